From an optimization exercise on the open Yosys and OpenROAD flow, aimed at small area; shortcuts taken in it are not production practice. At most, simulation tests tie the RTL to the original design; equivalence was not proved. Order is by start time. A run may have started before the one above it ended, and the first run may already hold edits. Not every run is shown, and edits may drop behaviour that the tests do not exercise. For run 1, only the layout was checked, not whether the RTL still works.

**design.v**
```verilog
package motor_pkg;
	localparam int COUNT_W = 32;    
	localparam int SPEED_W = 16;    
	localparam int DUTY_W  = 8;     
	localparam int INTEG_W = 24;    
	localparam int IDX_W   = 3;     
	typedef logic signed [COUNT_W-1:0] count_t;
	typedef logic signed [SPEED_W-1:0] speed_t;
	typedef logic signed [INTEG_W-1:0] integ_t;
	typedef logic        [DUTY_W-1:0]  duty_t;
	typedef logic        [IDX_W-1:0]   motor_idx_t;
	typedef enum logic {
		DEB_STABLE   = 1'b0,
		DEB_SETTLING = 1'b1
	} deb_state_e;
	typedef enum logic [1:0] {
		HS_IDLE    = 2'd0,
		HS_ACKED   = 2'd1,
		HS_RELEASE = 2'd2
	} hs_state_e;
	localparam int               DEF_NUM_MOTORS      = 6;
	localparam int               DEF_TICK_CYCLES     = 2000;       
	localparam int               DEF_DEBOUNCE_CYCLES = 4;
	localparam logic [5:0]       DEF_MIRROR_MASK     = 6'b111000;  
	localparam int               KP_SHIFT            = 2;
	localparam int               KI_SHIFT            = 4;
	localparam int               DUTY_MAX            = 255;
endpackage
`timescale 1ns/1ps
module quad_decoder #(
	parameter int DEBOUNCE_CYCLES = motor_pkg::DEF_DEBOUNCE_CYCLES
) (
	input  logic              fpga_clk_50,
	input  logic              hps_fpga_reset_n,
	input  logic              enc_a,
	input  logic              enc_b,
	output motor_pkg::count_t count
);
	localparam int DCNT_W = $clog2(DEBOUNCE_CYCLES + 1);
	logic [1:0]        sync_q1;
	logic [1:0]        sync_q2;
	logic [1:0]        filt;         
	logic [1:0]        filt_prev;    
	motor_pkg::deb_state_e        deb_state [2];
	logic [DCNT_W-1:0] deb_cnt [2];
	logic              step_up;
	logic              step_dn;
	always_ff @(posedge fpga_clk_50 or negedge hps_fpga_reset_n)
	begin
		if (!hps_fpga_reset_n)
		begin
			sync_q1 <= '0;
			sync_q2 <= '0;
		end
		else
		begin
			sync_q1 <= {enc_a, enc_b};
			sync_q2 <= sync_q1;
		end
	end
	always_ff @(posedge fpga_clk_50 or negedge hps_fpga_reset_n)
	begin
		if (!hps_fpga_reset_n)
		begin
			filt <= '0;
			for (int i = 0; i < 2; i++)
			begin
				deb_state[i] <= motor_pkg::DEB_STABLE;
				deb_cnt[i]   <= '0;
			end
		end
		else
		begin
			for (int i = 0; i < 2; i++)
			begin
				case (deb_state[i])
					motor_pkg::DEB_STABLE:
					begin
						if (sync_q2[i] != filt[i])
						begin
							deb_state[i] <= motor_pkg::DEB_SETTLING;
							deb_cnt[i]   <= DCNT_W'(1);    
						end
					end
					default:
					begin
						if (sync_q2[i] == filt[i])
							deb_state[i] <= motor_pkg::DEB_STABLE;   
						else if (deb_cnt[i] >= DCNT_W'(DEBOUNCE_CYCLES - 1))
						begin
							filt[i]      <= sync_q2[i];
							deb_state[i] <= motor_pkg::DEB_STABLE;
						end
						else
							deb_cnt[i] <= deb_cnt[i] + 1'b1;
					end
				endcase
			end
		end
	end
	always_comb
	begin
		step_up = 1'b0;
		step_dn = 1'b0;
		case ({filt_prev, filt})
			4'b00_10, 4'b10_11, 4'b11_01, 4'b01_00: step_up = 1'b1;
			4'b10_00, 4'b11_10, 4'b01_11, 4'b00_01: step_dn = 1'b1;
			default: ;   
		endcase
	end
	always_ff @(posedge fpga_clk_50 or negedge hps_fpga_reset_n)
	begin
		if (!hps_fpga_reset_n)
		begin
			filt_prev <= '0;
			count     <= '0;
		end
		else
		begin
			filt_prev <= filt;
			if (step_up)
				count <= count + 1'b1;
			else if (step_dn)
				count <= count - 1'b1;
		end
	end
endmodule
`timescale 1ns/1ps
module speed_meter #(
	parameter bit MIRROR = 1'b0
) (
	input  logic              fpga_clk_50,
	input  logic              hps_fpga_reset_n,
	input  logic              tick,
	input  motor_pkg::count_t count,
	output motor_pkg::speed_t speed
);
	localparam motor_pkg::count_t SPEED_MAX = motor_pkg::count_t'(2 ** (motor_pkg::SPEED_W - 1) - 1);
	localparam motor_pkg::count_t SPEED_MIN = -motor_pkg::count_t'(2 ** (motor_pkg::SPEED_W - 1));
	motor_pkg::count_t last_count;    
	motor_pkg::count_t delta;         
	always_comb
	begin
		delta = MIRROR ? (last_count - count) : (count - last_count);
	end
	always_ff @(posedge fpga_clk_50 or negedge hps_fpga_reset_n)
	begin
		if (!hps_fpga_reset_n)
		begin
			last_count <= '0;
			speed      <= '0;
		end
		else if (tick)
		begin
			last_count <= count;
			if (delta > SPEED_MAX)
				speed <= motor_pkg::speed_t'(SPEED_MAX);
			else if (delta < SPEED_MIN)
				speed <= motor_pkg::speed_t'(SPEED_MIN);
			else
				speed <= motor_pkg::speed_t'(delta);
		end
	end
endmodule
`timescale 1ns/1ps
module speed_regulator (
	input  logic              fpga_clk_50,
	input  logic              hps_fpga_reset_n,
	input  logic              tick,
	input  motor_pkg::speed_t setpoint,
	input  motor_pkg::speed_t speed,
	output motor_pkg::duty_t  duty,
	output logic              dir_a,
	output logic              dir_b
);
	localparam motor_pkg::integ_t INTEG_MAX = motor_pkg::integ_t'({1'b0, {(motor_pkg::INTEG_W - 1){1'b1}}});
	localparam motor_pkg::integ_t INTEG_MIN = motor_pkg::integ_t'({1'b1, {(motor_pkg::INTEG_W - 1){1'b0}}});
	logic                    tick_d;       
	motor_pkg::integ_t                  integ;
	logic signed [motor_pkg::SPEED_W:0] err;          
	logic signed [motor_pkg::INTEG_W:0] integ_sum;
	motor_pkg::integ_t                  integ_next;
	logic signed [motor_pkg::INTEG_W:0] cmd;
	logic [motor_pkg::INTEG_W:0]        mag;
	motor_pkg::duty_t                   duty_next;
	always_comb
	begin
		err = {setpoint[motor_pkg::SPEED_W-1], setpoint} - {speed[motor_pkg::SPEED_W-1], speed};
		integ_sum = {integ[motor_pkg::INTEG_W-1], integ} + {{(motor_pkg::INTEG_W - motor_pkg::SPEED_W){err[motor_pkg::SPEED_W]}}, err};
		if (integ_sum[motor_pkg::INTEG_W] != integ_sum[motor_pkg::INTEG_W-1])
			integ_next = integ_sum[motor_pkg::INTEG_W] ? INTEG_MIN : INTEG_MAX;
		else
			integ_next = integ_sum[motor_pkg::INTEG_W-1:0];
		cmd = (err >>> motor_pkg::KP_SHIFT) + (integ_next >>> motor_pkg::KI_SHIFT);
		mag = cmd[motor_pkg::INTEG_W] ? -cmd : cmd;
		if (mag > (motor_pkg::INTEG_W + 1)'(motor_pkg::DUTY_MAX))
			duty_next = motor_pkg::duty_t'(motor_pkg::DUTY_MAX);
		else
			duty_next = mag[motor_pkg::DUTY_W-1:0];
	end
	always_ff @(posedge fpga_clk_50 or negedge hps_fpga_reset_n)
	begin
		if (!hps_fpga_reset_n)
		begin
			tick_d <= 1'b0;
			integ  <= '0;
			duty   <= '0;
			dir_a  <= 1'b0;
			dir_b  <= 1'b0;
		end
		else
		begin
			tick_d <= tick;
			if (tick_d)
			begin
				integ <= integ_next;
				duty  <= duty_next;
				dir_a <= !cmd[motor_pkg::INTEG_W] && (cmd != '0);    
				dir_b <= cmd[motor_pkg::INTEG_W];                     
			end
		end
	end
endmodule
`timescale 1ns/1ps
module pwm_generator (
	input  logic             fpga_clk_50,
	input  logic             hps_fpga_reset_n,
	input  motor_pkg::duty_t duty,
	output logic             pwm
);
	motor_pkg::duty_t cnt;       
	motor_pkg::duty_t shadow;    
	always_ff @(posedge fpga_clk_50 or negedge hps_fpga_reset_n)
	begin
		if (!hps_fpga_reset_n)
		begin
			cnt    <= '0;
			shadow <= '0;
		end
		else
		begin
			cnt <= cnt + 1'b1;    
			if (cnt == '1)
				shadow <= duty;
		end
	end
	assign pwm = (cnt < shadow);
endmodule
`timescale 1ns/1ps
module setpoint_scheduler #(
	parameter int NUM_MOTORS  = motor_pkg::DEF_NUM_MOTORS,
	parameter int TICK_CYCLES = motor_pkg::DEF_TICK_CYCLES
) (
	input  logic                  fpga_clk_50,
	input  logic                  hps_fpga_reset_n,
	input  logic                  sp_req,
	input  motor_pkg::motor_idx_t sp_motor,
	input  motor_pkg::speed_t     sp_value,
	output logic                  sp_ack,
	output logic                  tick,
	output logic [NUM_MOTORS*motor_pkg::SPEED_W-1:0] setpoint    
);
	localparam int TCNT_W = $clog2(TICK_CYCLES + 1);
	logic [TCNT_W-1:0] tick_cnt;
	motor_pkg::hs_state_e         hs_state;
	logic [NUM_MOTORS*motor_pkg::SPEED_W-1:0] pending;    
	logic              wr_en;
	always_ff @(posedge fpga_clk_50 or negedge hps_fpga_reset_n)
	begin
		if (!hps_fpga_reset_n)
		begin
			tick_cnt <= '0;
			tick     <= 1'b0;
		end
		else if (tick_cnt == TCNT_W'(TICK_CYCLES - 1))
		begin
			tick_cnt <= '0;
			tick     <= 1'b1;    
		end
		else
		begin
			tick_cnt <= tick_cnt + 1'b1;
			tick     <= 1'b0;
		end
	end
	assign wr_en = (hs_state == motor_pkg::HS_IDLE) && sp_req && (int'(sp_motor) < NUM_MOTORS);
	always_ff @(posedge fpga_clk_50 or negedge hps_fpga_reset_n)
	begin
		if (!hps_fpga_reset_n)
		begin
			hs_state <= motor_pkg::HS_IDLE;
			sp_ack   <= 1'b0;
		end
		else
		begin
			case (hs_state)
				motor_pkg::HS_IDLE:
				begin
					if (sp_req)
					begin
						hs_state <= motor_pkg::HS_ACKED;
						sp_ack   <= 1'b1;
					end
				end
				motor_pkg::HS_ACKED:
				begin
					if (!sp_req)
					begin
						hs_state <= motor_pkg::HS_RELEASE;
						sp_ack   <= 1'b0;    
					end
				end
				default:
					hs_state <= motor_pkg::HS_IDLE;
			endcase
		end
	end
	always_ff @(posedge fpga_clk_50 or negedge hps_fpga_reset_n)
	begin
		if (!hps_fpga_reset_n)
		begin
			pending  <= '0;
			setpoint <= '0;
		end
		else
		begin
			if (wr_en)
				pending[sp_motor*motor_pkg::SPEED_W +: motor_pkg::SPEED_W] <= sp_value;
			if (tick)
				setpoint <= pending;    
		end
	end
endmodule
`timescale 1ns/1ps
module motor_ctrl_top #(
	parameter int                    NUM_MOTORS      = motor_pkg::DEF_NUM_MOTORS,
	parameter int                    TICK_CYCLES     = motor_pkg::DEF_TICK_CYCLES,
	parameter int                    DEBOUNCE_CYCLES = motor_pkg::DEF_DEBOUNCE_CYCLES,
	parameter logic [NUM_MOTORS-1:0] MIRROR_MASK     = motor_pkg::DEF_MIRROR_MASK
) (
	input  logic                  fpga_clk_50,
	input  logic                  hps_fpga_reset_n,
	input  logic [NUM_MOTORS-1:0] enc_a,
	input  logic [NUM_MOTORS-1:0] enc_b,
	input  logic                  sp_req,
	input  motor_pkg::motor_idx_t sp_motor,
	input  motor_pkg::speed_t     sp_value,
	output logic                  sp_ack,
	output logic [NUM_MOTORS-1:0] pwm,
	output logic [NUM_MOTORS-1:0] dir_a,
	output logic [NUM_MOTORS-1:0] dir_b,
	output logic [NUM_MOTORS*motor_pkg::SPEED_W-1:0] meas_speed    
);
	logic   tick;                     
	logic [NUM_MOTORS*motor_pkg::SPEED_W-1:0] setpoint;    
	logic [NUM_MOTORS*motor_pkg::COUNT_W-1:0] count;    
	logic [NUM_MOTORS*motor_pkg::DUTY_W-1:0] duty;    
	setpoint_scheduler #(
		.NUM_MOTORS  (NUM_MOTORS),
		.TICK_CYCLES (TICK_CYCLES)
	) u_sched (
		.fpga_clk_50      (fpga_clk_50),
		.hps_fpga_reset_n (hps_fpga_reset_n),
		.sp_req           (sp_req),
		.sp_motor         (sp_motor),
		.sp_value         (sp_value),
		.sp_ack           (sp_ack),
		.tick             (tick),
		.setpoint         (setpoint)
	);
	for (genvar i = 0; i < NUM_MOTORS; i++)
	begin : g_motor
		quad_decoder #(
			.DEBOUNCE_CYCLES (DEBOUNCE_CYCLES)
		) u_dec (
			.fpga_clk_50      (fpga_clk_50),
			.hps_fpga_reset_n (hps_fpga_reset_n),
			.enc_a            (enc_a[i]),
			.enc_b            (enc_b[i]),
			.count            (count[i*motor_pkg::COUNT_W +: motor_pkg::COUNT_W])
		);
		speed_meter #(
			.MIRROR (MIRROR_MASK[i])    
		) u_meter (
			.fpga_clk_50      (fpga_clk_50),
			.hps_fpga_reset_n (hps_fpga_reset_n),
			.tick             (tick),
			.count            (count[i*motor_pkg::COUNT_W +: motor_pkg::COUNT_W]),
			.speed            (meas_speed[i*motor_pkg::SPEED_W +: motor_pkg::SPEED_W])
		);
		speed_regulator u_reg (
			.fpga_clk_50      (fpga_clk_50),
			.hps_fpga_reset_n (hps_fpga_reset_n),
			.tick             (tick),
			.setpoint         (setpoint[i*motor_pkg::SPEED_W +: motor_pkg::SPEED_W]),
			.speed            (meas_speed[i*motor_pkg::SPEED_W +: motor_pkg::SPEED_W]),
			.duty             (duty[i*motor_pkg::DUTY_W +: motor_pkg::DUTY_W]),
			.dir_a            (dir_a[i]),
			.dir_b            (dir_b[i])
		);
		pwm_generator u_pwm (
			.fpga_clk_50      (fpga_clk_50),
			.hps_fpga_reset_n (hps_fpga_reset_n),
			.duty             (duty[i*motor_pkg::DUTY_W +: motor_pkg::DUTY_W]),
			.pwm              (pwm[i])
		);
	end
endmodule
```
**run.sh**
```bash
#!/bin/bash
# synth_recipe.tcl (not shown) runs the flow's synth.tcl, then flattens the netlist and writes it again
# the make line also repeats each setting of config.mk as NAME=value (left out here)
make -C /OpenROAD-flow-scripts/flow DESIGN_CONFIG=/design/flow/config.mk WORK_HOME=/design/flow/orfs CLKGATE_MAP_FILE= SYNTH_SCRIPT=/design/flow/synth_recipe.tcl finish
```
**config.mk**
```make
export PLATFORM = sky130hd
export DESIGN_NAME = motor_ctrl_top
export DESIGN_NICKNAME = motor_ctrl_top
export VERILOG_FILES = /design/flow/design.v
export SDC_FILE = /design/flow/constraint.sdc
export NUM_CORES = 4
export LEC_CHECK = 0
export CAP_MARGIN = 20
export CORE_MARGIN = 2
export CORE_UTILIZATION = 40
export SLEW_MARGIN = 20
```
**constraint.sdc**
```tcl
create_clock -name core_clock -period 12.0 [get_ports {fpga_clk_50}]
set_input_delay 2.4000 -clock core_clock [delete_from_list [all_inputs] [get_ports {fpga_clk_50}]]
set_output_delay 2.4000 -clock core_clock [all_outputs]
set_load 0.01 [all_outputs]
```
==> summary.txt, run 1 <==
outcome: complete, no violations
ys flop type: dfrtp_1
Final Hold Viols: 0
XOR/XNOR share of the synthesized area: 7.169%
Max Root-Sink Buffers: 3
clock root buffer: clkbuf_16
WL/cell: 17.54 um
fin nets: 10,242
Fill cells: 19,562
first-pass GRT wire length: 347,600 um
# rows: 166
actual slew at the worst max-slew pin: 1.132 ns
asr flop ratio synth: 100.0%
clock insertion delay at the later pin of the skew report: 0.82 ns
Pins Over Slew Limit: 0
hold path startpoint: g_motor[3].u_dec.sync_q1[0]$_DFF_PN0_
Worst Hold Depth: 0
# clock sinks: 1,084
H-tree levels: 4
RSZ-0062 raised after global routing: false
Die Ht: 456.7 um
CTS tree: done
FF+latch area: 0.02713 mm2
GR Overflow Total: 0
setup TNS: 0 ns
Detail Placement HPWL: 159,300 um
reg2reg setup slack: 1.34 ns
Routed Antenna Nets: 0
largest family of logic cells by synthesized area: compound AO/OA/AOI/OAI gates
# IOs: 149
Post-CTS Repair Setup Buffers: 0
Final Cell Area: 0.09121 mm2
highest clock rate: 0.09378 GHz
DRT iter0 DRCs: 5,013
max cap viols: 0
startpoint types: register
share of cells above drive strength 1: 7.741%
Layout Skew: 0.03479 ns
die area: 0.2085 mm2
DP Worst Slack: 1.569 ns
commonest non-fill, non-tap cell in the layout: dfrtp_1
min Tclk post-route: 10.66 ns
sequential area share after synthesis: 33.10%
CTS Hold Bufs: 0
dpl cell area: 0.08636 mm2
DR DRC count: 0
area taken by multi-input logic gates: 0.05145 mm2
flop and latch count out of synthesis: 1,084
mean post-synth cell area: 8.829 um2
final setup fails: 0
placed cells: 11,907
CP most frequent cell: o21ai_0
synth warn: 8
synthesized area: 0.08196 mm2
vias in the first global route: 65,949
Hold EP: g_motor[3].u_dec.sync_q2[0]$_DFF_PN0_
die width: 456.7 um
placer congestion estimate: 0.8988
vias per inst: 5.600
mux cell area share after synthesis: 4.215%
CTS resizes: 0
CTS buffer count: 137
Synth Instances: 9,283
R2R Path End: g_motor[4].u_reg.duty[7]$_DFFE_PN0P_
WS Path Type: reg2reg
Crit. End Element: register
reg2reg start: g_motor[4].u_meter.speed[0]$_DFFE_PN0P_
Worst slew margin: 24.31%
EDFF count, synth: 0
Finished Layout Cells: 12,160
Final period util: 88.86%
compound-cell area share of the yosys netlist: 22.41%
core area: 0.2042 mm2
Starting Density: 40.14%
WP data required: 12.65 ns
Worst path slowest cell: a2111oi_1
largest net degree at the start of global routing: 160
Hold/Removal Path Class: reg2reg
Worst path max stage delay: 0.89 ns
most frequent cells in the layout: dfrtp_1 (1,082), ha_1 (820), nand2_1 (747)
first-pass iteration count of the detailed router: 6
initial antenna violation count: 4
Final WS setup: 1.336 ns
Worst Path Arrival: 11.32 ns
Clock Pin Slew Worst Setup and Hold Paths: 0.06 ns
post-synthesis adder-cell area fraction: 13.56%
simple-gate portion of the synthesized area: 15.29%
Yosys cell types: 104
total track usage: 20.06%
via count: 68,093
PortBufs: 148
Layout area overhead: 11.29%
R2R depth: 38
Synthesized Nets: 10,167
total routed wirelength: 213,300 um
crit path max fanout: 15
-- layer usage --
layer	GRT usage [%]	up-vias	share of wire [%]	wire, um
met5	0	-	0	0
met4	7.467	0	3.4	7343
met3	2.310	304	4.1	8647
met2	32.48	1411	45	96560
met1	27.45	32602	47	100700
li1	-	33776	-	-
-- sequential cells by signal (all words and copies together), names as in the netlist, 36 cells and up --
register / count
g_motor.u_dec.deb_cnt: 36
g_motor.u_pwm.cnt: 48
g_motor.u_dec.count: 192
g_motor.u_meter.last_count: 192
u_sched.pending: 96
g_motor.u_reg.integ: 144
u_sched.setpoint: 96
g_motor.u_reg.duty: 48
g_motor.u_meter.speed: 96
g_motor.u_pwm.shadow: 48
-- metrics by stage --
stage,hold slack [ns],util [%]
after floorplan,0.3312,-
after global placement,0.3334,42.29
after detailed placement,0.3347,42.30
after CTS,0.3449,44.66
after global routing,0.3556,44.67
final,0.3446,44.68
-- worst max-delay path, delay by kind of cell (launching register included) --
family	cells	cell delay, ns
simple gates	8	2.21
compound gates	24	6.25
buf+inv	1	0.20
fa+ha+maj	4	1.35
flops	1	0.40
mux	1	0.12
-- logic make-up (layout without fill, tap and decap cells) --
logic type,after synthesis,after routing
flip-flops,1084,1084
AND/OR/NAND/NOR,2615,2615
multiplexers,310,310
AO/OA/AOI/OAI,2821,2821
adder cells (fa/ha/maj),875,875
other,0,3
buffers and inverters,908,1094
XOR/XNOR,670,670
-- cell usage after synthesis, drive strengths merged, types with 54 or more instances --
library cell / instances / area (um2)
and3: 84 / 525.5
o21ai: 678 / 3393
nor2: 747 / 2811
a21oi: 747 / 3742
ha: 820 / 10260
o21a: 126 / 945.9
a21o: 260 / 1952
o211ai: 56 / 420.4
nand3: 193 / 965.9
o22ai: 61 / 381.6
clkbuf: 249 / 935.9
nand2b: 125 / 782.0
or3: 64 / 405.4
or2: 54 / 337.8
mux2: 281 / 3164
o31ai: 58 / 440.4
nor3: 159 / 795.8
inv: 621 / 2331
nand4: 73 / 456.7
a22o: 79 / 691.9
xor2: 260 / 2277
xnor2: 410 / 3598
and2: 70 / 437.9
a21boi: 60 / 454.2
a31oi: 77 / 481.7
nor2b: 104 / 650.6
a211oi: 86 / 650.6
o21bai: 82 / 615.6
nand2: 747 / 2804
dfrtp: 1084 / 27130
-- worst max-delay path by stage --
stage / startpoint / endpoint / slack, ns / cells past startpoint
final: g_motor[4].u_meter.speed[0]$_DFFE_PN0P_ / g_motor[4].u_reg.duty[7]$_DFFE_PN0P_ / 1.34 / 38
after floorplan: g_motor[4].u_meter.speed[2]$_DFFE_PN0P_ / g_motor[4].u_reg.duty[0]$_DFFE_PN0P_ / 2.75 / 41
after global routing: g_motor[4].u_meter.speed[0]$_DFFE_PN0P_ / g_motor[4].u_reg.duty[7]$_DFFE_PN0P_ / 0.34 / 38
after detailed placement: g_motor[4].u_meter.speed[0]$_DFFE_PN0P_ / g_motor[4].u_reg.duty[4]$_DFFE_PN0P_ / 1.57 / 38
after global placement: g_motor[4].u_meter.speed[0]$_DFFE_PN0P_ / g_motor[4].u_reg.duty[6]$_DFFE_PN0P_ / 1.54 / 38
after CTS: g_motor[4].u_meter.speed[0]$_DFFE_PN0P_ / g_motor[4].u_reg.duty[7]$_DFFE_PN0P_ / 1.41 / 38
-- area by class of cell --
| cell class | instances | area share, % |
|---|---|---|
| antenna | 3 | 0.008230 |
| clock buffer | 178 | 4.225 |
| clock inverter | 72 | 1.064 |
| inverter | 621 | 2.556 |
| multi-input combinational | 7291 | 56.41 |
| sequential | 1084 | 29.75 |
| tap | 2688 | 3.687 |
| timing repair buffer | 223 | 2.302 |
Power of run 1 is not shown: the default activity estimate is doubtful for this run.
==> run 2: changes to the inputs <==
==> design.v (replaced) <==
package motor_pkg;
	localparam int SPEED_W = 16;    
	localparam int WIN_W   = 11;    
	localparam int DUTY_W  = 8;     
	localparam int INTEG_W = 24;    
	localparam int IDX_W   = 3;     
	typedef logic signed [SPEED_W-1:0] speed_t;
	typedef logic signed [WIN_W-1:0]   win_t;
	typedef logic signed [INTEG_W-1:0] integ_t;
	typedef logic        [DUTY_W-1:0]  duty_t;
	typedef logic        [IDX_W-1:0]   motor_idx_t;
	localparam int               DEF_NUM_MOTORS      = 6;
	localparam int               DEF_TICK_CYCLES     = 2000;       
	localparam int               DEF_DEBOUNCE_CYCLES = 4;
	localparam logic [5:0]       DEF_MIRROR_MASK     = 6'b111000;  
	localparam int               KP_SHIFT            = 2;
	localparam int               KI_SHIFT            = 4;
	localparam int               DUTY_MAX            = 255;
endpackage
`timescale 1ns/1ps
module quad_decoder #(
	parameter bit MIRROR = 1'b0
) (
	input  logic              fpga_clk_50,
	input  logic              hps_fpga_reset_n,
	input  logic              enc_a,
	input  logic              enc_b,
	input  logic              tick,      
	output motor_pkg::win_t   win        
);
	logic [1:0] sync_q1;
	logic [1:0] sync_q2;
	logic [1:0] filt;
	logic [1:0] filt_prev;
	logic [1:0] st [2];    
	logic       step_up;
	logic       step_dn;
	always_ff @(posedge fpga_clk_50 or negedge hps_fpga_reset_n)
	begin
		if (!hps_fpga_reset_n)
		begin
			sync_q1   <= '0;
			sync_q2   <= '0;
			filt      <= '0;
			filt_prev <= '0;
			st[0]     <= '0;
			st[1]     <= '0;
		end
		else
		begin
			sync_q1   <= {enc_a, enc_b};
			sync_q2   <= sync_q1;
			filt_prev <= filt;
			for (int i = 0; i < 2; i++)
			begin
				if (sync_q2[i] != filt[i])
				begin
					st[i] <= st[i] + 1'b1;
					if (st[i] == 2'd3)
						filt[i] <= sync_q2[i];
				end
				else
					st[i] <= '0;
			end
		end
	end
	always_comb
	begin
		step_up = 1'b0;
		step_dn = 1'b0;
		case ({filt_prev, filt})
			4'b00_10, 4'b10_11, 4'b11_01, 4'b01_00: step_up = 1'b1;
			4'b10_00, 4'b11_10, 4'b01_11, 4'b00_01: step_dn = 1'b1;
			default: ;
		endcase
	end
	always_ff @(posedge fpga_clk_50 or negedge hps_fpga_reset_n)
	begin
		if (!hps_fpga_reset_n)
			win <= '0;
		else
			win <= (tick ? motor_pkg::win_t'(0) : win)
				+ ((MIRROR ? step_dn : step_up) ? motor_pkg::win_t'(1)
				: (MIRROR ? step_up : step_dn) ? motor_pkg::win_t'(-1) : motor_pkg::win_t'(0));
	end
endmodule
`timescale 1ns/1ps
module speed_meter (
	input  logic              fpga_clk_50,
	input  logic              hps_fpga_reset_n,
	input  logic              tick,
	input  motor_pkg::win_t   win,
	output motor_pkg::speed_t speed
);
	motor_pkg::win_t spd;
	always_ff @(posedge fpga_clk_50 or negedge hps_fpga_reset_n)
	begin
		if (!hps_fpga_reset_n)
			spd <= '0;
		else if (tick)
			spd <= win;
	end
	assign speed = motor_pkg::speed_t'(spd);    
endmodule
`timescale 1ns/1ps
module speed_regulator (
	input  logic              fpga_clk_50,
	input  logic              hps_fpga_reset_n,
	input  logic              tick,        
	input  logic              tick_d,      
	input  motor_pkg::speed_t setpoint,
	input  motor_pkg::win_t   speed,
	output motor_pkg::duty_t  duty,
	output logic              dir_a,
	output logic              dir_b
);
	localparam int IW = motor_pkg::INTEG_W;
	localparam motor_pkg::integ_t INTEG_MAX = motor_pkg::integ_t'({1'b0, {(IW - 1){1'b1}}});
	localparam motor_pkg::integ_t INTEG_MIN = motor_pkg::integ_t'({1'b1, {(IW - 1){1'b0}}});
	motor_pkg::integ_t   integ;
	logic                neg_q;         
	logic signed [16:0]  err;
	logic signed [IW:0]  integ_sum;
	motor_pkg::integ_t   integ_next;
	logic signed [20:0]  cmd;
	logic                sat;
	logic [7:0]          low;
	motor_pkg::duty_t    duty_next;
	always_comb
	begin
		err = 17'(setpoint) - 17'(speed);
		integ_sum = (IW + 1)'(integ) + (IW + 1)'(err);
		if (integ_sum[IW] != integ_sum[IW-1])
			integ_next = integ_sum[IW] ? INTEG_MIN : INTEG_MAX;
		else
			integ_next = integ_sum[IW-1:0];
		cmd = 21'(err >>> motor_pkg::KP_SHIFT) + 21'(integ_next >>> motor_pkg::KI_SHIFT);
		if (cmd[20])
		begin
			sat = !(&cmd[20:8]) || (cmd[7:0] == '0);
			low = -cmd[7:0];
		end
		else
		begin
			sat = |cmd[20:8];
			low = cmd[7:0];
		end
		duty_next = sat ? motor_pkg::duty_t'(motor_pkg::DUTY_MAX) : low;
	end
	always_ff @(posedge fpga_clk_50)
		neg_q <= cmd[20];
	always_ff @(posedge fpga_clk_50 or negedge hps_fpga_reset_n)
	begin
		if (!hps_fpga_reset_n)
		begin
			integ <= '0;
			duty  <= '0;
			dir_a <= 1'b0;
			dir_b <= 1'b0;
		end
		else
		begin
			if (tick)
			begin
				integ <= integ_next;
				duty  <= duty_next;
			end
			if (tick_d)
			begin
				dir_a <= !neg_q && (duty != '0);    
				dir_b <= neg_q;                     
			end
		end
	end
endmodule
`timescale 1ns/1ps
module pwm_generator (
	input  logic             fpga_clk_50,
	input  logic             hps_fpga_reset_n,
	input  motor_pkg::duty_t cnt,
	input  motor_pkg::duty_t duty,
	output logic             pwm
);
	motor_pkg::duty_t shadow;
	always_ff @(posedge fpga_clk_50 or negedge hps_fpga_reset_n)
	begin
		if (!hps_fpga_reset_n)
			shadow <= '0;
		else if (cnt == '1)
			shadow <= duty;
	end
	assign pwm = (cnt < shadow);
endmodule
`timescale 1ns/1ps
module setpoint_scheduler #(
	parameter int NUM_MOTORS = motor_pkg::DEF_NUM_MOTORS
) (
	input  logic                  fpga_clk_50,
	input  logic                  hps_fpga_reset_n,
	input  logic                  sp_req,
	input  motor_pkg::motor_idx_t sp_motor,
	input  motor_pkg::speed_t     sp_value,
	output logic                  sp_ack,
	output motor_pkg::duty_t      pwm_cnt,
	output logic                  tick,      
	output logic                  tick_d,    
	output logic [NUM_MOTORS*motor_pkg::SPEED_W-1:0] pending    
);
	logic [6:0] tick_hi;
	logic [1:0] hs_state;    
	logic       wr_en;
	always_ff @(posedge fpga_clk_50 or negedge hps_fpga_reset_n)
	begin
		if (!hps_fpga_reset_n)
		begin
			pwm_cnt <= '0;
			tick_hi <= '0;
		end
		else
		begin
			pwm_cnt <= pwm_cnt + 1'b1;
			if (pwm_cnt[3:0] == 4'hf)
				tick_hi <= (tick_hi == 7'd124) ? 7'd0 : tick_hi + 1'b1;
		end
	end
	assign tick   = (tick_hi == '0) && (pwm_cnt[3:0] == 4'd0);
	assign tick_d = (tick_hi == '0) && (pwm_cnt[3:0] == 4'd1);
	assign sp_ack = hs_state[0];
	assign wr_en  = (hs_state == 2'b00) && sp_req && (int'(sp_motor) < NUM_MOTORS);
	always_ff @(posedge fpga_clk_50 or negedge hps_fpga_reset_n)
	begin
		if (!hps_fpga_reset_n)
			hs_state <= 2'b00;
		else
			case (hs_state)
				2'b00:   if (sp_req) hs_state <= 2'b01;
				2'b01:   if (!sp_req) hs_state <= 2'b10;
				default: hs_state <= 2'b00;
			endcase
	end
	always_ff @(posedge fpga_clk_50 or negedge hps_fpga_reset_n)
	begin
		if (!hps_fpga_reset_n)
			pending <= '0;
		else if (wr_en)
			pending[sp_motor*motor_pkg::SPEED_W +: motor_pkg::SPEED_W] <= sp_value;
	end
endmodule
`timescale 1ns/1ps
module motor_ctrl_top #(
	parameter int                    NUM_MOTORS      = motor_pkg::DEF_NUM_MOTORS,
	parameter int                    TICK_CYCLES     = motor_pkg::DEF_TICK_CYCLES,
	parameter int                    DEBOUNCE_CYCLES = motor_pkg::DEF_DEBOUNCE_CYCLES,
	parameter logic [NUM_MOTORS-1:0] MIRROR_MASK     = motor_pkg::DEF_MIRROR_MASK
) (
	input  logic                  fpga_clk_50,
	input  logic                  hps_fpga_reset_n,
	input  logic [NUM_MOTORS-1:0] enc_a,
	input  logic [NUM_MOTORS-1:0] enc_b,
	input  logic                  sp_req,
	input  motor_pkg::motor_idx_t sp_motor,
	input  motor_pkg::speed_t     sp_value,
	output logic                  sp_ack,
	output logic [NUM_MOTORS-1:0] pwm,
	output logic [NUM_MOTORS-1:0] dir_a,
	output logic [NUM_MOTORS-1:0] dir_b,
	output logic [NUM_MOTORS*motor_pkg::SPEED_W-1:0] meas_speed    
);
	logic                                     tick;
	logic                                     tick_d;
	motor_pkg::duty_t                         pwm_cnt;
	logic [NUM_MOTORS*motor_pkg::SPEED_W-1:0] pending;
	logic [NUM_MOTORS*motor_pkg::WIN_W-1:0]   win;
	logic [NUM_MOTORS*motor_pkg::WIN_W-1:0]   spd;
	logic [NUM_MOTORS*motor_pkg::DUTY_W-1:0]  duty;
	setpoint_scheduler #(
		.NUM_MOTORS (NUM_MOTORS)
	) u_sched (
		.fpga_clk_50      (fpga_clk_50),
		.hps_fpga_reset_n (hps_fpga_reset_n),
		.sp_req           (sp_req),
		.sp_motor         (sp_motor),
		.sp_value         (sp_value),
		.sp_ack           (sp_ack),
		.pwm_cnt          (pwm_cnt),
		.tick             (tick),
		.tick_d           (tick_d),
		.pending          (pending)
	);
	for (genvar i = 0; i < NUM_MOTORS; i++)
	begin : g_motor
		quad_decoder #(
			.MIRROR (MIRROR_MASK[i])
		) u_dec (
			.fpga_clk_50      (fpga_clk_50),
			.hps_fpga_reset_n (hps_fpga_reset_n),
			.enc_a            (enc_a[i]),
			.enc_b            (enc_b[i]),
			.tick             (tick),
			.win              (win[i*motor_pkg::WIN_W +: motor_pkg::WIN_W])
		);
		speed_meter u_meter (
			.fpga_clk_50      (fpga_clk_50),
			.hps_fpga_reset_n (hps_fpga_reset_n),
			.tick             (tick),
			.win              (win[i*motor_pkg::WIN_W +: motor_pkg::WIN_W]),
			.speed            (meas_speed[i*motor_pkg::SPEED_W +: motor_pkg::SPEED_W])
		);
		speed_regulator u_reg (
			.fpga_clk_50      (fpga_clk_50),
			.hps_fpga_reset_n (hps_fpga_reset_n),
			.tick             (tick),
			.tick_d           (tick_d),
			.setpoint         (pending[i*motor_pkg::SPEED_W +: motor_pkg::SPEED_W]),
			.speed            (win[i*motor_pkg::WIN_W +: motor_pkg::WIN_W]),
			.duty             (duty[i*motor_pkg::DUTY_W +: motor_pkg::DUTY_W]),
			.dir_a            (dir_a[i]),
			.dir_b            (dir_b[i])
		);
		pwm_generator u_pwm (
			.fpga_clk_50      (fpga_clk_50),
			.hps_fpga_reset_n (hps_fpga_reset_n),
			.cnt              (pwm_cnt),
			.duty             (duty[i*motor_pkg::DUTY_W +: motor_pkg::DUTY_W]),
			.pwm              (pwm[i])
		);
	end
endmodule
==> run 2 against run 1 <==
  * Still clean
  * Hold slack better by 0.0026 ns
  * Worst setup slack better by 1.2 ns
  * Clock skew down 0.013 ns
  * Via count down 48%
  * Critical path type unchanged
==> summary.txt, run 2 <==
outcome: complete, no violations
setup TNS: 0 ns (unchanged)
first-pass GRT wire length: 186,400 um (-46%)
synth warn: 8 (unchanged)
reg2reg setup slack: 2.52 ns (+1.19 ns)
WS Path Type: reg2reg
core area: 0.1071 mm2 (-48%)
clock root buffer: clkbuf_16
Hold/Removal Path Class: reg2reg
WL/cell: 17.73 um (+1.1%)
cells taking the most area after synthesis: dfrtp_1 (33%), ha_1 (14%), xnor2_1 (5.4%)
Synthesized Nets: 5,497 (-46%)
mean post-synth cell area: 8.733 um2 (-1.1%)
PortBufs: 148 (unchanged)
# clock sinks: 575 (-47%)
Crit. End Element: register
first-pass iteration count of the detailed router: 5 (-1)
placer congestion estimate: 0.8716 (-3.0%)
Routed Antenna Nets: 0 (unchanged)
startpoint types: register
Yosys cell types: 92 (-12%)
most instantiated cells after synthesis: dfrtp_1 (569), nand2_1 (500), nor2_1 (500), ha_1 (492), o21ai_0 (406)
min Tclk post-route: 9.476 ns (-1.188 ns)
Max Root-Sink Buffers: 3 (unchanged)
share of cells above drive strength 1: 4.955% (-2.8 points)
vias per inst: 5.460 (-2.5%)
area share of the largest cell type after synthesis: 32.96% (-0.14 points)
top cell type by total area after synthesis: dfrtp_1
most frequent cells in the layout: dfrtp_1 (569), nor2_1 (499), nand2_1 (499)
Worst path slowest cell: and2_1
Starting Density: 40.35% (+0.21 points)
Layout area overhead: 11.97%
top-count cell post-synth: dfrtp_1
CTS tree: done
DR DRC count: 0 (unchanged)
initial antenna violation count: 9 (+5)
CTS resizes: 0 (unchanged)
Clock Pin Slew Worst Setup and Hold Paths: 0.06 ns (about the same)
Final Hold Viols: 0 (unchanged)
CTS Hold Bufs: 0 (unchanged)
# rows: 120 (-28%)
sequential area share after synthesis: 33.24% (+0.14 points)
Final period util: 78.96% (-9.9 points)
largest net degree at the start of global routing: 167 (+4.4%)
Top reg by flops: g_motor.u_reg.integ
ys flop type: dfrtp_1
crit path max fanout: 20 (+5)
Worst slew margin: 22.78% (-1.5 points)
synthesized area: 0.04320 mm2 (-47%)
Worst Path Arrival: 9.97 ns (-1.35 ns)
clock insertion delay at the later pin of the skew report: 0.64 ns (-0.18 ns)
ant diodes: 0 (-3)
via count: 35,429 (-48%)
highest clock rate: 0.1055 GHz (+13%)
RSZ-0062 raised after global routing: false
H-tree levels: 3 (-1)
flop and latch count out of synthesis: 575 (-47%)
final setup fails: 0 (unchanged)
max cap viols: 0 (unchanged)
GR Overflow Total: 0 (unchanged)
# IOs: 149 (unchanged)
asr flop ratio synth: 98.96% (-1.0 points)
max reg flops: 144
actual slew at the worst max-slew pin: 1.155 ns (+0.02286 ns)
Worst path max stage delay: 0.73 ns (-0.16 ns)
Detail Placement HPWL: 84,590 um (-47%)
CTS buffer count: 73 (-47%)
Post-CTS Repair Setup Buffers: 0 (unchanged)
die width: 332.6 um (-27%)
Synth Instances: 4,947 (-47%)
DRT iter0 DRCs: 2,264 (-55%)
Largest regs: g_motor.u_reg.integ (144), u_sched.pending (96)
commonest non-fill, non-tap cell in the layout: dfrtp_1
total track usage: 20.68% (+0.62 points)
Pins Over Slew Limit: 0 (unchanged)
EDFF count, synth: 0 (unchanged)
Die Ht: 332.6 um (-27%)
WP data required: 12.50 ns (-0.15 ns)
vias in the first global route: 34,701 (-47%)
Layout Skew: 0.02176 ns (-0.01303 ns)
die area: 0.1106 mm2 (-47%)
total routed wirelength: 115,100 um (-46%)
fin nets: 5,577 (-46%)
## run 2: changes by cell type in the layout (fill, tap and decap cells not counted), moves of 141 or more
cell,change
dfrtp_1,-513
a21oi_1,-407
inv_1,-330
ha_1,-328
o21ai_0,-266
nand2_1,-248
nor2_1,-243
mux2_2,-224
xnor2_1,-141
## run 2: cells by family (layout without fill, tap and decap cells)
logic type	count (synthesis)	in the layout	synth area share (%)
flip-flops	575	575	33.24
AND/OR/NAND/NOR	1531	1531	16.25
adder cells (fa/ha/maj)	538	538	15.87
multiplexers	72	72	1.900
buffers and inverters	458	597	4.452
XOR/XNOR	389	389	7.887
AO/OA/AOI/OAI	1384	1384	20.40
## run 2: final timing paths
kind | depth (start not counted) | from | to
max | 36 | u_sched.pending[0]$_DFFE_PN0P_ | g_motor[0].u_reg.duty[4]$_DFFE_PN0P_
min | 0 | g_motor[1].u_dec.sync_q1[0]$_DFF_PN0_ | g_motor[1].u_dec.sync_q2[0]$_DFF_PN0_
max reg2reg | 36 | u_sched.pending[0]$_DFFE_PN0P_ | g_motor[0].u_reg.duty[4]$_DFFE_PN0P_
min reg2reg | 0 | g_motor[1].u_dec.sync_q1[0]$_DFF_PN0_ | g_motor[1].u_dec.sync_q2[0]$_DFF_PN0_
max in group asynchronous | 3 | hps_fpga_reset_n | g_motor[4].u_reg.integ[20]$_DFFE_PN0P_
min in group asynchronous | 1 | hps_fpga_reset_n | g_motor[5].u_reg.integ[14]$_DFFE_PN0P_
## run 2: layout make-up
type                            instances  area (um2)
Fill cell                           10448       58680
Timing Repair Buffer                  174        1719
Tap cell                             1403        1755
Multi-Input combinational cell       3914       26950
Clock buffer                          102        2057
Clock inverter                         32       449.2
Inverter                              289        1085
Sequential cell                       575       14360
## run 2: critical path: cells and delay by family, from the launching register on
family	cells	cell delay, ns
buffers and inverters	1	0.06
adders and majority gates	5	1.29
xor gates and xnor gates	1	0.55
DFF	1	0.38
muxes	1	0.27
AOI/OAI and AO/OA	16	3.62
and+or+nand+nor	12	3.14
## run 2: stage by stage
| stage | instances | instance area, um2 | worst slack, ns | utilization [%] | hold slack, ns |
|---|---|---|---|---|---|
| 3_5_place_dp | 6355 | 45850 | 2.613 | 42.83 | 0.3355 |
| 2_1_floorplan | 4947 | 43200 | 3.699 | - | 0.3312 |
| 6_report | 6489 | 48370 | 2.524 | 45.18 | 0.3472 |
| 4_1_cts | 6489 | 48360 | 2.565 | 45.17 | 0.3478 |
| 5_1_grt | 6489 | 48370 | 1.691 | 45.18 | 0.3483 |
| 3_3_place_gp | 6355 | 45850 | 2.845 | 42.83 | 0.3332 |
## run 2: metal layers
metal / up-vias / track usage [%] / wire length [um]
met3: 151 / 3.621 / 5951
li1: 17656 / - / -
met2: 650 / 32.59 / 50910
met4: 4 / 5.426 / 2690
met1: 16968 / 29.18 / 55480
met5: - / 0 / 27
Power of run 2 is left out: the tool's default activity adds up to more than one toggle a clock period on the data nets, which glitch-free logic cannot reach.
==> run 3: changes to the inputs <==
--- a/design.v
+++ b/design.v
@@ -17,6 +17,56 @@
 	localparam int               KI_SHIFT            = 4;
 	localparam int               DUTY_MAX            = 255;
 endpackage
+module rc_add #(
+	parameter int W = 8
+) (
+	input  logic [W-1:0] a,
+	input  logic [W-1:0] b,
+	input  logic         ci,
+	output logic [W-1:0] s
+);
+	logic [W:0] c;
+	assign c[0] = ci;
+	for (genvar i = 0; i < W; i++)
+	begin : g_bit
+		assign s[i]   = a[i] ^ b[i] ^ c[i];
+		assign c[i+1] = (a[i] & b[i]) | (c[i] & (a[i] ^ b[i]));
+	end
+endmodule
+module rc_updn #(
+	parameter int W = 8
+) (
+	input  logic [W-1:0] a,
+	input  logic         up,
+	input  logic         dn,
+	output logic [W-1:0] s
+);
+	logic [W:0] cu;
+	logic [W:0] cd;
+	assign cu[0] = up;
+	assign cd[0] = dn;
+	for (genvar i = 0; i < W; i++)
+	begin : g_bit
+		assign s[i]    = a[i] ^ (cu[i] | cd[i]);
+		assign cu[i+1] = cu[i] & a[i];
+		assign cd[i+1] = cd[i] & !a[i];
+	end
+endmodule
+module rc_lt #(
+	parameter int W = 8
+) (
+	input  logic [W-1:0] a,
+	input  logic [W-1:0] b,
+	output logic         lt
+);
+	logic [W:0] c;
+	assign c[0] = 1'b0;
+	for (genvar i = 0; i < W; i++)
+	begin : g_bit
+		assign c[i+1] = (a[i] == b[i]) ? c[i] : b[i];
+	end
+	assign lt = c[W];
+endmodule
 `timescale 1ns/1ps
 module quad_decoder #(
 	parameter bit MIRROR = 1'b0
@@ -74,14 +124,19 @@
 			default: ;
 		endcase
 	end
+	motor_pkg::win_t win_next;
+	rc_updn #(.W (motor_pkg::WIN_W)) u_cnt (
+		.a  (tick ? motor_pkg::win_t'(0) : win),
+		.up (MIRROR ? step_dn : step_up),
+		.dn (MIRROR ? step_up : step_dn),
+		.s  (win_next)
+	);
 	always_ff @(posedge fpga_clk_50 or negedge hps_fpga_reset_n)
 	begin
 		if (!hps_fpga_reset_n)
 			win <= '0;
 		else
-			win <= (tick ? motor_pkg::win_t'(0) : win)
-				+ ((MIRROR ? step_dn : step_up) ? motor_pkg::win_t'(1)
-				: (MIRROR ? step_up : step_dn) ? motor_pkg::win_t'(-1) : motor_pkg::win_t'(0));
+			win <= win_next;
 	end
 endmodule
 `timescale 1ns/1ps
@@ -90,85 +145,129 @@
 	input  logic              hps_fpga_reset_n,
 	input  logic              tick,
 	input  motor_pkg::win_t   win,
+	output motor_pkg::win_t   view,     
 	output motor_pkg::speed_t speed
 );
 	motor_pkg::win_t spd;
+	assign view = tick ? win : spd;
 	always_ff @(posedge fpga_clk_50 or negedge hps_fpga_reset_n)
 	begin
 		if (!hps_fpga_reset_n)
 			spd <= '0;
-		else if (tick)
-			spd <= win;
+		else
+			spd <= view;
 	end
 	assign speed = motor_pkg::speed_t'(spd);    
 endmodule
 `timescale 1ns/1ps
 module speed_regulator (
-	input  logic              fpga_clk_50,
-	input  logic              hps_fpga_reset_n,
-	input  logic              tick,        
-	input  logic              tick_d,      
-	input  motor_pkg::speed_t setpoint,
-	input  motor_pkg::win_t   speed,
-	output motor_pkg::duty_t  duty,
-	output logic              dir_a,
-	output logic              dir_b
+	input  logic                  fpga_clk_50,
+	input  logic                  hps_fpga_reset_n,
+	input  logic                  tick,        
+	input  logic                  tick_d,      
+	input  logic                  wr_b,        
+	input  motor_pkg::speed_t     sp_a,
+	input  motor_pkg::speed_t     sp_b,
+	input  motor_pkg::win_t       spd_a,
+	input  motor_pkg::win_t       spd_b,
+	output motor_pkg::duty_t      duty_a,
+	output motor_pkg::duty_t      duty_b,
+	output logic [1:0]            dir_a,       
+	output logic [1:0]            dir_b
 );
 	localparam int IW = motor_pkg::INTEG_W;
-	localparam motor_pkg::integ_t INTEG_MAX = motor_pkg::integ_t'({1'b0, {(IW - 1){1'b1}}});
-	localparam motor_pkg::integ_t INTEG_MIN = motor_pkg::integ_t'({1'b1, {(IW - 1){1'b0}}});
+	motor_pkg::integ_t   integ_a;
+	motor_pkg::integ_t   integ_b;
+	logic                swap_q;        
+	logic                fwd_q;         
+	logic                rev_q;
+	logic                sel_b;
+	logic                en;
+	motor_pkg::speed_t   setpoint;
+	motor_pkg::win_t     speed;
 	motor_pkg::integ_t   integ;
-	logic                neg_q;         
-	logic signed [16:0]  err;
-	logic signed [IW:0]  integ_sum;
+	logic [16:0]         err;
+	logic [IW:0]         integ_sum;
+	logic                ovf;
 	motor_pkg::integ_t   integ_next;
-	logic signed [20:0]  cmd;
+	logic [20:0]         cmd;
+	logic                neg;
 	logic                sat;
 	logic [7:0]          low;
 	motor_pkg::duty_t    duty_next;
-	always_comb
+	logic                fwd;
+	logic                rev;
+	assign sel_b    = tick ? wr_b : !swap_q;
+	assign en       = tick || tick_d;
+	assign setpoint = sel_b ? sp_b : sp_a;
+	assign speed    = sel_b ? spd_b : spd_a;
+	assign integ    = sel_b ? integ_b : integ_a;
+	rc_add #(.W (17)) u_err (
+		.a  ({setpoint[15], setpoint}),
+		.b  (~{{6{speed[10]}}, speed}),
+		.ci (1'b1),
+		.s  (err)
+	);
+	rc_add #(.W (IW + 1)) u_int (
+		.a  ({integ[IW-1], integ}),
+		.b  ({{(IW + 1 - 17){err[16]}}, err}),
+		.ci (1'b0),
+		.s  (integ_sum)
+	);
+	assign ovf        = integ_sum[IW] ^ integ_sum[IW-1];
+	assign integ_next = ovf ? {integ_sum[IW], {(IW - 1){!integ_sum[IW]}}} : integ_sum[IW-1:0];
+	rc_add #(.W (21)) u_cmd (
+		.a  ({{6{err[16]}}, err[16:2]}),
+		.b  ({integ_next[IW-1], integ_next[IW-1:4]}),
+		.ci (1'b0),
+		.s  (cmd)
+	);
+	assign neg = cmd[20];
+	assign sat = neg ? !((&cmd[19:8]) && (|cmd[7:0])) : (|cmd[19:8]);
+	rc_updn #(.W (8)) u_abs (
+		.a  (cmd[7:0] ^ {8{neg}}),
+		.up (neg),
+		.dn (1'b0),
+		.s  (low)
+	);
+	assign duty_next = sat ? 8'hff : low;
+	assign rev       = neg;
+	assign fwd       = !neg && (|duty_next);
+	always_ff @(posedge fpga_clk_50)
 	begin
-		err = 17'(setpoint) - 17'(speed);
-		integ_sum = (IW + 1)'(integ) + (IW + 1)'(err);
-		if (integ_sum[IW] != integ_sum[IW-1])
-			integ_next = integ_sum[IW] ? INTEG_MIN : INTEG_MAX;
-		else
-			integ_next = integ_sum[IW-1:0];
-		cmd = 21'(err >>> motor_pkg::KP_SHIFT) + 21'(integ_next >>> motor_pkg::KI_SHIFT);
-		if (cmd[20])
-		begin
-			sat = !(&cmd[20:8]) || (cmd[7:0] == '0);
-			low = -cmd[7:0];
-		end
-		else
-		begin
-			sat = |cmd[20:8];
-			low = cmd[7:0];
-		end
-		duty_next = sat ? motor_pkg::duty_t'(motor_pkg::DUTY_MAX) : low;
+		swap_q <= wr_b;
+		fwd_q  <= fwd;
+		rev_q  <= rev;
 	end
-	always_ff @(posedge fpga_clk_50)
-		neg_q <= cmd[20];
 	always_ff @(posedge fpga_clk_50 or negedge hps_fpga_reset_n)
 	begin
 		if (!hps_fpga_reset_n)
 		begin
-			integ <= '0;
-			duty  <= '0;
-			dir_a <= 1'b0;
-			dir_b <= 1'b0;
+			integ_a <= '0;
+			integ_b <= '0;
+			duty_a  <= '0;
+			duty_b  <= '0;
+			dir_a   <= '0;
+			dir_b   <= '0;
 		end
 		else
 		begin
-			if (tick)
+			if (en && !sel_b)
 			begin
-				integ <= integ_next;
-				duty  <= duty_next;
+				integ_a <= integ_next;
+				duty_a  <= duty_next;
+			end
+			if (en && sel_b)
+			begin
+				integ_b <= integ_next;
+				duty_b  <= duty_next;
 			end
 			if (tick_d)
 			begin
-				dir_a <= !neg_q && (duty != '0);    
-				dir_b <= neg_q;                     
+				dir_a[0] <= swap_q ? fwd : fwd_q;
+				dir_b[0] <= swap_q ? rev : rev_q;
+				dir_a[1] <= swap_q ? fwd_q : fwd;
+				dir_b[1] <= swap_q ? rev_q : rev;
 			end
 		end
 	end
@@ -189,7 +288,7 @@
 		else if (cnt == '1)
 			shadow <= duty;
 	end
-	assign pwm = (cnt < shadow);
+	rc_lt #(.W (motor_pkg::DUTY_W)) u_cmp (.a (cnt), .b (shadow), .lt (pwm));
 endmodule
 `timescale 1ns/1ps
 module setpoint_scheduler #(
@@ -204,11 +303,16 @@
 	output motor_pkg::duty_t      pwm_cnt,
 	output logic                  tick,      
 	output logic                  tick_d,    
+	output logic [NUM_MOTORS-1:0] wr,        
 	output logic [NUM_MOTORS*motor_pkg::SPEED_W-1:0] pending    
 );
 	logic [6:0] tick_hi;
 	logic [1:0] hs_state;    
 	logic       wr_en;
+	motor_pkg::duty_t pwm_cnt_inc;
+	logic [6:0]       tick_hi_inc;
+	rc_updn #(.W (8)) u_pwm_inc  (.a (pwm_cnt), .up (1'b1), .dn (1'b0), .s (pwm_cnt_inc));
+	rc_updn #(.W (7)) u_tick_inc (.a (tick_hi), .up (1'b1), .dn (1'b0), .s (tick_hi_inc));
 	always_ff @(posedge fpga_clk_50 or negedge hps_fpga_reset_n)
 	begin
 		if (!hps_fpga_reset_n)
@@ -218,15 +322,19 @@
 		end
 		else
 		begin
-			pwm_cnt <= pwm_cnt + 1'b1;
+			pwm_cnt <= pwm_cnt_inc;
 			if (pwm_cnt[3:0] == 4'hf)
-				tick_hi <= (tick_hi == 7'd124) ? 7'd0 : tick_hi + 1'b1;
+				tick_hi <= (tick_hi == 7'd124) ? 7'd0 : tick_hi_inc;
 		end
 	end
 	assign tick   = (tick_hi == '0) && (pwm_cnt[3:0] == 4'd0);
 	assign tick_d = (tick_hi == '0) && (pwm_cnt[3:0] == 4'd1);
 	assign sp_ack = hs_state[0];
 	assign wr_en  = (hs_state == 2'b00) && sp_req && (int'(sp_motor) < NUM_MOTORS);
+	for (genvar i = 0; i < NUM_MOTORS; i++)
+	begin : g_wr
+		assign wr[i] = wr_en && (sp_motor == motor_pkg::motor_idx_t'(i));
+	end
 	always_ff @(posedge fpga_clk_50 or negedge hps_fpga_reset_n)
 	begin
 		if (!hps_fpga_reset_n)
@@ -242,8 +350,10 @@
 	begin
 		if (!hps_fpga_reset_n)
 			pending <= '0;
-		else if (wr_en)
-			pending[sp_motor*motor_pkg::SPEED_W +: motor_pkg::SPEED_W] <= sp_value;
+		else
+			for (int i = 0; i < NUM_MOTORS; i++)
+				if (wr[i])
+					pending[i*motor_pkg::SPEED_W +: motor_pkg::SPEED_W] <= sp_value;
 	end
 endmodule
 `timescale 1ns/1ps
@@ -266,13 +376,18 @@
 	output logic [NUM_MOTORS-1:0] dir_b,
 	output logic [NUM_MOTORS*motor_pkg::SPEED_W-1:0] meas_speed    
 );
-	logic                                     tick;
-	logic                                     tick_d;
-	motor_pkg::duty_t                         pwm_cnt;
-	logic [NUM_MOTORS*motor_pkg::SPEED_W-1:0] pending;
-	logic [NUM_MOTORS*motor_pkg::WIN_W-1:0]   win;
-	logic [NUM_MOTORS*motor_pkg::WIN_W-1:0]   spd;
-	logic [NUM_MOTORS*motor_pkg::DUTY_W-1:0]  duty;
+	localparam int NP = NUM_MOTORS / 2;
+	localparam int SW = motor_pkg::SPEED_W;
+	localparam int WW = motor_pkg::WIN_W;
+	localparam int DW = motor_pkg::DUTY_W;
+	logic                        tick;
+	logic                        tick_d;
+	logic [NUM_MOTORS-1:0]       wr;
+	motor_pkg::duty_t            pwm_cnt;
+	logic [NUM_MOTORS*SW-1:0]    pending;
+	logic [NUM_MOTORS*WW-1:0]    win;
+	logic [NUM_MOTORS*WW-1:0]    view;
+	logic [NUM_MOTORS*DW-1:0]    duty;
 	setpoint_scheduler #(
 		.NUM_MOTORS (NUM_MOTORS)
 	) u_sched (
@@ -285,6 +400,7 @@
 		.pwm_cnt          (pwm_cnt),
 		.tick             (tick),
 		.tick_d           (tick_d),
+		.wr               (wr),
 		.pending          (pending)
 	);
 	for (genvar i = 0; i < NUM_MOTORS; i++)
@@ -297,32 +413,46 @@
 			.enc_a            (enc_a[i]),
 			.enc_b            (enc_b[i]),
 			.tick             (tick),
-			.win              (win[i*motor_pkg::WIN_W +: motor_pkg::WIN_W])
+			.win              (win[i*WW +: WW])
 		);
 		speed_meter u_meter (
 			.fpga_clk_50      (fpga_clk_50),
 			.hps_fpga_reset_n (hps_fpga_reset_n),
 			.tick             (tick),
-			.win              (win[i*motor_pkg::WIN_W +: motor_pkg::WIN_W]),
-			.speed            (meas_speed[i*motor_pkg::SPEED_W +: motor_pkg::SPEED_W])
-		);
-		speed_regulator u_reg (
-			.fpga_clk_50      (fpga_clk_50),
-			.hps_fpga_reset_n (hps_fpga_reset_n),
-			.tick             (tick),
-			.tick_d           (tick_d),
-			.setpoint         (pending[i*motor_pkg::SPEED_W +: motor_pkg::SPEED_W]),
-			.speed            (win[i*motor_pkg::WIN_W +: motor_pkg::WIN_W]),
-			.duty             (duty[i*motor_pkg::DUTY_W +: motor_pkg::DUTY_W]),
-			.dir_a            (dir_a[i]),
-			.dir_b            (dir_b[i])
+			.win              (win[i*WW +: WW]),
+			.view             (view[i*WW +: WW]),
+			.speed            (meas_speed[i*SW +: SW])
 		);
 		pwm_generator u_pwm (
 			.fpga_clk_50      (fpga_clk_50),
 			.hps_fpga_reset_n (hps_fpga_reset_n),
 			.cnt              (pwm_cnt),
-			.duty             (duty[i*motor_pkg::DUTY_W +: motor_pkg::DUTY_W]),
+			.duty             (duty[i*DW +: DW]),
 			.pwm              (pwm[i])
 		);
 	end
+	for (genvar p = 0; p < NP; p++)
+	begin : g_pair
+		logic [1:0] da;
+		logic [1:0] db;
+		speed_regulator u_reg (
+			.fpga_clk_50      (fpga_clk_50),
+			.hps_fpga_reset_n (hps_fpga_reset_n),
+			.tick             (tick),
+			.tick_d           (tick_d),
+			.wr_b             (wr[p+NP]),
+			.sp_a             (pending[p*SW +: SW]),
+			.sp_b             (pending[(p+NP)*SW +: SW]),
+			.spd_a            (view[p*WW +: WW]),
+			.spd_b            (view[(p+NP)*WW +: WW]),
+			.duty_a           (duty[p*DW +: DW]),
+			.duty_b           (duty[(p+NP)*DW +: DW]),
+			.dir_a            (da),
+			.dir_b            (db)
+		);
+		assign dir_a[p]    = da[0];
+		assign dir_b[p]    = db[0];
+		assign dir_a[p+NP] = da[1];
+		assign dir_b[p+NP] = db[1];
+	end
 endmodule
--- a/config.mk
+++ b/config.mk
@@ -7,5 +7,5 @@
 export LEC_CHECK = 0
 export CAP_MARGIN = 20
 export CORE_MARGIN = 2
-export CORE_UTILIZATION = 40
+export CORE_UTILIZATION = 65
 export SLEW_MARGIN = 20
==> run 3 against run 2 <==
  * The layout now fails its checks (setup timing)
  * Sequential share of layout area up 5.8 points
  * Die area is 55% lower
  * Worst setup slack got worse by 12 ns
  * Utilization is 40 points higher
  * Highest routed layer is now met4
  * Fmax is 55% lower
  * Non-clock buffer count increased by 473
  * Count of clock-buffer cells in the layout is 19 lower
  * Routed wire length down 27%
==> summary.txt, run 3 <==
DR DRC count: 0 (unchanged)
H-tree levels: 2 (-1)
WP data required: 12.51 ns (about the same)
Worst Hold Depth: 0 (unchanged)
Final WS setup: -9.015 ns (-11.54 ns)
Layout area overhead: 29.73%
Synthesized Nets: 3,314 (-40%)
most frequent cells in the layout: nand2_1 (607), dfrtp_1 (569), buf_4 (433)
die area: 0.04998 mm2 (-55%)
Top reg by flops: u_sched.pending
max reg flops: 96 (-33%)
vias in the first global route: 25,667 (-26%)
Fail Reasons: setup timing
min Tclk post-route: 21.02 ns (+11.54 ns)
WL/cell: 19.94 um (+12%)
sequential area share after synthesis: 46.01% (+13 points)
total routed wirelength: 84,460 um (-27%)
Synth Instances: 3,050 (-38%)
first-pass iteration count of the detailed router: 8 (+3)
cells taking the most area after synthesis: dfrtp_1 (45%), fa_1 (11%), nand2_1 (7.4%)
Final Hold Viols: 0 (unchanged)
top cell type by total area after synthesis: dfrtp_1
DP Worst Slack: -9.764 ns (-12.38 ns)
hold path startpoint: g_motor[4].u_dec.sync_q1[0]$_DFF_PN0_
startpoint types: primary input
Starting Density: 65.77% (+25 points)
Yosys cell types: 74 (-20%)
Worst path slowest cell: fa_2
reg2reg start: u_sched.tick_hi[2]$_DFFE_PN0N_
# rows: 80 (-33%)
max cap viols: 0 (unchanged)
# IOs: 149 (unchanged)
synthesized area: 0.03134 mm2 (-27%)
WS Path Type: in2reg
Worst path max stage delay: 0.57 ns (-0.16 ns)
most instantiated cells after synthesis: nand2_1 (616), dfrtp_1 (569), o21ai_0 (241), inv_1 (184), fa_1 (177)
core area: 0.04765 mm2 (-55%)
mean post-synth cell area: 10.27 um2 (+18%)
area taken by multi-input logic gates: 0.01691 mm2 (-37%)
R2R depth: 74 (+110%)
Crit. End Element: register
Fill cells: 2,510 (-76%)
commonest non-fill, non-tap cell in the layout: nand2_1
Hold/Removal Path Class: reg2reg
highest clock rate: 0.04758 GHz (-55%)
CP most frequent cell: fa_2
Largest regs: u_sched.pending (96), g_pair.u_reg.integ_a (72), g_pair.u_reg.integ_b (72)
crit path max fanout: 6 (-70%)
initial antenna violation count: 0 (-9)
Max Root-Sink Buffers: 3 (unchanged)
Worst Path Arrival: 21.52 ns (+11.55 ns)
fin nets: 3,835 (-31%)
Hold EP: g_motor[4].u_dec.sync_q2[0]$_DFF_PN0_
EDFF count, synth: 0 (unchanged)
RSZ-0062 raised after global routing: true
share of cells above drive strength 1: 33.18% (+28 points)
final setup fails: 210 (+210)
outcome: finished with violations
vias per inst: 5.854 (+7.2%)
DRT iter0 DRCs: 1,720 (-24%)
CTS tree: done
CTS buffer count: 60 (-18%)
asr flop ratio synth: 98.44% (-0.51 points)
Worst slew margin: 30.97% (+8.2 points)
largest net degree at the start of global routing: 158 (-5.4%)
via count: 24,790 (-30%)
top-count cell post-synth: nand2_1
GR Overflow Total: 0 (unchanged)
Clock Pin Slew Worst Setup and Hold Paths: 0.06 ns (about the same)
Routed Antenna Nets: 0 (unchanged)
total track usage: 33.93% (+13 points)
actual slew at the worst max-slew pin: 1.033 ns (-0.1222 ns)
reg2reg setup slack: -8.27 ns (-10.79 ns)
Detail Placement HPWL: 57,590 um (-32%)
Layout Skew: 0.02154 ns (-0.0002224 ns)
flop and latch count out of synthesis: 578 (+0.52%)
CTS Hold Bufs: 0 (unchanged)
ant diodes: 0 (unchanged)
die width: 223.6 um (-33%)
clock insertion delay at the later pin of the skew report: 0.64 ns (about the same)
Pins Over Slew Limit: 0 (unchanged)
Final period util: 175.1% (+96 points)
FF+latch area: 0.01442 mm2 (+0.42%)
R2R Path End: g_pair[2].u_reg.dir_a[1]$_DFFE_PN0P_
first-pass GRT wire length: 134,400 um (-28%)
area share of the largest cell type after synthesis: 45.44% (+12 points)
ys flop type: dfrtp_1
# clock sinks: 578 (+0.52%)
synth warn: 8 (unchanged)
placer congestion estimate: 0.9397 (+7.8%)
clock root buffer: clkbuf_16
Die Ht: 223.6 um (-33%)
PortBufs: 148 (unchanged)
==> run 3: cell count changes in the layout (fill, tap and decap cells not counted), sizes merged, moves of 116 or more <==
cell / previous run / this run
nor2: 501 / 139
a21oi: 338 / 86
fa: 24 / 177
ha: 492 / 53
buf: 27 / 502
a21o: 147 / 4
xnor2: 267 / 30
nand2: 500 / 616
==> run 3: worst max-delay path by stage <==
| stage | start | end | slack [ns] | depth (start not counted) |
|---|---|---|---|---|
| 2_1_floorplan | sp_motor[2] | g_pair[1].u_reg.dir_a[1]$_DFFE_PN0P_ | -9.20 | 75 |
| 3_3_place_gp | sp_motor[2] | g_pair[1].u_reg.dir_a[1]$_DFFE_PN0P_ | -9.46 | 72 |
| 3_5_place_dp | sp_motor[2] | g_pair[1].u_reg.dir_a[1]$_DFFE_PN0P_ | -9.76 | 72 |
| 4_1_cts | sp_req | g_pair[2].u_reg.dir_a[1]$_DFFE_PN0P_ | -8.59 | 72 |
| 5_1_grt | sp_motor[0] | g_pair[2].u_reg.dir_a[1]$_DFFE_PN0P_ | -9.40 | 73 |
| 6_report | sp_motor[2] | g_pair[2].u_reg.dir_a[1]$_DFFE_PN0P_ | -9.02 | 72 |
==> run 3: kinds of logic (layout without fill, tap and decap cells) <==
kind of cell	Yosys count	count (layout)	share of synthesized area, %
compound gates	534	534	9.651
xor+xnor	65	65	1.817
fa+ha+maj	287	287	15.24
buf+inv	376	946	5.286
flops	578	578	46.01
mux	241	241	8.489
simple gates	969	969	13.50
==> run 3: cell type report <==
cell class / instances / area share (%)
inverters: 188 / 1.754
multi-input cells: 2096 / 41.60
clock buffers: 83 / 4.254
clock inverters: 28 / 1.200
well taps: 615 / 1.893
flip-flops and latches: 578 / 35.47
repair buffers: 647 / 13.83
==> run 3: through the flow <==
stage          util, %  cells  setup TNS (ns)  cell area, um2  hold slack, ns
2_1_floorplan        -   3050         -695.18           32520          0.3312
3_3_place_gp     77.93   4082         -825.84           37130          0.3357
3_5_place_dp     77.93   4082         -866.48           37130          0.3355
4_1_cts          84.19   4220         -634.90           40110          0.3455
5_1_grt          85.32   4235         -730.10           40650          0.3475
6_report         85.32   4235         -659.21           40650          0.3438
==> run 3: critical path, delay by kind of cell <==
| family | cells | cell delay [ns] |
|---|---|---|
| AO/OA/AOI/OAI | 4 | 0.64 |
| adder cells (fa/ha/maj) | 51 | 16.17 |
| AND/OR/NAND/NOR | 4 | 0.68 |
| XOR/XNOR | 1 | 0.09 |
| buffers and inverters | 9 | 0.66 |
| multiplexers | 3 | 0.84 |
==> run 3: what timing repair did <==
action,in CTS,in global routing
setup buffers,28,22
resized for setup,200,117
setup endpoints to repair,210,210
pin swaps,40,43
==> run 3: routing by layer <==
layer,vias up,part of all wire [%],GRT usage (%)
li1,11294,-,-
met1,12351,40,44.76
met2,917,50,57.36
met3,228,6.0,5.325
met4,0,4.0,12.73
met5,-,0,0
Power of run 3 is not shown: the default activity estimate is doubtful for this run.
==> run 4: changes to the inputs <==
--- a/design.v
+++ b/design.v
@@ -23,14 +23,14 @@
 	input  logic [W-1:0] a,
 	input  logic [W-1:0] b,
 	input  logic         ci,
-	output logic [W-1:0] s
+	output logic [W-1:0] s,
+	output logic [W:0]   c
 );
-	logic [W:0] c;
 	assign c[0] = ci;
 	for (genvar i = 0; i < W; i++)
 	begin : g_bit
 		assign s[i]   = a[i] ^ b[i] ^ c[i];
-		assign c[i+1] = (a[i] & b[i]) | (c[i] & (a[i] ^ b[i]));
+		assign c[i+1] = (a[i] & b[i]) | (a[i] & c[i]) | (b[i] & c[i]);
 	end
 endmodule
 module rc_updn #(
@@ -63,10 +63,29 @@
 	assign c[0] = 1'b0;
 	for (genvar i = 0; i < W; i++)
 	begin : g_bit
-		assign c[i+1] = (a[i] == b[i]) ? c[i] : b[i];
+		assign c[i+1] = (b[i] & !a[i]) | (c[i] & (b[i] | !a[i]));    
 	end
 	assign lt = c[W];
 endmodule
+module fast_updn #(
+	parameter int W = 8
+) (
+	input  logic [W-1:0] a,
+	input  logic         up,
+	input  logic         dn,
+	output logic [W-1:0] s
+);
+	logic [W:0] all1;    
+	logic [W:0] all0;    
+	assign all1[0] = 1'b1;
+	assign all0[0] = 1'b1;
+	for (genvar i = 0; i < W; i++)
+	begin : g_bit
+		assign all1[i+1] = all1[i] & a[i];
+		assign all0[i+1] = all0[i] & !a[i];
+		assign s[i]      = a[i] ^ ((up & all1[i]) | (dn & all0[i]));
+	end
+endmodule
 `timescale 1ns/1ps
 module quad_decoder #(
 	parameter bit MIRROR = 1'b0
@@ -125,10 +144,14 @@
 		endcase
 	end
 	motor_pkg::win_t win_next;
-	rc_updn #(.W (motor_pkg::WIN_W)) u_cnt (
+	logic up;
+	logic dn;
+	assign up = MIRROR ? step_dn : step_up;
+	assign dn = MIRROR ? step_up : step_dn;
+	rc_add #(.W (motor_pkg::WIN_W)) u_cnt (
 		.a  (tick ? motor_pkg::win_t'(0) : win),
-		.up (MIRROR ? step_dn : step_up),
-		.dn (MIRROR ? step_up : step_dn),
+		.b  ({motor_pkg::WIN_W{dn}}),
+		.ci (up),
 		.s  (win_next)
 	);
 	always_ff @(posedge fpga_clk_50 or negedge hps_fpga_reset_n)
@@ -145,17 +168,15 @@
 	input  logic              hps_fpga_reset_n,
 	input  logic              tick,
 	input  motor_pkg::win_t   win,
-	output motor_pkg::win_t   view,     
+	output motor_pkg::win_t   spd,      
 	output motor_pkg::speed_t speed
 );
-	motor_pkg::win_t spd;
-	assign view = tick ? win : spd;
 	always_ff @(posedge fpga_clk_50 or negedge hps_fpga_reset_n)
 	begin
 		if (!hps_fpga_reset_n)
 			spd <= '0;
-		else
-			spd <= view;
+		else if (tick)
+			spd <= win;
 	end
 	assign speed = motor_pkg::speed_t'(spd);    
 endmodule
@@ -163,111 +184,150 @@
 module speed_regulator (
 	input  logic                  fpga_clk_50,
 	input  logic                  hps_fpga_reset_n,
+	input  logic                  phase,       
 	input  logic                  tick,        
 	input  logic                  tick_d,      
+	input  logic                  wr_a,        
 	input  logic                  wr_b,        
-	input  motor_pkg::speed_t     sp_a,
-	input  motor_pkg::speed_t     sp_b,
-	input  motor_pkg::win_t       spd_a,
-	input  motor_pkg::win_t       spd_b,
-	output motor_pkg::duty_t      duty_a,
+	input  motor_pkg::speed_t     wdata,
+	input  motor_pkg::win_t       win_a,       
+	input  motor_pkg::win_t       spd_b,       
+	output motor_pkg::duty_t      duty_a,      
 	output motor_pkg::duty_t      duty_b,
 	output logic [1:0]            dir_a,       
 	output logic [1:0]            dir_b
 );
 	localparam int IW = motor_pkg::INTEG_W;
-	motor_pkg::integ_t   integ_a;
-	motor_pkg::integ_t   integ_b;
-	logic                swap_q;        
+	motor_pkg::integ_t   integ0;
+	motor_pkg::integ_t   integ1;
+	motor_pkg::duty_t    duty0;
+	motor_pkg::duty_t    duty1;
+	motor_pkg::speed_t   pend0;
+	motor_pkg::speed_t   pend1;
+	logic                w0;
+	logic                w1;
 	logic                fwd_q;         
 	logic                rev_q;
-	logic                sel_b;
 	logic                en;
-	motor_pkg::speed_t   setpoint;
 	motor_pkg::win_t     speed;
-	motor_pkg::integ_t   integ;
 	logic [16:0]         err;
 	logic [IW:0]         integ_sum;
 	logic                ovf;
 	motor_pkg::integ_t   integ_next;
-	logic [20:0]         cmd;
 	logic                neg;
 	logic                sat;
 	logic [7:0]          low;
 	motor_pkg::duty_t    duty_next;
 	logic                fwd;
 	logic                rev;
-	assign sel_b    = tick ? wr_b : !swap_q;
-	assign en       = tick || tick_d;
-	assign setpoint = sel_b ? sp_b : sp_a;
-	assign speed    = sel_b ? spd_b : spd_a;
-	assign integ    = sel_b ? integ_b : integ_a;
-	rc_add #(.W (17)) u_err (
-		.a  ({setpoint[15], setpoint}),
-		.b  (~{{6{speed[10]}}, speed}),
-		.ci (1'b1),
-		.s  (err)
+	logic                phase_q;       
+	always_ff @(posedge fpga_clk_50 or negedge hps_fpga_reset_n)
+	begin
+		if (!hps_fpga_reset_n)
+			phase_q <= 1'b0;
+		else
+			phase_q <= !phase_q;
+	end
+	assign en     = tick || tick_d;
+	assign speed  = phase_q ? spd_b : win_a;
+	assign duty_a = duty1;
+	assign duty_b = duty0;
+	assign w0 = phase ? wr_a : wr_b;
+	assign w1 = phase ? wr_b : wr_a;
+	logic [4:0]  e0;
+	logic [5:0]  e1_0;
+	logic [5:0]  e1_1;
+	logic [5:0]  ce0;
+	logic [6:0]  ce1_0;
+	logic [6:0]  ce1_1;
+	logic        c11;
+	rc_add #(.W (5)) u_e0 (.a (pend0[4:0]), .b (~speed[4:0]), .ci (1'b1), .s (e0), .c (ce0));
+	rc_add #(.W (6)) u_e1_0 (.a (pend0[10:5]), .b (~speed[10:5]), .ci (1'b0), .s (e1_0), .c (ce1_0));
+	rc_add #(.W (6)) u_e1_1 (.a (pend0[10:5]), .b (~speed[10:5]), .ci (1'b1), .s (e1_1), .c (ce1_1));
+	assign err[4:0]  = e0;
+	assign err[10:5] = ce0[5] ? e1_1 : e1_0;
+	assign c11       = ce0[5] ? ce1_1[6] : ce1_0[6];
+	fast_updn #(.W (6)) u_err_hi (
+		.a  ({pend0[15], pend0[15:11]}),
+		.up (c11 && speed[10]),
+		.dn (!c11 && !speed[10]),
+		.s  (err[16:11])
 	);
-	rc_add #(.W (IW + 1)) u_int (
-		.a  ({integ[IW-1], integ}),
-		.b  ({{(IW + 1 - 17){err[16]}}, err}),
-		.ci (1'b0),
-		.s  (integ_sum)
+	logic [16:0] sum_lo;
+	logic [17:0] cs;
+	rc_add #(.W (17)) u_int (.a (integ0[16:0]), .b (err), .ci (1'b0), .s (sum_lo), .c (cs));
+	fast_updn #(.W (IW + 1 - 17)) u_int_hi (
+		.a  ({integ0[IW-1], integ0[IW-1:17]}),
+		.up (cs[17] && !err[16]),
+		.dn (!cs[17] && err[16]),
+		.s  (integ_sum[IW:17])
 	);
+	assign integ_sum[16:0] = sum_lo;
 	assign ovf        = integ_sum[IW] ^ integ_sum[IW-1];
 	assign integ_next = ovf ? {integ_sum[IW], {(IW - 1){!integ_sum[IW]}}} : integ_sum[IW-1:0];
-	rc_add #(.W (21)) u_cmd (
-		.a  ({{6{err[16]}}, err[16:2]}),
-		.b  ({integ_next[IW-1], integ_next[IW-1:4]}),
-		.ci (1'b0),
-		.s  (cmd)
-	);
-	assign neg = cmd[20];
-	assign sat = neg ? !((&cmd[19:8]) && (|cmd[7:0])) : (|cmd[19:8]);
-	rc_updn #(.W (8)) u_abs (
-		.a  (cmd[7:0] ^ {8{neg}}),
-		.up (neg),
-		.dn (1'b0),
-		.s  (low)
-	);
+	logic        big;
+	logic [16:0] x;
+	logic [16:0] y;
+	logic [16:0] z;
+	logic [16:0] ps;        
+	logic [16:0] pc;        
+	logic [7:0]  lo;
+	logic [8:0]  cl;
+	logic [8:0]  up0;       
+	logic [9:0]  cu;
+	logic        u_zero;    
+	logic        u_ones;    
+	logic        lo_nz;
+	logic [7:0]  lo_neg;
+	logic [8:0]  cn;
+	assign big = !((&integ0[IW-1:19]) || !(|integ0[IW-1:19]));
+	assign x   = {integ0[19], integ0[19:4]};
+	assign y   = {{4{err[16]}}, err[16:4]};
+	assign z   = {{2{err[16]}}, err[16:2]};
+	assign ps  = x ^ y ^ z;
+	assign pc  = (x & y) | (x & z) | (y & z);
+	rc_add #(.W (8)) u_cmd_lo (.a (ps[7:0]), .b ({pc[6:0], 1'b0}), .ci (cs[4]), .s (lo), .c (cl));
+	rc_add #(.W (9)) u_cmd_hi (.a (ps[16:8]), .b (pc[15:7]), .ci (1'b0), .s (up0), .c (cu));
+	assign u_zero = cl[8] ? (&up0) : !(|up0);
+	assign u_ones = cl[8] ? ((&up0[8:1]) && !up0[0]) : (&up0);
+	assign lo_nz  = |lo;
+	rc_add #(.W (8)) u_neg (.a (~lo), .b ('0), .ci (1'b1), .s (lo_neg), .c (cn));
+	assign neg = big ? integ0[IW-1] : (up0[8] && !(cl[8] && (&up0)));
+	assign sat = big || !(u_zero || (u_ones && lo_nz));
+	assign low = neg ? lo_neg : lo;
 	assign duty_next = sat ? 8'hff : low;
 	assign rev       = neg;
-	assign fwd       = !neg && (|duty_next);
+	assign fwd       = !neg && (sat || lo_nz);
 	always_ff @(posedge fpga_clk_50)
 	begin
-		swap_q <= wr_b;
-		fwd_q  <= fwd;
-		rev_q  <= rev;
+		fwd_q <= fwd;
+		rev_q <= rev;
 	end
 	always_ff @(posedge fpga_clk_50 or negedge hps_fpga_reset_n)
 	begin
 		if (!hps_fpga_reset_n)
 		begin
-			integ_a <= '0;
-			integ_b <= '0;
-			duty_a  <= '0;
-			duty_b  <= '0;
-			dir_a   <= '0;
-			dir_b   <= '0;
+			integ0 <= '0;
+			integ1 <= '0;
+			duty0  <= '0;
+			duty1  <= '0;
+			pend0  <= '0;
+			pend1  <= '0;
+			dir_a  <= '0;
+			dir_b  <= '0;
 		end
 		else
 		begin
-			if (en && !sel_b)
-			begin
-				integ_a <= integ_next;
-				duty_a  <= duty_next;
-			end
-			if (en && sel_b)
-			begin
-				integ_b <= integ_next;
-				duty_b  <= duty_next;
-			end
+			integ0 <= integ1;
+			integ1 <= en ? integ_next : integ0;
+			duty0  <= duty1;
+			duty1  <= en ? duty_next : duty0;
+			pend0  <= w0 ? wdata : pend1;
+			pend1  <= w1 ? wdata : pend0;
 			if (tick_d)
 			begin
-				dir_a[0] <= swap_q ? fwd : fwd_q;
-				dir_b[0] <= swap_q ? rev : rev_q;
-				dir_a[1] <= swap_q ? fwd_q : fwd;
-				dir_b[1] <= swap_q ? rev_q : rev;
+				dir_a <= {fwd, fwd_q};
+				dir_b <= {rev, rev_q};
 			end
 		end
 	end
@@ -304,15 +364,19 @@
 	output logic                  tick,      
 	output logic                  tick_d,    
 	output logic [NUM_MOTORS-1:0] wr,        
-	output logic [NUM_MOTORS*motor_pkg::SPEED_W-1:0] pending    
+	output motor_pkg::speed_t     wdata
 );
-	logic [6:0] tick_hi;
-	logic [1:0] hs_state;    
-	logic       wr_en;
+	localparam int NP = NUM_MOTORS / 2;
+	logic [6:0]        tick_hi;
+	logic [1:0]        hs_state;    
+	logic              wr_en;
+	logic [NUM_MOTORS-1:0] wr_host;
+	logic [NP-1:0]     dfr;         
+	motor_pkg::speed_t sp_q;        
 	motor_pkg::duty_t pwm_cnt_inc;
 	logic [6:0]       tick_hi_inc;
-	rc_updn #(.W (8)) u_pwm_inc  (.a (pwm_cnt), .up (1'b1), .dn (1'b0), .s (pwm_cnt_inc));
-	rc_updn #(.W (7)) u_tick_inc (.a (tick_hi), .up (1'b1), .dn (1'b0), .s (tick_hi_inc));
+	rc_add #(.W (8)) u_pwm_inc  (.a (pwm_cnt), .b ('0), .ci (1'b1), .s (pwm_cnt_inc));
+	rc_add #(.W (7)) u_tick_inc (.a (tick_hi), .b ('0), .ci (1'b1), .s (tick_hi_inc));
 	always_ff @(posedge fpga_clk_50 or negedge hps_fpga_reset_n)
 	begin
 		if (!hps_fpga_reset_n)
@@ -327,14 +391,21 @@
 				tick_hi <= (tick_hi == 7'd124) ? 7'd0 : tick_hi_inc;
 		end
 	end
-	assign tick   = (tick_hi == '0) && (pwm_cnt[3:0] == 4'd0);
-	assign tick_d = (tick_hi == '0) && (pwm_cnt[3:0] == 4'd1);
+	always_ff @(posedge fpga_clk_50 or negedge hps_fpga_reset_n)
+	begin
+		if (!hps_fpga_reset_n)
+		begin
+			tick   <= 1'b1;
+			tick_d <= 1'b0;
+		end
+		else
+		begin
+			tick   <= (tick_hi == 7'd124) && (pwm_cnt[3:0] == 4'hf);
+			tick_d <= tick;
+		end
+	end
 	assign sp_ack = hs_state[0];
 	assign wr_en  = (hs_state == 2'b00) && sp_req && (int'(sp_motor) < NUM_MOTORS);
-	for (genvar i = 0; i < NUM_MOTORS; i++)
-	begin : g_wr
-		assign wr[i] = wr_en && (sp_motor == motor_pkg::motor_idx_t'(i));
-	end
 	always_ff @(posedge fpga_clk_50 or negedge hps_fpga_reset_n)
 	begin
 		if (!hps_fpga_reset_n)
@@ -346,15 +417,22 @@
 				default: hs_state <= 2'b00;
 			endcase
 	end
+	for (genvar i = 0; i < NUM_MOTORS; i++)
+	begin : g_wr
+		assign wr_host[i] = wr_en && (sp_motor == motor_pkg::motor_idx_t'(i));
+	end
+	always_ff @(posedge fpga_clk_50)
+		sp_q <= sp_value;
 	always_ff @(posedge fpga_clk_50 or negedge hps_fpga_reset_n)
 	begin
 		if (!hps_fpga_reset_n)
-			pending <= '0;
+			dfr <= '0;
 		else
-			for (int i = 0; i < NUM_MOTORS; i++)
-				if (wr[i])
-					pending[i*motor_pkg::SPEED_W +: motor_pkg::SPEED_W] <= sp_value;
+			dfr <= tick ? wr_host[NUM_MOTORS-1:NP] : '0;
 	end
+	assign wr[NP-1:0]          = wr_host[NP-1:0];
+	assign wr[NUM_MOTORS-1:NP] = (tick ? '0 : wr_host[NUM_MOTORS-1:NP]) | dfr;
+	assign wdata               = (|dfr) ? sp_q : sp_value;
 endmodule
 `timescale 1ns/1ps
 module motor_ctrl_top #(
@@ -384,9 +462,9 @@
 	logic                        tick_d;
 	logic [NUM_MOTORS-1:0]       wr;
 	motor_pkg::duty_t            pwm_cnt;
-	logic [NUM_MOTORS*SW-1:0]    pending;
+	motor_pkg::speed_t           wdata;
 	logic [NUM_MOTORS*WW-1:0]    win;
-	logic [NUM_MOTORS*WW-1:0]    view;
+	logic [NUM_MOTORS*WW-1:0]    spd;
 	logic [NUM_MOTORS*DW-1:0]    duty;
 	setpoint_scheduler #(
 		.NUM_MOTORS (NUM_MOTORS)
@@ -401,7 +479,7 @@
 		.tick             (tick),
 		.tick_d           (tick_d),
 		.wr               (wr),
-		.pending          (pending)
+		.wdata            (wdata)
 	);
 	for (genvar i = 0; i < NUM_MOTORS; i++)
 	begin : g_motor
@@ -420,7 +498,7 @@
 			.hps_fpga_reset_n (hps_fpga_reset_n),
 			.tick             (tick),
 			.win              (win[i*WW +: WW]),
-			.view             (view[i*WW +: WW]),
+			.spd              (spd[i*WW +: WW]),
 			.speed            (meas_speed[i*SW +: SW])
 		);
 		pwm_generator u_pwm (
@@ -438,13 +516,14 @@
 		speed_regulator u_reg (
 			.fpga_clk_50      (fpga_clk_50),
 			.hps_fpga_reset_n (hps_fpga_reset_n),
+			.phase            (pwm_cnt[0]),
 			.tick             (tick),
 			.tick_d           (tick_d),
+			.wr_a             (wr[p]),
 			.wr_b             (wr[p+NP]),
-			.sp_a             (pending[p*SW +: SW]),
-			.sp_b             (pending[(p+NP)*SW +: SW]),
-			.spd_a            (view[p*WW +: WW]),
-			.spd_b            (view[(p+NP)*WW +: WW]),
+			.wdata            (wdata),
+			.win_a            (win[p*WW +: WW]),
+			.spd_b            (spd[(p+NP)*WW +: WW]),
 			.duty_a           (duty[p*DW +: DW]),
 			.duty_b           (duty[(p+NP)*DW +: DW]),
 			.dir_a            (da),
==> run 4 against run 3 <==
  * The run now finishes clean
  * Cell area shrank 16%
  * Global-route usage is 7.3 points lower
  * Hold slack worse by 0.0020 ns
  * Critical path type is now reg2reg
  * Critical endpoint is now g_pair[2].u_reg.dir_b[1]$_DFFE_PN0P_
  * Largest cell class is now registers
==> summary.txt, run 4 <==
Worst path max stage delay: 0.67 ns (+0.10 ns)
actual slew at the worst max-slew pin: 1.070 ns (+0.03755 ns)
die width: 220.3 um (-1.5%)
fin nets: 3,037 (-21%)
Routed Antenna Nets: 0 (unchanged)
Clock Pin Slew Worst Setup and Hold Paths: 0.06 ns (about the same)
CTS Hold Bufs: 0 (unchanged)
Final Hold Viols: 0 (unchanged)
Crit. End Element: register
DRT iter0 DRCs: 1,112 (-35%)
Starting Density: 65.60% (-0.17 points)
outcome: complete, no violations
clock root buffer: clkbuf_16
CP most frequent cell: fa_1
setup TNS: 0 ns (+659.21 ns)
initial antenna violation count: 2 (+2)
# clock sinks: 599 (+3.6%)
Final period util: 91.67% (-83 points)
flop and latch count out of synthesis: 599 (+3.6%)
asr flop ratio synth: 96.33% (-2.1 points)
share of cells above drive strength 1: 11.46% (-22 points)
RSZ-0062 raised after global routing: false
CTS buffer count: 60 (unchanged)
Hold/Removal Path Class: reg2reg
Largest regs: g_pair.u_reg.integ0 (72), g_pair.u_reg.integ1 (72)
Worst slew margin: 28.66% (-2.3 points)
Max Root-Sink Buffers: 3 (unchanged)
highest clock rate: 0.09091 GHz (+91%)
top cell type by total area after synthesis: dfrtp_1
EDFF count, synth: 0 (unchanged)
placer congestion estimate: 0.8764 (-6.7%)
Worst path slowest cell: xor2_1
crit path max fanout: 12 (+6)
first-pass GRT wire length: 102,100 um (-24%)
CTS tree: done
final setup fails: 0 (-100%)
Pins Over Slew Limit: 0 (unchanged)
WP data required: 12.50 ns (about the same)
Detail Placement HPWL: 44,420 um (-23%)
vias in the first global route: 19,876 (-23%)
min Tclk post-route: 11.00 ns (-10.01 ns)
ys flop type: dfrtp_1
mean post-synth cell area: 11.59 um2 (+13%)
Yosys cell types: 79 (+6.8%)
# rows: 79 (-1.3%)
startpoint types: register
first-pass iteration count of the detailed router: 5 (-3)
Fill cells: 3,148 (+25%)
WS Path Type: reg2reg
Post-CTS Repair Setup Buffers: 0 (-100%)
die area: 0.04853 mm2 (-2.9%)
cells taking the most area after synthesis: dfrtp_1 (47%), fa_1 (13%), mux2_2 (5.6%)
synth warn: 8 (unchanged)
GR Overflow Total: 0 (unchanged)
synthesized area: 0.03041 mm2 (-3.0%)
H-tree levels: 2 (unchanged)
most frequent cells in the layout: dfrtp_1 (576), inv_1 (279), nor2_1 (215)
Layout Skew: 0.01990 ns (-0.001635 ns)
Layout area overhead: 12.52%
# IOs: 149 (unchanged)
top-count cell post-synth: dfrtp_1
WL/cell: 18.24 um (-8.5%)
Worst Path Arrival: 11.50 ns (-10.02 ns)
commonest non-fill, non-tap cell in the layout: dfrtp_1
core area: 0.04636 mm2 (-2.7%)
DR DRC count: 0 (unchanged)
CTS resizes: 0 (-100%)
PortBufs: 148 (unchanged)
area share of the largest cell type after synthesis: 47.40% (+2.0 points)
Synthesized Nets: 2,945 (-11%)
vias per inst: 5.609 (-4.2%)
max cap viols: 0 (unchanged)
via count: 18,936 (-24%)
Die Ht: 220.3 um (-1.5%)
clock insertion delay at the later pin of the skew report: 0.63 ns (about the same)
sequential area share after synthesis: 48.93% (+2.9 points)
most instantiated cells after synthesis: dfrtp_1 (576), inv_1 (279), nor2_1 (217), fa_1 (195), a21oi_1 (180)
Synth Instances: 2,623 (-14%)
largest net degree at the start of global routing: 151 (-4.4%)
total track usage: 26.67% (-7.3 points)
total routed wirelength: 61,570 um (-27%)
run 4: changes by cell type in the layout (fill, tap and decap cells not counted), moves of 108 or more:
cell,previous run,this run
inv_1,157,279
fa_2,143,0
o21ai_1,130,1
nand2_1,607,88
buf_4,433,13
nor2_1,107,215
fa_1,34,195
a21oi_1,45,179
run 4: worst paths after layout:
kind	start	to	slack, ns	cells after the start
max	g_pair[2].u_reg.phase_q$_DFF_PN0_	g_pair[2].u_reg.dir_b[1]$_DFFE_PN0P_	1.0	34
min	g_pair[0].u_reg.integ1[12]$_DFF_PN0_	g_pair[0].u_reg.integ0[12]$_DFF_PN0_	0.34	0
max reg2reg	g_pair[2].u_reg.phase_q$_DFF_PN0_	g_pair[2].u_reg.dir_b[1]$_DFFE_PN0P_	1.0	34
min reg2reg	g_pair[0].u_reg.integ1[12]$_DFF_PN0_	g_pair[0].u_reg.integ0[12]$_DFF_PN0_	0.34	0
max in group asynchronous	hps_fpga_reset_n	g_motor[1].u_meter.spd[2]$_DFFE_PN0P_	8.13	3
min in group asynchronous	hps_fpga_reset_n	g_pair[2].u_reg.dir_a[0]$_DFFE_PN0P_	1.81	1
run 4: critical path: cells and delay by family (launching register included):
| kind | cells | cell delay, ns |
|---|---|---|
| xor gates and xnor gates | 1 | 0.67 |
| AOI/OAI and AO/OA | 8 | 1.80 |
| adders and majority gates | 13 | 4.82 |
| and+or+nand+nor | 6 | 1.86 |
| buffers and inverters | 3 | 0.25 |
| muxes | 3 | 0.86 |
| DFF | 1 | 0.65 |
run 4: final cells by class:
class                      count  area, um2  share of cell area, %
clock inverter                25      246.5                 0.7203
timing repair buffer         167       1664                  4.863
antenna                        2      5.005                0.01463
sequential                   599      14880                  43.50
inverter                     279       1047                  3.061
clock buffer                  89       1740                  5.086
multi-input combinational   1608      13870                  40.54
tap                          607      759.5                  2.220
run 4: logic make-up (layout without fill, tap and decap cells):
logic type,after synthesis,after routing,share of synthesized area [%]
XOR/XNOR,89,89,2.699
buffers and inverters,416,560,5.662
adder cells (fa/ha/maj),304,304,17.19
multiplexers,211,211,7.579
other,0,2,0
flip-flops,599,599,48.93
AO/OA/AOI/OAI,433,433,8.550
AND/OR/NAND/NOR,571,571,9.385
run 4: stage by stage:
step / std cells / cell area (um2) / hold slack, ns / utilization [%] / setup slack (ns)
after floorplan: 2623 / 30410 / 0.3312 / - / 1.971
after global placement: 3257 / 32170 / 0.3317 / 69.39 / 1.324
after detailed placement: 3258 / 32190 / 0.3347 / 69.43 / 1.088
after CTS: 3372 / 34180 / 0.3356 / 73.72 / 1.018
after global routing: 3374 / 34210 / 0.3497 / 73.80 / 0.3082
final: 3376 / 34220 / 0.3419 / 73.81 / 0.9997
run 4: metal layers:
metal	share of wire (%)	up-vias	GRT usage [%]
li1	-	8839	-
met1	45	9619	38.19
met2	48	384	43.06
met3	4.5	94	4.096
met4	2.4	0	7.472
met5	0	-	0
Power of run 4 is not shown: the default activity estimate is doubtful for this run.
==> run 5: changes to the inputs <==
--- a/design.v
+++ b/design.v
@@ -104,7 +104,7 @@
 	logic [1:0] st [2];    
 	logic       step_up;
 	logic       step_dn;
-	always_ff @(posedge fpga_clk_50 or negedge hps_fpga_reset_n)
+	always_ff @(posedge fpga_clk_50)
 	begin
 		if (!hps_fpga_reset_n)
 		begin
@@ -154,7 +154,7 @@
 		.ci (up),
 		.s  (win_next)
 	);
-	always_ff @(posedge fpga_clk_50 or negedge hps_fpga_reset_n)
+	always_ff @(posedge fpga_clk_50)
 	begin
 		if (!hps_fpga_reset_n)
 			win <= '0;
@@ -303,7 +303,7 @@
 		fwd_q <= fwd;
 		rev_q <= rev;
 	end
-	always_ff @(posedge fpga_clk_50 or negedge hps_fpga_reset_n)
+	always_ff @(posedge fpga_clk_50)
 	begin
 		if (!hps_fpga_reset_n)
 		begin
@@ -313,8 +313,6 @@
 			duty1  <= '0;
 			pend0  <= '0;
 			pend1  <= '0;
-			dir_a  <= '0;
-			dir_b  <= '0;
 		end
 		else
 		begin
@@ -324,11 +322,19 @@
 			duty1  <= en ? duty_next : duty0;
 			pend0  <= w0 ? wdata : pend1;
 			pend1  <= w1 ? wdata : pend0;
-			if (tick_d)
-			begin
-				dir_a <= {fwd, fwd_q};
-				dir_b <= {rev, rev_q};
-			end
+		end
+	end
+	always_ff @(posedge fpga_clk_50 or negedge hps_fpga_reset_n)
+	begin
+		if (!hps_fpga_reset_n)
+		begin
+			dir_a <= '0;
+			dir_b <= '0;
+		end
+		else if (tick_d)
+		begin
+			dir_a <= {fwd, fwd_q};
+			dir_b <= {rev, rev_q};
 		end
 	end
 endmodule
==> run 5 against run 4 <==
  * Global-route usage grew 0.37 points
  * Sequential share of layout area shrank 5.0 points
  * Die area shrank 3.6%
  * Via count grew 3.8%
  * Fmax grew 5.6%
==> summary.txt, run 5 <==
most instantiated cells after synthesis: dfxtp_1 (448), nor2_1 (300), inv_1 (234), fa_1 (195), dfrtp_1 (150)
final core occ: 74.71% (+0.90 points)
GR Overflow Total: 0 (unchanged)
Final period util: 86.82% (-4.9 points)
setup TNS: 0 ns (unchanged)
die area: 0.04679 mm2 (-3.6%)
placed cells: 3,406 (+4.5%)
clock insertion delay at the later pin of the skew report: 0.62 ns (about the same)
Hold/Removal Path Class: reg2reg
most frequent cells in the layout: dfxtp_1 (448), nor2_1 (298), inv_1 (233)
Routed Antenna Nets: 0 (unchanged)
startpoint types: register
placer congestion estimate: 0.8676 (-1.0%)
Yosys cell types: 81 (+2.5%)
asr flop ratio synth: 25.21% (-71 points)
Die Ht: 216.3 um (-1.8%)
total track usage: 27.04% (+0.37 points)
Crit. End Element: register
CTS buffer count: 59 (-1.7%)
min Tclk post-route: 10.42 ns (-0.5823 ns)
CP most frequent cell: fa_1
reg2reg setup slack: 1.58 ns (+0.58 ns)
crit path max fanout: 16 (+4)
vias in the first global route: 20,116 (+1.2%)
clock root buffer: clkbuf_16
commonest non-fill, non-tap cell in the layout: dfxtp_1
max cap viols: 0 (unchanged)
final setup fails: 0 (unchanged)
WL/cell: 17.58 um (-3.6%)
first-pass GRT wire length: 102,700 um (+0.64%)
R2R Path End: g_pair[1].u_reg.integ1[5]$_SDFF_PN0_
R2R depth: 28 (-18%)
mean post-synth cell area: 10.37 um2 (-11%)
ys flop type: dfxtp_1
# rows: 77 (-2.5%)
highest clock rate: 0.09599 GHz (+5.6%)
WP data required: 12.52 ns (+0.02 ns)
Worst Hold Depth: 1 (+1)
share of cells above drive strength 1: 10.16% (-1.3 points)
top-count cell post-synth: dfxtp_1
Synth Instances: 2,826 (+7.7%)
hold path startpoint: g_motor[5].u_dec.st[1][0]$_SDFF_PN0_
Layout Skew: 0.01488 ns (-0.005028 ns)
actual slew at the worst max-slew pin: 1.074 ns (+0.004191 ns)
WS Path Type: reg2reg
Detail Placement HPWL: 43,790 um (-1.4%)
synthesized area: 0.02930 mm2 (-3.7%)
EDFF count, synth: 0 (unchanged)
# clock sinks: 599 (unchanged)
outcome: complete, no violations
synth warn: 8 (unchanged)
# IOs: 149 (unchanged)
Hold EP: g_motor[5].u_dec.st[1][0]$_SDFF_PN0_
CTS tree: done
top cell type by total area after synthesis: dfxtp_1
area share of the largest cell type after synthesis: 30.61% (-17 points)
via count: 19,649 (+3.8%)
core area: 0.04432 mm2 (-4.4%)
Worst slew margin: 28.15% (-0.51 points)
Max Root-Sink Buffers: 3 (unchanged)
Worst Path Arrival: 10.94 ns (-0.56 ns)
largest net degree at the start of global routing: 125 (-17%)
PortBufs: 148 (unchanged)
Largest regs: g_pair.u_reg.integ0 (72), g_pair.u_reg.integ1 (72)
Final Hold Viols: 0 (unchanged)
die width: 216.3 um (-1.8%)
CTS resizes: 0 (unchanged)
vias per inst: 5.585 (-0.42%)
sequential area share after synthesis: 43.51% (-5.4 points)
total routed wirelength: 61,840 um (+0.43%)
CTS Hold Bufs: 0 (unchanged)
Worst path slowest cell: dfrtp_1
initial antenna violation count: 6 (+4)
Synthesized Nets: 3,148 (+6.9%)
Starting Density: 66.11% (+0.51 points)
Finished Layout Cells: 3,518 (+4.2%)
DR DRC count: 0 (unchanged)
Post-CTS Repair Setup Buffers: 0 (unchanged)
Worst path max stage delay: 0.67 ns (about the same)
RSZ-0062 raised after global routing: false
Clock Pin Slew Worst Setup and Hold Paths: 0.06 ns (about the same)
cells taking the most area after synthesis: dfxtp_1 (31%), fa_1 (13%), dfrtp_1 (13%)
DRT iter0 DRCs: 1,211 (+8.9%)
flop and latch count out of synthesis: 599 (unchanged)
first-pass iteration count of the detailed router: 5 (unchanged)
reg2reg start: g_pair[1].u_reg.phase_q$_DFF_PN0_
H-tree levels: 2 (unchanged)
Layout area overhead: 13.02%
fin nets: 3,197 (+5.3%)
Pins Over Slew Limit: 0 (unchanged)
[run 5: worst max-delay path: cells and delay by family, from the launching register on]
| kind | cells | cell delay (ns) |
|---|---|---|
| flip-flops | 1 | 0.67 |
| AND/OR/NAND/NOR | 4 | 1.41 |
| buffers and inverters | 2 | 0.24 |
| multiplexers | 1 | 0.41 |
| AO/OA/AOI/OAI | 3 | 0.61 |
| XOR/XNOR | 1 | 0.32 |
| adder cells (fa/ha/maj) | 17 | 6.67 |
[run 5: routing by layer]
layer / global-route usage [%] / wire [um]
met2: 44.72 / 29470
met5: 0 / 41
met4: 8.242 / 1493
met3: 3.986 / 3039
met1: 37.13 / 27790
[run 5: how the worst max path moves through the flow]
stage	from	end	slack, ns	depth (start not counted)
after floorplan	g_pair[1].u_reg.phase_q$_DFF_PN0_	g_pair[1].u_reg.integ1[10]$_SDFF_PN0_	2.35	31
after global placement	g_pair[1].u_reg.phase_q$_DFF_PN0_	g_pair[1].u_reg.integ1[5]$_SDFF_PN0_	1.85	28
after detailed placement	g_pair[1].u_reg.phase_q$_DFF_PN0_	g_pair[1].u_reg.integ1[5]$_SDFF_PN0_	1.61	28
after CTS	g_pair[1].u_reg.phase_q$_DFF_PN0_	g_pair[1].u_reg.integ1[5]$_SDFF_PN0_	1.54	28
after global routing	g_pair[1].u_reg.phase_q$_DFF_PN0_	g_pair[1].u_reg.integ1[5]$_SDFF_PN0_	1.03	28
final	g_pair[1].u_reg.phase_q$_DFF_PN0_	g_pair[1].u_reg.integ1[5]$_SDFF_PN0_	1.58	28
[run 5: logic make-up (layout without fill, tap and decap cells)]
| family | count (synthesis) | in the layout | synth area share [%] |
|---|---|---|---|
| simple gates | 805 | 805 | 13.92 |
| buf+inv | 412 | 510 | 5.872 |
| mux | 196 | 196 | 7.222 |
| compound gates | 422 | 422 | 8.994 |
| fa+ha+maj | 304 | 304 | 17.84 |
| flops | 599 | 599 | 43.51 |
| other cells | 0 | 2 | 0 |
| xor+xnor | 88 | 88 | 2.631 |
[run 5: through the flow]
stage | hold slack (ns) | setup WS (ns) | cell area [um2]
3_5_place_dp | 0.4095 | 1.611 | 30870
2_1_floorplan | 0.3962 | 2.348 | 29300
5_1_grt | 0.4347 | 1.029 | 33110
3_3_place_gp | 0.4032 | 1.849 | 30850
4_1_cts | 0.4214 | 1.538 | 33090
6_report | 0.4211 | 1.582 | 33110
[run 5: area by class of cell]
| cell class | instances | area [um2] |
|---|---|---|
| clock buffers | 82 | 1777 |
| fillers | 3156 | 11210 |
| diodes | 2 | 5.005 |
| repair buffers | 165 | 1618 |
| flip-flops and latches | 599 | 12750 |
| well taps | 592 | 740.7 |
| inverters | 235 | 887.1 |
| clock inverters | 28 | 439.2 |
| multi-input cells | 1815 | 14890 |
Power of run 5 is not shown: the default activity estimate is doubtful for this run.
==> run 6: changes to the inputs <==
--- a/config.mk
+++ b/config.mk
@@ -8,4 +8,6 @@
 export CAP_MARGIN = 20
 export CORE_MARGIN = 2
 export CORE_UTILIZATION = 65
+export CTS_BUF_LIST = sky130_fd_sc_hd__clkbuf_8
+export CTS_CLUSTER_SIZE = 20
 export SLEW_MARGIN = 20
==> run 6 against run 5 <==
  * Area after synthesis unchanged
  * Synthesized cell count stayed put
  * Sequential share of layout area up 0.21 points
  * Largest cell class unchanged
  * Highest routed layer unchanged
==> summary.txt, run 6 <==
EDFF count, synth: 0 (unchanged)
startpoint types: register
WL/cell: 17.25 um (-1.8%)
die area: 0.04679 mm2 (unchanged)
largest net degree at the start of global routing: 125 (unchanged)
Layout Skew: 0.02556 ns (+0.01068 ns)
Worst Path Arrival: 11.03 ns (+0.09 ns)
Max Root-Sink Buffers: 3 (unchanged)
CP most frequent cell: fa_1
via count: 19,844 (+0.99%)
WP data required: 12.57 ns (+0.05 ns)
Synth Instances: 2,826 (unchanged)
Crit. End Element: register
RSZ-0062 raised after global routing: false
Yosys cell types: 81 (unchanged)
Largest regs: g_pair.u_reg.integ0 (72), g_pair.u_reg.integ1 (72)
core area: 0.04432 mm2 (unchanged)
WS Path Type: reg2reg
placed cells: 3,406 (unchanged)
Detail Placement HPWL: 43,790 um (unchanged)
DRT iter0 DRCs: 1,113 (-8.1%)
Worst Hold Slack: 0.4166 ns (-0.004517 ns)
CTS Hold Bufs: 0 (unchanged)
final setup fails: 0 (unchanged)
die width: 216.3 um (unchanged)
Finished Layout Cells: 3,586 (+1.9%)
most frequent cells in the layout: dfxtp_1 (448), nor2_1 (298), inv_1 (270)
top-count cell post-synth: dfxtp_1
Worst path max stage delay: 0.67 ns (about the same)
Final Hold Viols: 0 (unchanged)
Hold/Removal Path Class: reg2reg
Worst path slowest cell: dfrtp_1
actual slew at the worst max-slew pin: 1.076 ns (+0.001316 ns)
# clock sinks: 599 (unchanged)
first-pass GRT wire length: 102,400 um (-0.29%)
Die Ht: 216.3 um (unchanged)
Routed Antenna Nets: 0 (unchanged)
outcome: complete, no violations
Layout area overhead: 12.42%
asr flop ratio synth: 25.21% (unchanged)
DP Worst Slack: 1.611 ns (unchanged)
synthesized area: 0.02930 mm2 (unchanged)
Starting Density: 66.11% (unchanged)
GR Overflow Total: 0 (unchanged)
area share of the largest cell type after synthesis: 30.61% (unchanged)
clock insertion delay at the later pin of the skew report: 0.68 ns (+0.06 ns)
most instantiated cells after synthesis: dfxtp_1 (448), nor2_1 (300), inv_1 (234), fa_1 (195), dfrtp_1 (150)
first-pass iteration count of the detailed router: 5 (unchanged)
share of cells above drive strength 1: 11.13% (+0.97 points)
CTS buffer count: 98 (+66%)
min Tclk post-route: 10.47 ns (+0.04903 ns)
clock root buffer: clkbuf_8
setup TNS: 0 ns (unchanged)
H-tree levels: 3 (+1)
Pins Over Slew Limit: 0 (unchanged)
mean post-synth cell area: 10.37 um2 (unchanged)
Final WS setup: 1.533 ns (-0.04903 ns)
CTS tree: done
ys flop type: dfxtp_1
max cap viols: 0 (unchanged)
top cell type by total area after synthesis: dfxtp_1
Synthesized Nets: 3,148 (unchanged)
vias per inst: 5.534 (-0.92%)
placer congestion estimate: 0.8676 (unchanged)
crit path max fanout: 16 (unchanged)
Clock Pin Slew Worst Setup and Hold Paths: 0.06 ns (about the same)
# IOs: 149 (unchanged)
initial antenna violation count: 5 (-1)
flop and latch count out of synthesis: 599 (unchanged)
CTS resizes: 0 (unchanged)
total routed wirelength: 61,880 um (about the same)
PortBufs: 148 (unchanged)
vias in the first global route: 20,482 (+1.8%)
synth warn: 8 (unchanged)
fin nets: 3,236 (+1.2%)
total track usage: 27.06% (about the same)
sequential area share after synthesis: 43.51% (unchanged)
commonest non-fill, non-tap cell in the layout: dfxtp_1
highest clock rate: 0.09554 GHz (-0.47%)
# rows: 77 (unchanged)
Post-CTS Repair Setup Buffers: 0 (unchanged)
Final period util: 87.23% (+0.41 points)
DR DRC count: 0 (unchanged)
cells taking the most area after synthesis: dfxtp_1 (31%), fa_1 (13%), dfrtp_1 (13%)
Worst slew margin: 28.06% (-0.088 points)
==> run 6: path summary, 6_finish.rpt <==
kind	startpoint	to	slack [ns]	cells after the start
setup / recovery	g_pair[1].u_reg.phase_q$_DFF_PN0_	g_pair[1].u_reg.integ1[16]$_SDFF_PN0_	1.53	28
hold / removal	g_motor[3].u_dec.st[0][0]$_SDFF_PN0_	g_motor[3].u_dec.st[0][0]$_SDFF_PN0_	0.42	1
setup reg to reg	g_pair[1].u_reg.phase_q$_DFF_PN0_	g_pair[1].u_reg.integ1[16]$_SDFF_PN0_	1.53	28
hold reg to reg	g_motor[3].u_dec.st[0][0]$_SDFF_PN0_	g_motor[3].u_dec.st[0][0]$_SDFF_PN0_	0.42	1
max in group asynchronous	hps_fpga_reset_n	g_motor[3].u_meter.spd[3]$_DFFE_PN0P_	8.18	3
min in group asynchronous	hps_fpga_reset_n	g_motor[4].u_pwm.shadow[3]$_DFFE_PN0N_	1.65	1
==> run 6: per-stage QoR <==
step                utilization [%]  instance area [um2]
floorplan                         -                29300
global placement              69.62                30850
detailed placement            69.67                30870
CTS                           74.27                32910
global route                  74.30                32930
finish                        74.31                32930
==> run 6: worst max-delay path: cells and delay by family, from the launching register on <==
family / cells / cell delay [ns]
simple gates: 4 / 1.41
fa+ha+maj: 17 / 6.69
compound gates: 3 / 0.62
xor+xnor: 1 / 0.32
flops: 1 / 0.67
buf+inv: 2 / 0.24
mux: 1 / 0.41
==> run 6: metal layers <==
layer / wire length [um] / track usage, %
met1: 27740 / 36.33
met2: 29030 / 44.00
met3: 3267 / 4.800
met4: 1807 / 10.50
met5: 28 / 0
==> run 6: layout make-up <==
type,instances,area (um2)
Tap cell,592,740.7
Antenna cell,2,5.005
Clock inverter,53,317.8
Sequential cell,599,12750
Inverter,235,887.1
Fill cell,3234,11380
Timing Repair Buffer,165,1618
Clock buffer,125,1720
Multi-Input combinational cell,1815,14890
==> run 6: logic make-up (layout without fill, tap and decap cells) <==
| logic type | after synthesis | count (layout) | share of synthesized area (%) |
|---|---|---|---|
| XOR/XNOR | 88 | 88 | 2.631 |
| AO/OA/AOI/OAI | 422 | 422 | 8.994 |
| AND/OR/NAND/NOR | 805 | 805 | 13.92 |
| multiplexers | 196 | 196 | 7.222 |
| buffers and inverters | 412 | 578 | 5.872 |
| adder cells (fa/ha/maj) | 304 | 304 | 17.84 |
| flip-flops | 599 | 599 | 43.51 |
| other | 0 | 2 | 0 |
Power of run 6 is not shown: the default activity estimate is doubtful for this run.
==> run 7: changes to the inputs <==
==> flow/run.sh (new file) <==
#!/bin/bash
# The standard layout (standard.sh, standard synthesis unchanged), with
# the port buffers made of the smallest buffer cell instead of the default.
set -euo pipefail
export BUFFER_PORTS_ARGS="-buffer_cell sky130_fd_sc_hd__buf_1"
bash standard.sh "BUFFER_PORTS_ARGS=-buffer_cell sky130_fd_sc_hd__buf_1" finish > standard_flow.log 2>&1
==> standard.sh (new file) <==
#!/bin/bash
# synth_recipe.tcl (not shown) runs the flow's synth.tcl, then flattens the netlist and writes it again
# the make line also repeats each setting of config.mk as NAME=value (left out here)
make -C /OpenROAD-flow-scripts/flow DESIGN_CONFIG=/design/flow/config.mk WORK_HOME=/design/flow/orfs CLKGATE_MAP_FILE= SYNTH_SCRIPT=/design/flow/synth_recipe.tcl "${@:-finish}"
--- a/config.mk
+++ b/config.mk
@@ -8,6 +8,4 @@
 export CAP_MARGIN = 20
 export CORE_MARGIN = 2
 export CORE_UTILIZATION = 65
-export CTS_BUF_LIST = sky130_fd_sc_hd__clkbuf_8
-export CTS_CLUSTER_SIZE = 20
 export SLEW_MARGIN = 20
removed: run.sh
==> run 7 against run 6 <==
  * Routed wire length down 0.80%
  * Highest routed layer unchanged
  * Hold slack is essentially flat
  * Still clean
  * Clock skew fell by 0.013 ns
==> summary.txt, run 7 <==
min Tclk post-route: 10.57 ns (+0.1053 ns)
first-pass GRT wire length: 102,000 um (-0.44%)
Post-CTS Repair Setup Buffers: 0 (unchanged)
R2R Path End: g_pair[1].u_reg.integ1[16]$_SDFF_PN0_
die area: 0.04679 mm2 (unchanged)
Worst path max stage delay: 0.65 ns (-0.02 ns)
largest net degree at the start of global routing: 161 (+29%)
DP Worst Slack: 1.575 ns (-0.03672 ns)
max cap viols: 0 (unchanged)
total track usage: 26.90% (-0.16 points)
CTS resizes: 0 (unchanged)
most instantiated cells after synthesis: dfxtp_1 (448), nor2_1 (300), inv_1 (234), fa_1 (195), dfrtp_1 (150)
Fill cells: 3,212 (-0.68%)
highest clock rate: 0.09459 GHz (-1.0%)
outcome: complete, no violations
crit path launch: g_pair[1].u_reg.phase_q$_DFF_PN0_
# clock sinks: 599 (unchanged)
clock insertion delay at the later pin of the skew report: 0.63 ns (-0.05 ns)
final setup fails: 0 (unchanged)
setup TNS: 0 ns (unchanged)
share of cells above drive strength 1: 9.887% (-1.2 points)
startpoint types: register
Starting Density: 66.11% (unchanged)
# IOs: 149 (unchanged)
reg2reg start: g_pair[1].u_reg.phase_q$_DFF_PN0_
Largest regs: g_pair.u_reg.integ0 (72), g_pair.u_reg.integ1 (72)
crit path max fanout: 16 (unchanged)
die width: 216.3 um (unchanged)
PortBufs: 148 (unchanged)
Layout area overhead: 9.374%
initial antenna violation count: 3 (-2)
Routed Antenna Nets: 0 (unchanged)
Detail Placement HPWL: 43,340 um (-1.0%)
R2R depth: 28 (unchanged)
mean post-synth cell area: 10.37 um2 (unchanged)
Crit. End Element: register
Pins Over Slew Limit: 0 (unchanged)
CTS buffer count: 59 (-40%)
flop and latch count out of synthesis: 599 (unchanged)
commonest non-fill, non-tap cell in the layout: dfxtp_1
reg2reg setup slack: 1.43 ns (-0.11 ns)
Setup crit end: g_pair[1].u_reg.integ1[16]$_SDFF_PN0_
ys flop type: dfxtp_1
most frequent cells in the layout: dfxtp_1 (448), nor2_1 (298), inv_1 (233)
Clock Pin Slew Worst Setup and Hold Paths: 0.07 ns (about the same)
WS Path Type: reg2reg
synthesized area: 0.02930 mm2 (unchanged)
sequential area share after synthesis: 43.51% (unchanged)
vias per inst: 5.563 (+0.53%)
FF+latch area: 0.01275 mm2 (unchanged)
top cell type by total area after synthesis: dfxtp_1
core area: 0.04432 mm2 (unchanged)
total routed wirelength: 61,380 um (-0.80%)
CP most frequent cell: fa_1
EDFF count, synth: 0 (unchanged)
Worst path slowest cell: dfrtp_1
GR Overflow Total: 0 (unchanged)
DR DRC count: 0 (unchanged)
vias in the first global route: 20,098 (-1.9%)
Yosys cell types: 81 (unchanged)
Final period util: 88.10% (+0.88 points)
top-count cell post-synth: dfxtp_1
cells taking the most area after synthesis: dfxtp_1 (31%), fa_1 (13%), dfrtp_1 (13%)
area share of the largest cell type after synthesis: 30.61% (unchanged)
CTS tree: done
placer congestion estimate: 0.8657 (-0.22%)
actual slew at the worst max-slew pin: 1.063 ns (-0.01293 ns)
Die Ht: 216.3 um (unchanged)
WP data required: 12.52 ns (-0.05 ns)
fin nets: 3,195 (-1.3%)
Hold/Removal Path Class: reg2reg
first-pass iteration count of the detailed router: 7 (+2)
via count: 19,555 (-1.5%)
area taken by multi-input logic gates: 0.01489 mm2 (about the same)
synth warn: 8 (unchanged)
Final Hold Viols: 0 (unchanged)
RSZ-0062 raised after global routing: false
ant diodes: 0 (-2)
Worst slew margin: 29.16% (+1.1 points)
DRT iter0 DRCs: 1,095 (-1.6%)
# rows: 77 (unchanged)
clock root buffer: clkbuf_16
Synthesized Nets: 3,148 (unchanged)
Final WS setup: 1.428 ns (-0.1053 ns)
Layout Skew: 0.01250 ns (-0.01305 ns)
H-tree levels: 2 (-1)
Synth Instances: 2,826 (unchanged)
WL/cell: 17.46 um (+1.2%)
asr flop ratio synth: 25.21% (unchanged)
CTS Hold Bufs: 0 (unchanged)
Max Root-Sink Buffers: 3 (unchanged)
Worst Path Arrival: 11.09 ns (+0.06 ns)
-- run 7: changes by cell type in the layout (fill, tap and decap cells not counted), sizes merged --
cell | before | now
inv | 273 | 239
buf | 18 | 162
clkinvlp | 2 | 1
diode | 2 | 0
clkdlybuf4s50 | 147 | 0
clkinv | 10 | 15
bufinv | 3 | 8
clkbuf | 125 | 84
-- run 7: critical path, delay by kind of cell (launching register included) --
kind            cells  cell delay (ns)
xor+xnor            1             0.29
fa+ha+maj          17             6.74
simple gates        4             1.47
compound gates      3             0.67
mux                 1             0.41
buf+inv             2             0.23
flops               1             0.65
-- run 7: cells by family after synthesis --
logic type,after synthesis,synth area share (%)
compound gates,422,8.994
xor+xnor,88,2.631
fa+ha+maj,304,17.84
buf+inv,412,5.872
flops,599,43.51
mux,196,7.222
simple gates,805,13.92
-- run 7: metal layers --
layer	routed length, um	share of wire [%]	GRT usage, %	vias up
met4	1515	2.5	7.466	6
met5	47	0.077	0	-
met1	28150	46	36.67	9631
met2	29240	48	44.91	369
met3	2427	4.0	4.239	103
li1	-	-	-	9446
-- run 7: cell type report --
| cell class | count | share of cell area (%) |
|---|---|---|
| clock buffers | 83 | 5.334 |
| inverters | 235 | 2.768 |
| well taps | 592 | 2.312 |
| flip-flops and latches | 599 | 39.80 |
| multi-input cells | 1815 | 46.47 |
| clock inverters | 28 | 1.179 |
| repair buffers | 163 | 2.136 |
-- run 7: through the flow --
step                      cells  utilization, %  hold WS (ns)  area, um2
after detailed placement   3404           67.58        0.4073      29950
after CTS                  3515           72.29        0.4222      32040
after global routing       3515           72.30        0.4293      32040
final                      3515           72.30        0.4168      32040
after floorplan            2826               -        0.3962      29300
after global placement     3404           67.54        0.4033      29930
-- run 7: worst min path at each step --
| stage | startpoint | to | slack [ns] | cells after the start |
|---|---|---|---|---|
| 2_1_floorplan | g_motor[0].u_dec.st[0][0]$_SDFF_PN0_ | g_motor[0].u_dec.st[0][0]$_SDFF_PN0_ | 0.40 | 1 |
| 3_3_place_gp | g_motor[2].u_dec.st[0][0]$_SDFF_PN0_ | g_motor[2].u_dec.st[0][0]$_SDFF_PN0_ | 0.40 | 1 |
| 3_5_place_dp | g_motor[4].u_dec.st[1][0]$_SDFF_PN0_ | g_motor[4].u_dec.st[1][0]$_SDFF_PN0_ | 0.41 | 1 |
| 4_1_cts | g_motor[4].u_dec.st[1][0]$_SDFF_PN0_ | g_motor[4].u_dec.st[1][0]$_SDFF_PN0_ | 0.42 | 1 |
| 5_1_grt | g_motor[5].u_dec.st[1][0]$_SDFF_PN0_ | g_motor[5].u_dec.st[1][0]$_SDFF_PN0_ | 0.43 | 1 |
| 6_report | g_motor[2].u_dec.st[0][0]$_SDFF_PN0_ | g_motor[2].u_dec.st[0][0]$_SDFF_PN0_ | 0.42 | 1 |
Power of run 7 is not shown: the default activity estimate is doubtful for this run.
==> run 8: changes to the inputs <==
==> run.sh (new file) <==
#!/bin/bash
# synth_recipe.tcl (not shown) runs the flow's synth.tcl, then flattens the netlist and writes it again
# the make line also repeats each setting of config.mk as NAME=value (left out here)
make -C /OpenROAD-flow-scripts/flow DESIGN_CONFIG=/design/flow/config.mk WORK_HOME=/design/flow/orfs CLKGATE_MAP_FILE= SYNTH_SCRIPT=/design/flow/synth_recipe.tcl finish
--- a/config.mk
+++ b/config.mk
@@ -8,4 +8,7 @@
 export CAP_MARGIN = 20
 export CORE_MARGIN = 2
 export CORE_UTILIZATION = 65
+export CTS_BUF_LIST = sky130_fd_sc_hd__clkbuf_16
+export CTS_CLUSTER_DIAMETER = 100
+export CTS_CLUSTER_SIZE = 28
 export SLEW_MARGIN = 20
removed: flow/run.sh
removed: standard.sh
==> run 8 against run 7 <==
  * Critical path type unchanged
  * Area after synthesis unchanged
  * Cell area fell by 1.4%
  * Via count is 1.3% lower
  * Fmax rose by 1.1%
  * Utilization shrank 0.98 points
  * Count of clock-buffer cells in the layout decreased by 58
  * Sequential cell count unchanged
==> summary.txt, run 8 <==
WP data required: 12.50 ns (-0.02 ns)
setup TNS: 0 ns (unchanged)
outcome: complete, no violations
Worst Hold Slack: 0.4243 ns (+0.007577 ns)
total track usage: 26.07% (-0.83 points)
Layout area overhead: 7.897%
highest clock rate: 0.09558 GHz (+1.1%)
first-pass iteration count of the detailed router: 5 (-2)
Hold/Removal Path Class: reg2reg
actual slew at the worst max-slew pin: 1.091 ns (+0.02835 ns)
largest net degree at the start of global routing: 125 (-22%)
top-count cell post-synth: dfxtp_1
EDFF count, synth: 0 (unchanged)
final setup fails: 0 (unchanged)
clock insertion delay at the later pin of the skew report: 0.61 ns (-0.02 ns)
Largest regs: g_pair.u_reg.integ0 (72), g_pair.u_reg.integ1 (72)
# IOs: 149 (unchanged)
die area: 0.04679 mm2 (unchanged)
commonest non-fill, non-tap cell in the layout: dfxtp_1
Routed Antenna Nets: 0 (unchanged)
most frequent cells in the layout: dfxtp_1 (448), nor2_1 (298), inv_1 (249)
total routed wirelength: 60,150 um (-2.0%)
CTS resizes: 0 (unchanged)
GR Overflow Total: 0 (unchanged)
Detail Placement HPWL: 43,790 um (+1.0%)
sequential area share after synthesis: 43.51% (unchanged)
vias per inst: 5.591 (+0.49%)
Finished Layout Cells: 3,451 (-1.8%)
Synth Instances: 2,826 (unchanged)
area share of the largest cell type after synthesis: 30.61% (unchanged)
synth warn: 8 (unchanged)
# rows: 77 (unchanged)
WL/cell: 17.43 um (-0.19%)
H-tree levels: 1 (-1)
core area: 0.04432 mm2 (unchanged)
Worst path slowest cell: dfrtp_1
Worst slew margin: 27.03% (-2.1 points)
Worst path max stage delay: 0.68 ns (+0.03 ns)
Worst Path Arrival: 10.96 ns (-0.13 ns)
via count: 19,293 (-1.3%)
DR DRC count: 0 (unchanged)
max cap viols: 0 (unchanged)
Post-CTS Repair Setup Buffers: 0 (unchanged)
asr flop ratio synth: 25.21% (unchanged)
Die Ht: 216.3 um (unchanged)
cells taking the most area after synthesis: dfxtp_1 (31%), fa_1 (13%), dfrtp_1 (13%)
vias in the first global route: 19,691 (-2.0%)
Yosys cell types: 81 (unchanged)
most instantiated cells after synthesis: dfxtp_1 (448), nor2_1 (300), inv_1 (234), fa_1 (195), dfrtp_1 (150)
placer congestion estimate: 0.8676 (+0.22%)
Synthesized Nets: 3,148 (unchanged)
min Tclk post-route: 10.46 ns (-0.1099 ns)
DRT iter0 DRCs: 1,153 (+5.3%)
Final period util: 87.19% (-0.92 points)
mean post-synth cell area: 10.37 um2 (unchanged)
clock root buffer: clkbuf_16
fin nets: 3,163 (-1.0%)
placed cells: 3,406 (+0.059%)
Pins Over Slew Limit: 0 (unchanged)
Max Root-Sink Buffers: 3 (unchanged)
# clock sinks: 599 (unchanged)
CP most frequent cell: fa_1
share of cells above drive strength 1: 7.665% (-2.2 points)
initial antenna violation count: 6 (+3)
top cell type by total area after synthesis: dfxtp_1
synthesized area: 0.02930 mm2 (unchanged)
flop and latch count out of synthesis: 599 (unchanged)
Starting Density: 66.11% (unchanged)
Clock Pin Slew Worst Setup and Hold Paths: 0.11 ns (+0.04 ns)
die width: 216.3 um (unchanged)
ys flop type: dfxtp_1
Crit. End Element: register
Final Hold Viols: 0 (unchanged)
CTS tree: done
CTS buffer count: 25 (-58%)
WS Path Type: reg2reg
RSZ-0062 raised after global routing: false
startpoint types: register
Layout Skew: 0.03779 ns (+0.02529 ns)
crit path max fanout: 16 (unchanged)
PortBufs: 148 (unchanged)
CTS Hold Bufs: 0 (unchanged)
first-pass GRT wire length: 99,690 um (-2.2%)
[run 8: worst paths after layout]
| path | from | to | slack [ns] | depth (start not counted) |
|---|---|---|---|---|
| max | g_pair[1].u_reg.phase_q$_DFF_PN0_ | g_pair[1].u_reg.integ1[16]$_SDFF_PN0_ | 1.54 | 28 |
| min | g_motor[3].u_dec.st[0][0]$_SDFF_PN0_ | g_motor[3].u_dec.st[0][0]$_SDFF_PN0_ | 0.42 | 1 |
| max reg2reg | g_pair[1].u_reg.phase_q$_DFF_PN0_ | g_pair[1].u_reg.integ1[16]$_SDFF_PN0_ | 1.54 | 28 |
| min reg2reg | g_motor[3].u_dec.st[0][0]$_SDFF_PN0_ | g_motor[3].u_dec.st[0][0]$_SDFF_PN0_ | 0.42 | 1 |
| max in group asynchronous | hps_fpga_reset_n | g_motor[3].u_meter.spd[3]$_DFFE_PN0P_ | 8.12 | 3 |
| min in group asynchronous | hps_fpga_reset_n | g_motor[4].u_pwm.shadow[1]$_DFFE_PN0N_ | 1.71 | 1 |
[run 8: logic make-up (layout without fill, tap and decap cells)]
| logic type | Yosys count | in the layout | synth area share (%) |
|---|---|---|---|
| AND/OR/NAND/NOR | 805 | 805 | 13.92 |
| flip-flops | 599 | 599 | 43.51 |
| AO/OA/AOI/OAI | 422 | 422 | 8.994 |
| buffers and inverters | 412 | 443 | 5.872 |
| adder cells (fa/ha/maj) | 304 | 304 | 17.84 |
| multiplexers | 196 | 196 | 7.222 |
| XOR/XNOR | 88 | 88 | 2.631 |
| other | 0 | 2 | 0 |
[run 8: layer usage]
metal  track usage, %  wire, um
met1            36.53     27750
met2            43.41     28360
met3            2.807      2456
met4            7.237      1538
met5                0        39
[run 8: final cells by class]
cell class | instances | area, um2
multi-input combinational | 1815 | 14890
sequential | 599 | 12750
fill | 3361 | 12710
timing repair buffer | 165 | 1618
inverter | 235 | 887.1
tap | 592 | 740.7
clock buffer | 25 | 625.6
clock inverter | 18 | 88.84
antenna | 2 | 5.005
[run 8: metrics by stage]
| stage | utilization [%] | worst slack [ns] | instance area, um2 |
|---|---|---|---|
| 3_5_place_dp | 69.67 | 1.611 | 30870 |
| 5_1_grt | 71.32 | 1.023 | 31610 |
| 4_1_cts | 71.28 | 1.525 | 31590 |
| 6_report | 71.33 | 1.538 | 31610 |
| 2_1_floorplan | - | 2.348 | 29300 |
| 3_3_place_gp | 69.62 | 1.849 | 30850 |
[run 8: worst max-delay path, delay by kind of cell, from the launching register on]
| kind | cells | cell delay [ns] |
|---|---|---|
| compound gates | 3 | 0.62 |
| xor+xnor | 1 | 0.32 |
| fa+ha+maj | 17 | 6.67 |
| buf+inv | 2 | 0.24 |
| flops | 1 | 0.68 |
| mux | 1 | 0.41 |
| simple gates | 4 | 1.43 |
Power of run 8 is not shown: the default activity estimate is doubtful for this run.
==> run 9: changes to the inputs <==
--- a/design.v
+++ b/design.v
@@ -221,12 +221,20 @@
 	logic                fwd;
 	logic                rev;
 	logic                phase_q;       
+	logic                boot;          
 	always_ff @(posedge fpga_clk_50 or negedge hps_fpga_reset_n)
 	begin
 		if (!hps_fpga_reset_n)
+		begin
 			phase_q <= 1'b0;
+			boot    <= 1'b1;
+		end
 		else
+		begin
 			phase_q <= !phase_q;
+			if (tick_d)
+				boot <= 1'b0;
+		end
 	end
 	assign en     = tick || tick_d;
 	assign speed  = phase_q ? spd_b : win_a;
@@ -264,7 +272,7 @@
 	);
 	assign integ_sum[16:0] = sum_lo;
 	assign ovf        = integ_sum[IW] ^ integ_sum[IW-1];
-	assign integ_next = ovf ? {integ_sum[IW], {(IW - 1){!integ_sum[IW]}}} : integ_sum[IW-1:0];
+	assign integ_next = boot ? '0 : ovf ? {integ_sum[IW], {(IW - 1){!integ_sum[IW]}}} : integ_sum[IW-1:0];
 	logic        big;
 	logic [16:0] x;
 	logic [16:0] y;
@@ -295,9 +303,9 @@
 	assign neg = big ? integ0[IW-1] : (up0[8] && !(cl[8] && (&up0)));
 	assign sat = big || !(u_zero || (u_ones && lo_nz));
 	assign low = neg ? lo_neg : lo;
-	assign duty_next = sat ? 8'hff : low;
-	assign rev       = neg;
-	assign fwd       = !neg && (sat || lo_nz);
+	assign duty_next = boot ? 8'h00 : sat ? 8'hff : low;
+	assign rev       = !boot && neg;
+	assign fwd       = !boot && !neg && (sat || lo_nz);
 	always_ff @(posedge fpga_clk_50)
 	begin
 		fwd_q <= fwd;
@@ -305,21 +313,20 @@
 	end
 	always_ff @(posedge fpga_clk_50)
 	begin
+		integ0 <= integ1;
+		integ1 <= en ? integ_next : integ0;
+		duty0  <= duty1;
+		duty1  <= en ? duty_next : duty0;
+	end
+	always_ff @(posedge fpga_clk_50)
+	begin
 		if (!hps_fpga_reset_n)
 		begin
-			integ0 <= '0;
-			integ1 <= '0;
-			duty0  <= '0;
-			duty1  <= '0;
 			pend0  <= '0;
 			pend1  <= '0;
 		end
 		else
 		begin
-			integ0 <= integ1;
-			integ1 <= en ? integ_next : integ0;
-			duty0  <= duty1;
-			duty1  <= en ? duty_next : duty0;
 			pend0  <= w0 ? wdata : pend1;
 			pend1  <= w1 ? wdata : pend0;
 		end
==> flow/run.sh (new file) <==
#!/bin/bash
# The standard layout (standard.sh, standard synthesis unchanged), with
# the port buffers made of the smallest buffer cell instead of the default.
set -euo pipefail
export BUFFER_PORTS_ARGS="-buffer_cell sky130_fd_sc_hd__buf_1"
bash standard.sh "BUFFER_PORTS_ARGS=-buffer_cell sky130_fd_sc_hd__buf_1" finish > standard_flow.log 2>&1
==> standard.sh (new file) <==
#!/bin/bash
# synth_recipe.tcl (not shown) runs the flow's synth.tcl, then flattens the netlist and writes it again
# the make line also repeats each setting of config.mk as NAME=value (left out here)
make -C /OpenROAD-flow-scripts/flow DESIGN_CONFIG=/design/flow/config.mk WORK_HOME=/design/flow/orfs CLKGATE_MAP_FILE= SYNTH_SCRIPT=/design/flow/synth_recipe.tcl "${@:-finish}"
--- a/config.mk
+++ b/config.mk
@@ -10,5 +10,5 @@
 export CORE_UTILIZATION = 65
 export CTS_BUF_LIST = sky130_fd_sc_hd__clkbuf_16
 export CTS_CLUSTER_DIAMETER = 100
-export CTS_CLUSTER_SIZE = 28
+export CTS_CLUSTER_SIZE = 26
 export SLEW_MARGIN = 20
removed: run.sh
==> run 9 against run 8 <==
  * Still clean
  * Area after synthesis is 2.0% lower
  * Clock skew is 0.0097 ns lower
  * Die area is 1.9% lower
  * Worst setup slack worse by 0.40 ns
  * Sequential share of layout area is 1.8 points higher
==> summary.txt, run 9 <==
outcome: complete, no violations
final setup fails: 0 (unchanged)
DR DRC count: 0 (unchanged)
CTS resizes: 0 (unchanged)
largest net degree at the start of global routing: 206 (+65%)
reg2reg setup slack: 1.14 ns (-0.40 ns)
most instantiated cells after synthesis: dfxtp_1 (448), nand2_1 (290), inv_1 (229), fa_1 (195), dfrtp_1 (150)
asr flop ratio synth: 25.33% (+0.12 points)
Die Ht: 214.2 um (-0.98%)
setup TNS: 0 ns (unchanged)
area taken by multi-input logic gates: 0.01441 mm2 (-3.3%)
ant diodes: 0 (-2)
WS Path Type: reg2reg
Yosys cell types: 76 (-6.2%)
Final period util: 90.50% (+3.3 points)
GR Overflow Total: 0 (unchanged)
top cell type by total area after synthesis: dfxtp_1
share of cells above drive strength 1: 9.010% (+1.3 points)
Clock Pin Slew Worst Setup and Hold Paths: 0.10 ns (about the same)
Final Hold Viols: 0 (unchanged)
mean post-synth cell area: 10.95 um2 (+5.6%)
startpoint types: register
Worst path slowest cell: dfrtp_1
Routed Antenna Nets: 0 (unchanged)
initial antenna violation count: 2 (-4)
die area: 0.04588 mm2 (-1.9%)
FF+latch area: 0.01278 mm2 (+0.21%)
Post-CTS Repair Setup Buffers: 0 (unchanged)
Starting Density: 65.37% (-0.74 points)
synthesized area: 0.02872 mm2 (-2.0%)
area share of the largest cell type after synthesis: 31.23% (+0.62 points)
CP most frequent cell: fa_1
# clock sinks: 600 (+0.17%)
WL/cell: 17.67 um (+1.4%)
min Tclk post-route: 10.86 ns (+0.3973 ns)
Worst slew margin: 18.43% (-8.6 points)
Layout Skew: 0.02811 ns (-0.009685 ns)
Layout area overhead: 5.625%
most frequent cells in the layout: dfxtp_1 (448), nand2_1 (290), inv_1 (245)
clock root buffer: clkbuf_16
PortBufs: 148 (unchanged)
Detail Placement HPWL: 42,320 um (-3.4%)
CTS Hold Bufs: 0 (unchanged)
crit path max fanout: 15 (-1)
placer congestion estimate: 0.8556 (-1.4%)
synth warn: 8 (unchanged)
total routed wirelength: 57,940 um (-3.7%)
sequential area share after synthesis: 44.48% (+0.97 points)
Crit. End Element: register
vias in the first global route: 18,562 (-5.7%)
first-pass iteration count of the detailed router: 5 (unchanged)
flop and latch count out of synthesis: 600 (+0.17%)
DRT iter0 DRCs: 1,090 (-5.5%)
Max Root-Sink Buffers: 3 (unchanged)
cells taking the most area after synthesis: dfxtp_1 (31%), fa_1 (14%), dfrtp_1 (13%)
via count: 18,267 (-5.3%)
max cap viols: 0 (unchanged)
actual slew at the worst max-slew pin: 1.224 ns (+0.1326 ns)
highest clock rate: 0.09208 GHz (-3.7%)
ys flop type: dfxtp_1
RSZ-0062 raised after global routing: false
fin nets: 2,991 (-5.4%)
WP data required: 12.50 ns (about the same)
# IOs: 149 (unchanged)
# rows: 77 (unchanged)
Pins Over Slew Limit: 0 (unchanged)
vias per inst: 5.573 (-0.32%)
core area: 0.04393 mm2 (-0.87%)
Synth Instances: 2,622 (-7.2%)
Fill cells: 3,402 (+1.2%)
clock insertion delay at the later pin of the skew report: 0.61 ns (about the same)
die width: 214.2 um (-0.98%)
Synthesized Nets: 2,944 (-6.5%)
total track usage: 25.53% (-0.54 points)
commonest non-fill, non-tap cell in the layout: dfxtp_1
first-pass GRT wire length: 95,840 um (-3.9%)
Hold/Removal Path Class: reg2reg
CTS tree: done
EDFF count, synth: 0 (unchanged)
Worst Path Arrival: 11.36 ns (+0.40 ns)
CTS buffer count: 27 (+8.0%)
top-count cell post-synth: dfxtp_1
Worst path max stage delay: 0.68 ns (about the same)
Largest regs: g_pair.u_reg.integ0 (72), g_pair.u_reg.integ1 (72)
H-tree levels: 1 (unchanged)
run 9: cell types whose count changed after synthesis, sizes merged, moves of 19 or more:
cell and change:
nor2 -244, nand2 +208, o211a +100, and2 -92
nor2b +86, nand2b -83, a211oi -71, a21oi -54
nand3 -27, o22ai -27, a22o +19
run 9: kinds of logic after synthesis:
group,synth area share [%]
xor gates and xnor gates,2.806
adders and majority gates,18.60
DFF,44.48
AOI/OAI and AO/OA,9.847
and+or+nand+nor,10.80
muxes,7.943
buffers and inverters,5.525
run 9: path summary, 6_finish.rpt:
path,start,to,cells after the start
worst max register to register,g_pair[2].u_reg.phase_q$_DFF_PN0_,g_pair[2].u_reg.integ1[20]$_DFF_P_,29
max in group asynchronous,hps_fpga_reset_n,g_motor[5].u_pwm.shadow[7]$_DFFE_PN0N_,3
min in group asynchronous,hps_fpga_reset_n,g_pair[2].u_reg.dir_a[0]$_DFFE_PN0P_,2
worst min-delay path,g_pair[0].u_reg.integ1[16]$_DFF_P_,g_pair[0].u_reg.integ0[16]$_DFF_P_,0
worst max-delay path,g_pair[2].u_reg.phase_q$_DFF_PN0_,g_pair[2].u_reg.integ1[20]$_DFF_P_,29
worst min register to register,g_pair[0].u_reg.integ1[16]$_DFF_P_,g_pair[0].u_reg.integ0[16]$_DFF_P_,0
run 9: cell type report:
class	instances	share of cell area (%)
Inverter	230	2.846
Sequential cell	600	42.13
Clock buffer	27	2.227
Clock inverter	19	0.3424
Tap cell	592	2.442
Multi-Input combinational cell	1640	47.49
Timing Repair Buffer	170	2.520
run 9: critical path: cells and delay by family, from the launching register on:
| kind | cells | cell delay (ns) |
|---|---|---|
| compound gates | 3 | 0.66 |
| flops | 1 | 0.68 |
| buf+inv | 3 | 0.48 |
| mux | 1 | 0.40 |
| simple gates | 3 | 1.02 |
| fa+ha+maj | 19 | 7.54 |
run 9: routing by layer:
layer | track usage (%) | routed length, um
met5 | 0 | 24
met2 | 42.48 | 27480
met3 | 3.745 | 2363
met4 | 6.042 | 1261
met1 | 35.64 | 26810
run 9: metrics by stage:
stage | std cells | util, % | worst slack (ns) | hold slack [ns] | area [um2]
finish | 3278 | 69.04 | 1.140 | 0.3309 | 30330
floorplan | 2622 | - | 2.093 | 0.3096 | 28720
global route | 3278 | 69.04 | 0.6488 | 0.3359 | 30330
detailed placement | 3230 | 67.17 | 1.170 | 0.3121 | 29510
CTS | 3276 | 68.95 | 1.085 | 0.3318 | 30290
global placement | 3230 | 67.17 | 1.403 | 0.3106 | 29510
Power of run 9 is not shown: the default activity estimate is doubtful for this run.
==> run 10: changes to the inputs <==
==> run.sh (new file) <==
#!/bin/bash
# synth_recipe.tcl (not shown) runs the flow's synth.tcl, then flattens the netlist and writes it again
# the make line also repeats each setting of config.mk as NAME=value (left out here)
make -C /OpenROAD-flow-scripts/flow DESIGN_CONFIG=/design/flow/config.mk WORK_HOME=/design/flow/orfs CLKGATE_MAP_FILE= SYNTH_SCRIPT=/design/flow/synth_recipe.tcl finish
removed: flow/run.sh
removed: standard.sh
==> run 10 against run 9 <==
  * Still clean
  * Clock skew increased by 0.0066 ns
  * Fmax about the same
  * Global-route usage increased by 0.32 points
  * Largest cell class unchanged
  * Highest routed layer unchanged
==> summary.txt, run 10 <==
DR DRC count: 0 (unchanged)
Crit path max-delay family: adder cells
Synth Instances: 2,622 (unchanged)
Pins Over Slew Limit: 0 (unchanged)
Layout area overhead: 8.705%
Routed Antenna Nets: 0 (unchanged)
most frequent cells in the layout: dfxtp_1 (448), nand2_1 (290), inv_1 (248)
Worst Hold Slack: 0.3258 ns (-0.005051 ns)
CTS tree: done
fin nets: 2,989 (-0.067%)
GR Overflow Total: 0 (unchanged)
total track usage: 25.85% (+0.32 points)
top cell type by total area after synthesis: dfxtp_1
Largest regs: g_pair.u_reg.integ0 (72), g_pair.u_reg.integ1 (72)
largest net degree at the start of global routing: 153 (-26%)
Yosys cell types: 76 (unchanged)
first-pass GRT wire length: 97,230 um (+1.5%)
final core occ: 71.06% (+2.0 points)
total routed wirelength: 58,490 um (+0.96%)
die width: 214.2 um (unchanged)
top-count cell post-synth: dfxtp_1
min Tclk post-route: 10.85 ns (-0.01068 ns)
WS Path Type: reg2reg
Worst slew margin: 28.28% (+9.9 points)
PortBufs: 148 (unchanged)
initial antenna violation count: 3 (+1)
# clock sinks: 600 (unchanged)
FF+latch area: 0.01278 mm2 (unchanged)
Fill cells: 3,292 (-3.2%)
Layout Skew: 0.03474 ns (+0.006628 ns)
Detail Placement HPWL: 42,750 um (+1.0%)
# rows: 77 (unchanged)
synthesized area: 0.02872 mm2 (unchanged)
via count: 18,289 (+0.12%)
Worst path slowest cell: dfrtp_1
placer congestion estimate: 0.8845 (+3.4%)
WL/cell: 17.84 um (+0.96%)
CTS resizes: 0 (unchanged)
max cap viols: 0 (unchanged)
crit path max fanout: 15 (unchanged)
WP buf/inv: 3 (unchanged)
Crit. End Element: register
asr flop ratio synth: 25.33% (unchanged)
ant diodes: 0 (unchanged)
EDFF count, synth: 0 (unchanged)
CTS buffer count: 27 (unchanged)
final setup fails: 0 (unchanged)
share of cells above drive strength 1: 8.861% (-0.15 points)
Final Hold Viols: 0 (unchanged)
Hold/Removal Path Class: reg2reg
CTS Hold Bufs: 0 (unchanged)
outcome: complete, no violations
first-pass iteration count of the detailed router: 5 (unchanged)
CP most frequent cell: fa_1
actual slew at the worst max-slew pin: 1.072 ns (-0.1513 ns)
core area: 0.04393 mm2 (unchanged)
mean post-synth cell area: 10.95 um2 (unchanged)
Synthesized Nets: 2,944 (unchanged)
Starting Density: 65.37% (unchanged)
ys flop type: dfxtp_1
startpoint types: register
RSZ-0062 raised after global routing: false
Worst path max stage delay: 0.71 ns (+0.03 ns)
clock insertion delay at the later pin of the skew report: 0.61 ns (about the same)
vias in the first global route: 18,926 (+2.0%)
Final period util: 90.41% (about the same)
# IOs: 149 (unchanged)
flop and latch count out of synthesis: 600 (unchanged)
cells taking the most area after synthesis: dfxtp_1 (31%), fa_1 (14%), dfrtp_1 (13%)
most instantiated cells after synthesis: dfxtp_1 (448), nand2_1 (290), inv_1 (229), fa_1 (195), dfrtp_1 (150)
DRT iter0 DRCs: 1,119 (+2.7%)
Worst Path Arrival: 11.33 ns (-0.03 ns)
synth warn: 8 (unchanged)
commonest non-fill, non-tap cell in the layout: dfxtp_1
Clock Pin Slew Worst Setup and Hold Paths: 0.11 ns (about the same)
Die Ht: 214.2 um (unchanged)
setup TNS: 0 ns (unchanged)
area taken by multi-input logic gates: 0.01441 mm2 (about the same)
WP data required: 12.48 ns (-0.02 ns)
clock root buffer: clkbuf_16
sequential area share after synthesis: 44.48% (unchanged)
Post-CTS Repair Setup Buffers: 0 (unchanged)
die area: 0.04588 mm2 (unchanged)
Max Root-Sink Buffers: 3 (unchanged)
vias per inst: 5.579 (+0.12%)
H-tree levels: 1 (unchanged)
highest clock rate: 0.09217 GHz (about the same)
area share of the largest cell type after synthesis: 31.23% (unchanged)
==> run 10: logic make-up (layout without fill, tap and decap cells) <==
kind of cell,Yosys count,in the layout,synth area share (%)
AO/OA/AOI/OAI,396,396,9.847
XOR/XNOR,92,92,2.806
adder cells (fa/ha/maj),315,315,18.60
buffers and inverters,382,446,5.525
flip-flops,600,600,44.48
multiplexers,210,210,7.943
AND/OR/NAND/NOR,627,627,10.80
==> run 10: layout make-up <==
type                    instances  area share (%)
multi-input cells            1640           46.16
inverters                     230           2.766
clock inverters                21          0.3527
clock buffers                  27           2.164
well taps                     592           2.373
repair buffers                168           5.255
flip-flops and latches        600           40.93
==> run 10: path summary, 6_finish.rpt <==
path / end / depth (start not counted) / slack (ns) / startpoint
min in group asynchronous: g_motor[2].u_pwm.shadow[3]$_DFFE_PN0N_ / 1 / 1.80 / hps_fpga_reset_n
max reg2reg: g_pair[2].u_reg.integ1[21]$_DFF_P_ / 30 / 1.15 / g_pair[2].u_reg.phase_q$_DFF_PN0_
max in group asynchronous: g_motor[2].u_meter.spd[7]$_DFFE_PN0P_ / 3 / 8.29 / hps_fpga_reset_n
min: g_pair[0].u_reg.integ0[8]$_DFF_P_ / 0 / 0.33 / g_pair[0].u_reg.integ1[8]$_DFF_P_
min reg2reg: g_pair[0].u_reg.integ0[8]$_DFF_P_ / 0 / 0.33 / g_pair[0].u_reg.integ1[8]$_DFF_P_
max: g_pair[2].u_reg.integ1[21]$_DFF_P_ / 30 / 1.15 / g_pair[2].u_reg.phase_q$_DFF_PN0_
==> run 10: layer usage <==
| metal | share of wire, % | global-route usage [%] | up-vias |
|---|---|---|---|
| li1 | - | - | 8743 |
| met1 | 46 | 35.76 | 9151 |
| met2 | 47 | 43.20 | 309 |
| met3 | 4.4 | 4.199 | 80 |
| met4 | 2.4 | 5.810 | 6 |
| met5 | 0.065 | 0 | - |
==> run 10: through the flow <==
| stage | cell area (um2) | setup slack [ns] | cells |
|---|---|---|---|
| after floorplan | 28720 | 2.093 | 2622 |
| after global placement | 30420 | 1.414 | 3230 |
| after detailed placement | 30430 | 1.187 | 3230 |
| after CTS | 31210 | 1.107 | 3278 |
| after global routing | 31220 | 0.5534 | 3278 |
| final | 31220 | 1.151 | 3278 |
Power of run 10 is not shown: the default activity estimate is doubtful for this run.
==> run 11: changes to the inputs <==
--- a/design.v
+++ b/design.v
@@ -105,11 +105,12 @@
 	logic       step_up;
 	logic       step_dn;
 	always_ff @(posedge fpga_clk_50)
+		sync_q2 <= sync_q1;
+	always_ff @(posedge fpga_clk_50)
 	begin
 		if (!hps_fpga_reset_n)
 		begin
 			sync_q1   <= '0;
-			sync_q2   <= '0;
 			filt      <= '0;
 			filt_prev <= '0;
 			st[0]     <= '0;
@@ -118,7 +119,6 @@
 		else
 		begin
 			sync_q1   <= {enc_a, enc_b};
-			sync_q2   <= sync_q1;
 			filt_prev <= filt;
 			for (int i = 0; i < 2; i++)
 			begin
@@ -349,19 +349,20 @@
 module pwm_generator (
 	input  logic             fpga_clk_50,
 	input  logic             hps_fpga_reset_n,
+	input  logic             run,      
 	input  motor_pkg::duty_t cnt,
 	input  motor_pkg::duty_t duty,
 	output logic             pwm
 );
-	motor_pkg::duty_t shadow;
-	always_ff @(posedge fpga_clk_50 or negedge hps_fpga_reset_n)
+	motor_pkg::duty_t shadow;    
+	logic             lt;
+	always_ff @(posedge fpga_clk_50)
 	begin
-		if (!hps_fpga_reset_n)
-			shadow <= '0;
-		else if (cnt == '1)
+		if (cnt == '1)
 			shadow <= duty;
 	end
-	rc_lt #(.W (motor_pkg::DUTY_W)) u_cmp (.a (cnt), .b (shadow), .lt (pwm));
+	rc_lt #(.W (motor_pkg::DUTY_W)) u_cmp (.a (cnt), .b (shadow), .lt (lt));
+	assign pwm = run && lt;
 endmodule
 `timescale 1ns/1ps
 module setpoint_scheduler #(
@@ -374,6 +375,7 @@
 	input  motor_pkg::speed_t     sp_value,
 	output logic                  sp_ack,
 	output motor_pkg::duty_t      pwm_cnt,
+	output logic                  pwm_run,   
 	output logic                  tick,      
 	output logic                  tick_d,    
 	output logic [NUM_MOTORS-1:0] wr,        
@@ -407,6 +409,13 @@
 	always_ff @(posedge fpga_clk_50 or negedge hps_fpga_reset_n)
 	begin
 		if (!hps_fpga_reset_n)
+			pwm_run <= 1'b0;
+		else if (pwm_cnt == '1)
+			pwm_run <= 1'b1;
+	end
+	always_ff @(posedge fpga_clk_50 or negedge hps_fpga_reset_n)
+	begin
+		if (!hps_fpga_reset_n)
 		begin
 			tick   <= 1'b1;
 			tick_d <= 1'b0;
@@ -475,6 +484,7 @@
 	logic                        tick_d;
 	logic [NUM_MOTORS-1:0]       wr;
 	motor_pkg::duty_t            pwm_cnt;
+	logic                        pwm_run;
 	motor_pkg::speed_t           wdata;
 	logic [NUM_MOTORS*WW-1:0]    win;
 	logic [NUM_MOTORS*WW-1:0]    spd;
@@ -489,6 +499,7 @@
 		.sp_value         (sp_value),
 		.sp_ack           (sp_ack),
 		.pwm_cnt          (pwm_cnt),
+		.pwm_run          (pwm_run),
 		.tick             (tick),
 		.tick_d           (tick_d),
 		.wr               (wr),
@@ -517,6 +528,7 @@
 		pwm_generator u_pwm (
 			.fpga_clk_50      (fpga_clk_50),
 			.hps_fpga_reset_n (hps_fpga_reset_n),
+			.run              (pwm_run),
 			.cnt              (pwm_cnt),
 			.duty             (duty[i*DW +: DW]),
 			.pwm              (pwm[i])
==> flow/run.sh (new file) <==
#!/bin/bash
# The standard layout (standard.sh, standard synthesis unchanged), with
# the port buffers made of the smallest buffer cell instead of the default.
set -euo pipefail
export BUFFER_PORTS_ARGS="-buffer_cell sky130_fd_sc_hd__buf_1"
bash standard.sh "BUFFER_PORTS_ARGS=-buffer_cell sky130_fd_sc_hd__buf_1" finish > standard_flow.log 2>&1
==> standard.sh (new file) <==
#!/bin/bash
# synth_recipe.tcl (not shown) runs the flow's synth.tcl, then flattens the netlist and writes it again
# the make line also repeats each setting of config.mk as NAME=value (left out here)
make -C /OpenROAD-flow-scripts/flow DESIGN_CONFIG=/design/flow/config.mk WORK_HOME=/design/flow/orfs CLKGATE_MAP_FILE= SYNTH_SCRIPT=/design/flow/synth_recipe.tcl "${@:-finish}"
removed: run.sh
==> run 11 against run 10 <==
  * Cell area is 4.1% lower
  * Sequential cell count is 1 higher
  * Hold slack worse by 0.0054 ns
  * Global-route usage is 0.30 points lower
  * First-iteration DRC count is 3.1% lower
  * Critical path depth is 4 higher
  * Utilization is 1.5 points lower
  * Cell count is 2.0% lower
  * Worst setup slack better by 0.28 ns
  * Non-clock buffer count is 1 lower
  * Critical path type unchanged
  * Critical endpoint is now g_pair[0].u_reg.dir_a[1]$_DFFE_PN0P_
  * Largest cell class unchanged
==> summary.txt, run 11 <==
Layout area overhead: 5.649%
DRT iter0 DRCs: 1,084 (-3.1%)
Layout Skew: 0.02630 ns (-0.008433 ns)
cells taking the most area after synthesis: dfxtp_1 (32%), fa_1 (14%), dfrtp_1 (9.1%)
actual slew at the worst max-slew pin: 0.9937 ns (-0.07851 ns)
# IOs: 149 (unchanged)
WS Path Type: reg2reg
clock root buffer: clkbuf_16
commonest non-fill, non-tap cell in the layout: dfxtp_1
simple-gate portion of the synthesized area: 10.96% (+0.16 points)
# clock sinks: 601 (+0.17%)
min Tclk post-route: 10.57 ns (-0.2769 ns)
Largest regs: g_pair.u_reg.integ0 (72), g_pair.u_reg.integ1 (72)
die width: 212.8 um (-0.63%)
final setup fails: 0 (unchanged)
total routed wirelength: 56,530 um (-3.4%)
Crit. End Element: register
Post-CTS Repair Setup Buffers: 0 (unchanged)
H-tree levels: 1 (unchanged)
Final Hold Viols: 0 (unchanged)
Max Root-Sink Buffers: 3 (unchanged)
Hold/Removal Path Class: reg2reg
reg2reg setup slack: 1.43 ns (+0.28 ns)
Worst Path Arrival: 11.05 ns (-0.28 ns)
Yosys cell types: 84 (+11%)
Worst path max stage delay: 0.71 ns (about the same)
top-count cell post-synth: dfxtp_1
# rows: 76 (-1.3%)
WL/cell: 17.59 um (-1.4%)
Routed Antenna Nets: 0 (unchanged)
largest net degree at the start of global routing: 227 (+48%)
share of cells above drive strength 1: 7.344% (-1.5 points)
Clock Pin Slew Worst Setup and Hold Paths: 0.11 ns (about the same)
largest family of logic cells by synthesized area: adder cells
vias in the first global route: 17,625 (-6.9%)
highest clock rate: 0.09459 GHz (+2.6%)
first-pass iteration count of the detailed router: 6 (+1)
DR DRC count: 0 (unchanged)
CTS tree: done
flop and latch count out of synthesis: 601 (+0.17%)
area share of the largest cell type after synthesis: 31.63% (+0.40 points)
crit path max fanout: 16 (+1)
Die Ht: 212.8 um (-0.63%)
Starting Density: 65.82% (+0.45 points)
asr flop ratio synth: 17.47% (-7.9 points)
GR Overflow Total: 0 (unchanged)
RSZ-0062 raised after global routing: false
CP most frequent cell: fa_1
synth warn: 8 (unchanged)
clock insertion delay at the later pin of the skew report: 0.60 ns (about the same)
via count: 17,799 (-2.7%)
max cap viols: 0 (unchanged)
CTS Hold Bufs: 0 (unchanged)
sequential area share after synthesis: 45.99% (+1.5 points)
most frequent cells in the layout: dfxtp_1 (448), nand2_1 (296), inv_1 (250)
EDFF count, synth: 48 (+48)
core area: 0.04308 mm2 (-1.9%)
Pins Over Slew Limit: 0 (unchanged)
CTS buffer count: 27 (unchanged)
ys flop type: dfxtp_1
fin nets: 2,932 (-1.9%)
Synth Instances: 2,554 (-2.6%)
XOR/XNOR share of the synthesized area: 2.780% (-0.026 points)
most instantiated cells after synthesis: dfxtp_1 (448), nand2_1 (296), inv_1 (232), fa_1 (195), o21ai_0 (144)
placer congestion estimate: 0.8408 (-4.9%)
Synthesized Nets: 2,876 (-2.3%)
synthesized area: 0.02835 mm2 (-1.3%)
Worst path slowest cell: dfrtp_1
CTS resizes: 0 (unchanged)
PortBufs: 148 (unchanged)
Worst slew margin: 31.86% (+3.6 points)
setup TNS: 0 ns (unchanged)
initial antenna violation count: 1 (-2)
DP Worst Slack: 1.490 ns (+0.3035 ns)
Final period util: 88.10% (-2.3 points)
Fill cells: 3,268 (-0.73%)
mean post-synth cell area: 11.10 um2 (+1.4%)
startpoint types: register
mux cell area share after synthesis: 6.143% (-1.8 points)
vias per inst: 5.538 (-0.74%)
Final WS setup: 1.428 ns (+0.2769 ns)
post-synthesis adder-cell area fraction: 19.09% (+0.50 points)
Detail Placement HPWL: 41,340 um (-3.3%)
die area: 0.04530 mm2 (-1.3%)
first-pass GRT wire length: 91,900 um (-5.5%)
top cell type by total area after synthesis: dfxtp_1
WP data required: 12.48 ns (about the same)
total track usage: 25.55% (-0.30 points)
outcome: complete, no violations
compound-cell area share of the yosys netlist: 9.462% (-0.38 points)
run 11: cell families (layout without fill, tap and decap cells):
group           count (synthesis)  count (layout)
flops                         601             601
buf+inv                       374             448
compound gates                379             379
other cells                     0               1
fa+ha+maj                     322             322
simple gates                  626             626
mux                           162             162
xor+xnor                       90              90
run 11: final timing paths:
kind | from | to | cells after the start
min in group asynchronous | hps_fpga_reset_n | g_pair[2].u_reg.dir_b[1]$_DFFE_PN0P_ | 1
max reg2reg | g_pair[0].u_reg.phase_q$_DFF_PN0_ | g_pair[0].u_reg.dir_a[1]$_DFFE_PN0P_ | 34
min reg2reg | g_motor[2].u_dec.sync_q1[0]$_SDFF_PN0_ | g_motor[2].u_dec.sync_q2[0]$_DFF_P_ | 0
min | g_motor[2].u_dec.sync_q1[0]$_SDFF_PN0_ | g_motor[2].u_dec.sync_q2[0]$_DFF_P_ | 0
max | g_pair[0].u_reg.phase_q$_DFF_PN0_ | g_pair[0].u_reg.dir_a[1]$_DFFE_PN0P_ | 34
max in group asynchronous | hps_fpga_reset_n | u_sched.pwm_cnt[0]$_DFF_PN0_ | 3
run 11: cell type report:
class | count | area (um2) | share of cell area (%)
inverter | 234 | 878.3 | 2.932
clock buffer | 27 | 675.6 | 2.256
multi-input combinational | 1579 | 13800 | 46.07
tap | 585 | 732.0 | 2.444
sequential | 601 | 13040 | 43.55
clock inverter | 20 | 106.4 | 0.3551
timing repair buffer | 167 | 714.4 | 2.385
antenna | 1 | 2.502 | 0.008355
run 11: metrics by stage:
| stage | area (um2) | cells | hold slack (ns) | util, % |
|---|---|---|---|---|
| floorplan | 28350 | 2554 | 0.3096 | - |
| CTS | 29950 | 3213 | 0.3211 | 69.53 |
| global route | 29950 | 3214 | 0.3163 | 69.53 |
| finish | 29950 | 3214 | 0.3204 | 69.53 |
| global placement | 29150 | 3166 | 0.3102 | 67.67 |
| detailed placement | 29170 | 3166 | 0.3121 | 67.71 |
run 11: per-layer routing:
| layer | up-vias | global-route usage [%] | wire length [um] |
|---|---|---|---|
| li1 | 8529 | - | - |
| met1 | 8873 | 35.89 | 25850 |
| met3 | 74 | 2.795 | 2146 |
| met4 | 0 | 5.522 | 1163 |
| met2 | 323 | 43.10 | 27360 |
| met5 | - | 0 | 0 |
run 11: worst max-delay path, delay by kind of cell (launching register included):
family	cells	cell delay, ns
AND/OR/NAND/NOR	2	0.25
XOR/XNOR	2	0.61
flip-flops	1	0.71
multiplexers	4	1.49
AO/OA/AOI/OAI	8	1.82
buffers and inverters	4	0.37
adder cells (fa/ha/maj)	14	5.19
Power of run 11 is not shown: the default activity estimate is doubtful for this run.
==> run 12: changes to the inputs <==
==> run.sh (new file) <==
#!/bin/bash
# synth_recipe.tcl (not shown) runs the flow's synth.tcl, then flattens the netlist and writes it again
# the make line also repeats each setting of config.mk as NAME=value (left out here)
make -C /OpenROAD-flow-scripts/flow DESIGN_CONFIG=/design/flow/config.mk WORK_HOME=/design/flow/orfs CLKGATE_MAP_FILE= SYNTH_SCRIPT=/design/flow/synth_recipe.tcl finish
removed: flow/run.sh
removed: standard.sh
==> run 12 against run 11 <==
  * Area after synthesis is the same
  * Synthesized cell count is the same
  * Highest routed layer unchanged
  * Critical path depth grew 2
  * Sequential cell count is the same
  * Count of clock-buffer cells in the layout is the same
  * Hold slack gained 0.0055 ns
  * Non-clock buffer count shrank 2
  * First-iteration DRC count shrank 0.46%
==> summary.txt, run 12 <==
Starting Density: 65.82% (unchanged)
via count: 17,789 (-0.056%)
synth warn: 8 (unchanged)
synthesized area: 0.02835 mm2 (unchanged)
share of cells above drive strength 1: 7.312% (-0.032 points)
outcome: complete, no violations
RSZ-0062 raised after global routing: false
Die Ht: 212.8 um (unchanged)
largest net degree at the start of global routing: 119 (-48%)
CTS tree: done
Layout area overhead: 8.880%
DR top layer: met4
ys flop type: dfxtp_1
crit path max fanout: 12 (-4)
CTS Hold Bufs: 0 (unchanged)
Crit. End Element: register
Final Hold Viols: 0 (unchanged)
WL/cell: 17.89 um (+1.7%)
mean post-synth cell area: 11.10 um2 (unchanged)
vias in the first global route: 18,117 (+2.8%)
initial antenna violation count: 0 (-1)
M1 WL: 26,150 um (+1.2%)
DR DRC count: 0 (unchanged)
Worst slew margin: 22.80% (-9.1 points)
Pins Over Slew Limit: 0 (unchanged)
# IOs: 149 (unchanged)
most instantiated cells after synthesis: dfxtp_1 (448), nand2_1 (296), inv_1 (232), fa_1 (195), o21ai_0 (144)
WP data required: 12.53 ns (+0.05 ns)
CP most frequent cell: fa_1
Routed Antenna Nets: 0 (unchanged)
DRT iter0 DRCs: 1,079 (-0.46%)
CTS resizes: 0 (unchanged)
top cell type by total area after synthesis: dfxtp_1
actual slew at the worst max-slew pin: 1.126 ns (+0.1321 ns)
first-pass GRT wire length: 93,830 um (+2.1%)
sequential area share after synthesis: 45.99% (unchanged)
cells taking the most area after synthesis: dfxtp_1 (32%), fa_1 (14%), dfrtp_1 (9.1%)
ant diodes: 0 (-1)
PortBufs: 148 (unchanged)
asr flop ratio synth: 17.47% (unchanged)
min Tclk post-route: 10.75 ns (+0.1818 ns)
max cap viols: 0 (unchanged)
setup TNS: 0 ns (unchanged)
Synthesized Nets: 2,876 (unchanged)
Post-CTS Repair Setup Buffers: 0 (unchanged)
Detail Placement HPWL: 42,090 um (+1.8%)
commonest non-fill, non-tap cell in the layout: dfxtp_1
die width: 212.8 um (unchanged)
fin nets: 2,930 (-0.068%)
Final period util: 89.62% (+1.5 points)
WS Path Type: reg2reg
reg2reg setup slack: 1.25 ns (-0.18 ns)
# rows: 76 (unchanged)
die area: 0.04530 mm2 (unchanged)
Yosys cell types: 84 (unchanged)
total routed wirelength: 57,450 um (+1.6%)
Hold/Removal Path Class: reg2reg
final setup fails: 0 (unchanged)
Largest regs: g_pair.u_reg.integ0 (72), g_pair.u_reg.integ1 (72)
core area: 0.04308 mm2 (unchanged)
Worst Path Arrival: 11.29 ns (+0.24 ns)
Synth Instances: 2,554 (unchanged)
CTS buffer count: 27 (unchanged)
most frequent cells in the layout: dfxtp_1 (448), nand2_1 (296), inv_1 (250)
first-pass iteration count of the detailed router: 5 (-1)
GR Overflow Total: 0 (unchanged)
total track usage: 26.05% (+0.51 points)
EDFF count, synth: 48 (unchanged)
H-tree levels: 1 (unchanged)
area share of the largest cell type after synthesis: 31.63% (unchanged)
highest clock rate: 0.09299 GHz (-1.7%)
clock root buffer: clkbuf_16
clock insertion delay at the later pin of the skew report: 0.60 ns (about the same)
Worst path max stage delay: 0.69 ns (-0.02 ns)
vias per inst: 5.540 (about the same)
startpoint types: register
Worst path slowest cell: dfrtp_1
# clock sinks: 601 (unchanged)
routed length on met3: 2193 um (+2.2%)
Clock Pin Slew Worst Setup and Hold Paths: 0.10 ns (about the same)
flop and latch count out of synthesis: 601 (unchanged)
Max Root-Sink Buffers: 3 (unchanged)
placer congestion estimate: 0.8792 (+4.6%)
WL met2: 27,350 um (about the same)
Layout Skew: 0.02772 ns (+0.001419 ns)
top-count cell post-synth: dfxtp_1
run 12: cell counts after synthesis:
Identical to the previous run, type by type.
run 12: worst max-delay path, delay by kind of cell (launching register included):
kind | cells | cell delay (ns)
compound gates | 8 | 1.86
xor+xnor | 1 | 0.43
fa+ha+maj | 14 | 5.31
buf+inv | 4 | 0.36
flops | 1 | 0.69
mux | 2 | 0.62
simple gates | 7 | 1.42
run 12: final cells by class:
| cell class | instances | area, um2 |
|---|---|---|
| inverter | 234 | 878.3 |
| multi-input combinational | 1579 | 13810 |
| clock buffer | 27 | 675.6 |
| tap | 585 | 732.0 |
| fill | 3179 | 12210 |
| timing repair buffer | 165 | 1618 |
| clock inverter | 20 | 106.4 |
| sequential | 601 | 13040 |
run 12: logic make-up (layout without fill, tap and decap cells):
kind of cell	count (synthesis)	after routing	share of synthesized area [%]
simple gates	626	626	10.96
compound gates	379	379	9.462
buf+inv	374	446	5.565
fa+ha+maj	322	322	19.09
mux	162	162	6.143
xor+xnor	90	90	2.780
flops	601	601	45.99
run 12: stage by stage:
stage / setup slack (ns) / hold WS (ns) / cell area [um2] / util (%) / std cells
floorplan: 2.454 / 0.3096 / 28350 / - / 2554
global placement: 1.617 / 0.3096 / 30060 / 69.77 / 3164
detailed placement: 1.293 / 0.3121 / 30060 / 69.77 / 3164
CTS: 1.228 / 0.3326 / 30840 / 71.59 / 3211
global route: 0.5428 / 0.3393 / 30870 / 71.66 / 3211
finish: 1.246 / 0.3259 / 30870 / 71.66 / 3211
run 12: final timing paths:
path,from,endpoint,depth (start not counted)
worst max-delay path,g_pair[2].u_reg.phase_q$_DFF_PN0_,g_pair[2].u_reg.dir_a[1]$_DFFE_PN0P_,36
worst min-delay path,g_pair[1].u_reg.integ1[16]$_DFF_P_,g_pair[1].u_reg.integ0[16]$_DFF_P_,0
worst max register to register,g_pair[2].u_reg.phase_q$_DFF_PN0_,g_pair[2].u_reg.dir_a[1]$_DFFE_PN0P_,36
worst min register to register,g_pair[1].u_reg.integ1[16]$_DFF_P_,g_pair[1].u_reg.integ0[16]$_DFF_P_,0
max in group asynchronous,hps_fpga_reset_n,g_motor[3].u_meter.spd[5]$_DFFE_PN0P_,3
min in group asynchronous,hps_fpga_reset_n,u_sched.tick_d$_DFF_PN0_,1
run 12: metal layers:
metal | GRT usage (%) | up-vias
met5 | 0 | -
met4 | 7.524 | 0
met3 | 2.986 | 77
met2 | 44.01 | 327
met1 | 35.68 | 8847
li1 | - | 8538
Power of run 12 is not shown: the default activity estimate is doubtful for this run.
==> run 13: changes to the inputs <==
--- a/design.v
+++ b/design.v
@@ -263,11 +263,13 @@
 	);
 	logic [16:0] sum_lo;
 	logic [17:0] cs;
-	rc_add #(.W (17)) u_int (.a (integ0[16:0]), .b (err), .ci (1'b0), .s (sum_lo), .c (cs));
+	logic [16:0] err_en;
+	assign err_en = en ? err : '0;
+	rc_add #(.W (17)) u_int (.a (integ0[16:0]), .b (err_en), .ci (1'b0), .s (sum_lo), .c (cs));
 	fast_updn #(.W (IW + 1 - 17)) u_int_hi (
 		.a  ({integ0[IW-1], integ0[IW-1:17]}),
-		.up (cs[17] && !err[16]),
-		.dn (!cs[17] && err[16]),
+		.up (cs[17] && !err_en[16]),
+		.dn (!cs[17] && err_en[16]),
 		.s  (integ_sum[IW:17])
 	);
 	assign integ_sum[16:0] = sum_lo;
@@ -314,7 +316,7 @@
 	always_ff @(posedge fpga_clk_50)
 	begin
 		integ0 <= integ1;
-		integ1 <= en ? integ_next : integ0;
+		integ1 <= integ_next;
 		duty0  <= duty1;
 		duty1  <= en ? duty_next : duty0;
 	end
==> flow/run.sh (new file) <==
#!/bin/bash
# The standard layout (standard.sh, standard synthesis unchanged), with
# the port buffers made of the smallest buffer cell instead of the default.
set -euo pipefail
export BUFFER_PORTS_ARGS="-buffer_cell sky130_fd_sc_hd__buf_1"
bash standard.sh "BUFFER_PORTS_ARGS=-buffer_cell sky130_fd_sc_hd__buf_1" finish > standard_flow.log 2>&1
==> standard.sh (new file) <==
#!/bin/bash
# synth_recipe.tcl (not shown) runs the flow's synth.tcl, then flattens the netlist and writes it again
# the make line also repeats each setting of config.mk as NAME=value (left out here)
make -C /OpenROAD-flow-scripts/flow DESIGN_CONFIG=/design/flow/config.mk WORK_HOME=/design/flow/orfs CLKGATE_MAP_FILE= SYNTH_SCRIPT=/design/flow/synth_recipe.tcl "${@:-finish}"
removed: run.sh
==> run 13 against run 12 <==
  * Non-clock buffer count fell by 2
  * Critical path depth fell by 8
  * Sequential share of layout area rose by 1.8 points
  * Die area fell by 0.93%
  * Count of clock-buffer cells in the layout did not move
  * Clock skew about the same
  * Still clean
  * Routed wire length shrank 4.9%
  * Sequential cell count stayed put
  * Cell count fell by 1.8%
  * Critical path type unchanged
  * Worst setup slack worse by 0.55 ns
==> summary.txt, run 13 <==
Yosys cell types: 76 (-9.5%)
initial antenna violation count: 1 (+1)
WP data required: 12.44 ns (-0.09 ns)
Die Ht: 211.9 um (-0.47%)
Post-CTS Repair Setup Buffers: 0 (unchanged)
Max Root-Sink Buffers: 3 (unchanged)
WP buf/inv: 2 (-2)
most frequent cells in the layout: dfxtp_1 (448), nand2_1 (289), inv_1 (221)
Crit path max-delay family: adder cells
DP Worst Slack: 0.8708 ns (-0.4218 ns)
EDFF count, synth: 48 (unchanged)
DR DRC count: 0 (unchanged)
most instantiated cells after synthesis: dfxtp_1 (448), nand2_1 (289), fa_1 (204), inv_1 (203), nor2_1 (130)
Clock Pin Slew Worst Setup and Hold Paths: 0.10 ns (about the same)
placed cells: 3,107 (-1.8%)
outcome: complete, no violations
ant diodes: 0 (unchanged)
Worst Hold Slack: 0.3282 ns (+0.002336 ns)
Layout area overhead: 5.374%
synth warn: 8 (unchanged)
Worst path max stage delay: 0.85 ns (+0.16 ns)
GR Overflow Total: 0 (unchanged)
mean post-synth cell area: 11.17 um2 (+0.62%)
# IOs: 149 (unchanged)
Worst Hold Depth: 0 (unchanged)
min Tclk post-route: 11.30 ns (+0.5462 ns)
flop and latch count out of synthesis: 601 (unchanged)
CTS Hold Bufs: 0 (unchanged)
WS Path Type: reg2reg
Finished Layout Cells: 3,153 (-1.8%)
Worst Path Arrival: 11.74 ns (+0.45 ns)
area share of the largest cell type after synthesis: 31.94% (+0.30 points)
CP most frequent cell: fa_1
die area: 0.04488 mm2 (-0.93%)
top cell type by total area after synthesis: dfxtp_1
placer congestion estimate: 0.8622 (-1.9%)
die width: 211.9 um (-0.47%)
commonest non-fill, non-tap cell in the layout: dfxtp_1
CTS resizes: 0 (unchanged)
CTS tree: done
clock insertion delay at the later pin of the skew report: 0.60 ns (about the same)
reg2reg start: g_pair[0].u_reg.phase_q$_DFF_PN0_
top-count cell post-synth: dfxtp_1
RSZ-0062 raised after global routing: false
total routed wirelength: 54,640 um (-4.9%)
Pins Over Slew Limit: 0 (unchanged)
R2R depth: 28 (-22%)
first-pass iteration count of the detailed router: 5 (unchanged)
Fill cells: 3,223 (+1.4%)
vias per inst: 5.460 (-1.4%)
synthesized area: 0.02808 mm2 (-0.95%)
Synth Instances: 2,514 (-1.6%)
Final period util: 94.17% (+4.6 points)
Hold/Removal Path Class: reg2reg
H-tree levels: 1 (unchanged)
share of cells above drive strength 1: 6.425% (-0.89 points)
Worst path slowest cell: nand4_1
final setup fails: 0 (unchanged)
max cap viols: 0 (unchanged)
fin nets: 2,882 (-1.6%)
DRT iter0 DRCs: 865 (-20%)
Hold EP: g_pair[1].u_reg.integ0[19]$_DFF_P_
Routed Antenna Nets: 0 (unchanged)
Detail Placement HPWL: 40,090 um (-4.8%)
Largest regs: g_pair.u_reg.integ0 (72), g_pair.u_reg.integ1 (72)
Worst slew margin: 31.83% (+9.0 points)
ys flop type: dfxtp_1
CTS buffer count: 27 (unchanged)
hold path startpoint: g_pair[1].u_reg.integ1[19]$_SDFF_PP0_
highest clock rate: 0.08849 GHz (-4.8%)
total track usage: 25.06% (-1.0 points)
via count: 17,215 (-3.2%)
Starting Density: 65.48% (-0.34 points)
asr flop ratio synth: 17.47% (unchanged)
PortBufs: 148 (unchanged)
Final Hold Viols: 0 (unchanged)
clock root buffer: clkbuf_16
Synthesized Nets: 2,845 (-1.1%)
R2R Path End: g_pair[0].u_reg.integ1[0]$_SDFF_PP0_
Layout Skew: 0.02799 ns (+0.0002616 ns)
WL/cell: 17.33 um (-3.1%)
sequential area share after synthesis: 46.44% (+0.44 points)
reg2reg setup slack: 0.70 ns (-0.55 ns)
first-pass GRT wire length: 89,760 um (-4.3%)
# clock sinks: 601 (unchanged)
Final WS setup: 0.6998 ns (-0.5462 ns)
actual slew at the worst max-slew pin: 0.9940 ns (-0.1318 ns)
startpoint types: register
cells taking the most area after synthesis: dfxtp_1 (32%), fa_1 (15%), dfrtp_1 (9.2%)
setup TNS: 0 ns (unchanged)
# rows: 76 (unchanged)
largest net degree at the start of global routing: 206 (+73%)
core area: 0.04289 mm2 (-0.44%)
crit path max fanout: 21 (+9)
vias in the first global route: 17,469 (-3.6%)
Crit. End Element: register
run 13: how the worst max path moves through the flow:
stage	from	to	slack, ns	depth (start not counted)
2_1_floorplan	g_pair[2].u_reg.phase_q$_DFF_PN0_	g_pair[2].u_reg.integ1[11]$_SDFF_PP0_	1.82	32
3_3_place_gp	g_pair[0].u_reg.phase_q$_DFF_PN0_	g_pair[0].u_reg.integ1[3]$_SDFF_PP0_	1.09	28
3_5_place_dp	g_pair[0].u_reg.phase_q$_DFF_PN0_	g_pair[0].u_reg.integ1[0]$_SDFF_PP0_	0.87	28
4_1_cts	g_pair[0].u_reg.phase_q$_DFF_PN0_	g_pair[0].u_reg.integ1[0]$_SDFF_PP0_	0.65	28
5_1_grt	g_pair[0].u_reg.phase_q$_DFF_PN0_	g_pair[0].u_reg.integ1[0]$_SDFF_PP0_	0.15	28
6_report	g_pair[0].u_reg.phase_q$_DFF_PN0_	g_pair[0].u_reg.integ1[0]$_SDFF_PP0_	0.70	28
run 13: cell families after synthesis:
kind of cell,synth area share [%]
and+or+nand+nor,11.27
DFF,46.44
buffers and inverters,5.360
adders and majority gates,19.58
AOI/OAI and AO/OA,8.252
muxes,6.234
xor gates and xnor gates,2.869
run 13: stage by stage:
| step | instance area (um2) | utilization, % |
|---|---|---|
| 2_1_floorplan | 28080 | - |
| 3_3_place_gp | 28810 | 67.17 |
| 3_5_place_dp | 28820 | 67.19 |
| 4_1_cts | 29590 | 68.99 |
| 5_1_grt | 29590 | 69.00 |
| 6_report | 29590 | 69.00 |
run 13: area by class of cell:
type / instances / area, um2 / area share (%)
Clock buffer: 27 / 675.6 / 2.283
Clock inverter: 19 / 97.59 / 0.3298
Timing Repair Buffer: 163 / 684.4 / 2.313
Inverter: 205 / 769.5 / 2.601
Multi-Input combinational cell: 1553 / 13590 / 45.92
Tap cell: 585 / 732.0 / 2.474
Sequential cell: 601 / 13040 / 44.08
run 13: layer usage:
metal  track usage, %  wire, um
met2            42.25     26100
met5                0        14
met4            5.488      1049
met3            3.812      2411
met1            34.52     25060
Power of run 13 is not shown: the default activity estimate is doubtful for this run.
==> run 14: changes to the inputs <==
--- a/config.mk
+++ b/config.mk
@@ -7,7 +7,7 @@
 export LEC_CHECK = 0
 export CAP_MARGIN = 20
 export CORE_MARGIN = 2
-export CORE_UTILIZATION = 65
+export CORE_UTILIZATION = 75
 export CTS_BUF_LIST = sky130_fd_sc_hd__clkbuf_16
 export CTS_CLUSTER_DIAMETER = 100
 export CTS_CLUSTER_SIZE = 26
==> run 14 against run 13 <==
  * Area after synthesis unchanged
  * Synthesized cell count unchanged
  * First-iteration DRC count increased by 34%
  * Highest routed layer unchanged
  * Count of clock-buffer cells in the layout unchanged
  * Still clean on timing, DRC and antenna
  * Global-route usage grew 3.9 points
  * Die area fell by 13%
==> summary.txt, run 14 <==
CP most frequent cell: fa_1
synthesized area: 0.02808 mm2 (unchanged)
WL/cell: 18.12 um (+4.6%)
Pins Over Slew Limit: 0 (unchanged)
total routed wirelength: 55,050 um (+0.76%)
top-count cell post-synth: dfxtp_1
RSZ-0062 raised after global routing: false
EDFF count, synth: 48 (unchanged)
core area: 0.03670 mm2 (-14%)
setup TNS: 0 ns (unchanged)
cells taking the most area after synthesis: dfxtp_1 (32%), fa_1 (15%), dfrtp_1 (9.2%)
crit path max fanout: 21 (unchanged)
Layout Skew: 0.02613 ns (-0.001856 ns)
synth warn: 8 (unchanged)
WS Path Type: reg2reg
Fill cells: 2,377 (-26%)
Die Ht: 197.5 um (-6.8%)
area share of the largest cell type after synthesis: 31.94% (unchanged)
fin nets: 2,883 (+0.035%)
area taken by multi-input logic gates: 0.01359 mm2 (unchanged)
DRT iter0 DRCs: 1,161 (+34%)
most frequent cells in the layout: dfxtp_1 (448), nand2_1 (289), inv_1 (221)
dpl cell area: 0.02866 mm2 (-0.55%)
Detail Placement HPWL: 40,400 um (+0.76%)
WP data required: 12.45 ns (about the same)
crit path launch: g_pair[0].u_reg.phase_q$_DFF_PN0_
Routed Antenna Nets: 0 (unchanged)
outcome: complete, no violations
top cell type by total area after synthesis: dfxtp_1
H-tree levels: 1 (unchanged)
CTS Hold Bufs: 0 (unchanged)
GR Overflow Total: 0 (unchanged)
CTS tree: done
min Tclk post-route: 11.24 ns (-0.06465 ns)
Setup crit end: g_pair[0].u_reg.integ1[18]$_SDFF_PP0_
die width: 197.5 um (-6.8%)
Final WS setup: 0.7644 ns (+0.06466 ns)
startpoint types: register
Clock Pin Slew Worst Setup and Hold Paths: 0.10 ns (about the same)
most instantiated cells after synthesis: dfxtp_1 (448), nand2_1 (289), fa_1 (204), inv_1 (203), nor2_1 (130)
first-pass iteration count of the detailed router: 5 (unchanged)
ant diodes: 0 (unchanged)
Post-CTS Repair Setup Buffers: 0 (unchanged)
DP Worst Slack: 0.8599 ns (-0.01094 ns)
share of cells above drive strength 1: 6.498% (+0.073 points)
vias in the first global route: 18,122 (+3.7%)
R2R Path End: g_pair[0].u_reg.integ1[18]$_SDFF_PP0_
asr flop ratio synth: 17.47% (unchanged)
final setup fails: 0 (unchanged)
clock insertion delay at the later pin of the skew report: 0.60 ns (about the same)
Worst path max stage delay: 0.82 ns (-0.03 ns)
sequential area share after synthesis: 46.44% (unchanged)
PortBufs: 148 (unchanged)
Worst Hold Depth: 0 (unchanged)
placer congestion estimate: 0.8901 (+3.2%)
# rows: 70 (-7.9%)
Starting Density: 76.52% (+11 points)
Layout area overhead: 4.866%
Worst Path Arrival: 11.68 ns (-0.06 ns)
DR DRC count: 0 (unchanged)
Synth Instances: 2,514 (unchanged)
Final period util: 93.63% (-0.54 points)
initial antenna violation count: 3 (+2)
ys flop type: dfxtp_1
reg2reg start: g_pair[0].u_reg.phase_q$_DFF_PN0_
CTS buffer count: 27 (unchanged)
first-pass GRT wire length: 89,870 um (+0.12%)
reg2reg setup slack: 0.76 ns (+0.06 ns)
R2R depth: 28 (unchanged)
total track usage: 28.92% (+3.9 points)
highest clock rate: 0.08900 GHz (+0.58%)
vias per inst: 5.790 (+6.1%)
Worst path slowest cell: nand4_1
Hold/Removal Path Class: reg2reg
clock root buffer: clkbuf_16
commonest non-fill, non-tap cell in the layout: dfxtp_1
CTS resizes: 0 (unchanged)
FF+latch area: 0.01304 mm2 (unchanged)
max cap viols: 0 (unchanged)
via count: 17,591 (+2.2%)
# IOs: 149 (unchanged)
Final Cell Area: 0.02945 mm2 (-0.48%)
die area: 0.03900 mm2 (-13%)
Yosys cell types: 76 (unchanged)
mean post-synth cell area: 11.17 um2 (unchanged)
Worst slew margin: 29.82% (-2.0 points)
Largest regs: g_pair.u_reg.integ0 (72), g_pair.u_reg.integ1 (72)
actual slew at the worst max-slew pin: 1.053 ns (+0.05869 ns)
Crit. End Element: register
# clock sinks: 601 (unchanged)
largest net degree at the start of global routing: 111 (-46%)
Synthesized Nets: 2,845 (unchanged)
flop and latch count out of synthesis: 601 (unchanged)
Final Hold Viols: 0 (unchanged)
Worst Hold Slack: 0.3249 ns (-0.003329 ns)
Max Root-Sink Buffers: 3 (unchanged)
==> run 14: cell counts after synthesis <==
No cell type changed its count.
==> run 14: cell families after synthesis <==
group                    after synthesis  share of synthesized area (%)
AO/OA/AOI/OAI                        306                          8.252
XOR/XNOR                              92                          2.869
adder cells (fa/ha/maj)              322                          19.58
buffers and inverters                360                          5.360
flip-flops                           601                          46.44
multiplexers                         164                          6.234
AND/OR/NAND/NOR                      669                          11.27
==> run 14: worst min path at each step <==
stage	startpoint	endpoint	slack [ns]
3_5_place_dp	g_pair[1].u_reg.integ1[0]$_SDFF_PP0_	g_pair[1].u_reg.integ0[0]$_DFF_P_	0.31
4_1_cts	g_pair[0].u_reg.integ1[13]$_SDFF_PP0_	g_pair[0].u_reg.integ0[13]$_DFF_P_	0.33
2_1_floorplan	g_motor[0].u_dec.sync_q1[0]$_SDFF_PN0_	g_motor[0].u_dec.sync_q2[0]$_DFF_P_	0.31
3_3_place_gp	g_pair[0].u_reg.integ1[17]$_SDFF_PP0_	g_pair[0].u_reg.integ0[17]$_DFF_P_	0.31
5_1_grt	g_pair[0].u_reg.integ1[13]$_SDFF_PP0_	g_pair[0].u_reg.integ0[13]$_DFF_P_	0.33
6_report	g_pair[0].u_reg.integ1[13]$_SDFF_PP0_	g_pair[0].u_reg.integ0[13]$_DFF_P_	0.32
==> run 14: final cells by class <==
type	count	area share, %
Tap cell	468	1.989
Clock inverter	20	0.3612
Timing Repair Buffer	164	2.307
Sequential cell	601	44.30
Inverter	205	2.613
Multi-Input combinational cell	1553	46.14
Clock buffer	27	2.294
==> run 14: layer usage <==
layer,GRT usage (%),routed length [um],vias to the layer above
met5,0,44,-
met4,8.159,1479,6
met3,3.876,2629,104
met2,50.16,27250,394
met1,38.45,23650,8803
li1,-,-,8284
==> run 14: metrics by stage <==
stage	util, %	cells
2_1_floorplan	-	2514
3_3_place_gp	78.09	2991
3_5_place_dp	78.09	2991
4_1_cts	80.22	3038
5_1_grt	80.24	3038
6_report	80.24	3038
==> run 14: worst max-delay path, delay by kind of cell (launching register included) <==
kind	cells	cell delay (ns)
fa+ha+maj	19	7.82
flops	1	0.70
compound gates	1	0.11
mux	1	0.41
buf+inv	2	0.16
simple gates	5	1.88
Power of run 14 is not shown: the default activity estimate is doubtful for this run.
==> run 15: changes to the inputs <==
==> run.sh (new file) <==
#!/bin/bash
# synth_recipe.tcl (not shown) runs the flow's synth.tcl, then flattens the netlist and writes it again
# the make line also repeats each setting of config.mk as NAME=value (left out here)
make -C /OpenROAD-flow-scripts/flow DESIGN_CONFIG=/design/flow/config.mk WORK_HOME=/design/flow/orfs CLKGATE_MAP_FILE= SYNTH_SCRIPT=/design/flow/synth_recipe.tcl finish
--- a/config.mk
+++ b/config.mk
@@ -7,7 +7,7 @@
 export LEC_CHECK = 0
 export CAP_MARGIN = 20
 export CORE_MARGIN = 2
-export CORE_UTILIZATION = 75
+export CORE_UTILIZATION = 65
 export CTS_BUF_LIST = sky130_fd_sc_hd__clkbuf_16
 export CTS_CLUSTER_DIAMETER = 100
 export CTS_CLUSTER_SIZE = 26
removed: flow/run.sh
removed: standard.sh
==> run 15 against run 14 <==
  * Die area is 15% higher
  * Hold slack worse by 0.013 ns
  * Non-clock buffer count stayed put
  * Count of clock-buffer cells in the layout unchanged
  * Fmax up 3.0%
  * Clock skew down 0.0046 ns
  * Cell count grew 3.9%
  * Via count down 1.5%
  * First-iteration DRC count is 23% lower
  * Sequential cell count did not move
  * Area after synthesis unchanged
  * Critical endpoint is now g_pair[2].u_reg.integ1[8]$_SDFF_PP0_
==> summary.txt, run 15 <==
total track usage: 25.19% (-3.7 points)
DR DRC count: 0 (unchanged)
setup TNS: 0 ns (unchanged)
Die Ht: 211.9 um (+7.3%)
WP buf/inv: 2 (unchanged)
cells taking the most area after synthesis: dfxtp_1 (32%), fa_1 (15%), dfrtp_1 (9.2%)
XOR/XNOR share of the synthesized area: 2.869% (unchanged)
Post-CTS Repair Setup Buffers: 0 (unchanged)
Largest regs: g_pair.u_reg.integ0 (72), g_pair.u_reg.integ1 (72)
fin nets: 2,883 (unchanged)
CTS tree: done
post-synthesis adder-cell area fraction: 19.58% (unchanged)
compound-cell area share of the yosys netlist: 8.252% (unchanged)
ant diodes: 0 (unchanged)
top-count cell post-synth: dfxtp_1
die area: 0.04488 mm2 (+15%)
first-pass GRT wire length: 90,360 um (+0.55%)
synthesized area: 0.02808 mm2 (unchanged)
startpoint types: register
Hold/Removal Path Class: reg2reg
Worst path slowest cell: dfrtp_1
WP data required: 12.45 ns (about the same)
# IOs: 149 (unchanged)
initial antenna violation count: 1 (-2)
# clock sinks: 601 (unchanged)
Synth Instances: 2,514 (unchanged)
clock root buffer: clkbuf_16
Fill cells: 3,158 (+33%)
Routed Antenna Nets: 0 (unchanged)
Pins Over Slew Limit: 0 (unchanged)
max cap viols: 0 (unchanged)
outcome: complete, no violations
flop and latch count out of synthesis: 601 (unchanged)
CP most frequent cell: fa_1
largest family of logic cells by synthesized area: adder cells
top cell type by total area after synthesis: dfxtp_1
mean post-synth cell area: 11.17 um2 (unchanged)
vias in the first global route: 17,656 (-2.6%)
vias per inst: 5.491 (-5.2%)
Final Hold Viols: 0 (unchanged)
Worst Path Arrival: 11.36 ns (-0.32 ns)
via count: 17,330 (-1.5%)
# rows: 76 (+8.6%)
Clock Pin Slew Worst Setup and Hold Paths: 0.10 ns (about the same)
CTS buffer count: 27 (unchanged)
die width: 211.9 um (+7.3%)
asr flop ratio synth: 17.47% (unchanged)
mux cell area share after synthesis: 6.234% (unchanged)
core area: 0.04289 mm2 (+17%)
first-pass iteration count of the detailed router: 5 (unchanged)
RSZ-0062 raised after global routing: false
Yosys cell types: 76 (unchanged)
Crit path max-delay family: adder cells
largest net degree at the start of global routing: 238 (+110%)
Crit. End Element: register
PortBufs: 148 (unchanged)
Max Root-Sink Buffers: 3 (unchanged)
placer congestion estimate: 0.8721 (-2.0%)
Worst path max stage delay: 0.71 ns (-0.11 ns)
Detail Placement HPWL: 40,550 um (+0.37%)
Synthesized Nets: 2,845 (unchanged)
min Tclk post-route: 10.91 ns (-0.3264 ns)
area share of the largest cell type after synthesis: 31.94% (unchanged)
final setup fails: 0 (unchanged)
WS Path Type: reg2reg
synth warn: 8 (unchanged)
Layout Skew: 0.02156 ns (-0.004574 ns)
Layout area overhead: 8.715%
EDFF count, synth: 48 (unchanged)
GR Overflow Total: 0 (unchanged)
Final period util: 90.91% (-2.7 points)
actual slew at the worst max-slew pin: 1.162 ns (+0.1093 ns)
share of cells above drive strength 1: 6.534% (+0.036 points)
Worst slew margin: 22.53% (-7.3 points)
commonest non-fill, non-tap cell in the layout: dfxtp_1
WL/cell: 17.48 um (-3.5%)
Starting Density: 65.48% (-11 points)
CTS Hold Bufs: 0 (unchanged)
DRT iter0 DRCs: 894 (-23%)
simple-gate portion of the synthesized area: 11.27% (unchanged)
ys flop type: dfxtp_1
clock insertion delay at the later pin of the skew report: 0.60 ns (about the same)
most instantiated cells after synthesis: dfxtp_1 (448), nand2_1 (289), fa_1 (204), inv_1 (203), nor2_1 (130)
most frequent cells in the layout: dfxtp_1 (448), nand2_1 (289), inv_1 (221)
sequential area share after synthesis: 46.44% (unchanged)
highest clock rate: 0.09167 GHz (+3.0%)
CTS resizes: 0 (unchanged)
crit path max fanout: 20 (-4.8%)
final core occ: 71.18% (-9.1 points)
H-tree levels: 1 (unchanged)
total routed wirelength: 55,180 um (+0.23%)
==> run 15: final cells by class <==
class / instances / area, um2 / share of cell area [%]
sequential: 601 / 13040 / 42.73
tap: 585 / 732.0 / 2.398
clock inverter: 21 / 101.3 / 0.3320
inverter: 205 / 769.5 / 2.521
clock buffer: 27 / 675.6 / 2.213
multi-input combinational: 1553 / 13590 / 44.51
timing repair buffer: 164 / 1619 / 5.303
==> run 15: metal layers <==
metal | track usage (%) | share of wire (%)
met1 | 34.59 | 45
met2 | 42.26 | 48
met3 | 3.293 | 3.9
met4 | 7.164 | 2.6
met5 | 0 | 0.024
==> run 15: stage by stage <==
step	cells	hold WS (ns)	cell area, um2	worst slack, ns
finish	3156	0.3118	30530	1.091
floorplan	2514	0.3096	28080	1.821
CTS	3156	0.3188	30530	1.042
global placement	3108	0.3097	29740	1.430
global route	3156	0.3254	30530	0.6347
detailed placement	3108	0.3121	29750	1.145
==> run 15: worst paths after layout <==
kind / slack, ns / startpoint / cells past startpoint / to
worst min register to register: 0.31 / g_motor[5].u_dec.sync_q1[1]$_SDFF_PN0_ / 0 / g_motor[5].u_dec.sync_q2[1]$_DFF_P_
worst min-delay path: 0.31 / g_motor[5].u_dec.sync_q1[1]$_SDFF_PN0_ / 0 / g_motor[5].u_dec.sync_q2[1]$_DFF_P_
worst max-delay path: 1.09 / g_pair[2].u_reg.phase_q$_DFF_PN0_ / 29 / g_pair[2].u_reg.integ1[8]$_SDFF_PP0_
min in group asynchronous: 1.75 / hps_fpga_reset_n / 1 / u_sched.tick_hi[1]$_DFFE_PN0N_
max in group asynchronous: 8.70 / hps_fpga_reset_n / 2 / g_motor[0].u_meter.spd[0]$_DFFE_PN0P_
worst max register to register: 1.09 / g_pair[2].u_reg.phase_q$_DFF_PN0_ / 29 / g_pair[2].u_reg.integ1[8]$_SDFF_PP0_
==> run 15: logic make-up after synthesis <==
logic type / count (synthesis)
AOI/OAI and AO/OA: 306
buffers and inverters: 360
DFF: 601
adders and majority gates: 322
and+or+nand+nor: 669
muxes: 164
xor gates and xnor gates: 92
==> run 15: worst register-to-register path, delay by kind of cell, from the launching register on <==
kind / cells / cell delay, ns
adders and majority gates: 19 / 7.84
and+or+nand+nor: 6 / 1.57
muxes: 1 / 0.41
AOI/OAI and AO/OA: 1 / 0.09
buffers and inverters: 2 / 0.15
DFF: 1 / 0.71
Power of run 15 is not shown: the default activity estimate is doubtful for this run.

-- port drivers added, routing unchanged --
How much do the figures lean on ideal ports? The routed layouts below were timed once more, with nothing changed but the port constraints. Step 1: set_driving_cell puts a clkbuf_16 on fpga_clk_50 and a buf_2 on each other input, an assumption about the parent block. Step 2 times the ports against the registers' clock, not the clock port: input delays grow and output delays shrink by t, the midpoint of the rising clock arrivals with the driver on. Three values: ideal ports, drivers, drivers and shift; two values: the first two.
run | t (ns) | slack for setup (ns) | slew at the worst register clock pin (ns) | pins driven straight from the clock port
run 1 | 0.885 | 1.336 / 1.336 / 1.336 | 0.07 / 0.07 | 1
run 2 | 0.706 | 2.524 / 2.524 / 2.524 | 0.07 / 0.07 | 1
run 3 | 0.688 | -9.015 / -9.001 / -9.689 | 0.07 / 0.07 | 1
run 4 | 0.677 | 1.000 / 1.000 / 1.000 | 0.06 / 0.06 | 1
run 5 | 0.670 | 1.582 / 1.582 / 1.582 | 0.07 / 0.07 | 1
run 6 | 0.726 | 1.533 / 1.533 / 1.533 | 0.07 / 0.07 | 1
run 7 | 0.679 | 1.428 / 1.428 / 1.428 | 0.07 / 0.07 | 1
run 8 | 0.647 | 1.538 / 1.538 / 1.538 | 0.11 / 0.11 | 1
run 9 | 0.649 | 1.140 / 1.140 / 1.140 | 0.11 / 0.11 | 1
run 10 | 0.654 | 1.151 / 1.151 / 1.151 | 0.11 / 0.11 | 1
run 11 | 0.649 | 1.428 / 1.428 / 1.428 | 0.11 / 0.11 | 1
run 12 | 0.647 | 1.246 / 1.246 / 1.246 | 0.11 / 0.11 | 1
run 13 | 0.641 | 0.700 / 0.700 / 0.700 | 0.11 / 0.11 | 1
run 14 | 0.643 | 0.764 / 0.764 / 0.764 | 0.10 / 0.10 | 1
run 15 | 0.647 | 1.091 / 1.091 / 1.091 | 0.10 / 0.10 | 1
The setup slack of run 3, which loses most, moves by +0.014 ns with the drivers and by -0.674 ns with both steps.
